What follows belongs to an exercise in optimizing a design on an open flow for small area, a short achievable clock period and few clock cycles per item; a production flow would make more cautious choices.
At most, simulation tests tie the RTL to the original design; equivalence was not proved.
Runs are listed by start time; runs that overlapped did not see each other's results, and the first one shown may already differ from the original design.
Some runs may be left out. An edit can pass the tests and still lose a function that they never use.
For runs 2, 4, 5, 7 to 9 and 11, only the layout was checked, not whether the RTL still works.
Power and IR drop assume default switching activity.

==> design.v <==
`timescale 1ns / 1ps
package agpm_pkg;
  localparam int SAMPLE_W   = 16;
  localparam int GAIN_W     = 16;
  localparam int REG_IDX_W  = 4;
  localparam int STEP_W     = 4;
  localparam int SUM_W      = 34;    
  localparam int PROD_W     = 51;    
  localparam int SCALED_W   = 24;    
  localparam int PROD_SHIFT = 27;
  localparam int QUO_W      = 15;    
  localparam int NUM_W      = 31;
  localparam int RECOVERY_SHIFT = 5;
  localparam logic [GAIN_W-1:0]   GAIN_RESET = 16'd4096;
  localparam logic [15:0]         UNITY_Q15  = 16'h8000;
  localparam logic [NUM_W-1:0]    NUM_POS    = 31'd32767 * 31'd32768;
  localparam logic [NUM_W-1:0]    NUM_NEG    = 31'd32768 * 31'd32768;
  localparam logic signed [SAMPLE_W-1:0] SAMPLE_MAX = 16'sh7fff;
  localparam logic signed [SAMPLE_W-1:0] SAMPLE_MIN = 16'sh8000;
  localparam logic [REG_IDX_W-1:0] REG_MUSIC_GAIN = 4'd0;
  localparam logic [REG_IDX_W-1:0] REG_VOCAL_GAIN = 4'd1;
  typedef struct packed {
    logic signed [SAMPLE_W-1:0] vocal_sample;
    logic signed [SAMPLE_W-1:0] music_sample;
    logic                       in_last;
  } sample_t;
  typedef struct packed {
    logic signed [SAMPLE_W-1:0] mixed_sample;
    logic                       clipped;
    logic                       out_last;
  } result_t;
  typedef struct packed {
    logic [REG_IDX_W-1:0] reg_index;
    logic [GAIN_W-1:0]    wdata;
  } cfg_write_t;
  typedef enum logic [1:0] {
    MUL_MUSIC = 2'd0,
    MUL_VOCAL = 2'd1,
    MUL_SUM   = 2'd2
  } mul_sel_t;
  typedef enum logic [1:0] {
    ACC_HOLD = 2'd0,
    ACC_LOAD = 2'd1,
    ACC_ADD  = 2'd2
  } acc_op_t;
  typedef enum logic [2:0] {
    JMP_NONE     = 3'd0,
    JMP_NO_INPUT = 3'd1,
    JMP_NO_CLIP  = 3'd2,
    JMP_DIV_MORE = 3'd3,
    JMP_OUT_BUSY = 3'd4,
    JMP_ALWAYS   = 3'd5
  } jmp_t;
  localparam logic [STEP_W-1:0] STEP_IDLE    = 4'd0;
  localparam logic [STEP_W-1:0] STEP_MUL_M   = 4'd1;
  localparam logic [STEP_W-1:0] STEP_MUL_V   = 4'd2;
  localparam logic [STEP_W-1:0] STEP_ADD     = 4'd3;
  localparam logic [STEP_W-1:0] STEP_MUL_A   = 4'd4;
  localparam logic [STEP_W-1:0] STEP_SCALE   = 4'd5;
  localparam logic [STEP_W-1:0] STEP_CHECK   = 4'd6;
  localparam logic [STEP_W-1:0] STEP_DIV     = 4'd7;
  localparam logic [STEP_W-1:0] STEP_DIV_END = 4'd8;
  localparam logic [STEP_W-1:0] STEP_RECOVER = 4'd9;
  localparam logic [STEP_W-1:0] STEP_EMIT    = 4'd10;
  localparam logic [STEP_W-1:0] STEP_WRAP    = 4'd11;
  typedef struct packed {
    logic              accept;
    logic              mul_en;
    mul_sel_t          mul_sel;
    acc_op_t           acc_op;
    logic              scale_en;
    logic              div_init;
    logic              div_step;
    logic              att_load;
    logic              recover;
    logic              emit;
    jmp_t              jmp;
    logic [STEP_W-1:0] target;
  } ctl_t;
  typedef struct packed {
    logic in_valid;
    logic no_clip;
    logic div_more;
    logic out_busy;
  } stat_t;
endpackage
`timescale 1ns / 1ps
import agpm_pkg::*;
module agpm_seq (
  input  logic          clk,
  input  logic          rst,
  input  agpm_pkg::stat_t stat,
  output agpm_pkg::ctl_t  ctl
);
  logic [STEP_W-1:0] pc;
  logic [STEP_W-1:0] pc_next;
  logic              taken;
  agpm_pkg::ctl_t w;
  always_comb begin
    w = '0;
    case (pc)
      STEP_IDLE: begin
        w.accept = 1'b1;
        w.jmp    = JMP_NO_INPUT;
        w.target = STEP_IDLE;
      end
      STEP_MUL_M: begin
        w.mul_en  = 1'b1;
        w.mul_sel = MUL_MUSIC;
      end
      STEP_MUL_V: begin
        w.mul_en  = 1'b1;
        w.mul_sel = MUL_VOCAL;
        w.acc_op  = ACC_LOAD;
      end
      STEP_ADD: begin
        w.acc_op = ACC_ADD;
      end
      STEP_MUL_A: begin
        w.mul_en  = 1'b1;
        w.mul_sel = MUL_SUM;
      end
      STEP_SCALE: begin
        w.scale_en = 1'b1;
      end
      STEP_CHECK: begin
        w.div_init = 1'b1;
        w.jmp      = JMP_NO_CLIP;
        w.target   = STEP_RECOVER;
      end
      STEP_DIV: begin
        w.div_step = 1'b1;
        w.jmp      = JMP_DIV_MORE;
        w.target   = STEP_DIV;
      end
      STEP_DIV_END: begin
        w.att_load = 1'b1;
      end
      STEP_RECOVER: begin
        w.recover = 1'b1;
      end
      STEP_EMIT: begin
        w.emit   = 1'b1;
        w.jmp    = JMP_OUT_BUSY;
        w.target = STEP_EMIT;
      end
      STEP_WRAP: begin
        w.jmp    = JMP_ALWAYS;
        w.target = STEP_IDLE;
      end
      default: begin
        w.jmp    = JMP_ALWAYS;
        w.target = STEP_IDLE;
      end
    endcase
    ctl = w;
  end
  always_comb begin
    case (ctl.jmp)
      JMP_NONE:     taken = 1'b0;
      JMP_NO_INPUT: taken = ~stat.in_valid;
      JMP_NO_CLIP:  taken = stat.no_clip;
      JMP_DIV_MORE: taken = stat.div_more;
      JMP_OUT_BUSY: taken = stat.out_busy;
      JMP_ALWAYS:   taken = 1'b1;
      default:      taken = 1'b0;
    endcase
    pc_next = taken ? ctl.target : pc + 1'b1;
  end
  always_ff @(posedge clk) begin
    if (rst) begin
      pc <= STEP_IDLE;
    end else begin
      pc <= pc_next;
    end
  end
endmodule
`timescale 1ns / 1ps
import agpm_pkg::*;
module agpm_dp (
  input  logic            clk,
  input  logic            rst,
  input  agpm_pkg::ctl_t  ctl,
  output agpm_pkg::stat_t stat,
  input  logic            sample_valid,
  output logic            sample_ready,
  input  agpm_pkg::sample_t sample_data,
  output logic            result_valid,
  input  logic            result_ready,
  output agpm_pkg::result_t result_data,
  input  logic            cfg_valid,
  output logic            cfg_ready,
  input  agpm_pkg::cfg_write_t cfg_data
);
  localparam logic signed [SCALED_W-1:0] LEVEL_MAX = 24'sd32767;
  localparam logic signed [SCALED_W-1:0] LEVEL_MIN = -24'sd32768;
  logic [GAIN_W-1:0] music_gain;
  logic [GAIN_W-1:0] vocal_gain;
  logic signed [SAMPLE_W-1:0] vocal;
  logic signed [SAMPLE_W-1:0] music;
  logic                       last;
  logic signed [SUM_W-1:0]    mul_a;
  logic signed [GAIN_W:0]     mul_b;
  logic signed [PROD_W-1:0]   prod;
  logic signed [SUM_W-1:0]    acc;
  logic signed [PROD_W-1:0]   scaled;
  logic signed [SCALED_W-1:0] level;
  logic                       clip_pos;
  logic                       clip_neg;
  logic [SCALED_W-1:0]   divisor;
  logic [SCALED_W-1:0]   rem;
  logic [QUO_W-1:0]      dq;
  logic [3:0]            div_cnt;
  logic [NUM_W-1:0]      numer;
  logic [SCALED_W:0]     trial;
  logic [SCALED_W:0]     diff;
  logic                  fits;
  logic [15:0]           attenuation;
  logic [15:0]           headroom;
  logic signed [SAMPLE_W-1:0] mixed;
  logic                       clip;
  logic                       out_valid;
  agpm_pkg::result_t out_data;
  logic accept_fire;
  logic emit_fire;
  logic out_busy;
  assign sample_ready = ctl.accept;
  assign accept_fire  = sample_valid & ctl.accept;
  assign cfg_ready    = 1'b1;
  assign out_busy     = out_valid & ~result_ready;
  assign emit_fire    = ctl.emit & ~out_busy;
  assign result_valid = out_valid;
  assign result_data  = out_data;
  always_comb begin
    case (ctl.mul_sel)
      MUL_MUSIC: begin
        mul_a = {{(SUM_W-SAMPLE_W){music[SAMPLE_W-1]}}, music};
        mul_b = {1'b0, music_gain};
      end
      MUL_VOCAL: begin
        mul_a = {{(SUM_W-SAMPLE_W){vocal[SAMPLE_W-1]}}, vocal};
        mul_b = {1'b0, vocal_gain};
      end
      MUL_SUM: begin
        mul_a = acc;
        mul_b = {1'b0, attenuation};
      end
      default: begin
        mul_a = '0;
        mul_b = '0;
      end
    endcase
  end
  always_comb begin
    scaled = prod + (prod[PROD_W-1] ? PROD_W'((64'd1 << PROD_SHIFT) - 64'd1) : '0);
  end
  assign clip_pos = level > LEVEL_MAX;
  assign clip_neg = level < LEVEL_MIN;
  assign numer    = clip_pos ? NUM_POS : NUM_NEG;
  assign trial = {rem, dq[QUO_W-1]};
  assign diff  = trial - {1'b0, divisor};
  assign fits  = trial >= {1'b0, divisor};
  assign headroom = UNITY_Q15 - attenuation;
  assign stat.in_valid = sample_valid;
  assign stat.no_clip  = ~(clip_pos | clip_neg);
  assign stat.div_more = div_cnt != 4'd1;
  assign stat.out_busy = out_busy;
  always_ff @(posedge clk) begin
    if (rst) begin
      music_gain <= GAIN_RESET;
      vocal_gain <= GAIN_RESET;
    end else if (cfg_valid) begin
      if (cfg_data.reg_index == REG_MUSIC_GAIN) begin
        music_gain <= cfg_data.wdata;
      end else if (cfg_data.reg_index == REG_VOCAL_GAIN) begin
        vocal_gain <= cfg_data.wdata;
      end
    end
  end
  always_ff @(posedge clk) begin
    if (accept_fire) begin
      vocal <= sample_data.vocal_sample;
      music <= sample_data.music_sample;
      last  <= sample_data.in_last;
    end
    if (ctl.mul_en) begin
      prod <= mul_a * mul_b;
    end
    case (ctl.acc_op)
      ACC_HOLD: acc <= acc;
      ACC_LOAD: acc <= prod[SUM_W-1:0];
      ACC_ADD:  acc <= acc + prod[SUM_W-1:0];
      default:  acc <= acc;
    endcase
    if (ctl.scale_en) begin
      level <= scaled[PROD_W-1:PROD_SHIFT];
    end
    if (ctl.div_init) begin
      clip    <= clip_pos | clip_neg;
      mixed   <= clip_pos ? SAMPLE_MAX : clip_neg ? SAMPLE_MIN : level[SAMPLE_W-1:0];
      divisor <= clip_pos ? level : -level;
      rem     <= {{(SCALED_W-(NUM_W-QUO_W)){1'b0}}, numer[NUM_W-1:QUO_W]};
      dq      <= numer[QUO_W-1:0];
      div_cnt <= 4'(QUO_W);
    end else if (ctl.div_step) begin
      rem     <= fits ? diff[SCALED_W-1:0] : trial[SCALED_W-1:0];
      dq      <= {dq[QUO_W-2:0], fits};
      div_cnt <= div_cnt - 4'd1;
    end
  end
  always_ff @(posedge clk) begin
    if (rst) begin
      attenuation <= UNITY_Q15;
    end else if (ctl.att_load) begin
      attenuation <= {1'b0, dq};
    end else if (ctl.recover && attenuation < UNITY_Q15) begin
      attenuation <= attenuation + (headroom >> RECOVERY_SHIFT);
    end
  end
  always_ff @(posedge clk) begin
    if (rst) begin
      out_valid <= 1'b0;
    end else if (emit_fire) begin
      out_valid <= 1'b1;
    end else if (result_ready) begin
      out_valid <= 1'b0;
    end
  end
  always_ff @(posedge clk) begin
    if (emit_fire) begin
      out_data.mixed_sample <= mixed;
      out_data.clipped      <= clip;
      out_data.out_last     <= last;
    end
  end
endmodule
`timescale 1ns / 1ps
import agpm_pkg::*;
module adaptive_gain_pcm_mixer (
  input  logic        clk,
  input  logic        rst,
  input  logic        sample_valid,
  output logic        sample_ready,
  input  logic [15:0] sample_vocal,
  input  logic [15:0] sample_music,
  input  logic        sample_last,
  output logic        result_valid,
  input  logic        result_ready,
  output logic [15:0] result_mixed,
  output logic        result_clipped,
  output logic        result_last,
  input  logic        cfg_valid,
  output logic        cfg_ready,
  input  logic [3:0]  cfg_index,
  input  logic [15:0] cfg_wdata
);
  agpm_pkg::ctl_t ctl;
  agpm_pkg::stat_t stat;
  agpm_pkg::sample_t sample_data;
  agpm_pkg::result_t result_data;
  agpm_pkg::cfg_write_t cfg_data;
  assign sample_data    = {sample_vocal, sample_music, sample_last};
  assign cfg_data       = {cfg_index, cfg_wdata};
  assign result_mixed   = result_data.mixed_sample;
  assign result_clipped = result_data.clipped;
  assign result_last    = result_data.out_last;
  agpm_seq u_seq (
    .clk  (clk),
    .rst  (rst),
    .stat (stat),
    .ctl  (ctl)
  );
  agpm_dp u_dp (
    .clk          (clk),
    .rst          (rst),
    .ctl          (ctl),
    .stat         (stat),
    .sample_valid (sample_valid),
    .sample_ready (sample_ready),
    .sample_data  (sample_data),
    .result_valid (result_valid),
    .result_ready (result_ready),
    .result_data  (result_data),
    .cfg_valid    (cfg_valid),
    .cfg_ready    (cfg_ready),
    .cfg_data     (cfg_data)
  );
endmodule
==> run.sh <==
#!/bin/bash
# synth_recipe.tcl (not shown) runs the flow's synth.tcl, then flattens the netlist and writes it again
# the make line also repeats each setting of config.mk as NAME=value (left out here)
make -C /OpenROAD-flow-scripts/flow DESIGN_CONFIG=/design/flow/config.mk WORK_HOME=/design/flow/orfs CLKGATE_MAP_FILE= SYNTH_SCRIPT=/design/flow/synth_recipe.tcl finish
==> config.mk <==
export PLATFORM = sky130hd
export DESIGN_NAME = adaptive_gain_pcm_mixer
export DESIGN_NICKNAME = adaptive_gain_pcm_mixer
export VERILOG_FILES = /design/flow/design.v
export SDC_FILE = /design/flow/constraint.sdc
export NUM_CORES = 4
export LEC_CHECK = 0
export CAP_MARGIN = 20
export CORE_MARGIN = 2
export CORE_UTILIZATION = 40
export SLEW_MARGIN = 20
==> constraint.sdc <==
create_clock -name core_clock -period 10.0 [get_ports {clk}]
set_input_delay 2.0000 -clock core_clock [delete_from_list [all_inputs] [get_ports {clk}]]
set_output_delay 2.0000 -clock core_clock [all_outputs]
set_load 0.01 [all_outputs]
==> results of run 1 <==
## cells in the mapped netlist (all sizes together) (31+ instances only)
cell type  count  share of area [%]
a21o         107                2.2
a21oi        211                2.9
clkbuf       115                1.2
dfxtp         81                4.5
edfxtp       232                 19
fa           520                 29
ha           222                7.7
inv          685                7.2
mux2i         56                1.6
nand2        535                5.6
nand2b        31               0.54
nor2         335                3.5
nor2b         39               0.70
nor3          41               0.62
o21a          33               0.69
o21ai        112                1.6
xnor2         98                2.4
xor2          61                1.5
## sequential cells by signal, summed over array words and instances (netlist names)
| signal | flops |
|---|---|
| u_dp.prod | 51 |
| u_dp.mixed | 16 |
| u_dp.music_gain | 16 |
| u_dp.last | 1 |
| u_dp.level | 24 |
| u_dp.attenuation | 16 |
| u_dp.rem | 24 |
| u_dp.clip | 1 |
| u_dp.vocal | 16 |
| u_dp.out_valid | 1 |
| u_dp.divisor | 24 |
| ctl | 4 |
| u_dp.music | 16 |
| u_dp.vocal_gain | 16 |
| u_dp.ctl | 6 |
| u_dp.acc | 34 |
| u_dp.out_data | 18 |
| u_seq.ctl | 6 |
| u_seq.pc | 4 |
| u_dp.div_cnt | 4 |
| u_dp.dq | 15 |
## cell families after synthesis
kind of cell	Yosys count	share of synthesized area (%)
AND/OR/NAND/NOR	1134	13.7
buffers and inverters	822	8.60
adder cells (fa/ha/maj)	742	36.7
AO/OA/AOI/OAI	614	10.9
flip-flops	313	23.9
XOR/XNOR	159	3.88
multiplexers	78	2.32
other	1	0.0104
## power groups by stage
| stage | combinational (mW) | clock (mW) | sequential [mW] |
|---|---|---|---|
| 5_1_grt | 2.13 | 1.51 | 1.67 |
| 2_1_floorplan | 1.31 | 0 | 1.65 |
| 4_1_cts | 1.91 | 1.46 | 1.65 |
| 6_report | 1.91 | 1.43 | 1.66 |
| 3_3_place_gp | 1.87 | 0 | 1.68 |
| 3_5_place_dp | 1.87 | 0 | 1.68 |
## worst reg2reg max path, delay by kind of cell, from the launching register on
family          cells  cell delay, ns
compound gates      9            2.40
buf+inv             5            0.74
fa+ha+maj           7            3.51
xor+xnor            1            0.14
flops               1            0.36
simple gates        4            1.65
## worst paths after layout
check / slack [ns] / end / from / cells past startpoint
setup / recovery: 0.93 / u_dp.prod[48] / u_dp.ctl[16] / 26
hold / removal: 0.42 / u_dp.out_data[2] / u_dp.mixed[0] / 0
setup reg to reg: 0.93 / u_dp.prod[48] / u_dp.ctl[16] / 26
hold reg to reg: 0.42 / u_dp.out_data[2] / u_dp.mixed[0] / 0
## layer usage
| metal | up-vias | routed length, µm |
|---|---|---|
| met5 | - | 0 |
| met1 | 13300 | 44500 |
| met2 | 990 | 46300 |
| met3 | 263 | 7860 |
| met4 | 0 | 4590 |
| li1 | 12500 | - |
## metrics by stage
step	cell area (µm²)	power (mW)	util, %	hold WS (ns)	setup slack [ns]
floorplan	35900	2.96	-	0.400	2.19
global placement	38100	3.55	43.0	0.402	1.15
detailed placement	38100	3.55	43.0	0.405	1.08
finish	39400	4.99	44.5	0.417	0.934
global route	39400	5.30	44.5	0.422	0.610
CTS	39400	5.01	44.5	0.419	1.04
## layout make-up
type                            count  area, µm²  share of cell area, %
Inverter                          686       2570                   6.53
Timing Repair Buffer              133       1190                   3.01
Clock inverter                     27        260                  0.660
Antenna cell                        1       2.50                0.00635
Multi-Input combinational cell   2728      24300                   61.7
Sequential cell                   313       8600                   21.8
Clock buffer                       44       1010                   2.57
Tap cell                         1165       1460                   3.70
==> impl_metrics.csv, run 1 <==
group,metric,value,unit
timing,period_minus_slack,9.07,ns
floorplanning,die_x,304,µm
timing,slew_headroom,26.8,%
cts,post_cts_resized,0,
setup_path,crit_type,"register to register",
power_and_ir_drop,p_clk_share,28.6,%
cts,numCtsBuffers,39,
detailed_routing,drt-total-wl,103000,µm
timing,tightest_slew,1.09,ns
timing,hold_viol,0,
global_route,grt-ovfl-total,0,
hold_path,min_path_type,"register to register",
final_layout,final_cell_mix,"inv_1, nand2_1, fa_1",
cts,cts_setup_buffers,0,
setup_path,worst_setup_path_start_kind,"register",
timing,fin_tns_setup,0,ns
cts,h-tree-depth,2,
outcome,status,"complete, no violations",
detailed_routing,viasPerCell,5.30,
global_route,grt_max_degree,69,
floorplanning,die_height,304,µm
timing,finalCritPeriodShare,90.7,%
global_route,grt_pass1_wl,164000,µm
timing,fin_worst_skew,0.0285,ns
synthesis,syn_avg_cell_area,9.30,µm²
global_route,grt_antenna_before_repair,0,
floorplanning,core_area,88600,µm²
placement,gp_congestion,0.963,
final_layout,final_cells,5097,
setup_path,worst_ep_required_time,10.34,ns
cts,clk_latency,0.60,ns
timing,rsz0062_at_grt,"no",
detailed_routing,dr.pass1.iters,6,
final_layout,drive_gt1_share,4.71,%
floorplanning,rows,109,
synthesis,synth_seq_cells,313,
cts,cts_tree,"built",
cts,clk_path_buf_depth,3,
power_and_ir_drop,switching_share,38.0,%
setup_path,slowest_delay,0.73,ns
placement,hpwl,83000,µm
floorplanning,die_area,92200,µm²
global_route,grt_usage,22.9,%
setup_path,worst_path_most_repeated_cell,"fa_1",
power_and_ir_drop,vdd_ir_drop_max,91.7,µV
job,cap_violations,0,
synthesis,synth_cell_type_count,83,
power_and_ir_drop,p_leak,18.0,nW
final_layout,fillCellCount,8620,
placement,io_buffers,77,
floorplanning,ios,79,
power_and_ir_drop,power.share.sequential,33.2,%
detailed_routing,ant_nets,0,
detailed_routing,avgRoutedWirePerCell,20.3,µm
synthesis,synth-edff-count,232,
timing,setup_viol,0,
synthesis,ys.flop_type,"edfxtp_1",
cts,holdBufCountCts,0,
setup_path,crit_family,"adder cells",
final_layout,area_growth,9.74,%
synthesis,yosysWarnings,2,
power_and_ir_drop,p_int,3.10,mW
final_layout,final_common_cell,"inv_1",
power_and_ir_drop,power_frac_comb,38.2,%
cts,cts_num_sinks,313,
detailed_routing,num_vias,27000,
global_route,use_met2,36.5,%
global_route,grt_pass1_vias,28300,
timing,max_freq,0.110,GHz
synthesis,synth_area,35900,µm²
synthesis,async_flop_share,0,%
floorplanning,initial_core_util,40.5,%
synthesis,syn_inst,3863,
final_layout,fin_nets,4701,
setup_path,crit_buf_inv,5,
global_route,grt_use_met1,31.2,%
setup_path,cp.arrival,9.41,ns
setup_path,cp-end-kind,"register",
cts,path_clk_slew,0.06,ns
detailed_routing,drt_drc_violations_left,0,
detailed_routing,drt_iter0_markers,2417,
timing,final_max_slew_viol_count,0,
power_and_ir_drop,switching_power,1.90,mW
setup_path,cp_slowest_cell,"nor2_4",
setup_path,worstPathMaxFanout,25,
synthesis,ys_seq_area_share,23.9,%
placement,placed_cells,5025,
cts,cts_root_buffer,"clkbuf_16",
power_and_ir_drop,p_per_area,127,nW/µm²
global_route,grt_busiest_layer,"met2",
synthesis,syn-num-nets,4663,
global_route,met3_usage,3.80,%
Testbench counts, summed over its fixed seeds: cycles 22,464, items 2,048.
--- run 2: outline of the changes from run 1 ---
design.v: 388 -> 2058 lines; modules unchanged: 0
  agpm_div: new, 64 lines
  agpm_sum_abs: new, 907 lines, shown in part
  agpm_att_mul: new, 917 lines, not shown
  adaptive_gain_pcm_mixer: edited, 50 -> 152 lines
  removed: agpm_seq, agpm_dp
  code outside the modules changed too, not shown
==> module agpm_div as of run 2 <==
module agpm_div #(
  parameter int STEPS = 3
) (
  input  logic              clk,
  input  logic              rst,
  input  logic              start,       
  input  logic              neg,         
  input  logic [DIV_W-1:0]  d,           
  output logic              busy,
  output logic              done,        
  output logic [15:0]       att_out
);
  localparam int NCYC = (QUO_W + STEPS - 1) / STEPS;
  localparam int T    = NCYC * STEPS;    
  localparam int E    = T - QUO_W;       
  logic [DIV_W-1:0] dr;
  logic [DIV_W-1:0] rem;
  logic [T-1:0]     dq;                  
  logic [$clog2(NCYC+1)-1:0] cnt;
  logic [DIV_W-1:0] rem_n;
  logic [T-1:0]     dq_n;
  logic [T-1:0]     dq_init;
  logic [15:0]      n_init;
  assign n_init  = neg ? 16'd32768 : 16'd32767;
  assign dq_init = T'({n_init, 15'd0});
  always_comb begin
    logic [DIV_W:0] trial;
    rem_n = rem;
    dq_n  = dq;
    for (int i = 0; i < STEPS; i++) begin
      trial = {rem_n, dq_n[T-1]};
      if (trial >= {1'b0, dr}) begin
        rem_n = DIV_W'(trial - {1'b0, dr});
        dq_n  = {dq_n[T-2:0], 1'b1};
      end else begin
        rem_n = trial[DIV_W-1:0];
        dq_n  = {dq_n[T-2:0], 1'b0};
      end
    end
  end
  assign done    = busy && cnt == 1;
  assign att_out = {1'b0, dq_n[QUO_W-1:0]} + ((UNITY_Q15 - {1'b0, dq_n[QUO_W-1:0]}) >> RECOVERY_SHIFT);
  always_ff @(posedge clk) begin
    if (rst) begin
      busy <= 1'b0;
    end else if (start) begin
      busy <= 1'b1;
    end else if (done) begin
      busy <= 1'b0;
    end
  end
  always_ff @(posedge clk) begin
    if (start) begin
      dr  <= d;
      rem <= DIV_W'(n_init >> E);
      dq  <= dq_init;
      cnt <= NCYC[$bits(cnt)-1:0];
    end else if (busy) begin
      rem <= rem_n;
      dq  <= dq_n;
      cnt <= cnt - 1'b1;
    end
  end
endmodule
==> module agpm_sum_abs as of run 2, first 37 of 907 lines <==
module agpm_sum_abs (
  input  logic [15:0] m,
  input  logic [15:0] v,
  input  logic [15:0] gm,
  input  logic [15:0] gv,
  output logic        sgn,
  output logic [31:0] x
);
  wire bmo0_1 = m[0];
  wire bmt0_2 = (m[1] & ~m[0]);
  wire bmn0_3 = m[1];
  wire bmp0_4 = ((bmo0_1 & gm[0]) ^ bmn0_3);
  wire bmp0_5 = (((bmo0_1 & gm[1]) | (bmt0_2 & gm[0])) ^ bmn0_3);
  wire bmp0_6 = (((bmo0_1 & gm[2]) | (bmt0_2 & gm[1])) ^ bmn0_3);
  wire bmp0_7 = (((bmo0_1 & gm[3]) | (bmt0_2 & gm[2])) ^ bmn0_3);
  wire bmp0_8 = (((bmo0_1 & gm[4]) | (bmt0_2 & gm[3])) ^ bmn0_3);
  wire bmp0_9 = (((bmo0_1 & gm[5]) | (bmt0_2 & gm[4])) ^ bmn0_3);
  wire bmp0_10 = (((bmo0_1 & gm[6]) | (bmt0_2 & gm[5])) ^ bmn0_3);
  wire bmp0_11 = (((bmo0_1 & gm[7]) | (bmt0_2 & gm[6])) ^ bmn0_3);
  wire bmp0_12 = (((bmo0_1 & gm[8]) | (bmt0_2 & gm[7])) ^ bmn0_3);
  wire bmp0_13 = (((bmo0_1 & gm[9]) | (bmt0_2 & gm[8])) ^ bmn0_3);
  wire bmp0_14 = (((bmo0_1 & gm[10]) | (bmt0_2 & gm[9])) ^ bmn0_3);
  wire bmp0_15 = (((bmo0_1 & gm[11]) | (bmt0_2 & gm[10])) ^ bmn0_3);
  wire bmp0_16 = (((bmo0_1 & gm[12]) | (bmt0_2 & gm[11])) ^ bmn0_3);
  wire bmp0_17 = (((bmo0_1 & gm[13]) | (bmt0_2 & gm[12])) ^ bmn0_3);
  wire bmp0_18 = (((bmo0_1 & gm[14]) | (bmt0_2 & gm[13])) ^ bmn0_3);
  wire bmp0_19 = (((bmo0_1 & gm[15]) | (bmt0_2 & gm[14])) ^ bmn0_3);
  wire bmp0_20 = ((bmt0_2 & gm[15]) ^ bmn0_3);
  wire bmp0_21 = bmn0_3;
  wire bms0_22 = ~bmp0_21;
  wire bmo1_23 = (m[2] ^ m[1]);
  wire bmt1_24 = ((m[3] & (~m[2] & ~m[1])) | (~m[3] & (m[2] & m[1])));
  wire bmn1_25 = m[3];
  wire bmp1_26 = ((bmo1_23 & gm[0]) ^ bmn1_25);
  wire bmp1_27 = (((bmo1_23 & gm[1]) | (bmt1_24 & gm[0])) ^ bmn1_25);
  wire bmp1_28 = (((bmo1_23 & gm[2]) | (bmt1_24 & gm[1])) ^ bmn1_25);
  wire bmp1_29 = (((bmo1_23 & gm[3]) | (bmt1_24 & gm[2])) ^ bmn1_25);
==> module adaptive_gain_pcm_mixer as of run 2 <==
module adaptive_gain_pcm_mixer (
  input  logic        clk,
  input  logic        rst,
  input  logic        sample_valid,
  output logic        sample_ready,
  input  logic [15:0] sample_vocal,
  input  logic [15:0] sample_music,
  input  logic        sample_last,
  output logic        result_valid,
  input  logic        result_ready,
  output logic [15:0] result_mixed,
  output logic        result_clipped,
  output logic        result_last,
  input  logic        cfg_valid,
  output logic        cfg_ready,
  input  logic [3:0]  cfg_index,
  input  logic [15:0] cfg_wdata
);
  logic [GAIN_W-1:0] music_gain;
  logic [GAIN_W-1:0] vocal_gain;
  logic                       s1_valid;
  logic signed [SAMPLE_W-1:0] s1_vocal;
  logic signed [SAMPLE_W-1:0] s1_music;
  logic                       s1_last;
  logic                       s2_valid;
  logic                       s2_last;
  logic                       out_valid;
  logic [15:0]                out_mag;
  logic                       out_neg;
  logic                       out_clipped;
  logic                       out_last;
  logic [15:0]                attenuation;
  logic                       div_busy;
  logic                       div_done;
  logic [15:0]                div_att;
  logic out_free, s3_take, s2_free, s1_take, s1_free, accept;
  assign out_free     = ~out_valid | result_ready;
  assign s3_take      = s2_valid & out_free & ~div_busy;
  assign s2_free      = ~s2_valid | s3_take;
  assign s1_take      = s1_valid & s2_free;
  assign s1_free      = ~s1_valid | s1_take;
  assign sample_ready = s1_free;
  assign accept       = sample_valid & s1_free;
  assign cfg_ready    = 1'b1;
  assign result_valid   = out_valid;
  assign result_mixed   = (out_mag ^ {16{out_neg}}) + {15'd0, out_neg};
  assign result_clipped = out_clipped;
  assign result_last    = out_last;
  always_ff @(posedge clk) begin
    if (rst) begin
      music_gain <= GAIN_RESET;
      vocal_gain <= GAIN_RESET;
    end else if (cfg_valid) begin
      if (cfg_index == 4'd0) begin
        music_gain <= cfg_wdata;
      end else if (cfg_index == 4'd1) begin
        vocal_gain <= cfg_wdata;
      end
    end
  end
  always_ff @(posedge clk) begin
    if (rst) begin
      s1_valid <= 1'b0;
    end else if (s1_free) begin
      s1_valid <= sample_valid;
    end
  end
  always_ff @(posedge clk) begin
    if (accept) begin
      s1_vocal <= sample_vocal;
      s1_music <= sample_music;
      s1_last  <= sample_last;
    end
  end
  logic        sum_sgn;
  logic [31:0] sum_x;
  logic        s2_sgn;
  logic [31:0] s2_x;
  agpm_sum_abs u_sum (
    .m   (s1_music),
    .v   (s1_vocal),
    .gm  (music_gain),
    .gv  (vocal_gain),
    .sgn (sum_sgn),
    .x   (sum_x)
  );
  always_ff @(posedge clk) begin
    if (rst) begin
      s2_valid <= 1'b0;
    end else if (s2_free) begin
      s2_valid <= s1_valid;
    end
  end
  always_ff @(posedge clk) begin
    if (s1_take) begin
      s2_sgn  <= sum_sgn;
      s2_x    <= sum_x;
      s2_last <= s1_last;
    end
  end
  logic [PROD_W-1:0] prod;
  logic [DIV_W-1:0]  mag;
  logic              clip_pos;
  logic              clip_neg;
  logic              clip;
  logic [15:0]       att_rec;
  agpm_att_mul u_mul (
    .x   (s2_x),
    .s   (s2_sgn),
    .att (attenuation),
    .p   (prod)
  );
  assign mag      = prod[PROD_W-1:PROD_SHIFT];
  assign clip_pos = ~s2_sgn & (|mag[DIV_W-1:15]);
  assign clip_neg = s2_sgn & ((|mag[DIV_W-1:16]) | (mag[15] & (|mag[14:0])));
  assign clip     = clip_pos | clip_neg;
  assign att_rec  = attenuation + ((UNITY_Q15 - attenuation) >> RECOVERY_SHIFT);
  always_ff @(posedge clk) begin
    if (rst) begin
      out_valid <= 1'b0;
    end else if (out_free) begin
      out_valid <= s3_take;
    end
  end
  always_ff @(posedge clk) begin
    if (s3_take) begin
      out_mag     <= clip_pos ? 16'h7fff : clip_neg ? 16'h8000 : mag[15:0];
      out_neg     <= s2_sgn;
      out_clipped <= clip;
      out_last    <= s2_last;
    end
  end
  always_ff @(posedge clk) begin
    if (rst) begin
      attenuation <= UNITY_Q15;
    end else if (div_done) begin
      attenuation <= div_att;
    end else if (s3_take) begin
      attenuation <= att_rec;
    end
  end
  agpm_div #(.STEPS(3)) u_div (
    .clk     (clk),
    .rst     (rst),
    .start   (s3_take & clip),
    .neg     (clip_neg),
    .d       (mag),
    .busy    (div_busy),
    .done    (div_done),
    .att_out (div_att)
  );
endmodule
==> run 2 against run 1 <==
Synthesized cell count increased by 7.1%. Register-to-register slack got worse by 0.48 ns. Critical endpoint is now attenuation[9]. Die area increased by 6.0%. Highest routed layer is now met5. Cell count increased by 3.6%. Worst setup slack got worse by 0.48 ns. Global-route usage increased by 0.44 points. Clock skew decreased by 0.011 ns. First-iteration DRC count increased by 0.29%. Clock-buffer cell count decreased by 25. Final area increased by 3.9%. Critical path type unchanged. Area after synthesis increased by 6.1%.
==> impl_metrics.csv, run 2 <==
group,metric,value,unit
synthesis,synthAdderAreaFrac,33.5,%
global_route,grt-ovfl-total,0,
floorplanning,die_x,313,µm
hold_path,min_path_type,"register to register",
setup_path,worst_ep_required_time,10.40,ns
global_route,grt_usage,23.3,%
timing,slew_headroom,32.7,%
final_layout,area_growth,7.38,%
cts,cts_root_buffer,"clkbuf_16",
floorplanning,initial_core_util,40.2,%
cts,h-tree-depth,4,
synthesis,synth_area,38100,µm²
placement,hpwl,86900,µm
cts,numCtsBuffers,17,
detailed_routing,drt_iter0_markers,2424,
floorplanning,ios,79,
detailed_routing,viasPerCell,5.80,
timing,finalCritPeriodShare,95.4,%
final_layout,top_register,"s2_x",
timing,setup_viol,0,
detailed_routing,drt-total-wl,113000,µm
timing,fin_worst_skew,0.0179,ns
synthesis,yosysWarnings,2,
setup_path,cp-end-kind,"register",
synthesis,synth_top_cell_by_area,"fa_1",
timing,period_minus_slack,9.54,ns
synthesis,synth_cell_type_count,89,
detailed_routing,ant_nets,0,
hold_path,min_to,"out_last",
final_layout,final_cell_mix,"xnor2_1, fa_1, a22oi_1",
synthesis,synthMuxAreaShare,3.07,%
detailed_routing,dr.pass1.iters,6,
setup_path,r2r-end,"attenuation[9]",
setup_path,crit_buf_inv,3,
cts,path_clk_slew,0.09,ns
placement,place_area,40100,µm²
timing,hold_viol,0,
synthesis,synth_area_leaders,"fa_1, xnor2_1, edfxtp_1",
synthesis,synth_seq_cells,196,
setup_path,r2r_start,"u_div.dr[0]",
synthesis,synth_simple_gate_area_share,8.38,%
placement,gp_congestion,0.934,
synthesis,synth_most_common_cell,"xnor2_1",
hold_path,holdPathStages,0,
floorplanning,core_area,94700,µm²
floorplanning,die_height,313,µm
timing,final_max_slew_viol_count,0,
outcome,status,"complete, no violations",
timing,tightest_slew,1.01,ns
setup_path,worst_setup_path_start_kind,"register",
final_layout,largest_reg_flops,32,
final_layout,biggestRegsByFlops,"s2_x x32, u_div.dr x20, u_div.rem x20",
detailed_routing,num_vias,30600,
synthesis,async_flop_share,0,%
setup_path,crit_type,"register to register",
cts,clk_path_buf_depth,2,
setup_path,r2r_slack,0.46,ns
synthesis,synth-edff-count,122,
synthesis,yosysTopAreaCellShare,24.4,%
timing,holdWs,0.429,ns
final_layout,diodes,0,
cts,cts_num_sinks,196,
synthesis,ys.flop_type,"edfxtp_1",
global_route,grt_pass1_wl,180000,µm
final_layout,stdcell_area,40900,µm²
job,cap_violations,0,
setup_path,ff2ff_path_depth,39,
synthesis,syn_avg_cell_area,9.21,µm²
synthesis,synthXorXnorAreaFrac,15.3,%
cts,cts_tree,"built",
final_layout,drive_gt1_share,6.87,%
cts,clk_latency,0.52,ns
global_route,grt_max_degree,66,
setup_path,worstPathMaxFanout,9,
setup_path,crit_family,"compound AO/OA/AOI/OAI gates",
setup_path,cp.arrival,9.94,ns
hold_path,min_from,"s2_last",
synthesis,syn_inst,4137,
synthesis,synth_compound_gate_area_share,19.3,%
setup_path,slowest_delay,0.46,ns
timing,fin_tns_setup,0,ns
detailed_routing,drt_drc_violations_left,0,
synthesis,synthTopCellsByCount,"xnor2_1, fa_1, a22oi_1",
setup_path,cp_slowest_cell,"or4_4",
synthesis,synth_comb_area_leader,"adder cells",
global_route,grt_antenna_before_repair,1,
cts,holdBufCountCts,0,
final_layout,final_common_cell,"xnor2_1",
floorplanning,die_area,97800,µm²
final_layout,post-route-util,43.2,%
floorplanning,rows,113,
synthesis,syn-num-nets,4936,
placement,io_buffers,77,
detailed_routing,avgRoutedWirePerCell,21.4,µm
synthesis,ys_seq_area_share,13.5,%
setup_path,worst_path_most_repeated_cell,"ha_1",
global_route,grt_pass1_vias,31400,
final_layout,fin_nets,4803,
timing,max_freq,0.105,GHz
## run 2: changes by cell type after synthesis, moves of 55 or more
| cell | change |
|---|---|
| a21o_1 | -62 |
| a22oi_1 | +431 |
| buf_1 | +62 |
| clkbuf_1 | +143 |
| edfxtp_1 | -110 |
| fa_1 | -55 |
| inv_1 | -358 |
| nand2_1 | -283 |
| nor2_1 | -181 |
| xnor2_1 | +483 |
## run 2: cells by family after synthesis
| group | after synthesis |
|---|---|
| AO/OA/AOI/OAI | 1065 |
| XOR/XNOR | 668 |
| adder cells (fa/ha/maj) | 741 |
| buffers and inverters | 687 |
| flip-flops | 196 |
| multiplexers | 113 |
| other | 1 |
| AND/OR/NAND/NOR | 666 |
## run 2: cell type report
cell class	count	area (µm²)
tap	1265	1580
clock buffer	19	475
multi-input combinational	3254	30600
clock inverter	13	151
fill	9394	53800
sequential	196	5160
timing repair buffer	204	1750
inverter	331	1240
## run 2: worst max path at each step
stage	from	endpoint	cells after the start
floorplan	u_div.dr[1]	attenuation[9]	40
global placement	u_div.rem[0]	attenuation[9]	36
detailed placement	u_div.rem[0]	attenuation[9]	38
CTS	u_div.dr[0]	attenuation[9]	37
global route	u_div.dr[0]	attenuation[10]	40
finish	u_div.dr[0]	attenuation[9]	39
## run 2: timing repair
action	in CTS	in global routing
pin swaps	0	13
gates resized for setup	4	36
setup buffers	0	7
endpoints found under the setup margin	9	9
## run 2: per-stage QoR
stage | std cells | setup WS (ns)
detailed placement | 5243 | -0.272
global placement | 5243 | -0.0677
global route | 5282 | -0.0337
floorplan | 4137 | 0.366
finish | 5282 | 0.458
CTS | 5275 | 0.0451
## run 2: per-layer routing
metal,wire [µm],vias to the layer above,global-route usage [%],share of wire [%]
met1,47300,15200,29.6,42
met2,54400,1093,39.5,48
met4,4610,2,9.53,4.1
met3,6790,240,3.88,6.0
met5,11,-,0,0.0097
li1,-,14000,-,-
## run 2: worst register-to-register path: cells and delay by family, from the launching register on
kind | cells | cell delay (ns)
xor gates and xnor gates | 1 | 0.17
adders and majority gates | 5 | 1.60
AOI/OAI and AO/OA | 17 | 3.77
DFF | 1 | 0.39
and+or+nand+nor | 11 | 2.72
muxes | 2 | 0.35
buffers and inverters | 3 | 0.42
Power of run 2 is left out: the tool's default activity adds up to more than one toggle a clock period on the data nets, which glitch-free logic cannot reach.
==> run 3, diff against run 2 <==
--- a/design.v
+++ b/design.v
@@ -31,7 +31,7 @@
   logic [DIV_W-1:0] dr;
   logic [DIV_W-1:0] rem;
   logic [T-1:0]     dq;                  
-  logic [$clog2(NCYC+1)-1:0] cnt;
+  logic [3:0]       cnt;
   logic [DIV_W-1:0] rem_n;
   logic [T-1:0]     dq_n;
   logic [T-1:0]     dq_init;
@@ -69,7 +69,7 @@
       dr  <= d;
       rem <= DIV_W'(n_init >> E);
       dq  <= dq_init;
-      cnt <= NCYC[$bits(cnt)-1:0];
+      cnt <= 4'(NCYC);
     end else if (busy) begin
       rem <= rem_n;
       dq  <= dq_n;
==> run 3 against run 2 <==
Clock-buffer cell count down 2. Area after synthesis barely moved. Routed wire length increased by 6.4%. Fmax rose by 3.7%. Via count up 1.8%. First-iteration DRC count grew 15%. Final area shrank 0.40%. Sequential share of layout area increased by 0.10 points. Synthesized cell count rose by 1.1%. Register-to-register slack better by 0.34 ns. Clock skew fell by 0.0026 ns. Still clean.
==> impl_metrics.csv, run 3 <==
group,metric,value,unit
timing,rsz0062_at_grt,"no",
floorplanning,die_x,313,µm
cts,clk_path_buf_depth,2,
detailed_routing,avgRoutedWirePerCell,22.6,µm
synthesis,synthMuxAreaShare,2.35,%
synthesis,syn_avg_cell_area,9.12,µm²
detailed_routing,dr.pass1.iters,6,
synthesis,synthXorXnorAreaFrac,15.5,%
cts,holdBufCountCts,0,
synthesis,synth_cell_type_count,82,
final_layout,final_common_cell,"xnor2_1",
final_layout,biggestRegsByFlops,"s2_x x32, u_div.dr x20, u_div.rem x20",
synthesis,yosysWarnings,2,
synthesis,synth_simple_gate_area_share,8.69,%
hold_path,min_path_type,"register to register",
setup_path,crit_type,"register to register",
floorplanning,initial_core_util,40.3,%
detailed_routing,viasPerCell,5.86,
synthesis,synthTopCellsByCount,"xnor2_1, fa_1, a22oi_1",
setup_path,ff2ff_path_depth,45,
job,cap_violations,0,
placement,hpwl,91000,µm
floorplanning,core_area,94700,µm²
timing,max_freq,0.109,GHz
placement,pre_cts_ws,0.214,ns
synthesis,synthAdderAreaFrac,33.4,%
final_layout,multi_input_area,30500,µm²
final_layout,drive_gt1_share,6.03,%
final_layout,top_register,"s2_x",
cts,cts_num_sinks,197,
setup_path,slowest_delay,0.45,ns
floorplanning,die_height,313,µm
synthesis,syn_inst,4183,
timing,fin_worst_skew,0.0152,ns
synthesis,synth_seq_cells,197,
setup_path,worst_ep_required_time,10.44,ns
final_layout,final_cell_mix,"xnor2_1, fa_1, a22oi_1",
global_route,grt_antenna_before_repair,4,
detailed_routing,drt_iter0_markers,2779,
timing,period_minus_slack,9.20,ns
synthesis,yosysTopAreaCellShare,24.4,%
final_layout,area_growth,6.87,%
cts,cts_tree,"built",
global_route,grt_use_met1,32.2,%
synthesis,synth_area_leaders,"fa_1, xnor2_1, edfxtp_1",
synthesis,synth_top_cell_by_area,"fa_1",
global_route,grt_busiest_layer,"met2",
synthesis,syn-num-nets,4981,
synthesis,ys_seq_area_share,13.5,%
outcome,status,"complete, no violations",
synthesis,synth-edff-count,122,
detailed_routing,num_vias,31200,
setup_path,r2r_slack,0.80,ns
global_route,grt_pass1_vias,31400,
detailed_routing,drt_drc_violations_left,0,
global_route,met3_usage,3.48,%
hold_path,holdPathStages,0,
synthesis,synth_compound_gate_area_share,19.6,%
setup_path,cp.arrival,9.64,ns
synthesis,ys.flop_type,"edfxtp_1",
global_route,grt-ovfl-total,0,
timing,fin_tns_setup,0,ns
setup_path,worstPathMaxFanout,6,
global_route,use_met2,41.1,%
floorplanning,die_area,97900,µm²
global_route,grt_usage,24.7,%
cts,path_clk_slew,0.08,ns
detailed_routing,ant_nets,0,
final_layout,fin_nets,4834,
timing,finalCritPeriodShare,92.0,%
cts,h-tree-depth,4,
setup_path,worst_setup_path_start_kind,"register",
timing,slew_headroom,28.7,%
timing,setup_viol,0,
final_layout,seqCellArea,5180,µm²
synthesis,synth_comb_area_leader,"adder cells",
cts,numCtsBuffers,17,
detailed_routing,drt-total-wl,120000,µm
global_route,grt_pass1_wl,188000,µm
placement,gp_congestion,0.895,
timing,holdWs,0.425,ns
synthesis,async_flop_share,0,%
timing,tightest_slew,1.07,ns
final_layout,fillCellCount,9362,
global_route,grt_max_degree,56,
final_layout,largest_reg_flops,32,
floorplanning,ios,79,
setup_path,crit_buf_inv,6,
synthesis,synth_most_common_cell,"xnor2_1",
cts,clk_latency,0.52,ns
floorplanning,rows,113,
timing,hold_viol,0,
cts,cts_root_buffer,"clkbuf_16",
synthesis,synth_area,38100,µm²
setup_path,worstSetupPathDepth,45,
setup_path,cp_slowest_cell,"or3_1",
setup_path,crit_family,"compound AO/OA/AOI/OAI gates",
setup_path,cp-end-kind,"register",
timing,worst_slack,0.799,ns
timing,final_max_slew_viol_count,0,
placement,io_buffers,77,
## run 3: cell types whose count changed in the layout (fill, tap and decap cells not counted), sizes merged, moves of 7 or more
cell    before  now
a21oi      181  192
xor2        87   97
nand2b      26   38
mux2i       83   57
o22ai       12   23
a22o        30   15
nand4       28   21
o21ai      131  138
a211oi      22   29
nor2       152  175
a21o        45   57
## run 3: kinds of logic (layout without fill, tap and decap cells)
family	Yosys count	in the layout
buffers and inverters	691	557
other	1	2
and+or+nand+nor	697	697
DFF	197	197
muxes	86	86
AOI/OAI and AO/OA	1094	1094
xor gates and xnor gates	677	677
adders and majority gates	740	740
## run 3: worst paths after layout
check,start,end
worst max-delay path,u_div.dr[0],attenuation[12]
worst min-delay path,s2_last,out_last
worst max register to register,u_div.dr[0],attenuation[12]
worst min register to register,s2_last,out_last
## run 3: cell type report
class	count	share of cell area, %
Multi-Input combinational cell	3295	74.8
Clock inverter	15	0.399
Antenna cell	1	0.00614
Tap cell	1265	3.88
Sequential cell	197	12.7
Clock buffer	17	1.04
Inverter	326	3.00
Timing Repair Buffer	199	4.20
## run 3: repair_timing
| item | CTS | global route |
|---|---|---|
| endpoints found under the setup margin | 0 | 9 |
| setup buffers | 0 | 2 |
| gates resized for setup | 0 | 18 |
## run 3: worst reg2reg max path, delay by kind of cell (launching register included)
family / cells / cell delay (ns)
XOR/XNOR: 1 / 0.14
buffers and inverters: 6 / 0.79
AND/OR/NAND/NOR: 17 / 2.80
flip-flops: 1 / 0.40
adder cells (fa/ha/maj): 5 / 1.57
AO/OA/AOI/OAI: 16 / 3.43
## run 3: through the flow
stage	util [%]	area (µm²)	std cells
global placement	42.3	40000	5278
global route	43.0	40800	5314
finish	43.0	40800	5315
CTS	42.9	40600	5310
detailed placement	42.3	40000	5278
floorplan	-	38100	4183
## run 3: per-layer routing
| metal | vias up | wire length (µm) |
|---|---|---|
| li1 | 14200 | - |
| met1 | 15500 | 49500 |
| met2 | 1241 | 57200 |
| met3 | 260 | 8030 |
| met4 | 4 | 5430 |
| met5 | - | 31 |
Testbench counts for the RTL of run 3, summed over its fixed seeds: cycles 2,692, items 2,048.
Power of run 3 is left out for the same reason.
## Run 4: large edit since run 3, in outline
design.v: 2058 -> 2067 lines; modules unchanged: 0
  agpm_div: edited, 64 -> 64 lines
  agpm_sum_tree: new, 856 lines, shown in part
  agpm_att_lo: new, 508 lines, not shown
  agpm_att_hi: new, 344 lines, not shown
  agpm_booth_s16: new, 30 lines
  agpm_booth_att: new, 21 lines
  adaptive_gain_pcm_mixer: edited, 152 -> 226 lines
  removed: agpm_sum_abs, agpm_att_mul
==> module agpm_div as of run 4 <==
module agpm_div #(
  parameter int STEPS = 3
) (
  input  logic              clk,
  input  logic              rst,
  input  logic              go,          
  input  logic              neg,         
  input  logic [DIV_W-1:0]  d,           
  output logic              busy,
  output logic              done,        
  output logic [QUO_W-1:0]  q
);
  localparam int NCYC = (QUO_W + STEPS - 1) / STEPS;
  localparam int T    = NCYC * STEPS;    
  localparam int E    = T - QUO_W;       
  logic [DIV_W-1:0] dr;
  logic [DIV_W-1:0] rem;
  logic [T-1:0]     dq;                  
  logic [3:0]       cnt;
  logic [DIV_W-1:0] rem_n;
  logic [T-1:0]     dq_n;
  logic [T-1:0]     dq_init;
  logic [15:0]      n_init;
  assign n_init  = neg ? 16'd32768 : 16'd32767;
  assign dq_init = T'({n_init, 15'd0});
  always_comb begin
    logic [DIV_W:0] trial;
    rem_n = rem;
    dq_n  = dq;
    for (int i = 0; i < STEPS; i++) begin
      trial = {rem_n, dq_n[T-1]};
      if (trial >= {1'b0, dr}) begin
        rem_n = DIV_W'(trial - {1'b0, dr});
        dq_n  = {dq_n[T-2:0], 1'b1};
      end else begin
        rem_n = trial[DIV_W-1:0];
        dq_n  = {dq_n[T-2:0], 1'b0};
      end
    end
  end
  assign done = busy && cnt == 4'd1;
  assign q    = dq_n[QUO_W-1:0];
  always_ff @(posedge clk) begin
    if (rst) begin
      busy <= 1'b0;
    end else if (!busy) begin
      busy <= go;
    end else if (done) begin
      busy <= 1'b0;
    end
  end
  always_ff @(posedge clk) begin
    if (!busy) begin
      dr  <= d;
      rem <= DIV_W'(n_init >> E);
      dq  <= dq_init;
      cnt <= 4'(NCYC);
    end else begin
      rem <= rem_n;
      dq  <= dq_n;
      cnt <= cnt - 4'd1;
    end
  end
endmodule
==> module agpm_sum_tree as of run 4, first 35 of 856 lines <==
module agpm_sum_tree (
  input  logic [23:0] mc,       
  input  logic [23:0] vc,       
  input  logic [15:0] gm,
  input  logic [15:0] gv,
  output logic [32:0] ra,
  output logic [32:0] rb
);
  wire bmp0_1 = ((mc[2] & gm[0]) ^ mc[0]);
  wire bmp0_2 = (((mc[2] & gm[1]) | (mc[1] & gm[0])) ^ mc[0]);
  wire bmp0_3 = (((mc[2] & gm[2]) | (mc[1] & gm[1])) ^ mc[0]);
  wire bmp0_4 = (((mc[2] & gm[3]) | (mc[1] & gm[2])) ^ mc[0]);
  wire bmp0_5 = (((mc[2] & gm[4]) | (mc[1] & gm[3])) ^ mc[0]);
  wire bmp0_6 = (((mc[2] & gm[5]) | (mc[1] & gm[4])) ^ mc[0]);
  wire bmp0_7 = (((mc[2] & gm[6]) | (mc[1] & gm[5])) ^ mc[0]);
  wire bmp0_8 = (((mc[2] & gm[7]) | (mc[1] & gm[6])) ^ mc[0]);
  wire bmp0_9 = (((mc[2] & gm[8]) | (mc[1] & gm[7])) ^ mc[0]);
  wire bmp0_10 = (((mc[2] & gm[9]) | (mc[1] & gm[8])) ^ mc[0]);
  wire bmp0_11 = (((mc[2] & gm[10]) | (mc[1] & gm[9])) ^ mc[0]);
  wire bmp0_12 = (((mc[2] & gm[11]) | (mc[1] & gm[10])) ^ mc[0]);
  wire bmp0_13 = (((mc[2] & gm[12]) | (mc[1] & gm[11])) ^ mc[0]);
  wire bmp0_14 = (((mc[2] & gm[13]) | (mc[1] & gm[12])) ^ mc[0]);
  wire bmp0_15 = (((mc[2] & gm[14]) | (mc[1] & gm[13])) ^ mc[0]);
  wire bmp0_16 = (((mc[2] & gm[15]) | (mc[1] & gm[14])) ^ mc[0]);
  wire bmp0_17 = ((mc[1] & gm[15]) ^ mc[0]);
  wire bmp0_18 = mc[0];
  wire bms0_19 = ~bmp0_18;
  wire bmp1_20 = ((mc[5] & gm[0]) ^ mc[3]);
  wire bmp1_21 = (((mc[5] & gm[1]) | (mc[4] & gm[0])) ^ mc[3]);
  wire bmp1_22 = (((mc[5] & gm[2]) | (mc[4] & gm[1])) ^ mc[3]);
  wire bmp1_23 = (((mc[5] & gm[3]) | (mc[4] & gm[2])) ^ mc[3]);
  wire bmp1_24 = (((mc[5] & gm[4]) | (mc[4] & gm[3])) ^ mc[3]);
  wire bmp1_25 = (((mc[5] & gm[5]) | (mc[4] & gm[4])) ^ mc[3]);
  wire bmp1_26 = (((mc[5] & gm[6]) | (mc[4] & gm[5])) ^ mc[3]);
  wire bmp1_27 = (((mc[5] & gm[7]) | (mc[4] & gm[6])) ^ mc[3]);
==> module agpm_booth_s16 as of run 4 <==
module agpm_booth_s16 (
  input  logic [15:0] y,
  output logic [23:0] c
);
  wire eo0_1 = y[0];
  wire et0_2 = (y[1] & ~y[0]);
  wire en0_3 = y[1];
  wire eo1_4 = (y[2] ^ y[1]);
  wire et1_5 = ((y[3] & (~y[2] & ~y[1])) | (~y[3] & (y[2] & y[1])));
  wire en1_6 = y[3];
  wire eo2_7 = (y[4] ^ y[3]);
  wire et2_8 = ((y[5] & (~y[4] & ~y[3])) | (~y[5] & (y[4] & y[3])));
  wire en2_9 = y[5];
  wire eo3_10 = (y[6] ^ y[5]);
  wire et3_11 = ((y[7] & (~y[6] & ~y[5])) | (~y[7] & (y[6] & y[5])));
  wire en3_12 = y[7];
  wire eo4_13 = (y[8] ^ y[7]);
  wire et4_14 = ((y[9] & (~y[8] & ~y[7])) | (~y[9] & (y[8] & y[7])));
  wire en4_15 = y[9];
  wire eo5_16 = (y[10] ^ y[9]);
  wire et5_17 = ((y[11] & (~y[10] & ~y[9])) | (~y[11] & (y[10] & y[9])));
  wire en5_18 = y[11];
  wire eo6_19 = (y[12] ^ y[11]);
  wire et6_20 = ((y[13] & (~y[12] & ~y[11])) | (~y[13] & (y[12] & y[11])));
  wire en6_21 = y[13];
  wire eo7_22 = (y[14] ^ y[13]);
  wire et7_23 = ((y[15] & (~y[14] & ~y[13])) | (~y[15] & (y[14] & y[13])));
  wire en7_24 = y[15];
  assign c = {eo7_22, et7_23, en7_24, eo6_19, et6_20, en6_21, eo5_16, et5_17, en5_18, eo4_13, et4_14, en4_15, eo3_10, et3_11, en3_12, eo2_7, et2_8, en2_9, eo1_4, et1_5, en1_6, eo0_1, et0_2, en0_3};
endmodule
==> module agpm_booth_att as of run 4 <==
module agpm_booth_att (
  input  logic [15:0] y,
  output logic [14:0] c
);
  wire eo0_1 = y[0];
  wire et0_2 = (y[1] & ~y[0]);
  wire en0_3 = y[1];
  wire eo1_4 = (y[2] ^ y[1]);
  wire et1_5 = ((y[3] & (~y[2] & ~y[1])) | (~y[3] & (y[2] & y[1])));
  wire en1_6 = y[3];
  wire eo2_7 = (y[4] ^ y[3]);
  wire et2_8 = ((y[5] & (~y[4] & ~y[3])) | (~y[5] & (y[4] & y[3])));
  wire en2_9 = y[5];
  wire eo3_10 = (y[6] ^ y[5]);
  wire et3_11 = ((y[7] & (~y[6] & ~y[5])) | (~y[7] & (y[6] & y[5])));
  wire en3_12 = y[7];
  wire eo4_13 = (y[8] ^ y[7]);
  wire et4_14 = ((y[9] & (~y[8] & ~y[7])) | (~y[9] & (y[8] & y[7])));
  wire en4_15 = y[9];
  assign c = {eo4_13, et4_14, en4_15, eo3_10, et3_11, en3_12, eo2_7, et2_8, en2_9, eo1_4, et1_5, en1_6, eo0_1, et0_2, en0_3};
endmodule
==> module adaptive_gain_pcm_mixer as of run 4 <==
module adaptive_gain_pcm_mixer (
  input  logic        clk,
  input  logic        rst,
  input  logic        sample_valid,
  output logic        sample_ready,
  input  logic [15:0] sample_vocal,
  input  logic [15:0] sample_music,
  input  logic        sample_last,
  output logic        result_valid,
  input  logic        result_ready,
  output logic [15:0] result_mixed,
  output logic        result_clipped,
  output logic        result_last,
  input  logic        cfg_valid,
  output logic        cfg_ready,
  input  logic [3:0]  cfg_index,
  input  logic [15:0] cfg_wdata
);
  logic [GAIN_W-1:0] music_gain;
  logic [GAIN_W-1:0] vocal_gain;
  logic                s1_valid;
  logic [23:0]         s1_vocal_c;
  logic [23:0]         s1_music_c;
  logic                s1_last;
  logic                s2_valid;
  logic [SUM_W-1:0]    s2_ra;
  logic [SUM_W-1:0]    s2_rb;
  logic                s2_last;
  logic                s3_valid;
  logic                s3_sgn;
  logic [31:0]         s3_x;
  logic                s3_last;
  logic                s4_valid;
  logic                s4_replay;    
  logic                s4_sgn;
  logic [31:0]         s4_x;
  logic [42:0]         s4_l;
  logic [11:0]         s4_hc;
  logic                s4_last;
  logic                out_valid;
  logic [15:0]         out_mag;
  logic                out_neg;
  logic                out_pos_clip;
  logic                out_neg_clip;
  logic                out_last;
  logic [15:0]         attenuation;
  logic [14:0]         att_c;
  logic                div_busy;
  logic                div_done;
  logic [QUO_W-1:0]    div_q;
  logic                rec_pend;
  logic out_free, adv, s5_take, replay_go, s4_new;
  assign out_free     = ~out_valid | result_ready;
  assign adv          = out_free & ~div_busy & ~rec_pend & ~s4_replay;
  assign s5_take      = adv & s4_valid;
  assign replay_go    = s4_replay & ~div_busy & ~rec_pend;
  assign s4_new       = adv & s3_valid;
  assign sample_ready = adv;
  assign cfg_ready    = 1'b1;
  logic [15:0] out_sat;
  assign out_sat        = out_pos_clip ? 16'h7fff : out_neg_clip ? 16'h8000 : out_mag;
  assign result_valid   = out_valid;
  assign result_mixed   = (out_sat ^ {16{out_neg}}) + {15'd0, out_neg};
  assign result_clipped = out_pos_clip | out_neg_clip;
  assign result_last    = out_last;
  always_ff @(posedge clk) begin
    if (rst) begin
      music_gain <= GAIN_RESET;
      vocal_gain <= GAIN_RESET;
    end else if (cfg_valid) begin
      if (cfg_index == 4'd0) begin
        music_gain <= cfg_wdata;
      end else if (cfg_index == 4'd1) begin
        vocal_gain <= cfg_wdata;
      end
    end
  end
  always_ff @(posedge clk) begin
    if (rst) begin
      s1_valid <= 1'b0;
      s2_valid <= 1'b0;
      s3_valid <= 1'b0;
    end else if (adv) begin
      s1_valid <= sample_valid;
      s2_valid <= s1_valid;
      s3_valid <= s2_valid;
    end
  end
  logic [23:0] vocal_c;
  logic [23:0] music_c;
  agpm_booth_s16 u_enc_v (.y (sample_vocal), .c (vocal_c));
  agpm_booth_s16 u_enc_m (.y (sample_music), .c (music_c));
  always_ff @(posedge clk) begin
    if (adv) begin
      s1_vocal_c <= vocal_c;
      s1_music_c <= music_c;
      s1_last    <= sample_last;
    end
  end
  logic [SUM_W-1:0] sum_ra;
  logic [SUM_W-1:0] sum_rb;
  agpm_sum_tree u_sum (
    .mc (s1_music_c),
    .vc (s1_vocal_c),
    .gm (music_gain),
    .gv (vocal_gain),
    .ra (sum_ra),
    .rb (sum_rb)
  );
  always_ff @(posedge clk) begin
    if (adv) begin
      s2_ra   <= sum_ra;
      s2_rb   <= sum_rb;
      s2_last <= s1_last;
    end
  end
  logic [SUM_W-1:0] sum;
  assign sum = s2_ra + s2_rb;
  always_ff @(posedge clk) begin
    if (adv) begin
      s3_sgn  <= sum[SUM_W-1];
      s3_x    <= sum[31:0] ^ {32{sum[SUM_W-1]}};
      s3_last <= s2_last;
    end
  end
  logic        s4_in_sgn;
  logic [31:0] s4_in_x;
  logic [42:0] att_l;
  logic [11:0] att_hc;
  assign s4_in_sgn = s4_replay ? s4_sgn : s3_sgn;
  assign s4_in_x   = s4_replay ? s4_x : s3_x;
  agpm_att_lo u_mul_lo (
    .x   (s4_in_x),
    .s   (s4_in_sgn),
    .att (attenuation),
    .ac  (att_c),
    .l   (att_l),
    .hc  (att_hc)
  );
  always_ff @(posedge clk) begin
    if (rst) begin
      s4_valid  <= 1'b0;
      s4_replay <= 1'b0;
    end else if (replay_go) begin
      s4_replay <= 1'b0;
    end else if (adv) begin
      s4_valid  <= s3_valid;
      s4_replay <= s3_valid & s4_valid & (clip_pos | clip_neg);
    end
  end
  always_ff @(posedge clk) begin
    if (adv | replay_go) begin
      s4_sgn  <= s4_in_sgn;
      s4_x    <= s4_in_x;
      s4_l    <= att_l;
      s4_hc   <= att_hc;
    end
    if (adv) begin
      s4_last <= s3_last;
    end
  end
  logic [PROD_W-1:0] prod;
  logic [DIV_W-1:0]  mag;
  logic              clip_pos;
  logic              clip_neg;
  agpm_att_hi u_mul_hi (
    .x  (s4_x),
    .l  (s4_l),
    .hc (s4_hc),
    .p  (prod)
  );
  assign mag      = prod[PROD_W-1:PROD_SHIFT];
  assign clip_pos = ~s4_sgn & (|mag[DIV_W-1:15]);
  assign clip_neg = s4_sgn & ((|mag[DIV_W-1:16]) | (mag[15] & (|mag[14:0])));
  always_ff @(posedge clk) begin
    if (rst) begin
      out_valid <= 1'b0;
    end else if (out_free) begin
      out_valid <= s5_take;
    end
  end
  always_ff @(posedge clk) begin
    if (s5_take) begin
      out_mag      <= mag[15:0];
      out_neg      <= s4_sgn;
      out_pos_clip <= clip_pos;
      out_neg_clip <= clip_neg;
      out_last     <= s4_last;
    end
  end
  logic [15:0] att_rec;
  logic [15:0] att_next;
  logic [14:0] att_next_c;
  assign att_rec = attenuation + ((UNITY_Q15 - attenuation) >> RECOVERY_SHIFT);
  always_comb begin
    if (div_done) begin
      att_next = {1'b0, div_q};
    end else if ((adv & s3_valid) | replay_go | rec_pend) begin
      att_next = att_rec;
    end else begin
      att_next = attenuation;
    end
  end
  agpm_booth_att u_enc_att (.y (att_next), .c (att_next_c));
  always_ff @(posedge clk) begin
    if (rst) begin
      attenuation <= UNITY_Q15;
      att_c       <= 15'b100_000_000_000_000;    
      rec_pend    <= 1'b0;
    end else begin
      attenuation <= att_next;
      att_c       <= att_next_c;
      rec_pend    <= div_done;
    end
  end
  agpm_div #(.STEPS(2)) u_div (
    .clk  (clk),
    .rst  (rst),
    .go   (s5_take & (clip_pos | clip_neg)),
    .neg  (s4_sgn),
    .d    (mag),
    .busy (div_busy),
    .done (div_done),
    .q    (div_q)
  );
endmodule
--- a/config.mk
+++ b/config.mk
@@ -7,5 +7,6 @@
 export LEC_CHECK = 0
 export CAP_MARGIN = 20
 export CORE_MARGIN = 2
-export CORE_UTILIZATION = 40
+export CORE_UTILIZATION = 55
+export SETUP_SLACK_MARGIN = 2.5
 export SLEW_MARGIN = 20
==> run 4 against run 3 <==
Synthesized cell count is 6.7% higher. Routed wire length decreased by 5.7%. First-iteration DRC count shrank 11%. Critical endpoint is now s4_l[40]. Clock-buffer cell count up 37. Critical path depth shrank 26. Clock skew grew 0.033 ns. Utilization is 16 points higher. Still clean. Via count rose by 0.93%.
==> impl_metrics.csv, run 4 <==
group,metric,value,unit
floorplanning,die_x,284,µm
global_route,grt_max_degree,74,
final_layout,diodes,0,
hold_path,min_to,"s4_last",
synthesis,synth_comb_area_leader,"adder cells",
synthesis,ys.flop_type,"edfxtp_1",
synthesis,synth_area,43200,µm²
synthesis,synthXorXnorAreaFrac,14.5,%
timing,worst_slack,3.01,ns
detailed_routing,dr.pass1.iters,6,
placement,gp_congestion,0.902,
job,cap_violations,0,
synthesis,synth_most_common_cell,"inv_1",
setup_path,worstPathMaxFanout,23,
final_layout,final_common_cell,"inv_1",
setup_path,worst_path_most_repeated_cell,"fa_1",
final_layout,biggestRegsByFlops,"s2_ra x33, s2_rb x33, s4_l x33",
final_layout,area_growth,6.39,%
final_layout,final_cell_mix,"inv_1, xnor2_1, a22oi_1",
timing,max_freq,0.143,GHz
synthesis,syn_inst,4462,
detailed_routing,viasPerCell,5.87,
hold_path,holdPathStages,0,
synthesis,synthMuxAreaShare,2.68,%
setup_path,cp.arrival,7.34,ns
setup_path,worst_ep_required_time,10.35,ns
synthesis,syn-num-nets,5228,
synthesis,synthAdderAreaFrac,28.1,%
final_layout,post-route-util,59.2,%
timing,rsz0062_at_grt,"no",
synthesis,synth_area_leaders,"fa_1, edfxtp_1, xnor2_1",
floorplanning,die_area,80800,µm²
setup_path,cp_slowest_cell,"dfxtp_2",
placement,io_buffers,77,
global_route,grt_usage,28.1,%
timing,period_minus_slack,6.99,ns
cts,post_cts_resized,0,
cts,numCtsBuffers,46,
floorplanning,initial_core_util,55.7,%
floorplanning,die_height,284,µm
cts,cts_num_sinks,371,
placement,pre_cts_ws,3.02,ns
detailed_routing,drt-total-wl,113000,µm
detailed_routing,avgRoutedWirePerCell,21.2,µm
timing,hold_viol,0,
detailed_routing,drt_drc_violations_left,0,
hold_path,min_from,"s3_last",
setup_path,r2r-end,"s4_l[40]",
setup_path,r2r_start,"s4_replay",
cts,clk_latency,0.63,ns
synthesis,synth_seq_cells,371,
timing,fin_tns_setup,0,ns
setup_path,worst_setup_path_start_kind,"register",
global_route,grt_pass1_wl,181000,µm
setup_path,slowest_delay,0.58,ns
detailed_routing,drt_iter0_markers,2474,
synthesis,yosysTopAreaCellShare,20.1,%
synthesis,async_flop_share,0,%
outcome,status,"complete, no violations",
hold_path,min_path_type,"register to register",
synthesis,synth-edff-count,266,
cts,cts_setup_buffers,0,
timing,tightest_slew,1.06,ns
synthesis,synth_compound_gate_area_share,16.3,%
timing,final_max_slew_viol_count,0,
cts,cts_tree,"built",
detailed_routing,ant_nets,0,
final_layout,fin_nets,5052,
final_layout,drive_gt1_share,5.51,%
setup_path,r2r_slack,3.01,ns
setup_path,ff2ff_path_depth,19,
timing,fin_worst_skew,0.0486,ns
synthesis,synth_cell_type_count,90,
placement,hpwl,88100,µm
synthesis,yosysWarnings,2,
timing,slew_headroom,29.4,%
timing,setup_viol,0,
placement,place_area,44400,µm²
global_route,grt_antenna_before_repair,1,
final_layout,stdcell_area,45900,µm²
global_route,grt-ovfl-total,0,
cts,cts_root_buffer,"clkbuf_16",
floorplanning,core_area,77600,µm²
synthesis,syn_avg_cell_area,9.68,µm²
final_layout,fillCellCount,6898,
cts,holdBufCountCts,0,
setup_path,cp-end-kind,"register",
global_route,grt_pass1_vias,31300,
setup_path,crit_chain,"buf_4 -> mux2_2 -> a22oi_1 -> xnor2_1 -> fa_1 -> fa_1 -> fa_1 -> fa_1 -> ha_1 -> a21o_1 -> a21o_1 -> a21o_1 -> a221o_1 -> a22oi_1 -> nand3_1 -> and2_1 -> a21oi_1 -> o21ai_0 -> xor2_1",
synthesis,ys_seq_area_share,23.4,%
floorplanning,ios,79,
floorplanning,rows,102,
synthesis,synthTopCellsByCount,"inv_1, xnor2_1, a22oi_1",
cts,clk_path_buf_depth,3,
synthesis,synth_simple_gate_area_share,7.02,%
setup_path,crit_type,"register to register",
synthesis,synth_top_cell_by_area,"fa_1",
timing,finalCritPeriodShare,69.9,%
cts,path_clk_slew,0.06,ns
cts,h-tree-depth,2,
detailed_routing,num_vias,31500,
-- run 4: per-layer routing --
layer  vias up  share of wire [%]  global-route usage [%]
met3       167                4.9                    3.08
met2       876                 48                    46.7
met4         0                3.0                    8.64
met1     15700                 44                    38.6
met5         -                  0                       0
li1      14800                  -                       -
-- run 4: cell type report --
| type | instances | area [µm²] | share of cell area (%) |
|---|---|---|---|
| multi-input cells | 3169 | 29700 | 64.6 |
| flip-flops and latches | 371 | 10100 | 22.0 |
| clock inverters | 29 | 330 | 0.719 |
| inverters | 564 | 2120 | 4.61 |
| clock buffers | 54 | 1200 | 2.61 |
| well taps | 1040 | 1300 | 2.83 |
| repair buffers | 134 | 1210 | 2.64 |
-- run 4: kinds of logic (layout without fill, tap and decap cells) --
family / after synthesis / in the layout
compound gates: 1012 / 1012
buf+inv: 922 / 781
xor+xnor: 713 / 713
fa+ha+maj: 708 / 708
simple gates: 627 / 627
flops: 371 / 371
mux: 108 / 108
other cells: 1 / 1
-- run 4: critical path, delay by kind of cell, from the launching register on --
| family | cells | cell delay, ns |
|---|---|---|
| buffers and inverters | 1 | 0.40 |
| XOR/XNOR | 2 | 0.31 |
| multiplexers | 1 | 0.49 |
| AND/OR/NAND/NOR | 2 | 0.54 |
| flip-flops | 1 | 0.58 |
| adder cells (fa/ha/maj) | 5 | 2.38 |
| AO/OA/AOI/OAI | 8 | 2.00 |
-- run 4: metrics by stage --
step	hold WS [ns]	cells
4_1_cts	0.421	5360
5_1_grt	0.429	5361
3_3_place_gp	0.401	5277
6_report	0.422	5361
2_1_floorplan	0.400	4462
3_5_place_dp	0.405	5277
-- run 4: how the worst max path moves through the flow --
| stage | start | slack (ns) | end | cells past startpoint |
|---|---|---|---|---|
| floorplan | result_ready | 0.53 | att_c[14] | 10 |
| CTS | s4_replay | 2.98 | s4_l[40] | 19 |
| finish | s4_replay | 3.01 | s4_l[40] | 19 |
| detailed placement | s4_replay | 3.02 | s4_l[40] | 19 |
| global placement | s4_replay | 3.07 | s4_l[40] | 19 |
| global route | s4_replay | 2.57 | s4_l[40] | 19 |
Power of run 4 is left out for the same reason.
==> run 5, diff against run 4 <==
--- a/design.v
+++ b/design.v
@@ -13,9 +13,7 @@
 endpackage
 `timescale 1ns / 1ps
 import agpm_pkg::*;
-module agpm_div #(
-  parameter int STEPS = 3
-) (
+module agpm_div (
   input  logic              clk,
   input  logic              rst,
   input  logic              go,          
@@ -23,38 +21,37 @@
   input  logic [DIV_W-1:0]  d,           
   output logic              busy,
   output logic              done,        
-  output logic [QUO_W-1:0]  q
+  output logic [15:0]       att_out
 );
-  localparam int NCYC = (QUO_W + STEPS - 1) / STEPS;
-  localparam int T    = NCYC * STEPS;    
-  localparam int E    = T - QUO_W;       
+  localparam int NCYC = 8;
   logic [DIV_W-1:0] dr;
   logic [DIV_W-1:0] rem;
-  logic [T-1:0]     dq;                  
+  logic [QUO_W-2:0] qh;                  
   logic [3:0]       cnt;
-  logic [DIV_W-1:0] rem_n;
-  logic [T-1:0]     dq_n;
-  logic [T-1:0]     dq_init;
+  logic [DIV_W:0]   trial1;
+  logic [DIV_W:0]   trial2;
+  logic             fits1;
+  logic             fits2;
+  logic [DIV_W-1:0] rem1;
+  logic [DIV_W-1:0] rem2;
   logic [15:0]      n_init;
-  assign n_init  = neg ? 16'd32768 : 16'd32767;
-  assign dq_init = T'({n_init, 15'd0});
-  always_comb begin
-    logic [DIV_W:0] trial;
-    rem_n = rem;
-    dq_n  = dq;
-    for (int i = 0; i < STEPS; i++) begin
-      trial = {rem_n, dq_n[T-1]};
-      if (trial >= {1'b0, dr}) begin
-        rem_n = DIV_W'(trial - {1'b0, dr});
-        dq_n  = {dq_n[T-2:0], 1'b1};
-      end else begin
-        rem_n = trial[DIV_W-1:0];
-        dq_n  = {dq_n[T-2:0], 1'b0};
-      end
-    end
-  end
+  assign n_init = neg ? 16'd32768 : 16'd32767;
+  assign trial1 = {rem, 1'b0};
+  assign fits1  = trial1 >= {1'b0, dr};
+  assign rem1   = fits1 ? DIV_W'(trial1 - {1'b0, dr}) : trial1[DIV_W-1:0];
+  assign trial2 = {rem1, 1'b0};
+  assign fits2  = trial2 >= {1'b0, dr};
+  assign rem2   = fits2 ? DIV_W'(trial2 - {1'b0, dr}) : trial2[DIV_W-1:0];
+  logic [15:0] q0;
+  logic [15:0] q1;
+  logic [15:0] att_q0;
+  logic [15:0] att_q1;
+  assign q0      = {1'b0, qh, 1'b0};
+  assign q1      = {1'b0, qh, 1'b1};
+  assign att_q0  = q0 + ((UNITY_Q15 - q0) >> RECOVERY_SHIFT);
+  assign att_q1  = q1 + ((UNITY_Q15 - q1) >> RECOVERY_SHIFT);
+  assign att_out = fits1 ? att_q1 : att_q0;
   assign done = busy && cnt == 4'd1;
-  assign q    = dq_n[QUO_W-1:0];
   always_ff @(posedge clk) begin
     if (rst) begin
       busy <= 1'b0;
@@ -67,12 +64,12 @@
   always_ff @(posedge clk) begin
     if (!busy) begin
       dr  <= d;
-      rem <= DIV_W'(n_init >> E);
-      dq  <= dq_init;
+      rem <= DIV_W'(n_init);
+      qh  <= '0;
       cnt <= 4'(NCYC);
     end else begin
-      rem <= rem_n;
-      dq  <= dq_n;
+      rem <= rem2;
+      qh  <= {qh[QUO_W-4:0], fits1, fits2};
       cnt <= cnt - 4'd1;
     end
   end
@@ -1888,13 +1885,12 @@
   logic [14:0]         att_c;
   logic                div_busy;
   logic                div_done;
-  logic [QUO_W-1:0]    div_q;
-  logic                rec_pend;
+  logic [15:0]         div_att;
   logic out_free, adv, s5_take, replay_go, s4_new;
   assign out_free     = ~out_valid | result_ready;
-  assign adv          = out_free & ~div_busy & ~rec_pend & ~s4_replay;
+  assign adv          = out_free & ~div_busy & ~s4_replay;
   assign s5_take      = adv & s4_valid;
-  assign replay_go    = s4_replay & ~div_busy & ~rec_pend;
+  assign replay_go    = s4_replay & ~div_busy;
   assign s4_new       = adv & s3_valid;
   assign sample_ready = adv;
   assign cfg_ready    = 1'b1;
@@ -2035,8 +2031,8 @@
   assign att_rec = attenuation + ((UNITY_Q15 - attenuation) >> RECOVERY_SHIFT);
   always_comb begin
     if (div_done) begin
-      att_next = {1'b0, div_q};
-    end else if ((adv & s3_valid) | replay_go | rec_pend) begin
+      att_next = div_att;
+    end else if ((adv & s3_valid) | replay_go) begin
       att_next = att_rec;
     end else begin
       att_next = attenuation;
@@ -2047,21 +2043,19 @@
     if (rst) begin
       attenuation <= UNITY_Q15;
       att_c       <= 15'b100_000_000_000_000;    
-      rec_pend    <= 1'b0;
     end else begin
       attenuation <= att_next;
       att_c       <= att_next_c;
-      rec_pend    <= div_done;
     end
   end
-  agpm_div #(.STEPS(2)) u_div (
-    .clk  (clk),
-    .rst  (rst),
-    .go   (s5_take & (clip_pos | clip_neg)),
-    .neg  (s4_sgn),
-    .d    (mag),
-    .busy (div_busy),
-    .done (div_done),
-    .q    (div_q)
+  agpm_div u_div (
+    .clk     (clk),
+    .rst     (rst),
+    .go      (s5_take & (clip_pos | clip_neg)),
+    .neg     (s4_sgn),
+    .d       (mag),
+    .busy    (div_busy),
+    .done    (div_done),
+    .att_out (div_att)
   );
 endmodule
--- a/config.mk
+++ b/config.mk
@@ -8,5 +8,5 @@
 export CAP_MARGIN = 20
 export CORE_MARGIN = 2
 export CORE_UTILIZATION = 55
-export SETUP_SLACK_MARGIN = 2.5
+export SETUP_SLACK_MARGIN = 4.0
 export SLEW_MARGIN = 20
==> run 5 against run 4 <==
Utilization is 1.6 points higher. Worst hold slack better by 0.0051 ns. Global-route usage up 0.80 points. Synthesized cell count grew 1.5%. Via count grew 3.7%. Largest cell class unchanged. Final area increased by 4.2%. First-iteration DRC count about the same. Clock skew down 0.027 ns. Still clean on timing, DRC and antenna. Register-to-register slack improved by 1.1 ns. Non-clock buffer count increased by 77. Area after synthesis rose by 0.86%.
==> impl_metrics.csv, run 5 <==
group,metric,value,unit
synthesis,async_flop_share,0,%
cts,numCtsBuffers,46,
final_layout,area_growth,9.89,%
timing,fin_tns_setup,0,ns
timing,final_max_slew_viol_count,0,
detailed_routing,avgRoutedWirePerCell,21.6,µm
outcome,status,"complete, no violations",
cts,holdBufCountCts,0,
synthesis,syn_avg_cell_area,9.62,µm²
synthesis,synth_area,43600,µm²
synthesis,synth_area_leaders,"fa_1, edfxtp_1, xnor2_1",
setup_path,cp.arrival,3.90,ns
cts,path_clk_slew,0.06,ns
synthesis,yosysTopAreaCellShare,20.0,%
setup_path,ff2ff_path_depth,19,
synthesis,synth_cell_type_count,81,
cts,cts_root_buffer,"clkbuf_16",
floorplanning,die_x,285,µm
timing,slew_headroom,26.3,%
cts,cts_tree,"built",
setup_path,cp_slowest_cell,"clkdlybuf4s50_1",
timing,fin_worst_skew,0.0215,ns
floorplanning,ios,79,
global_route,grt-ovfl-total,0,
global_route,grt_max_degree,76,
detailed_routing,viasPerCell,5.90,
synthesis,syn_inst,4530,
timing,finalCritPeriodShare,59.0,%
floorplanning,initial_core_util,55.3,%
cts,h-tree-depth,2,
synthesis,synth_most_common_cell,"inv_1",
synthesis,yosysWarnings,2,
synthesis,ys_seq_area_share,23.0,%
setup_path,worstPathMaxFanout,5,
placement,io_buffers,77,
timing,tightest_slew,1.10,ns
cts,cts_num_sinks,368,
timing,setup_viol,0,
timing,max_freq,0.170,GHz
global_route,grt_antenna_before_repair,0,
detailed_routing,drt_drc_violations_left,0,
synthesis,synth_seq_cells,368,
placement,hpwl,89100,µm
setup_path,slowest_delay,0.67,ns
synthesis,synth_top_cell_by_area,"fa_1",
detailed_routing,drt-total-wl,119000,µm
detailed_routing,dr.pass1.iters,6,
synthesis,syn-num-nets,5315,
cts,clk_path_buf_depth,3,
final_layout,biggestRegsByFlops,"s2_ra x33, s2_rb x33, s4_l x33",
floorplanning,core_area,78700,µm²
floorplanning,die_area,81500,µm²
setup_path,worst_ep_required_time,8.00,ns
setup_path,crit_type,"input pin to primary output",
setup_path,worst_path_most_repeated_cell,"clkdlybuf4s50_1",
setup_path,cp-end-kind,"primary output",
final_layout,final_common_cell,"inv_1",
floorplanning,rows,103,
hold_path,holdPathStages,0,
timing,rsz0062_at_grt,"yes",
detailed_routing,num_vias,32600,
synthesis,synth-edff-count,266,
timing,period_minus_slack,5.90,ns
job,cap_violations,0,
floorplanning,die_height,285,µm
global_route,grt_pass1_vias,32500,
final_layout,diodes,0,
cts,clk_latency,0.60,ns
setup_path,crit_chain,"clkdlybuf4s50_1 -> nor2b_4 -> nor3_4 -> clkdlybuf4s50_1",
setup_path,worst_setup_path_start_kind,"input pin",
global_route,grt_pass1_wl,186000,µm
detailed_routing,drt_iter0_markers,2475,
synthesis,synthTopCellsByCount,"inv_1, xnor2_1, a22oi_1",
hold_path,min_path_type,"register to register",
timing,hold_viol,0,
global_route,grt_usage,28.9,%
final_layout,drive_gt1_share,9.01,%
final_layout,fin_nets,5233,
placement,gp_congestion,0.895,
synthesis,ys.flop_type,"edfxtp_1",
final_layout,final_cell_mix,"inv_1, xnor2_1, a22oi_1",
detailed_routing,ant_nets,0,
[run 5: changes by cell type after synthesis, moves of 13 or more]
cell | previous run | this run
and2_1 | 44 | 29
nand2_1 | 199 | 212
inv_1 | 554 | 572
o21ai_0 | 104 | 117
xor2_1 | 192 | 219
nor2_1 | 157 | 185
nand3_1 | 46 | 29
a21oi_1 | 168 | 192
ha_1 | 274 | 292
[run 5: stage by stage]
step	util [%]	instance area [µm²]	hold WS, ns	instances	setup slack, ns
after floorplan	-	43700	0.400	4530	2.23
after global placement	57.0	44900	0.401	5367	3.36
after detailed placement	57.0	44900	0.414	5367	3.28
after CTS	59.5	46900	0.427	5483	3.90
after global routing	60.8	47900	0.436	5535	3.90
final	60.8	47900	0.427	5535	4.10
[run 5: cell type report]
class | count | area [µm²]
Clock inverter | 23 | 195
Fill cell | 6795 | 30900
Inverter | 581 | 2200
Timing Repair Buffer | 211 | 1980
Sequential cell | 368 | 10000
Multi-Input combinational cell | 3240 | 30900
Tap cell | 1050 | 1310
Clock buffer | 62 | 1270
[run 5: cells by family after synthesis]
logic type / synth area share (%)
other cells: 0.00861
fa+ha+maj: 28.4
compound gates: 16.5
mux: 2.37
buf+inv: 8.07
xor+xnor: 15.0
simple gates: 6.61
flops: 23.0
[run 5: final timing paths]
check                                   from            to  slack (ns)
worst min register to register       s2_last       s3_last        0.43
worst min-delay path                 s2_last       s3_last        0.43
worst max-delay path            result_ready  sample_ready        4.10
worst max register to register     s4_replay      s4_l[41]        4.12
[run 5: what timing repair did]
action                     4_1_cts  5_1_grt
pin swaps                       13       47
resized for setup               44      103
setup endpoints to repair       43       34
gates cloned                     3        6
setup buffers                   28       46
[run 5: layer usage]
layer	vias to the layer above	track usage [%]	wire length [µm]	share of wire, %
li1	15100	-	-	-
met1	16100	37.7	50300	42
met2	1179	49.2	57800	48
met3	242	3.47	6880	5.8
met4	0	11.0	4460	3.7
met5	-	0	0	0
[run 5: critical path, delay by kind of cell]
| family | cells | cell delay [ns] |
|---|---|---|
| buffers and inverters | 2 | 1.18 |
| AND/OR/NAND/NOR | 2 | 0.70 |
Power of run 5 is not shown: the default activity estimate is doubtful for this run.
## Run 6: large edit since run 5, in outline
design.v: 2061 -> 1997 lines; modules unchanged: 2
  agpm_div: edited, 61 -> 67 lines
  agpm_att_mul: new, 809 lines, shown in part
  agpm_booth_att: edited, 21 -> 30 lines
  adaptive_gain_pcm_mixer: edited, 223 -> 187 lines
  removed: agpm_att_lo, agpm_att_hi
==> module agpm_div, changes in run 6 <==
@@ -6,7 +6,8 @@
   input  logic [DIV_W-1:0]  d,           
   output logic              busy,
   output logic              done,        
-  output logic [15:0]       att_out
+  output logic [15:0]       att_out,
+  output logic [24:0]       att_out_c    
 );
   localparam int NCYC = 8;
   logic [DIV_W-1:0] dr;
@@ -36,6 +37,11 @@
   assign att_q0  = q0 + ((UNITY_Q15 - q0) >> RECOVERY_SHIFT);
   assign att_q1  = q1 + ((UNITY_Q15 - q1) >> RECOVERY_SHIFT);
   assign att_out = fits1 ? att_q1 : att_q0;
+  logic [24:0] att_q0_c;
+  logic [24:0] att_q1_c;
+  agpm_booth_att u_enc0 (.y (att_q0), .c (att_q0_c));
+  agpm_booth_att u_enc1 (.y (att_q1), .c (att_q1_c));
+  assign att_out_c = fits1 ? att_q1_c : att_q0_c;
   assign done = busy && cnt == 4'd1;
   always_ff @(posedge clk) begin
     if (rst) begin
==> module agpm_att_mul as of run 6, first 32 of 809 lines <==
module agpm_att_mul (
  input  logic [31:0] x,
  input  logic [24:0] ac,       
  output logic [46:0] p
);
  wire bap0_1 = ((ac[2] & x[0]) ^ ac[0]);
  wire bap0_2 = (((ac[2] & x[1]) | (ac[1] & x[0])) ^ ac[0]);
  wire bap0_3 = (((ac[2] & x[2]) | (ac[1] & x[1])) ^ ac[0]);
  wire bap0_4 = (((ac[2] & x[3]) | (ac[1] & x[2])) ^ ac[0]);
  wire bap0_5 = (((ac[2] & x[4]) | (ac[1] & x[3])) ^ ac[0]);
  wire bap0_6 = (((ac[2] & x[5]) | (ac[1] & x[4])) ^ ac[0]);
  wire bap0_7 = (((ac[2] & x[6]) | (ac[1] & x[5])) ^ ac[0]);
  wire bap0_8 = (((ac[2] & x[7]) | (ac[1] & x[6])) ^ ac[0]);
  wire bap0_9 = (((ac[2] & x[8]) | (ac[1] & x[7])) ^ ac[0]);
  wire bap0_10 = (((ac[2] & x[9]) | (ac[1] & x[8])) ^ ac[0]);
  wire bap0_11 = (((ac[2] & x[10]) | (ac[1] & x[9])) ^ ac[0]);
  wire bap0_12 = (((ac[2] & x[11]) | (ac[1] & x[10])) ^ ac[0]);
  wire bap0_13 = (((ac[2] & x[12]) | (ac[1] & x[11])) ^ ac[0]);
  wire bap0_14 = (((ac[2] & x[13]) | (ac[1] & x[12])) ^ ac[0]);
  wire bap0_15 = (((ac[2] & x[14]) | (ac[1] & x[13])) ^ ac[0]);
  wire bap0_16 = (((ac[2] & x[15]) | (ac[1] & x[14])) ^ ac[0]);
  wire bap0_17 = (((ac[2] & x[16]) | (ac[1] & x[15])) ^ ac[0]);
  wire bap0_18 = (((ac[2] & x[17]) | (ac[1] & x[16])) ^ ac[0]);
  wire bap0_19 = (((ac[2] & x[18]) | (ac[1] & x[17])) ^ ac[0]);
  wire bap0_20 = (((ac[2] & x[19]) | (ac[1] & x[18])) ^ ac[0]);
  wire bap0_21 = (((ac[2] & x[20]) | (ac[1] & x[19])) ^ ac[0]);
  wire bap0_22 = (((ac[2] & x[21]) | (ac[1] & x[20])) ^ ac[0]);
  wire bap0_23 = (((ac[2] & x[22]) | (ac[1] & x[21])) ^ ac[0]);
  wire bap0_24 = (((ac[2] & x[23]) | (ac[1] & x[22])) ^ ac[0]);
  wire bap0_25 = (((ac[2] & x[24]) | (ac[1] & x[23])) ^ ac[0]);
  wire bap0_26 = (((ac[2] & x[25]) | (ac[1] & x[24])) ^ ac[0]);
  wire bap0_27 = (((ac[2] & x[26]) | (ac[1] & x[25])) ^ ac[0]);
==> module agpm_booth_att as of run 6 <==
module agpm_booth_att (
  input  logic [15:0] y,
  output logic [24:0] c
);
  wire eo0_1 = y[0];
  wire et0_2 = (y[1] & ~y[0]);
  wire en0_3 = y[1];
  wire eo1_4 = (y[2] ^ y[1]);
  wire et1_5 = ((y[3] & (~y[2] & ~y[1])) | (~y[3] & (y[2] & y[1])));
  wire en1_6 = y[3];
  wire eo2_7 = (y[4] ^ y[3]);
  wire et2_8 = ((y[5] & (~y[4] & ~y[3])) | (~y[5] & (y[4] & y[3])));
  wire en2_9 = y[5];
  wire eo3_10 = (y[6] ^ y[5]);
  wire et3_11 = ((y[7] & (~y[6] & ~y[5])) | (~y[7] & (y[6] & y[5])));
  wire en3_12 = y[7];
  wire eo4_13 = (y[8] ^ y[7]);
  wire et4_14 = ((y[9] & (~y[8] & ~y[7])) | (~y[9] & (y[8] & y[7])));
  wire en4_15 = y[9];
  wire eo5_16 = (y[10] ^ y[9]);
  wire et5_17 = ((y[11] & (~y[10] & ~y[9])) | (~y[11] & (y[10] & y[9])));
  wire en5_18 = y[11];
  wire eo6_19 = (y[12] ^ y[11]);
  wire et6_20 = ((y[13] & (~y[12] & ~y[11])) | (~y[13] & (y[12] & y[11])));
  wire en6_21 = y[13];
  wire eo7_22 = (y[14] ^ y[13]);
  wire et7_23 = ((y[15] & (~y[14] & ~y[13])) | (~y[15] & (y[14] & y[13])));
  wire en7_24 = y[15];
  assign c = {y[15], eo7_22, et7_23, en7_24, eo6_19, et6_20, en6_21, eo5_16, et5_17, en5_18, eo4_13, et4_14, en4_15, eo3_10, et3_11, en3_12, eo2_7, et2_8, en2_9, eo1_4, et1_5, en1_6, eo0_1, et0_2, en0_3};
endmodule
==> module adaptive_gain_pcm_mixer as of run 6 <==
module adaptive_gain_pcm_mixer (
  input  logic        clk,
  input  logic        rst,
  input  logic        sample_valid,
  output logic        sample_ready,
  input  logic [15:0] sample_vocal,
  input  logic [15:0] sample_music,
  input  logic        sample_last,
  output logic        result_valid,
  input  logic        result_ready,
  output logic [15:0] result_mixed,
  output logic        result_clipped,
  output logic        result_last,
  input  logic        cfg_valid,
  output logic        cfg_ready,
  input  logic [3:0]  cfg_index,
  input  logic [15:0] cfg_wdata
);
  logic [GAIN_W-1:0] music_gain;
  logic [GAIN_W-1:0] vocal_gain;
  logic                s1_valid;
  logic [23:0]         s1_vocal_c;
  logic [23:0]         s1_music_c;
  logic                s1_last;
  logic                s2_valid;
  logic [SUM_W-1:0]    s2_ra;
  logic [SUM_W-1:0]    s2_rb;
  logic                s2_last;
  logic                s3_valid;
  logic                s3_sgn;
  logic [31:0]         s3_x;
  logic                s3_last;
  logic                out_valid;
  logic [15:0]         out_mag;
  logic                out_neg;
  logic                out_pos_clip;
  logic                out_neg_clip;
  logic                out_last;
  logic [15:0]         attenuation;
  logic [24:0]         att_c;        
  logic                div_busy;
  logic                div_done;
  logic [15:0]         div_att;
  logic [24:0]         div_att_c;
  logic out_free, s4_take, s3_free, s2_take, s2_free, s1_take, s1_free, accept;
  assign out_free     = ~out_valid | result_ready;
  assign s4_take      = s3_valid & out_free & ~div_busy;
  assign s3_free      = ~s3_valid | s4_take;
  assign s2_take      = s2_valid & s3_free;
  assign s2_free      = ~s2_valid | s2_take;
  assign s1_take      = s1_valid & s2_free;
  assign s1_free      = ~s1_valid | s1_take;
  assign sample_ready = s1_free;
  assign accept       = sample_valid & s1_free;
  assign cfg_ready    = 1'b1;
  logic [15:0] out_sat;
  assign out_sat        = out_pos_clip ? 16'h7fff : out_neg_clip ? 16'h8000 : out_mag;
  assign result_valid   = out_valid;
  assign result_mixed   = (out_sat ^ {16{out_neg}}) + {15'd0, out_neg};
  assign result_clipped = out_pos_clip | out_neg_clip;
  assign result_last    = out_last;
  always_ff @(posedge clk) begin
    if (rst) begin
      music_gain <= GAIN_RESET;
      vocal_gain <= GAIN_RESET;
    end else if (cfg_valid) begin
      if (cfg_index == 4'd0) begin
        music_gain <= cfg_wdata;
      end else if (cfg_index == 4'd1) begin
        vocal_gain <= cfg_wdata;
      end
    end
  end
  always_ff @(posedge clk) begin
    if (rst) begin
      s1_valid <= 1'b0;
    end else if (s1_free) begin
      s1_valid <= sample_valid;
    end
  end
  logic [23:0] vocal_c;
  logic [23:0] music_c;
  agpm_booth_s16 u_enc_v (.y (sample_vocal), .c (vocal_c));
  agpm_booth_s16 u_enc_m (.y (sample_music), .c (music_c));
  always_ff @(posedge clk) begin
    if (accept) begin
      s1_vocal_c <= vocal_c;
      s1_music_c <= music_c;
      s1_last    <= sample_last;
    end
  end
  logic [SUM_W-1:0] sum_ra;
  logic [SUM_W-1:0] sum_rb;
  agpm_sum_tree u_sum (
    .mc (s1_music_c),
    .vc (s1_vocal_c),
    .gm (music_gain),
    .gv (vocal_gain),
    .ra (sum_ra),
    .rb (sum_rb)
  );
  always_ff @(posedge clk) begin
    if (rst) begin
      s2_valid <= 1'b0;
    end else if (s2_free) begin
      s2_valid <= s1_valid;
    end
  end
  always_ff @(posedge clk) begin
    if (s1_take) begin
      s2_ra   <= sum_ra;
      s2_rb   <= sum_rb;
      s2_last <= s1_last;
    end
  end
  logic [SUM_W-1:0] sum;
  assign sum = s2_ra + s2_rb;
  always_ff @(posedge clk) begin
    if (rst) begin
      s3_valid <= 1'b0;
    end else if (s3_free) begin
      s3_valid <= s2_valid;
    end
  end
  always_ff @(posedge clk) begin
    if (s2_take) begin
      s3_sgn  <= sum[SUM_W-1];
      s3_x    <= sum[SUM_W-1] ? 32'(-sum) : sum[31:0];
      s3_last <= s2_last;
    end
  end
  logic [PROD_W-1:0] prod;
  logic [DIV_W-1:0]  mag;
  logic              clip_pos;
  logic              clip_neg;
  logic [15:0]       att_rec;
  agpm_att_mul u_mul (
    .x   (s3_x),
    .ac  (att_c),
    .p   (prod)
  );
  assign mag      = prod[PROD_W-1:PROD_SHIFT];
  assign clip_pos = ~s3_sgn & (|mag[DIV_W-1:15]);
  assign clip_neg = s3_sgn & ((|mag[DIV_W-1:16]) | (mag[15] & (|mag[14:0])));
  assign att_rec  = attenuation + ((UNITY_Q15 - attenuation) >> RECOVERY_SHIFT);
  always_ff @(posedge clk) begin
    if (rst) begin
      out_valid <= 1'b0;
    end else if (out_free) begin
      out_valid <= s4_take;
    end
  end
  always_ff @(posedge clk) begin
    if (s4_take) begin
      out_mag      <= mag[15:0];
      out_neg      <= s3_sgn;
      out_pos_clip <= clip_pos;
      out_neg_clip <= clip_neg;
      out_last     <= s3_last;
    end
  end
  logic [24:0] att_rec_c;
  agpm_booth_att u_enc_att (.y (att_rec), .c (att_rec_c));
  always_ff @(posedge clk) begin
    if (rst) begin
      attenuation <= UNITY_Q15;
      att_c       <= 25'h1_60_0000;    
    end else if (div_done) begin
      attenuation <= div_att;
      att_c       <= div_att_c;
    end else if (s4_take) begin
      attenuation <= att_rec;
      att_c       <= att_rec_c;
    end
  end
  agpm_div u_div (
    .clk     (clk),
    .rst     (rst),
    .go      (s4_take & (clip_pos | clip_neg)),
    .neg     (s3_sgn),
    .d       (mag),
    .busy    (div_busy),
    .done    (div_done),
    .att_out   (div_att),
    .att_out_c (div_att_c)
  );
endmodule
==> run 6 against run 5 <==
Area after synthesis is 4.1% lower. Die area is 4.1% lower. Clock-buffer cell count is 17 lower. Synthesized cell count is 1.2% higher. Critical path depth is 19 higher. Via count is 2.6% higher. Largest cell class unchanged. Worst hold slack hardly changed. Utilization is 1.6 points higher. Sequential share of layout area is 4.2 points lower. Non-clock buffer count is 102 higher. Fmax is 5.5% lower.
==> impl_metrics.csv, run 6 <==
group,metric,value,unit
outcome,status,"complete, no violations",
timing,slew_headroom,23.6,%
timing,fin_worst_skew,0.0552,ns
floorplanning,die_height,280,µm
cts,path_clk_slew,0.06,ns
detailed_routing,viasPerCell,6.03,
setup_path,cp.arrival,6.58,ns
timing,holdWs,0.427,ns
synthesis,async_flop_share,0,%
hold_path,min_to,"s2_last",
timing,hold_viol,0,
final_layout,biggestRegsByFlops,"s2_ra x33, s2_rb x33, s3_x x32",
global_route,grt_pass1_wl,200000,µm
global_route,grt_usage,33.2,%
floorplanning,ios,79,
timing,final_max_slew_viol_count,0,
detailed_routing,drt_drc_violations_left,0,
setup_path,worst_setup_path_start_kind,"register",
detailed_routing,drt_iter0_markers,2940,
cts,cts_root_buffer,"clkbuf_16",
global_route,grt_antenna_before_repair,0,
floorplanning,die_x,280,µm
final_layout,fillCellCount,6581,
setup_path,cp-end-kind,"register",
synthesis,synth_most_common_cell,"inv_1",
cts,cts_tree,"built",
synthesis,synthMuxAreaShare,1.89,%
cts,clk_path_buf_depth,3,
setup_path,worstPathMaxFanout,7,
global_route,grt_max_degree,68,
setup_path,r2r_start,"s3_x[8]",
synthesis,synth-edff-count,190,
setup_path,ff2ff_path_depth,23,
floorplanning,die_area,78100,µm²
timing,worst_slack,3.76,ns
cts,h-tree-depth,2,
synthesis,syn_inst,4583,
synthesis,yosysTopAreaCellShare,21.5,%
synthesis,synth_top_cell_by_area,"fa_1",
placement,gp_congestion,0.943,
synthesis,synth_area_leaders,"fa_1, edfxtp_1, xnor2_1",
timing,max_freq,0.160,GHz
final_layout,fin_nets,5328,
synthesis,syn_avg_cell_area,9.11,µm²
final_layout,final_cell_mix,"inv_1, xnor2_1, a22oi_1",
synthesis,synth_comb_area_leader,"adder cells",
global_route,grt_pass1_vias,33700,
setup_path,r2r-end,"out_neg_clip",
setup_path,crit_type,"register to register",
detailed_routing,ant_nets,0,
setup_path,worst_ep_required_time,10.34,ns
hold_path,holdPathStages,0,
floorplanning,rows,101,
synthesis,synthTopCellsByCount,"inv_1, xnor2_1, a22oi_1",
synthesis,synthAdderAreaFrac,29.7,%
synthesis,ys.flop_type,"edfxtp_1",
global_route,grt-ovfl-total,0,
final_layout,final_cells,5556,
final_layout,final_common_cell,"inv_1",
detailed_routing,avgRoutedWirePerCell,23.4,µm
final_layout,area_growth,13.0,%
cts,numCtsBuffers,38,
timing,period_minus_slack,6.24,ns
hold_path,min_from,"s1_last",
synthesis,synth_cell_type_count,84,
setup_path,r2r_slack,3.76,ns
synthesis,synth_area,41800,µm²
placement,io_buffers,77,
synthesis,yosysWarnings,2,
cts,clk_latency,0.59,ns
floorplanning,initial_core_util,55.3,%
final_layout,drive_gt1_share,11.4,%
detailed_routing,dr.pass1.iters,6,
timing,fin_tns_setup,0,ns
timing,tightest_slew,1.14,ns
detailed_routing,num_vias,33500,
placement,placed_cells,5316,
placement,hpwl,91500,µm
timing,rsz0062_at_grt,"yes",
synthesis,synth_seq_cells,296,
synthesis,synth_compound_gate_area_share,16.9,%
synthesis,syn-num-nets,5363,
hold_path,min_path_type,"register to register",
detailed_routing,drt-total-wl,130000,µm
timing,setup_viol,0,
synthesis,synthXorXnorAreaFrac,15.4,%
final_layout,diodes,0,
job,cap_violations,0,
timing,finalCritPeriodShare,62.4,%
synthesis,ys_seq_area_share,18.7,%
cts,cts_num_sinks,296,
placement,pre_cts_ws,2.69,ns
synthesis,synth_simple_gate_area_share,8.34,%
floorplanning,core_area,75600,µm²
run 6: changes by cell type after synthesis, moves of 27 or more:
cell	change
inv_1	+28
o21ai_0	-40
clkbuf_1	+38
a21o_1	-35
a311oi_1	+27
xor2_1	-40
edfxtp_1	-76
nand3_1	+32
nor3_1	+29
nand2_1	+46
run 6: worst max-delay path, cell delays in order (launching register included):
cell	delay, ns
edfxtp_1	0.42
buf_12	0.17
buf_12	0.13
a22oi_2	0.22
xnor2_2	0.12
fa_1	0.55
inv_2	0.04
fa_1	0.53
inv_1	0.06
fa_2	0.46
fa_1	0.50
inv_2	0.05
ha_4	0.28
nand4_1	0.10
o21bai_2	0.19
a2111oi_2	0.07
a2111o_1	0.52
a21oi_4	0.20
a41oi_2	0.16
xnor2_2	0.16
or4b_4	0.53
nor3_4	0.20
a31oi_1	0.10
o31a_1	0.25
run 6: logic make-up (layout without fill, tap and decap cells):
logic type,count (synthesis),count (layout)
AO/OA/AOI/OAI,1005,1005
buffers and inverters,1001,996
AND/OR/NAND/NOR,751,751
XOR/XNOR,732,732
adder cells (fa/ha/maj),722,722
flip-flops,296,296
multiplexers,75,75
other,1,1
run 6: cell type report:
class / instances / area [µm²] / share of cell area [%]
inverters: 613 / 2310 / 4.90
clock inverters: 25 / 339 / 0.719
clock buffers: 45 / 1010 / 2.14
well taps: 978 / 1220 / 2.59
multi-input cells: 3286 / 31000 / 65.6
flip-flops and latches: 296 / 7890 / 16.7
repair buffers: 313 / 3450 / 7.30
run 6: per-stage QoR:
stage | utilization [%] | cell area (µm²)
floorplan | - | 42200
global placement | 56.8 | 42900
detailed placement | 56.8 | 42900
CTS | 61.5 | 46500
global route | 62.4 | 47200
finish | 62.4 | 47200
run 6: worst max path at each step:
stage / start / to / depth (start not counted)
3_5_place_dp: attenuation[7] / out_neg_clip / 20
6_report: s3_x[8] / out_neg_clip / 23
3_3_place_gp: attenuation[7] / out_neg_clip / 20
2_1_floorplan: s3_x[19] / out_neg_clip / 21
4_1_cts: s3_x[13] / out_neg_clip / 19
5_1_grt: s3_x[8] / out_neg_clip / 23
run 6: metal layers:
layer  up-vias  share of wire (%)  track usage [%]  wire (µm)
li1      15300                  -                -          -
met4         0                7.3             20.2       9450
met3       370                6.5             4.36       8500
met1     16400                 37             39.4      48300
met5         -                  0                0          0
met2      1402                 49             57.2      63700
run 6: timing repair:
item                       CTS  global route
hold buffers                 0             0
pin swaps                   37            78
setup endpoints to repair   52            33
gates resized for setup    130           100
cloned                       7             2
setup buffers              138            23
Testbench counts for the RTL of run 6, summed over its fixed seeds: cycles 3,072, items 2,048.
Power of run 6 is left out: the tool's default activity adds up to more than one toggle a clock period on the data nets, which glitch-free logic cannot reach.
--- run 7: outline of the changes from run 6 ---
design.v: 1997 -> 2008 lines; modules unchanged: 0
  agpm_div: edited, 67 -> 77 lines
  agpm_sum_tree: edited, 856 -> 904 lines, shown in part
  agpm_att_mul: edited, 809 -> 834 lines, not shown
  adaptive_gain_pcm_mixer: edited, 187 -> 175 lines
  removed: agpm_booth_s16, agpm_booth_att
==> module agpm_div as of run 7 <==
module agpm_div (
  input  logic              clk,
  input  logic              rst,
  input  logic              go,          
  input  logic              neg,         
  input  logic [DIV_W-1:0]  d,           
  output logic              busy,
  output logic              done,        
  output logic [15:0]       att_out
);
  localparam int NCYC = 5;
  logic [DIV_W-1:0] dr;
  logic [DIV_W-1:0] rem;
  logic [11:0]      qa;                  
  logic [3:0]       cnt;
  logic [DIV_W:0]   trial1;
  logic [DIV_W:0]   trial2;
  logic [DIV_W:0]   trial3;
  logic             fits1;
  logic             fits2;
  logic             fits3;
  logic [DIV_W-1:0] rem1;
  logic [DIV_W-1:0] rem2;
  logic [DIV_W-1:0] rem3;
  logic [15:0]      n_init;
  assign n_init = neg ? 16'd32768 : 16'd32767;
  assign trial1 = {rem, 1'b0};
  assign fits1  = trial1 >= {1'b0, dr};
  assign rem1   = fits1 ? DIV_W'(trial1 - {1'b0, dr}) : trial1[DIV_W-1:0];
  assign trial2 = {rem1, 1'b0};
  assign fits2  = trial2 >= {1'b0, dr};
  assign rem2   = fits2 ? DIV_W'(trial2 - {1'b0, dr}) : trial2[DIV_W-1:0];
  assign trial3 = {rem2, 1'b0};
  assign fits3  = trial3 >= {1'b0, dr};
  assign rem3   = fits3 ? DIV_W'(trial3 - {1'b0, dr}) : trial3[DIV_W-1:0];
  logic [15:0] base;
  logic [12:0] hi_m1;
  logic [12:0] hi_0;
  logic [12:0] hi_p1;
  logic        nz_hi;
  logic [4:0]  lo0;
  logic [4:0]  lo1;
  logic [15:0] att0;
  logic [15:0] att1;
  assign base  = {1'b0, qa, 3'b000} + 16'd1024 - {6'd0, qa[11:2]};
  assign hi_0  = base[15:3];
  assign hi_m1 = base[15:3] - 13'd1;
  assign hi_p1 = base[15:3] + 13'd1;
  assign nz_hi = qa[1] | qa[0] | fits1 | fits2;
  assign lo0   = {2'b00, base[2:0]} + {2'b00, fits1, fits2, 1'b0} - {4'd0, nz_hi};
  assign lo1   = {2'b00, base[2:0]} + {2'b00, fits1, fits2, 1'b1} - 5'd1;
  assign att0  = {lo0[4] ? hi_m1 : lo0[3] ? hi_p1 : hi_0, lo0[2:0]};
  assign att1  = {lo1[4] ? hi_m1 : lo1[3] ? hi_p1 : hi_0, lo1[2:0]};
  assign att_out = fits3 ? att1 : att0;
  assign done = busy && cnt == 4'd1;
  always_ff @(posedge clk) begin
    if (rst) begin
      busy <= 1'b0;
    end else if (!busy) begin
      busy <= go;
    end else if (done) begin
      busy <= 1'b0;
    end
  end
  always_ff @(posedge clk) begin
    if (!busy) begin
      dr  <= d;
      rem <= DIV_W'(n_init);
      qa  <= '0;
      cnt <= 4'(NCYC);
    end else begin
      rem <= rem3;
      qa  <= {qa[8:0], fits1, fits2, fits3};
      cnt <= cnt - 4'd1;
    end
  end
endmodule
==> module agpm_sum_tree as of run 7, first 37 of 904 lines <==
module agpm_sum_tree (
  input  logic [15:0] m,
  input  logic [15:0] v,
  input  logic [15:0] gm,
  input  logic [15:0] gv,
  output logic [32:0] ra,
  output logic [32:0] rb
);
  wire bmo0_1 = m[0];
  wire bmt0_2 = (m[1] & ~m[0]);
  wire bmn0_3 = m[1];
  wire bmp0_4 = ((bmo0_1 & gm[0]) ^ bmn0_3);
  wire bmp0_5 = (((bmo0_1 & gm[1]) | (bmt0_2 & gm[0])) ^ bmn0_3);
  wire bmp0_6 = (((bmo0_1 & gm[2]) | (bmt0_2 & gm[1])) ^ bmn0_3);
  wire bmp0_7 = (((bmo0_1 & gm[3]) | (bmt0_2 & gm[2])) ^ bmn0_3);
  wire bmp0_8 = (((bmo0_1 & gm[4]) | (bmt0_2 & gm[3])) ^ bmn0_3);
  wire bmp0_9 = (((bmo0_1 & gm[5]) | (bmt0_2 & gm[4])) ^ bmn0_3);
  wire bmp0_10 = (((bmo0_1 & gm[6]) | (bmt0_2 & gm[5])) ^ bmn0_3);
  wire bmp0_11 = (((bmo0_1 & gm[7]) | (bmt0_2 & gm[6])) ^ bmn0_3);
  wire bmp0_12 = (((bmo0_1 & gm[8]) | (bmt0_2 & gm[7])) ^ bmn0_3);
  wire bmp0_13 = (((bmo0_1 & gm[9]) | (bmt0_2 & gm[8])) ^ bmn0_3);
  wire bmp0_14 = (((bmo0_1 & gm[10]) | (bmt0_2 & gm[9])) ^ bmn0_3);
  wire bmp0_15 = (((bmo0_1 & gm[11]) | (bmt0_2 & gm[10])) ^ bmn0_3);
  wire bmp0_16 = (((bmo0_1 & gm[12]) | (bmt0_2 & gm[11])) ^ bmn0_3);
  wire bmp0_17 = (((bmo0_1 & gm[13]) | (bmt0_2 & gm[12])) ^ bmn0_3);
  wire bmp0_18 = (((bmo0_1 & gm[14]) | (bmt0_2 & gm[13])) ^ bmn0_3);
  wire bmp0_19 = (((bmo0_1 & gm[15]) | (bmt0_2 & gm[14])) ^ bmn0_3);
  wire bmp0_20 = ((bmt0_2 & gm[15]) ^ bmn0_3);
  wire bmp0_21 = bmn0_3;
  wire bms0_22 = ~bmp0_21;
  wire bmo1_23 = (m[2] ^ m[1]);
  wire bmt1_24 = ((m[3] & (~m[2] & ~m[1])) | (~m[3] & (m[2] & m[1])));
  wire bmn1_25 = m[3];
  wire bmp1_26 = ((bmo1_23 & gm[0]) ^ bmn1_25);
  wire bmp1_27 = (((bmo1_23 & gm[1]) | (bmt1_24 & gm[0])) ^ bmn1_25);
  wire bmp1_28 = (((bmo1_23 & gm[2]) | (bmt1_24 & gm[1])) ^ bmn1_25);
  wire bmp1_29 = (((bmo1_23 & gm[3]) | (bmt1_24 & gm[2])) ^ bmn1_25);
==> module adaptive_gain_pcm_mixer, changes in run 7 <==
@@ -19,8 +19,8 @@
   logic [GAIN_W-1:0] music_gain;
   logic [GAIN_W-1:0] vocal_gain;
   logic                s1_valid;
-  logic [23:0]         s1_vocal_c;
-  logic [23:0]         s1_music_c;
+  logic [SAMPLE_W-1:0] s1_vocal;
+  logic [SAMPLE_W-1:0] s1_music;
   logic                s1_last;
   logic                s2_valid;
   logic [SUM_W-1:0]    s2_ra;
@@ -37,11 +37,9 @@
   logic                out_neg_clip;
   logic                out_last;
   logic [15:0]         attenuation;
-  logic [24:0]         att_c;        
   logic                div_busy;
   logic                div_done;
   logic [15:0]         div_att;
-  logic [24:0]         div_att_c;
   logic out_free, s4_take, s3_free, s2_take, s2_free, s1_take, s1_free, accept;
   assign out_free     = ~out_valid | result_ready;
   assign s4_take      = s3_valid & out_free & ~div_busy;
@@ -78,22 +76,18 @@
       s1_valid <= sample_valid;
     end
   end
-  logic [23:0] vocal_c;
-  logic [23:0] music_c;
-  agpm_booth_s16 u_enc_v (.y (sample_vocal), .c (vocal_c));
-  agpm_booth_s16 u_enc_m (.y (sample_music), .c (music_c));
   always_ff @(posedge clk) begin
     if (accept) begin
-      s1_vocal_c <= vocal_c;
-      s1_music_c <= music_c;
-      s1_last    <= sample_last;
+      s1_vocal <= sample_vocal;
+      s1_music <= sample_music;
+      s1_last  <= sample_last;
     end
   end
   logic [SUM_W-1:0] sum_ra;
   logic [SUM_W-1:0] sum_rb;
   agpm_sum_tree u_sum (
-    .mc (s1_music_c),
-    .vc (s1_vocal_c),
+    .m  (s1_music),
+    .v  (s1_vocal),
     .gm (music_gain),
     .gv (vocal_gain),
     .ra (sum_ra),
@@ -136,7 +130,7 @@
   logic [15:0]       att_rec;
   agpm_att_mul u_mul (
     .x   (s3_x),
-    .ac  (att_c),
+    .att (attenuation),
     .p   (prod)
   );
   assign mag      = prod[PROD_W-1:PROD_SHIFT];
@@ -159,18 +153,13 @@
       out_last     <= s3_last;
     end
   end
-  logic [24:0] att_rec_c;
-  agpm_booth_att u_enc_att (.y (att_rec), .c (att_rec_c));
   always_ff @(posedge clk) begin
     if (rst) begin
       attenuation <= UNITY_Q15;
-      att_c       <= 25'h1_60_0000;    
     end else if (div_done) begin
       attenuation <= div_att;
-      att_c       <= div_att_c;
     end else if (s4_take) begin
       attenuation <= att_rec;
-      att_c       <= att_rec_c;
     end
   end
   agpm_div u_div (
@@ -181,7 +170,6 @@
     .d       (mag),
     .busy    (div_busy),
     .done    (div_done),
-    .att_out   (div_att),
-    .att_out_c (div_att_c)
+    .att_out (div_att)
   );
 endmodule
--- a/config.mk
+++ b/config.mk
@@ -8,5 +8,5 @@
 export CAP_MARGIN = 20
 export CORE_MARGIN = 2
 export CORE_UTILIZATION = 55
-export SETUP_SLACK_MARGIN = 4.0
+export SETUP_SLACK_MARGIN = 3.0
 export SLEW_MARGIN = 20
==> run 7 against run 6 <==
First-iteration DRC count grew 10%. Fmax is 15% lower. Highest routed layer is now met5. Final area down 0.92%. Register-to-register slack got worse by 1.1 ns. Flip-flop and latch count decreased by 33. Global-route usage grew 1.5 points. Area after synthesis down 0.64%. Synthesized cell count up 0.79%. Non-clock buffer count fell by 47. Routed wire length is 5.1% higher. Sequential share of layout area fell by 1.7 points. Clock-buffer cell count shrank 5.
==> impl_metrics.csv, run 7 <==
group,metric,value,unit
synthesis,syn_inst,4619,
synthesis,synth_top_cell_by_area,"fa_1",
global_route,grt_pass1_vias,35000,
setup_path,cp_slowest_cell,"ha_1",
setup_path,r2r-end,"attenuation[10]",
detailed_routing,num_vias,34900,
hold_path,holdPathStages,0,
final_layout,biggestRegsByFlops,"s2_ra x33, s2_rb x33, s3_x x32",
setup_path,worstPathMaxFanout,10,
floorplanning,core_area,74600,µm²
floorplanning,die_height,279,µm
cts,holdBufCountCts,0,
setup_path,worst_setup_path_start_kind,"register",
placement,gp_congestion,0.933,
global_route,grt_max_degree,63,
timing,rsz0062_at_grt,"yes",
global_route,grt_usage,34.7,%
floorplanning,ios,79,
final_layout,drive_gt1_share,12.3,%
final_layout,final_common_cell,"xnor2_1",
timing,hold_viol,0,
hold_path,min_path_type,"register to register",
global_route,grt-ovfl-total,0,
synthesis,syn-num-nets,5402,
floorplanning,initial_core_util,55.6,%
setup_path,slowest_delay,0.42,ns
timing,worst_slack,2.66,ns
synthesis,synthTopCellsByCount,"xnor2_1, inv_1, fa_1",
synthesis,synth_area_leaders,"fa_1, edfxtp_1, xnor2_1",
setup_path,ff2ff_path_depth,33,
cts,cts_num_sinks,263,
timing,period_minus_slack,7.34,ns
cts,clk_path_buf_depth,3,
floorplanning,rows,100,
setup_path,r2r_start,"u_div.dr[10]",
timing,fin_tns_setup,0,ns
synthesis,syn_avg_cell_area,8.98,µm²
floorplanning,die_x,279,µm
synthesis,yosysTopAreaCellShare,21.7,%
global_route,grt_antenna_before_repair,1,
floorplanning,die_area,77700,µm²
detailed_routing,viasPerCell,6.26,
setup_path,critPathLaunch,"u_div.dr[10]",
timing,max_freq,0.136,GHz
synthesis,synth_most_common_cell,"xnor2_1",
timing,fin_worst_skew,0.0389,ns
final_layout,fin_nets,5362,
timing,slew_headroom,26.6,%
detailed_routing,drt_iter0_markers,3242,
setup_path,crit_type,"register to register",
placement,hpwl,96200,µm
synthesis,async_flop_share,0,%
cts,path_clk_slew,0.06,ns
job,cap_violations,0,
synthesis,synth_cell_type_count,88,
cts,clk_latency,0.58,ns
setup_path,worst_ep_required_time,10.43,ns
timing,final_max_slew_viol_count,0,
detailed_routing,avgRoutedWirePerCell,24.5,µm
cts,numCtsBuffers,36,
setup_path,crit_end,"attenuation[10]",
cts,h-tree-depth,2,
timing,finalCritPeriodShare,73.4,%
detailed_routing,ant_nets,0,
final_layout,fillCellCount,6492,
placement,pre_cts_ws,1.05,ns
detailed_routing,dr.pass1.iters,7,
final_layout,final_cell_mix,"xnor2_1, inv_1, fa_1",
outcome,status,"complete, no violations",
setup_path,cp-end-kind,"register",
synthesis,synth_seq_cells,263,
setup_path,r2r_slack,2.66,ns
placement,io_buffers,77,
detailed_routing,drt_drc_violations_left,0,
detailed_routing,drt-total-wl,137000,µm
cts,cts_root_buffer,"clkbuf_16",
synthesis,synth-edff-count,174,
timing,setup_viol,0,
cts,cts_tree,"built",
synthesis,synth_area,41500,µm²
setup_path,cp.arrival,7.78,ns
global_route,grt_pass1_wl,208000,µm
synthesis,ys_seq_area_share,16.9,%
synthesis,ys.flop_type,"edfxtp_1",
synthesis,yosysWarnings,2,
final_layout,diodes,0,
timing,tightest_slew,1.10,ns
final_layout,area_growth,12.7,%
run 7: changes by cell type in the layout (fill, tap and decap cells not counted), moves of 37 or more:
cell     before  now
xor2_1      177  108
xnor2_1     541  591
a21oi_1     161  207
o21ai_0      69  111
nand2_1     257  217
a22oi_2      38    1
run 7: critical path, delay by kind of cell, from the launching register on:
family / cells / cell delay (ns)
compound gates: 17 / 3.32
simple gates: 4 / 0.75
buf+inv: 8 / 1.42
flops: 1 / 0.36
fa+ha+maj: 3 / 1.07
mux: 1 / 0.32
run 7: worst min path at each step:
stage / startpoint / to / slack (ns)
2_1_floorplan: u_div.cnt[0] / u_div.cnt[0] / 0.39
3_5_place_dp: s1_last / s2_last / 0.41
3_3_place_gp: s1_last / s2_last / 0.40
5_1_grt: s1_last / s2_last / 0.43
4_1_cts: s1_last / s2_last / 0.42
6_report: s1_last / s2_last / 0.42
run 7: cells by family after synthesis:
family / synth area share (%)
buf+inv: 8.48
other cells: 0.00904
simple gates: 8.58
mux: 1.79
fa+ha+maj: 30.0
compound gates: 19.4
xor+xnor: 14.8
flops: 16.9
run 7: metrics by stage:
step,hold slack (ns),util [%],area (µm²),instances
global placement,0.403,57.4,42800,5389
CTS,0.421,61.3,45700,5534
global route,0.434,62.7,46700,5574
floorplan,0.389,-,41600,4619
finish,0.421,62.7,46700,5574
detailed placement,0.407,57.4,42800,5389
run 7: final cells by class:
| class | count | area (µm²) | area share (%) |
|---|---|---|---|
| Timing Repair Buffer | 266 | 2610 | 5.58 |
| Sequential cell | 263 | 7040 | 15.1 |
| Clock inverter | 24 | 288 | 0.616 |
| Timing Repair inverter | 1 | 6.26 | 0.0134 |
| Inverter | 582 | 2210 | 4.73 |
| Clock buffer | 40 | 946 | 2.02 |
| Tap cell | 969 | 1210 | 2.59 |
| Multi-Input combinational cell | 3429 | 32400 | 69.4 |
run 7: routing by layer:
metal / part of all wire (%) / track usage [%] / up-vias / wire [µm]
li1: - / - / 15700 / -
met1: 38 / 41.6 / 17000 / 51400
met2: 47 / 58.0 / 1646 / 64100
met3: 7.2 / 4.37 / 462 / 9870
met4: 8.2 / 24.6 / 2 / 11200
met5: 0.0081 / 0 / - / 11
run 7: timing repair:
item                       in CTS  in global routing
hold endpoints to repair        0                  0
cloned                         11                  5
setup buffers                  70                 35
setup endpoints to repair      72                 41
gates resized for setup       202                141
pin swaps                      70                 81
Power of run 7 is left out for the same reason.
--- run 8: outline of the changes from run 7 ---
design.v: 2008 -> 2066 lines; modules unchanged: 0
  agpm_div: edited, 77 -> 64 lines
  agpm_sum_abs: new, 859 lines, not shown
  agpm_att_mul: edited, 834 -> 893 lines, shown in part
  agpm_booth_s16: new, 30 lines
  agpm_booth_att: new, 30 lines
  adaptive_gain_pcm_mixer: edited, 175 -> 172 lines
  removed: agpm_sum_tree
==> module agpm_div as of run 8 <==
module agpm_div #(
  parameter int STEPS = 3
) (
  input  logic              clk,
  input  logic              rst,
  input  logic              go,          
  input  logic              neg,         
  input  logic [DIV_W-1:0]  d,           
  output logic              busy,
  output logic              done,        
  output logic [QUO_W-1:0]  q
);
  localparam int NCYC = (QUO_W + STEPS - 1) / STEPS;
  localparam int T    = NCYC * STEPS;    
  localparam int E    = T - QUO_W;       
  logic [DIV_W-1:0] dr;
  logic [DIV_W-1:0] rem;
  logic [T-1:0]     dq;                  
  logic [3:0]       cnt;
  logic [DIV_W-1:0] rem_n;
  logic [T-1:0]     dq_n;
  logic [T-1:0]     dq_init;
  logic [15:0]      n_init;
  assign n_init  = neg ? 16'd32768 : 16'd32767;
  assign dq_init = T'({n_init, 15'd0});
  always_comb begin
    logic [DIV_W:0] trial;
    rem_n = rem;
    dq_n  = dq;
    for (int i = 0; i < STEPS; i++) begin
      trial = {rem_n, dq_n[T-1]};
      if (trial >= {1'b0, dr}) begin
        rem_n = DIV_W'(trial - {1'b0, dr});
        dq_n  = {dq_n[T-2:0], 1'b1};
      end else begin
        rem_n = trial[DIV_W-1:0];
        dq_n  = {dq_n[T-2:0], 1'b0};
      end
    end
  end
  assign done = busy && cnt == 4'd1;
  assign q    = dq_n[QUO_W-1:0];
  always_ff @(posedge clk) begin
    if (rst) begin
      busy <= 1'b0;
    end else if (!busy) begin
      busy <= go;
    end else if (done) begin
      busy <= 1'b0;
    end
  end
  always_ff @(posedge clk) begin
    if (!busy) begin
      dr  <= d;
      rem <= DIV_W'(n_init >> E);
      dq  <= dq_init;
      cnt <= 4'(NCYC);
    end else begin
      rem <= rem_n;
      dq  <= dq_n;
      cnt <= cnt - 4'd1;
    end
  end
endmodule
==> module agpm_att_mul as of run 8, first 33 of 893 lines <==
module agpm_att_mul (
  input  logic [31:0] x,
  input  logic        s,
  input  logic [15:0] att,
  input  logic [24:0] ac,       
  output logic [46:0] p
);
  wire bap0_1 = ((ac[2] & x[0]) ^ ac[0]);
  wire bap0_2 = (((ac[2] & x[1]) | (ac[1] & x[0])) ^ ac[0]);
  wire bap0_3 = (((ac[2] & x[2]) | (ac[1] & x[1])) ^ ac[0]);
  wire bap0_4 = (((ac[2] & x[3]) | (ac[1] & x[2])) ^ ac[0]);
  wire bap0_5 = (((ac[2] & x[4]) | (ac[1] & x[3])) ^ ac[0]);
  wire bap0_6 = (((ac[2] & x[5]) | (ac[1] & x[4])) ^ ac[0]);
  wire bap0_7 = (((ac[2] & x[6]) | (ac[1] & x[5])) ^ ac[0]);
  wire bap0_8 = (((ac[2] & x[7]) | (ac[1] & x[6])) ^ ac[0]);
  wire bap0_9 = (((ac[2] & x[8]) | (ac[1] & x[7])) ^ ac[0]);
  wire bap0_10 = (((ac[2] & x[9]) | (ac[1] & x[8])) ^ ac[0]);
  wire bap0_11 = (((ac[2] & x[10]) | (ac[1] & x[9])) ^ ac[0]);
  wire bap0_12 = (((ac[2] & x[11]) | (ac[1] & x[10])) ^ ac[0]);
  wire bap0_13 = (((ac[2] & x[12]) | (ac[1] & x[11])) ^ ac[0]);
  wire bap0_14 = (((ac[2] & x[13]) | (ac[1] & x[12])) ^ ac[0]);
  wire bap0_15 = (((ac[2] & x[14]) | (ac[1] & x[13])) ^ ac[0]);
  wire bap0_16 = (((ac[2] & x[15]) | (ac[1] & x[14])) ^ ac[0]);
  wire bap0_17 = (((ac[2] & x[16]) | (ac[1] & x[15])) ^ ac[0]);
  wire bap0_18 = (((ac[2] & x[17]) | (ac[1] & x[16])) ^ ac[0]);
  wire bap0_19 = (((ac[2] & x[18]) | (ac[1] & x[17])) ^ ac[0]);
  wire bap0_20 = (((ac[2] & x[19]) | (ac[1] & x[18])) ^ ac[0]);
  wire bap0_21 = (((ac[2] & x[20]) | (ac[1] & x[19])) ^ ac[0]);
  wire bap0_22 = (((ac[2] & x[21]) | (ac[1] & x[20])) ^ ac[0]);
  wire bap0_23 = (((ac[2] & x[22]) | (ac[1] & x[21])) ^ ac[0]);
  wire bap0_24 = (((ac[2] & x[23]) | (ac[1] & x[22])) ^ ac[0]);
  wire bap0_25 = (((ac[2] & x[24]) | (ac[1] & x[23])) ^ ac[0]);
  wire bap0_26 = (((ac[2] & x[25]) | (ac[1] & x[24])) ^ ac[0]);
==> module agpm_booth_s16 as of run 8 <==
module agpm_booth_s16 (
  input  logic [15:0] y,
  output logic [23:0] c
);
  wire eo0_1 = y[0];
  wire et0_2 = (y[1] & ~y[0]);
  wire en0_3 = y[1];
  wire eo1_4 = (y[2] ^ y[1]);
  wire et1_5 = ((y[3] & (~y[2] & ~y[1])) | (~y[3] & (y[2] & y[1])));
  wire en1_6 = y[3];
  wire eo2_7 = (y[4] ^ y[3]);
  wire et2_8 = ((y[5] & (~y[4] & ~y[3])) | (~y[5] & (y[4] & y[3])));
  wire en2_9 = y[5];
  wire eo3_10 = (y[6] ^ y[5]);
  wire et3_11 = ((y[7] & (~y[6] & ~y[5])) | (~y[7] & (y[6] & y[5])));
  wire en3_12 = y[7];
  wire eo4_13 = (y[8] ^ y[7]);
  wire et4_14 = ((y[9] & (~y[8] & ~y[7])) | (~y[9] & (y[8] & y[7])));
  wire en4_15 = y[9];
  wire eo5_16 = (y[10] ^ y[9]);
  wire et5_17 = ((y[11] & (~y[10] & ~y[9])) | (~y[11] & (y[10] & y[9])));
  wire en5_18 = y[11];
  wire eo6_19 = (y[12] ^ y[11]);
  wire et6_20 = ((y[13] & (~y[12] & ~y[11])) | (~y[13] & (y[12] & y[11])));
  wire en6_21 = y[13];
  wire eo7_22 = (y[14] ^ y[13]);
  wire et7_23 = ((y[15] & (~y[14] & ~y[13])) | (~y[15] & (y[14] & y[13])));
  wire en7_24 = y[15];
  assign c = {eo7_22, et7_23, en7_24, eo6_19, et6_20, en6_21, eo5_16, et5_17, en5_18, eo4_13, et4_14, en4_15, eo3_10, et3_11, en3_12, eo2_7, et2_8, en2_9, eo1_4, et1_5, en1_6, eo0_1, et0_2, en0_3};
endmodule
==> module agpm_booth_att as of run 8 <==
module agpm_booth_att (
  input  logic [15:0] y,
  output logic [24:0] c
);
  wire eo0_1 = y[0];
  wire et0_2 = (y[1] & ~y[0]);
  wire en0_3 = y[1];
  wire eo1_4 = (y[2] ^ y[1]);
  wire et1_5 = ((y[3] & (~y[2] & ~y[1])) | (~y[3] & (y[2] & y[1])));
  wire en1_6 = y[3];
  wire eo2_7 = (y[4] ^ y[3]);
  wire et2_8 = ((y[5] & (~y[4] & ~y[3])) | (~y[5] & (y[4] & y[3])));
  wire en2_9 = y[5];
  wire eo3_10 = (y[6] ^ y[5]);
  wire et3_11 = ((y[7] & (~y[6] & ~y[5])) | (~y[7] & (y[6] & y[5])));
  wire en3_12 = y[7];
  wire eo4_13 = (y[8] ^ y[7]);
  wire et4_14 = ((y[9] & (~y[8] & ~y[7])) | (~y[9] & (y[8] & y[7])));
  wire en4_15 = y[9];
  wire eo5_16 = (y[10] ^ y[9]);
  wire et5_17 = ((y[11] & (~y[10] & ~y[9])) | (~y[11] & (y[10] & y[9])));
  wire en5_18 = y[11];
  wire eo6_19 = (y[12] ^ y[11]);
  wire et6_20 = ((y[13] & (~y[12] & ~y[11])) | (~y[13] & (y[12] & y[11])));
  wire en6_21 = y[13];
  wire eo7_22 = (y[14] ^ y[13]);
  wire et7_23 = ((y[15] & (~y[14] & ~y[13])) | (~y[15] & (y[14] & y[13])));
  wire en7_24 = y[15];
  assign c = {y[15], eo7_22, et7_23, en7_24, eo6_19, et6_20, en6_21, eo5_16, et5_17, en5_18, eo4_13, et4_14, en4_15, eo3_10, et3_11, en3_12, eo2_7, et2_8, en2_9, eo1_4, et1_5, en1_6, eo0_1, et0_2, en0_3};
endmodule
==> module adaptive_gain_pcm_mixer as of run 8 <==
module adaptive_gain_pcm_mixer (
  input  logic        clk,
  input  logic        rst,
  input  logic        sample_valid,
  output logic        sample_ready,
  input  logic [15:0] sample_vocal,
  input  logic [15:0] sample_music,
  input  logic        sample_last,
  output logic        result_valid,
  input  logic        result_ready,
  output logic [15:0] result_mixed,
  output logic        result_clipped,
  output logic        result_last,
  input  logic        cfg_valid,
  output logic        cfg_ready,
  input  logic [3:0]  cfg_index,
  input  logic [15:0] cfg_wdata
);
  logic [GAIN_W-1:0] music_gain;
  logic [GAIN_W-1:0] vocal_gain;
  logic                s1_valid;
  logic [23:0]         s1_vocal_c;
  logic [23:0]         s1_music_c;
  logic                s1_last;
  logic                s2_valid;
  logic                s2_sgn;
  logic [31:0]         s2_x;
  logic                s2_last;
  logic                out_valid;
  logic [15:0]         out_mag;
  logic                out_neg;
  logic                out_pos_clip;
  logic                out_neg_clip;
  logic                out_last;
  logic [15:0]         attenuation;
  logic [24:0]         att_c;
  logic                div_busy;
  logic                div_done;
  logic [QUO_W-1:0]    div_q;
  logic                rec_pend;
  logic out_free, s3_take, s2_free, s1_take, s1_free, accept;
  assign out_free     = ~out_valid | result_ready;
  assign s3_take      = s2_valid & out_free & ~div_busy & ~rec_pend;
  assign s2_free      = ~s2_valid | s3_take;
  assign s1_take      = s1_valid & s2_free;
  assign s1_free      = ~s1_valid | s1_take;
  assign sample_ready = s1_free;
  assign accept       = sample_valid & s1_free;
  assign cfg_ready    = 1'b1;
  logic [15:0] out_sat;
  assign out_sat        = out_pos_clip ? 16'h7fff : out_neg_clip ? 16'h8000 : out_mag;
  assign result_valid   = out_valid;
  assign result_mixed   = (out_sat ^ {16{out_neg}}) + {15'd0, out_neg};
  assign result_clipped = out_pos_clip | out_neg_clip;
  assign result_last    = out_last;
  always_ff @(posedge clk) begin
    if (rst) begin
      music_gain <= GAIN_RESET;
      vocal_gain <= GAIN_RESET;
    end else if (cfg_valid) begin
      if (cfg_index == 4'd0) begin
        music_gain <= cfg_wdata;
      end else if (cfg_index == 4'd1) begin
        vocal_gain <= cfg_wdata;
      end
    end
  end
  logic [23:0] vocal_c;
  logic [23:0] music_c;
  agpm_booth_s16 u_enc_v (.y (sample_vocal), .c (vocal_c));
  agpm_booth_s16 u_enc_m (.y (sample_music), .c (music_c));
  always_ff @(posedge clk) begin
    if (rst) begin
      s1_valid <= 1'b0;
    end else if (s1_free) begin
      s1_valid <= sample_valid;
    end
  end
  always_ff @(posedge clk) begin
    if (accept) begin
      s1_vocal_c <= vocal_c;
      s1_music_c <= music_c;
      s1_last    <= sample_last;
    end
  end
  logic        sum_sgn;
  logic [31:0] sum_x;
  agpm_sum_abs u_sum (
    .mc  (s1_music_c),
    .vc  (s1_vocal_c),
    .gm  (music_gain),
    .gv  (vocal_gain),
    .sgn (sum_sgn),
    .x   (sum_x)
  );
  always_ff @(posedge clk) begin
    if (rst) begin
      s2_valid <= 1'b0;
    end else if (s2_free) begin
      s2_valid <= s1_valid;
    end
  end
  always_ff @(posedge clk) begin
    if (s1_take) begin
      s2_sgn  <= sum_sgn;
      s2_x    <= sum_x;
      s2_last <= s1_last;
    end
  end
  logic [PROD_W-1:0] prod;
  logic [DIV_W-1:0]  mag;
  logic              clip_pos;
  logic              clip_neg;
  agpm_att_mul u_mul (
    .x   (s2_x),
    .s   (s2_sgn),
    .att (attenuation),
    .ac  (att_c),
    .p   (prod)
  );
  assign mag      = prod[PROD_W-1:PROD_SHIFT];
  assign clip_pos = ~s2_sgn & (|mag[DIV_W-1:15]);
  assign clip_neg = s2_sgn & ((|mag[DIV_W-1:16]) | (mag[15] & (|mag[14:0])));
  always_ff @(posedge clk) begin
    if (rst) begin
      out_valid <= 1'b0;
    end else if (out_free) begin
      out_valid <= s3_take;
    end
  end
  always_ff @(posedge clk) begin
    if (s3_take) begin
      out_mag      <= mag[15:0];
      out_neg      <= s2_sgn;
      out_pos_clip <= clip_pos;
      out_neg_clip <= clip_neg;
      out_last     <= s2_last;
    end
  end
  logic [15:0] att_rec;
  logic [24:0] att_rec_c;
  assign att_rec = attenuation + ((UNITY_Q15 - attenuation) >> RECOVERY_SHIFT);
  agpm_booth_att u_enc_att (.y (att_rec), .c (att_rec_c));
  always_ff @(posedge clk) begin
    if (rst) begin
      attenuation <= UNITY_Q15;
      att_c       <= 25'h1_60_0000;    
    end else if (div_done) begin
      attenuation <= {1'b0, div_q};
    end else if (s3_take | rec_pend) begin
      attenuation <= att_rec;
      att_c       <= att_rec_c;
    end
  end
  always_ff @(posedge clk) begin
    if (rst) begin
      rec_pend <= 1'b0;
    end else begin
      rec_pend <= div_done;
    end
  end
  agpm_div #(.STEPS(3)) u_div (
    .clk  (clk),
    .rst  (rst),
    .go   (s3_take & (clip_pos | clip_neg)),
    .neg  (s2_sgn),
    .d    (mag),
    .busy (div_busy),
    .done (div_done),
    .q    (div_q)
  );
endmodule
--- a/config.mk
+++ b/config.mk
@@ -8,5 +8,5 @@
 export CAP_MARGIN = 20
 export CORE_MARGIN = 2
 export CORE_UTILIZATION = 55
-export SETUP_SLACK_MARGIN = 3.0
+export SETUP_SLACK_MARGIN = 2.5
 export SLEW_MARGIN = 20
==> run 8 against run 7 <==
Still clean. Flip-flop and latch count decreased by 24. Global-route usage down 1.1 points. Die area is 5.1% lower. Via count shrank 7.0%. Sequential share of layout area is 1.3 points lower. Area after synthesis down 5.1%. Clock-buffer cell count up 2. Worst setup slack worse by 0.39 ns. Cell count is 4.8% lower. Clock skew decreased by 0.010 ns. Critical endpoint is now u_div.rem[18]. Largest cell class unchanged.
==> impl_metrics.csv, run 8 <==
group,metric,value,unit
outcome,status,"complete, no violations",
timing,setup_viol,0,
synthesis,syn_avg_cell_area,9.13,µm²
timing,fin_worst_skew,0.0286,ns
placement,gp_congestion,0.977,
setup_path,worst_ep_required_time,10.43,ns
placement,place_area,40500,µm²
cts,cts_num_sinks,239,
setup_path,worst_path_most_repeated_cell,"buf_4",
global_route,grt_pass1_wl,194000,µm
synthesis,synth-edff-count,123,
timing,tightest_slew,1.11,ns
floorplanning,rows,98,
placement,placed_cells,5039,
global_route,grt_pass1_vias,33300,
cts,clk_latency,0.58,ns
detailed_routing,drt-total-wl,124000,µm
final_layout,top_register,"s2_x",
final_layout,fillCellCount,6273,
cts,numCtsBuffers,28,
timing,slew_headroom,25.7,%
synthesis,synth_area_leaders,"fa_1, xnor2_1, a22oi_1",
setup_path,crit_type,"register to register",
synthesis,synth_cell_type_count,101,
floorplanning,core_area,71100,µm²
final_layout,final_cell_mix,"xnor2_1, a22oi_1, inv_1",
floorplanning,die_height,272,µm
synthesis,synth_seq_cells,239,
cts,holdBufCountCts,0,
global_route,grt_max_degree,54,
final_layout,final_common_cell,"xnor2_1",
setup_path,cp_slowest_cell,"edfxtp_1",
cts,cts_tree,"built",
synthesis,syn-num-nets,5099,
floorplanning,ios,79,
cts,clk_path_buf_depth,3,
global_route,grt_antenna_before_repair,2,
final_layout,area_growth,12.3,%
floorplanning,die_area,73700,µm²
detailed_routing,drt_iter0_markers,2725,
placement,io_buffers,77,
setup_path,cp-end-kind,"register",
setup_path,worstPathMaxFanout,7,
final_layout,largest_reg_flops,32,
synthesis,synth_most_common_cell,"xnor2_1",
synthesis,synth_top_cell_by_area,"fa_1",
timing,finalCritPeriodShare,77.3,%
detailed_routing,dr.pass1.iters,6,
setup_path,slowest_delay,0.42,ns
global_route,grt_usage,33.6,%
synthesis,async_flop_share,0,%
final_layout,drive_gt1_share,12.4,%
timing,fin_tns_setup,0,ns
timing,rsz0062_at_grt,"yes",
floorplanning,die_x,272,µm
detailed_routing,ant_nets,0,
job,cap_violations,0,
final_layout,final_cells,5305,
synthesis,yosysTopAreaCellShare,23.6,%
floorplanning,initial_core_util,55.4,%
synthesis,ys.flop_type,"edfxtp_1",
synthesis,yosysWarnings,2,
detailed_routing,num_vias,32400,
detailed_routing,drt_drc_violations_left,0,
cts,h-tree-depth,1,
final_layout,fin_nets,5117,
setup_path,worst_setup_path_start_kind,"register",
timing,final_max_slew_viol_count,0,
final_layout,stdcell_area,44200,µm²
timing,hold_viol,0,
detailed_routing,avgRoutedWirePerCell,23.4,µm
setup_path,cp.arrival,8.16,ns
synthesis,synth_area,39400,µm²
timing,max_freq,0.129,GHz
placement,hpwl,92300,µm
global_route,grt-ovfl-total,0,
synthesis,syn_inst,4313,
hold_path,min_path_type,"register to register",
final_layout,multi_input_area,30700,µm²
cts,cts_root_buffer,"clkbuf_16",
detailed_routing,viasPerCell,6.12,
synthesis,synthTopCellsByCount,"xnor2_1, inv_1, a22oi_1",
cts,path_clk_slew,0.06,ns
final_layout,seqCellArea,6090,µm²
synthesis,ys_seq_area_share,15.3,%
timing,period_minus_slack,7.73,ns
-- run 8: layout make-up --
type                       count  area share, %
sequential                   239           13.8
clock buffer                  42           1.99
tap                          950           2.69
timing repair buffer         371           7.76
inverter                     500           4.27
antenna                        2         0.0113
multi-input combinational   3191           69.3
clock inverter                10          0.187
-- run 8: kinds of logic after synthesis --
family / count (synthesis) / share of synthesized area, %
AOI/OAI and AO/OA: 985 / 17.6
DFF: 239 / 15.3
adders and majority gates: 728 / 32.0
muxes: 88 / 2.37
xor gates and xnor gates: 714 / 16.0
other: 1 / 0.00953
buffers and inverters: 883 / 8.56
and+or+nand+nor: 675 / 8.18
-- run 8: final timing paths --
check	from	to	slack, ns	depth (start not counted)
setup / recovery	u_div.dr[1]	u_div.rem[18]	2.27	46
hold / removal	s2_last	out_last	0.42	0
setup reg to reg	u_div.dr[1]	u_div.rem[18]	2.27	46
hold reg to reg	s2_last	out_last	0.42	0
-- run 8: repair_timing --
item,4_1_cts,5_1_grt
setup buffers,159,53
pin swaps,22,28
cloned,0,0
resized for setup,81,94
endpoints found under the setup margin,60,59
-- run 8: per-layer routing --
metal | share of wire (%) | vias to the layer above | global-route usage, %
met3 | 7.3 | 442 | 4.36
met1 | 40 | 16000 | 42.5
met2 | 47 | 1455 | 56.3
met4 | 6.1 | 0 | 17.7
li1 | - | 14500 | -
met5 | 0 | - | 0
-- run 8: worst max-delay path: cells and delay by family, from the launching register on --
kind                       cells  cell delay [ns]
buffers and inverters         27             3.49
and+or+nand+nor                4             0.37
DFF                            1             0.42
xor gates and xnor gates       1             0.13
AOI/OAI and AO/OA             10             2.19
muxes                          2             0.52
adders and majority gates      2             0.44
-- run 8: per-stage QoR --
stage	utilization (%)	hold WS, ns	setup slack (ns)
floorplan	-	0.388	2.51
global placement	57.0	0.403	1.19
detailed placement	57.0	0.405	1.04
CTS	60.9	0.422	2.45
global route	62.2	0.432	2.05
finish	62.2	0.421	2.27
Power of run 8 is left out for the same reason.
==> run 9, diff against run 8 <==
--- a/config.mk
+++ b/config.mk
@@ -8,5 +8,5 @@
 export CAP_MARGIN = 20
 export CORE_MARGIN = 2
 export CORE_UTILIZATION = 55
-export SETUP_SLACK_MARGIN = 2.5
+export SETUP_SLACK_MARGIN = 3.2
 export SLEW_MARGIN = 20
==> run 9 against run 8 <==
Final area is 6.4% higher. Sequential share of layout area is 0.73 points lower. Area after synthesis stayed put. Utilization is 4.0 points higher. Worst setup slack better by 0.26 ns. Critical endpoint is now u_div.rem[15]. Still clean.
==> impl_metrics.csv, run 9 <==
group,metric,value,unit
synthesis,ys.flop_type,"edfxtp_1",
timing,tightest_slew,1.08,ns
final_layout,seqCellArea,6130,µm²
synthesis,yosysTopAreaCellShare,23.6,%
final_layout,fillCellCount,5863,
floorplanning,die_x,272,µm
detailed_routing,num_vias,33900,
timing,rsz0062_at_grt,"yes",
floorplanning,initial_core_util,55.4,%
cts,cts_num_sinks,239,
detailed_routing,drt-total-wl,137000,µm
floorplanning,die_height,272,µm
final_layout,largest_reg_flops,32,
detailed_routing,drt_drc_violations_left,0,
detailed_routing,ant_nets,0,
cts,cts_root_buffer,"clkbuf_16",
synthesis,synth_area_leaders,"fa_1, xnor2_1, a22oi_1",
placement,io_buffers,77,
synthesis,ys_seq_area_share,15.3,%
timing,setup_viol,0,
setup_path,crit_type,"register to register",
synthesis,synthTopCellsByCount,"xnor2_1, inv_1, a22oi_1",
synthesis,synth_top_cell_by_area,"fa_1",
final_layout,area_growth,19.5,%
setup_path,cp_slowest_cell,"edfxtp_1",
final_layout,final_common_cell,"xnor2_1",
setup_path,crit_family,"compound AO/OA/AOI/OAI gates",
setup_path,slowest_delay,0.43,ns
setup_path,worst_ep_required_time,10.50,ns
hold_path,min_path_type,"register to register",
global_route,grt_usage,36.9,%
setup_path,worstSetupPathDepth,33,
synthesis,syn-num-nets,5099,
floorplanning,die_area,73700,µm²
final_layout,final_cell_mix,"xnor2_1, inv_1, fa_1",
placement,gp_congestion,0.942,
setup_path,r2r-end,"u_div.rem[15]",
global_route,grt_antenna_before_repair,4,
final_layout,diodes,0,
synthesis,yosysWarnings,2,
global_route,grt_max_degree,77,
cts,holdBufCountCts,0,
job,cap_violations,0,
setup_path,worst_path_most_repeated_cell,"ha_4",
floorplanning,core_area,71100,µm²
cts,h-tree-depth,1,
outcome,status,"complete, no violations",
detailed_routing,avgRoutedWirePerCell,25.4,µm
cts,cts_tree,"built",
cts,numCtsBuffers,28,
setup_path,ff2ff_path_depth,33,
setup_path,r2r_start,"u_div.dr[1]",
synthesis,synth-edff-count,123,
setup_path,r2r_slack,2.53,ns
placement,hpwl,93800,µm
detailed_routing,viasPerCell,6.26,
floorplanning,ios,79,
final_layout,multi_input_area,32200,µm²
synthesis,syn_avg_cell_area,9.13,µm²
global_route,grt-ovfl-total,0,
timing,final_max_slew_viol_count,0,
timing,period_minus_slack,7.47,ns
synthesis,synth_seq_cells,239,
timing,max_freq,0.134,GHz
synthesis,synth_most_common_cell,"xnor2_1",
final_layout,fin_nets,5227,
synthesis,synth_cell_type_count,101,
timing,hold_viol,0,
detailed_routing,drt_iter0_markers,3484,
setup_path,cp-end-kind,"register",
cts,path_clk_slew,0.06,ns
setup_path,cp.arrival,7.97,ns
setup_path,crit_end,"u_div.rem[15]",
cts,clk_path_buf_depth,3,
setup_path,worst_setup_path_start_kind,"register",
synthesis,async_flop_share,0,%
timing,fin_tns_setup,0,ns
detailed_routing,dr.pass1.iters,7,
global_route,grt_pass1_wl,207000,µm
global_route,grt_pass1_vias,33900,
floorplanning,rows,98,
final_layout,drive_gt1_share,19.5,%
timing,fin_worst_skew,0.0210,ns
setup_path,critPathLaunch,"u_div.dr[1]",
synthesis,syn_inst,4313,
synthesis,synth_area,39400,µm²
setup_path,crit_buf_inv,5,
timing,slew_headroom,28.1,%
setup_path,worstPathMaxFanout,8,
final_layout,top_register,"s2_x",
timing,finalCritPeriodShare,74.7,%
cts,clk_latency,0.60,ns
==> run 9: cell counts after synthesis <==
Identical to the previous run, type by type.
==> run 9: layout make-up <==
class	instances	share of cell area, %
clock buffer	30	1.53
timing repair buffer	478	9.81
tap	950	2.53
clock inverter	22	0.561
multi-input combinational	3194	68.5
inverter	500	4.02
sequential	239	13.0
==> run 9: layer usage <==
| layer | GRT usage (%) | wire, µm | up-vias |
|---|---|---|---|
| li1 | - | - | 14800 |
| met1 | 49.6 | 54400 | 16800 |
| met2 | 57.9 | 61200 | 1866 |
| met3 | 7.87 | 14200 | 422 |
| met4 | 15.4 | 7640 | 6 |
| met5 | 0 | 41 | - |
==> run 9: how the worst min path moves through the flow <==
stage	start	to	cells past startpoint
floorplan	u_div.cnt[0]	u_div.cnt[0]	1
global placement	s1_last	s2_last	0
detailed placement	s2_last	out_last	0
CTS	s2_last	out_last	0
global route	s1_last	s2_last	0
finish	s2_last	out_last	0
==> run 9: repair_timing <==
action                     4_1_cts  5_1_grt
pin swaps                       96      158
setup endpoints to repair       88       58
resized for setup              289      190
setup buffers                  264       45
cloned                           5        2
==> run 9: cells by family (layout without fill, tap and decap cells) <==
family / count (synthesis) / after routing / synth area share [%]
buffers and inverters: 883 / 1030 / 8.56
DFF: 239 / 239 / 15.3
AOI/OAI and AO/OA: 985 / 987 / 17.6
adders and majority gates: 728 / 728 / 32.0
other: 1 / 1 / 0.00953
muxes: 88 / 88 / 2.37
and+or+nand+nor: 675 / 676 / 8.18
xor gates and xnor gates: 714 / 714 / 16.0
==> run 9: worst register-to-register path: cells and delay by family, from the launching register on <==
family	cells	cell delay (ns)
multiplexers	2	0.64
adder cells (fa/ha/maj)	3	0.72
AND/OR/NAND/NOR	8	1.22
buffers and inverters	5	0.90
AO/OA/AOI/OAI	15	3.48
flip-flops	1	0.43
==> run 9: through the flow <==
step	setup slack [ns]	hold slack (ns)	utilization, %	area [µm²]	instances
finish	2.53	0.420	66.2	47000	5413
global route	2.34	0.427	66.2	47000	5413
CTS	2.67	0.420	64.3	45700	5366
detailed placement	1.31	0.405	57.4	40800	5045
global placement	1.46	0.403	57.4	40800	5045
floorplan	3.21	0.388	-	39600	4313
Power of run 9 is left out for the same reason.
--- run 10: outline of the changes from run 9 ---
design.v: 2066 -> 2087 lines; modules unchanged: 1
  agpm_sum_tree: new, 904 lines, not shown
  agpm_att_mul: edited, 893 -> 917 lines, shown in part
  adaptive_gain_pcm_mixer: edited, 172 -> 184 lines
  removed: agpm_sum_abs, agpm_booth_s16, agpm_booth_att
==> module agpm_att_mul as of run 10, first 33 of 917 lines <==
module agpm_att_mul (
  input  logic [31:0] x,
  input  logic        s,
  input  logic [15:0] att,
  output logic [46:0] p
);
  wire bao0_1 = att[0];
  wire bat0_2 = (att[1] & ~att[0]);
  wire ban0_3 = att[1];
  wire bap0_4 = ((bao0_1 & x[0]) ^ ban0_3);
  wire bap0_5 = (((bao0_1 & x[1]) | (bat0_2 & x[0])) ^ ban0_3);
  wire bap0_6 = (((bao0_1 & x[2]) | (bat0_2 & x[1])) ^ ban0_3);
  wire bap0_7 = (((bao0_1 & x[3]) | (bat0_2 & x[2])) ^ ban0_3);
  wire bap0_8 = (((bao0_1 & x[4]) | (bat0_2 & x[3])) ^ ban0_3);
  wire bap0_9 = (((bao0_1 & x[5]) | (bat0_2 & x[4])) ^ ban0_3);
  wire bap0_10 = (((bao0_1 & x[6]) | (bat0_2 & x[5])) ^ ban0_3);
  wire bap0_11 = (((bao0_1 & x[7]) | (bat0_2 & x[6])) ^ ban0_3);
  wire bap0_12 = (((bao0_1 & x[8]) | (bat0_2 & x[7])) ^ ban0_3);
  wire bap0_13 = (((bao0_1 & x[9]) | (bat0_2 & x[8])) ^ ban0_3);
  wire bap0_14 = (((bao0_1 & x[10]) | (bat0_2 & x[9])) ^ ban0_3);
  wire bap0_15 = (((bao0_1 & x[11]) | (bat0_2 & x[10])) ^ ban0_3);
  wire bap0_16 = (((bao0_1 & x[12]) | (bat0_2 & x[11])) ^ ban0_3);
  wire bap0_17 = (((bao0_1 & x[13]) | (bat0_2 & x[12])) ^ ban0_3);
  wire bap0_18 = (((bao0_1 & x[14]) | (bat0_2 & x[13])) ^ ban0_3);
  wire bap0_19 = (((bao0_1 & x[15]) | (bat0_2 & x[14])) ^ ban0_3);
  wire bap0_20 = (((bao0_1 & x[16]) | (bat0_2 & x[15])) ^ ban0_3);
  wire bap0_21 = (((bao0_1 & x[17]) | (bat0_2 & x[16])) ^ ban0_3);
  wire bap0_22 = (((bao0_1 & x[18]) | (bat0_2 & x[17])) ^ ban0_3);
  wire bap0_23 = (((bao0_1 & x[19]) | (bat0_2 & x[18])) ^ ban0_3);
  wire bap0_24 = (((bao0_1 & x[20]) | (bat0_2 & x[19])) ^ ban0_3);
  wire bap0_25 = (((bao0_1 & x[21]) | (bat0_2 & x[20])) ^ ban0_3);
  wire bap0_26 = (((bao0_1 & x[22]) | (bat0_2 & x[21])) ^ ban0_3);
  wire bap0_27 = (((bao0_1 & x[23]) | (bat0_2 & x[22])) ^ ban0_3);
==> module adaptive_gain_pcm_mixer as of run 10 <==
module adaptive_gain_pcm_mixer (
  input  logic        clk,
  input  logic        rst,
  input  logic        sample_valid,
  output logic        sample_ready,
  input  logic [15:0] sample_vocal,
  input  logic [15:0] sample_music,
  input  logic        sample_last,
  output logic        result_valid,
  input  logic        result_ready,
  output logic [15:0] result_mixed,
  output logic        result_clipped,
  output logic        result_last,
  input  logic        cfg_valid,
  output logic        cfg_ready,
  input  logic [3:0]  cfg_index,
  input  logic [15:0] cfg_wdata
);
  logic [GAIN_W-1:0] music_gain;
  logic [GAIN_W-1:0] vocal_gain;
  logic                s1_valid;
  logic [SAMPLE_W-1:0] s1_vocal;
  logic [SAMPLE_W-1:0] s1_music;
  logic                s1_last;
  logic                s2_valid;
  logic [SUM_W-1:0]    s2_ra;
  logic [SUM_W-1:0]    s2_rb;
  logic                s2_last;
  logic                s3_valid;
  logic                s3_sgn;
  logic [31:0]         s3_x;
  logic                s3_last;
  logic                out_valid;
  logic [15:0]         out_mag;
  logic                out_neg;
  logic                out_pos_clip;
  logic                out_neg_clip;
  logic                out_last;
  logic [15:0]         attenuation;
  logic                div_busy;
  logic                div_done;
  logic [QUO_W-1:0]    div_q;
  logic                rec_pend;
  logic out_free, s4_take, s3_free, s2_take, s2_free, s1_take, s1_free, accept;
  assign out_free     = ~out_valid | result_ready;
  assign s4_take      = s3_valid & out_free & ~div_busy & ~rec_pend;
  assign s3_free      = ~s3_valid | s4_take;
  assign s2_take      = s2_valid & s3_free;
  assign s2_free      = ~s2_valid | s2_take;
  assign s1_take      = s1_valid & s2_free;
  assign s1_free      = ~s1_valid | s1_take;
  assign sample_ready = s1_free;
  assign accept       = sample_valid & s1_free;
  assign cfg_ready    = 1'b1;
  logic [15:0] out_sat;
  assign out_sat        = out_pos_clip ? 16'h7fff : out_neg_clip ? 16'h8000 : out_mag;
  assign result_valid   = out_valid;
  assign result_mixed   = (out_sat ^ {16{out_neg}}) + {15'd0, out_neg};
  assign result_clipped = out_pos_clip | out_neg_clip;
  assign result_last    = out_last;
  always_ff @(posedge clk) begin
    if (rst) begin
      music_gain <= GAIN_RESET;
      vocal_gain <= GAIN_RESET;
    end else if (cfg_valid) begin
      if (cfg_index == 4'd0) begin
        music_gain <= cfg_wdata;
      end else if (cfg_index == 4'd1) begin
        vocal_gain <= cfg_wdata;
      end
    end
  end
  always_ff @(posedge clk) begin
    if (rst) begin
      s1_valid <= 1'b0;
    end else if (s1_free) begin
      s1_valid <= sample_valid;
    end
  end
  always_ff @(posedge clk) begin
    if (accept) begin
      s1_vocal <= sample_vocal;
      s1_music <= sample_music;
      s1_last  <= sample_last;
    end
  end
  logic [SUM_W-1:0] sum_ra;
  logic [SUM_W-1:0] sum_rb;
  agpm_sum_tree u_sum (
    .m  (s1_music),
    .v  (s1_vocal),
    .gm (music_gain),
    .gv (vocal_gain),
    .ra (sum_ra),
    .rb (sum_rb)
  );
  always_ff @(posedge clk) begin
    if (rst) begin
      s2_valid <= 1'b0;
    end else if (s2_free) begin
      s2_valid <= s1_valid;
    end
  end
  always_ff @(posedge clk) begin
    if (s1_take) begin
      s2_ra   <= sum_ra;
      s2_rb   <= sum_rb;
      s2_last <= s1_last;
    end
  end
  logic [SUM_W-1:0] sum;
  assign sum = s2_ra + s2_rb;
  always_ff @(posedge clk) begin
    if (rst) begin
      s3_valid <= 1'b0;
    end else if (s3_free) begin
      s3_valid <= s2_valid;
    end
  end
  always_ff @(posedge clk) begin
    if (s2_take) begin
      s3_sgn  <= sum[SUM_W-1];
      s3_x    <= sum[31:0] ^ {32{sum[SUM_W-1]}};
      s3_last <= s2_last;
    end
  end
  logic [PROD_W-1:0] prod;
  logic [DIV_W-1:0]  mag;
  logic              clip_pos;
  logic              clip_neg;
  logic [15:0]       att_rec;
  agpm_att_mul u_mul (
    .x   (s3_x),
    .s   (s3_sgn),
    .att (attenuation),
    .p   (prod)
  );
  assign mag      = prod[PROD_W-1:PROD_SHIFT];
  assign clip_pos = ~s3_sgn & (|mag[DIV_W-1:15]);
  assign clip_neg = s3_sgn & ((|mag[DIV_W-1:16]) | (mag[15] & (|mag[14:0])));
  assign att_rec  = attenuation + ((UNITY_Q15 - attenuation) >> RECOVERY_SHIFT);
  always_ff @(posedge clk) begin
    if (rst) begin
      out_valid <= 1'b0;
    end else if (out_free) begin
      out_valid <= s4_take;
    end
  end
  always_ff @(posedge clk) begin
    if (s4_take) begin
      out_mag      <= mag[15:0];
      out_neg      <= s3_sgn;
      out_pos_clip <= clip_pos;
      out_neg_clip <= clip_neg;
      out_last     <= s3_last;
    end
  end
  always_ff @(posedge clk) begin
    if (rst) begin
      attenuation <= UNITY_Q15;
    end else if (div_done) begin
      attenuation <= {1'b0, div_q};
    end else if (s4_take | rec_pend) begin
      attenuation <= att_rec;
    end
  end
  always_ff @(posedge clk) begin
    if (rst) begin
      rec_pend <= 1'b0;
    end else begin
      rec_pend <= div_done;
    end
  end
  agpm_div #(.STEPS(3)) u_div (
    .clk  (clk),
    .rst  (rst),
    .go   (s4_take & (clip_pos | clip_neg)),
    .neg  (s3_sgn),
    .d    (mag),
    .busy (div_busy),
    .done (div_done),
    .q    (div_q)
  );
endmodule
--- a/config.mk
+++ b/config.mk
@@ -8,5 +8,5 @@
 export CAP_MARGIN = 20
 export CORE_MARGIN = 2
 export CORE_UTILIZATION = 55
-export SETUP_SLACK_MARGIN = 3.2
+export SETUP_SLACK_MARGIN = 2.5
 export SLEW_MARGIN = 20
==> run 10 against run 9 <==
Still clean on timing, DRC and antenna. Fmax grew 2.7%. Register-to-register slack gained 0.20 ns. Clock-buffer cell count grew 16. Via count shrank 5.0%. Worst hold slack gained 0.0024 ns. Utilization shrank 6.6 points. Die area grew 2.1%. Sequential share of layout area grew 3.4 points. Clock skew grew 0.025 ns. Synthesized cell count grew 1.6%. First-iteration DRC count shrank 15%. Critical path type unchanged. Largest cell class unchanged.
==> impl_metrics.csv, run 10 <==
group,metric,value,unit
synthesis,yosysWarnings,2,
job,cap_violations,0,
floorplanning,die_x,274,µm
synthesis,synthXorXnorAreaFrac,14.9,%
final_layout,biggestRegsByFlops,"s2_ra x33, s2_rb x33, s3_x x32",
floorplanning,die_height,274,µm
cts,numCtsBuffers,34,
timing,worst_slack,2.73,ns
floorplanning,rows,99,
synthesis,synth_seq_cells,267,
timing,final_max_slew_viol_count,0,
synthesis,synthTopCellsByCount,"xnor2_1, inv_1, fa_1",
timing,finalCritPeriodShare,72.7,%
detailed_routing,num_vias,32200,
global_route,grt-ovfl-total,0,
global_route,grt_usage,33.3,%
detailed_routing,ant_nets,0,
synthesis,async_flop_share,0,%
setup_path,worstPathMaxFanout,12,
final_layout,fin_nets,5033,
timing,tightest_slew,1.08,ns
final_layout,final_common_cell,"xnor2_1",
synthesis,synthMuxAreaShare,2.00,%
global_route,grt_antenna_before_repair,0,
synthesis,ys_seq_area_share,17.6,%
cts,cts_tree,"built",
detailed_routing,viasPerCell,6.15,
floorplanning,die_area,75300,µm²
placement,pre_cts_ws,1.47,ns
final_layout,drive_gt1_share,6.49,%
synthesis,syn-num-nets,5172,
outcome,status,"complete, no violations",
timing,fin_worst_skew,0.0458,ns
setup_path,crit_type,"register to register",
synthesis,synthAdderAreaFrac,31.4,%
setup_path,cp.arrival,7.69,ns
floorplanning,initial_core_util,55.3,%
synthesis,synth_most_common_cell,"xnor2_1",
setup_path,cp-end-kind,"register",
synthesis,synth_area_leaders,"fa_1, edfxtp_1, xnor2_1",
timing,period_minus_slack,7.27,ns
synthesis,synth-edff-count,174,
setup_path,slowest_delay,0.51,ns
cts,h-tree-depth,2,
detailed_routing,drt-total-wl,126000,µm
cts,clk_path_buf_depth,3,
cts,cts_num_sinks,267,
final_layout,multi_input_area,30200,µm²
placement,hpwl,92600,µm
synthesis,syn_avg_cell_area,9.17,µm²
global_route,grt_max_degree,68,
detailed_routing,dr.pass1.iters,5,
setup_path,worst_setup_path_start_kind,"register",
timing,max_freq,0.138,GHz
synthesis,synth_cell_type_count,79,
cts,holdBufCountCts,0,
setup_path,worst_ep_required_time,10.42,ns
final_layout,final_cell_mix,"xnor2_1, inv_1, fa_1",
timing,rsz0062_at_grt,"no",
hold_path,min_path_type,"register to register",
global_route,grt_pass1_vias,31800,
placement,io_buffers,77,
detailed_routing,drt_iter0_markers,2978,
timing,setup_viol,0,
synthesis,synth_top_cell_by_area,"fa_1",
cts,clk_latency,0.56,ns
cts,path_clk_slew,0.06,ns
setup_path,worst_path_most_repeated_cell,"a21o_1",
synthesis,ys.flop_type,"edfxtp_1",
final_layout,fillCellCount,6528,
global_route,grt_pass1_wl,191000,µm
setup_path,cp_slowest_cell,"or4_1",
cts,cts_root_buffer,"clkbuf_16",
synthesis,synth_comb_area_leader,"adder cells",
synthesis,yosysTopAreaCellShare,23.1,%
synthesis,synth_simple_gate_area_share,7.55,%
synthesis,syn_inst,4383,
final_layout,seqCellArea,7100,µm²
timing,fin_tns_setup,0,ns
final_layout,area_growth,7.71,%
placement,gp_congestion,0.960,
detailed_routing,avgRoutedWirePerCell,24.1,µm
synthesis,synth_compound_gate_area_share,17.9,%
timing,slew_headroom,27.7,%
floorplanning,ios,79,
floorplanning,core_area,72700,µm²
synthesis,synth_area,40200,µm²
detailed_routing,drt_drc_violations_left,0,
timing,hold_viol,0,
run 10: cell count changes after synthesis, sizes merged, moves of 41 or more:
| cell | previous run | this run |
|---|---|---|
| buf | 35 | 76 |
| xnor2 | 640 | 567 |
| edfxtp | 123 | 174 |
| xor2 | 74 | 118 |
| clkbuf | 348 | 267 |
| inv | 497 | 568 |
| a21oi | 168 | 228 |
| a22oi | 492 | 430 |
run 10: stage by stage:
step,area [µm²],hold slack [ns],cells,util [%]
detailed placement,41400,0.409,5139,56.9
global placement,41400,0.403,5139,56.9
floorplan,40200,0.388,4383,-
finish,43300,0.422,5229,59.5
global route,43300,0.438,5228,59.5
CTS,42800,0.423,5207,58.8
run 10: layer usage:
layer / routed length [µm] / vias to the layer above / GRT usage (%)
li1: - / 14500 / -
met1: 49200 / 16000 / 41.7
met2: 59900 / 1346 / 55.4
met3: 8310 / 339 / 4.49
met4: 8300 / 0 / 18.8
met5: 0 / - / 0
run 10: cell type report:
class	count	share of cell area [%]
Clock buffer	46	2.14
Inverter	573	4.97
Timing Repair Buffer	163	3.51
Tap cell	959	2.77
Antenna cell	1	0.00578
Clock inverter	15	0.413
Sequential cell	267	16.4
Multi-Input combinational cell	3205	69.8
run 10: timing repair:
| item | CTS | global route |
|---|---|---|
| setup buffers | 5 | 18 |
| endpoints found under the setup margin | 49 | 25 |
| pin swaps | 3 | 13 |
| resized for setup | 37 | 72 |
| cloned | 2 | 3 |
run 10: kinds of logic (layout without fill, tap and decap cells):
logic type	Yosys count	in the layout
multiplexers	75	78
adder cells (fa/ha/maj)	731	731
other	1	2
AO/OA/AOI/OAI	1055	1057
flip-flops	267	267
AND/OR/NAND/NOR	653	653
buffers and inverters	916	797
XOR/XNOR	685	685
run 10: final timing paths:
kind           startpoint            end  slack [ns]  depth (start not counted)
max          u_div.dr[13]  u_div.rem[19]        2.73                         29
min               s2_last        s3_last        0.42                          0
max reg2reg  u_div.dr[13]  u_div.rem[19]        2.73                         29
min reg2reg       s2_last        s3_last        0.42                          0
run 10: worst max-delay path: cells and delay by family (launching register included):
family	cells	cell delay, ns
AOI/OAI and AO/OA	14	2.87
adders and majority gates	3	0.91
buffers and inverters	3	0.48
DFF	1	0.33
muxes	2	0.69
and+or+nand+nor	7	1.82
Testbench counts for the RTL of run 10, summed over its fixed seeds: cycles 2,824, items 2,048.
Power of run 10 is left out for the same reason.
==> run 11, diff against run 10 <==
==> design.v: back to that of run 8 <==
--- a/config.mk
+++ b/config.mk
@@ -8,5 +8,6 @@
 export CAP_MARGIN = 20
 export CORE_MARGIN = 2
 export CORE_UTILIZATION = 55
-export SETUP_SLACK_MARGIN = 2.5
+export SETUP_SLACK_MARGIN = 3.0
 export SLEW_MARGIN = 20
+export TNS_END_PERCENT = 5
==> run 11 against run 10 <==
Via count grew 2.7%. Global-route usage rose by 2.3 points. Still clean. Die area down 2.0%. Final area increased by 3.5%. Worst hold slack got worse by 0.0038 ns. Critical path type unchanged. Clock skew down 0.014 ns. Sequential share of layout area decreased by 2.9 points. Routed wire length grew 4.1%. Register-to-register slack got worse by 0.08 ns. Non-clock buffer count is 223 higher.
==> impl_metrics.csv, run 11 <==
group,metric,value,unit
floorplanning,core_area,71100,µm²
floorplanning,die_height,272,µm
final_layout,stdcell_area,44800,µm²
setup_path,worst_path_most_repeated_cell,"a21oi_2",
cts,cts_num_sinks,239,
synthesis,ys.flop_type,"edfxtp_1",
setup_path,worst_ep_required_time,10.45,ns
final_layout,post-route-util,63.0,%
final_layout,final_cells,5323,
global_route,grt-ovfl-total,0,
final_layout,fin_nets,5134,
setup_path,ff2ff_path_depth,34,
synthesis,syn_inst,4313,
synthesis,yosysTopAreaCellShare,23.6,%
synthesis,async_flop_share,0,%
setup_path,critPathLaunch,"u_div.dr[2]",
timing,hold_viol,0,
global_route,use_met2,59.0,%
synthesis,yosysWarnings,2,
setup_path,r2r_start,"u_div.dr[2]",
synthesis,synth_most_common_cell,"xnor2_1",
detailed_routing,num_vias,33000,
cts,path_clk_slew,0.06,ns
timing,period_minus_slack,7.35,ns
detailed_routing,viasPerCell,6.21,
timing,finalCritPeriodShare,73.5,%
final_layout,drive_gt1_share,13.6,%
timing,fin_worst_skew,0.0316,ns
setup_path,slowest_delay,0.44,ns
synthesis,synth_cell_type_count,101,
timing,rsz0062_at_grt,"yes",
global_route,grt_use_met1,44.4,%
hold_path,min_path_type,"register to register",
final_layout,area_growth,13.8,%
final_layout,top_register,"s2_x",
synthesis,syn_avg_cell_area,9.13,µm²
final_layout,final_cell_mix,"xnor2_1, a22oi_1, inv_1",
setup_path,worst_setup_path_start_kind,"register",
setup_path,crit_type,"register to register",
cts,clk_path_buf_depth,3,
global_route,grt_antenna_before_repair,1,
placement,hpwl,94200,µm
global_route,grt_max_degree,77,
detailed_routing,dr.pass1.iters,6,
job,cap_violations,0,
global_route,grt_busiest_layer,"met2",
timing,max_freq,0.136,GHz
setup_path,worstPathMaxFanout,7,
setup_path,cp.arrival,7.80,ns
global_route,grt_usage,35.6,%
synthesis,synth-edff-count,123,
synthesis,synthTopCellsByCount,"xnor2_1, inv_1, a22oi_1",
floorplanning,die_area,73700,µm²
floorplanning,rows,98,
synthesis,syn-num-nets,5099,
placement,place_area,40600,µm²
global_route,met3_usage,5.81,%
timing,tightest_slew,1.17,ns
synthesis,ys_seq_area_share,15.3,%
setup_path,r2r_slack,2.65,ns
cts,numCtsBuffers,29,
detailed_routing,avgRoutedWirePerCell,24.6,µm
synthesis,synth_seq_cells,239,
placement,io_buffers,77,
global_route,grt_pass1_wl,202000,µm
floorplanning,ios,79,
timing,final_max_slew_viol_count,0,
cts,cts_root_buffer,"clkbuf_16",
setup_path,r2r-end,"u_div.rem[2]",
timing,fin_tns_setup,0,ns
setup_path,cp-end-kind,"register",
placement,placed_cells,5040,
timing,setup_viol,0,
final_layout,largest_reg_flops,32,
cts,cts_tree,"built",
synthesis,synth_area,39400,µm²
detailed_routing,drt-total-wl,131000,µm
synthesis,synth_top_cell_by_area,"fa_1",
synthesis,synth_area_leaders,"fa_1, xnor2_1, a22oi_1",
detailed_routing,drt_iter0_markers,2950,
cts,h-tree-depth,1,
detailed_routing,ant_nets,0,
timing,slew_headroom,22.0,%
final_layout,final_common_cell,"xnor2_1",
floorplanning,initial_core_util,55.4,%
setup_path,cp_slowest_cell,"a221o_1",
cts,clk_latency,0.59,ns
floorplanning,die_x,272,µm
placement,gp_congestion,0.944,
setup_path,crit_end,"u_div.rem[2]",
global_route,grt_pass1_vias,33900,
outcome,status,"complete, no violations",
detailed_routing,drt_drc_violations_left,0,
cts,holdBufCountCts,0,
run 11: cell count changes in the layout (fill, tap and decap cells not counted), sizes merged, moves of 13 or more:
cell | previous run | this run
buf | 87 | 310
xnor2 | 567 | 640
inv | 567 | 501
a22oi | 430 | 492
a21oi | 228 | 168
edfxtp | 174 | 123
xor2 | 118 | 74
o31ai | 40 | 3
o21ai | 106 | 75
dfxtp | 93 | 116
a21o | 33 | 50
a31o | 17 | 3
mux2i | 34 | 47
o211ai | 23 | 10
run 11: area by class of cell:
type	instances	area [µm²]
Inverter	500	1880
Multi-Input combinational cell	3192	31000
Clock inverter	16	250
Fill cell	6117	26300
Antenna cell	3	7.51
Tap cell	950	1190
Timing Repair Buffer	386	3570
Clock buffer	37	861
Sequential cell	239	6070
run 11: worst min path at each step:
stage	end	slack [ns]	start	depth (start not counted)
2_1_floorplan	u_div.cnt[0]	0.39	u_div.cnt[0]	1
3_3_place_gp	u_div.cnt[0]	0.40	u_div.cnt[0]	1
3_5_place_dp	u_div.cnt[0]	0.41	u_div.cnt[0]	1
4_1_cts	u_div.cnt[0]	0.42	u_div.cnt[0]	1
5_1_grt	out_last	0.44	s2_last	0
6_report	u_div.cnt[0]	0.42	u_div.cnt[0]	1
run 11: metrics by stage:
step	hold slack, ns	setup slack (ns)
after detailed placement	0.408	1.39
after CTS	0.423	2.85
final	0.418	2.65
after global placement	0.401	1.47
after global routing	0.436	2.40
after floorplan	0.388	3.00
run 11: cell families after synthesis:
group,Yosys count,synth area share [%]
AOI/OAI and AO/OA,985,17.6
and+or+nand+nor,675,8.18
xor gates and xnor gates,714,16.0
muxes,88,2.37
DFF,239,15.3
buffers and inverters,883,8.56
adders and majority gates,728,32.0
other,1,0.00953
run 11: worst max-delay path, delay by kind of cell, from the launching register on:
kind / cells / cell delay, ns
AOI/OAI and AO/OA: 20 / 4.30
and+or+nand+nor: 6 / 1.29
adders and majority gates: 3 / 0.67
buffers and inverters: 5 / 0.59
DFF: 1 / 0.37
run 11: routing by layer:
metal  vias up  wire length, µm
li1      14600                -
met1     16500            50700
met2      1576            61800
met3       418            10200
met4         2             8150
met5         -               18
run 11: what timing repair did:
item | CTS | global route
resized for setup | 186 | 26
gates cloned | 1 | 0
setup buffers | 205 | 21
setup endpoints to repair | 82 | 61
pin swaps | 63 | 27
Power of run 11 is left out for the same reason.
==> run 12, diff against run 11 <==
==> design.v: back to that of run 10 <==
--- a/config.mk
+++ b/config.mk
@@ -7,7 +7,7 @@
 export LEC_CHECK = 0
 export CAP_MARGIN = 20
 export CORE_MARGIN = 2
-export CORE_UTILIZATION = 55
-export SETUP_SLACK_MARGIN = 3.0
+export CORE_UTILIZATION = 68
+export PLACE_DENSITY = 0.74
+export SETUP_SLACK_MARGIN = 2.8
 export SLEW_MARGIN = 20
-export TNS_END_PERCENT = 5
==> run 12 against run 11 <==
Synthesized cell count rose by 1.6%. Area after synthesis up 2.1%. Fmax increased by 1.3%. Worst hold slack gained 0.0023 ns. Sequential share of layout area rose by 2.5 points. Critical path depth down 15. First-iteration DRC count increased by 29%. Flip-flop and latch count increased by 28. Global-route usage rose by 5.3 points.
==> impl_metrics.csv, run 12 <==
group,metric,value,unit
final_layout,post-route-util,75.4,%
floorplanning,ios,79,
setup_path,slowest_delay,1.01,ns
setup_path,worstPathMaxFanout,17,
setup_path,cp_slowest_cell,"edfxtp_1",
timing,max_freq,0.138,GHz
placement,place_area,41100,µm²
cts,cts_tree,"built",
hold_path,min_to,"out_last",
cts,cts_root_buffer,"clkbuf_16",
detailed_routing,drt_drc_violations_left,0,
global_route,grt_usage,40.8,%
hold_path,min_from,"s3_last",
synthesis,synthMuxAreaShare,2.00,%
synthesis,synth_seq_cells,267,
final_layout,final_cell_mix,"xnor2_1, inv_1, fa_1",
timing,final_max_slew_viol_count,0,
cts,cts_num_sinks,267,
synthesis,yosysWarnings,2,
setup_path,crit_buf_inv,2,
synthesis,yosysTopAreaCellShare,23.1,%
synthesis,synth_most_common_cell,"xnor2_1",
synthesis,synth_top_cell_by_area,"fa_1",
detailed_routing,avgRoutedWirePerCell,24.7,µm
synthesis,ys.flop_type,"edfxtp_1",
timing,finalCritPeriodShare,72.5,%
floorplanning,core_area,58700,µm²
setup_path,crit_family,"adder cells",
setup_path,crit_chain,"a22oi_1 -> xnor2_1 -> fa_1 -> fa_1 -> inv_1 -> fa_1 -> fa_1 -> inv_1 -> ha_1 -> a21oi_2 -> o21ai_1 -> a2111oi_4 -> nor3_4 -> or3_4 -> xor2_2 -> or4_1 -> or3_1 -> nor3_2 -> o21ai_1",
timing,hold_viol,0,
floorplanning,die_height,247,µm
hold_path,holdPathStages,0,
hold_path,min_path_type,"register to register",
outcome,status,"complete, no violations",
timing,holdWs,0.421,ns
timing,rsz0062_at_grt,"no",
synthesis,synth_cell_type_count,79,
global_route,grt_pass1_wl,191000,µm
setup_path,r2r_start,"s3_x[7]",
synthesis,synth-edff-count,174,
global_route,grt_max_degree,69,
final_layout,drive_gt1_share,9.38,%
cts,h-tree-depth,2,
job,cap_violations,0,
timing,setup_viol,0,
setup_path,cp.arrival,7.55,ns
floorplanning,rows,89,
global_route,grt_pass1_vias,33300,
setup_path,worst_ep_required_time,10.30,ns
synthesis,syn-num-nets,5172,
global_route,grt_antenna_before_repair,0,
synthesis,synth_comb_area_leader,"adder cells",
timing,fin_tns_setup,0,ns
setup_path,ff2ff_path_depth,19,
timing,period_minus_slack,7.25,ns
detailed_routing,dr.pass1.iters,7,
synthesis,syn_inst,4383,
floorplanning,die_x,247,µm
final_layout,biggestRegsByFlops,"s2_ra x33, s2_rb x33, s3_x x32",
cts,path_clk_slew,0.06,ns
floorplanning,initial_core_util,68.5,%
synthesis,synth_area,40200,µm²
final_layout,diodes,0,
setup_path,cp-end-kind,"register",
global_route,grt-ovfl-total,0,
cts,numCtsBuffers,35,
placement,hpwl,88200,µm
synthesis,ys_seq_area_share,17.6,%
setup_path,worst_setup_path_start_kind,"register",
synthesis,async_flop_share,0,%
synthesis,synthXorXnorAreaFrac,14.9,%
detailed_routing,viasPerCell,6.61,
cts,clk_path_buf_depth,3,
synthesis,synth_simple_gate_area_share,7.55,%
detailed_routing,num_vias,33600,
synthesis,synth_compound_gate_area_share,17.9,%
setup_path,worst_path_most_repeated_cell,"fa_1",
final_layout,fillCellCount,4291,
placement,io_buffers,77,
detailed_routing,ant_nets,0,
synthesis,syn_avg_cell_area,9.17,µm²
synthesis,synth_area_leaders,"fa_1, edfxtp_1, xnor2_1",
cts,clk_latency,0.56,ns
placement,gp_congestion,1.00,
timing,slew_headroom,23.1,%
detailed_routing,drt_iter0_markers,3814,
setup_path,r2r-end,"out_neg_clip",
synthesis,synthAdderAreaFrac,31.4,%
detailed_routing,drt-total-wl,126000,µm
floorplanning,die_area,61100,µm²
final_layout,stdcell_area,44300,µm²
setup_path,crit_type,"register to register",
setup_path,r2r_slack,2.75,ns
final_layout,fin_nets,5079,
timing,tightest_slew,1.15,ns
synthesis,synthTopCellsByCount,"xnor2_1, inv_1, fa_1",
final_layout,final_common_cell,"xnor2_1",
timing,fin_worst_skew,0.0284,ns
final_layout,area_growth,10.1,%
run 12: cell types whose count changed in the layout (fill, tap and decap cells not counted), moves of 21 or more:
cell,delta
a21oi_1,+63
a22oi_1,-67
buf_12,-21
buf_4,-154
edfxtp_1,+51
inv_1,+73
o21ai_0,+22
o31ai_1,+38
xnor2_1,-71
xor2_1,+44
run 12: layout make-up:
| class | count | area (µm²) | share of cell area, % |
|---|---|---|---|
| Multi-Input combinational cell | 3208 | 30900 | 69.7 |
| Tap cell | 773 | 967 | 2.19 |
| Clock buffer | 45 | 976 | 2.20 |
| Timing Repair Buffer | 205 | 1990 | 4.50 |
| Sequential cell | 267 | 7110 | 16.1 |
| Inverter | 573 | 2150 | 4.87 |
| Clock inverter | 18 | 199 | 0.449 |
run 12: metrics by stage:
step	std cells	setup WS (ns)
after floorplan	4383	2.79
after global placement	4948	1.74
after detailed placement	4948	1.53
after CTS	5032	2.80
after global routing	5089	2.68
final	5089	2.75
run 12: worst max-delay path by stage:
stage | end | startpoint | slack, ns | cells after the start
finish | out_neg_clip | s3_x[7] | 2.75 | 19
global route | out_neg_clip | s3_x[7] | 2.68 | 19
global placement | u_div.rem[19] | u_div.dr[8] | 1.74 | 27
CTS | u_div.rem[10] | u_div.dr[8] | 2.80 | 32
detailed placement | u_div.rem[19] | u_div.dr[1] | 1.53 | 28
floorplan | out_neg_clip | attenuation[1] | 2.79 | 27
run 12: cell families after synthesis:
| logic type | Yosys count |
|---|---|
| xor gates and xnor gates | 685 |
| buffers and inverters | 916 |
| AOI/OAI and AO/OA | 1055 |
| DFF | 267 |
| and+or+nand+nor | 653 |
| muxes | 75 |
| other | 1 |
| adders and majority gates | 731 |
run 12: timing repair:
action,in CTS,in global routing
hold buffers,0,0
pin swaps,10,61
gates cloned,9,3
setup buffers,12,53
endpoints found under the setup margin,47,26
resized for setup,95,140
run 12: worst reg2reg max path: stages (launching register included):
cell	delay (ns)
edfxtp_1	1.01
a22oi_1	0.22
xnor2_1	0.50
fa_1	0.57
fa_1	0.56
inv_1	0.08
fa_1	0.51
fa_1	0.57
inv_1	0.05
ha_1	0.38
a21oi_2	0.21
o21ai_1	0.12
a2111oi_4	0.33
nor3_4	0.12
or3_4	0.44
xor2_2	0.20
or4_1	0.50
or3_1	0.33
nor3_2	0.21
o21ai_1	0.10
run 12: routing by layer:
metal	track usage, %	wire [µm]	vias to the layer above
met2	65.2	57000	2070
met4	30.5	11400	2
met1	48.8	44400	16400
li1	-	-	14600
met5	0.490	43	-
met3	8.39	12800	599
Testbench counts for the RTL of run 12, summed over its fixed seeds: cycles 2,824, items 2,048.
Power of run 12 is left out for the same reason.
==> run 13, diff against run 12 <==
==> design.v: back to that of run 6 <==
--- a/config.mk
+++ b/config.mk
@@ -7,7 +7,7 @@
 export LEC_CHECK = 0
 export CAP_MARGIN = 20
 export CORE_MARGIN = 2
-export CORE_UTILIZATION = 68
-export PLACE_DENSITY = 0.74
-export SETUP_SLACK_MARGIN = 2.8
+export CORE_UTILIZATION = 55
+export SETUP_SLACK_MARGIN = 4.0
 export SLEW_MARGIN = 20
+export TNS_END_PERCENT = 5
==> run 13 against run 12 <==
Fmax grew 18%. Clock-buffer cell count is the same. Critical path depth grew 4. Register-to-register slack gained 1.1 ns. Worst hold slack gained 0.0070 ns. Flip-flop and latch count grew 29. Sequential share of layout area grew 0.88 points. Global-route usage shrank 7.7 points. Largest cell class unchanged.
==> impl_metrics.csv, run 13 <==
group,metric,value,unit
setup_path,cp-end-kind,"register",
global_route,grt_busiest_layer,"met2",
setup_path,crit_type,"register to register",
global_route,met3_usage,4.36,%
detailed_routing,ant_nets,0,
timing,max_freq,0.162,GHz
setup_path,worst_ep_required_time,10.34,ns
synthesis,syn-num-nets,5363,
detailed_routing,dr.pass1.iters,6,
detailed_routing,drt_iter0_markers,2992,
synthesis,syn_inst,4583,
cts,h-tree-depth,2,
setup_path,worst_setup_path_start_kind,"register",
synthesis,synthTopCellsByCount,"inv_1, xnor2_1, a22oi_1",
synthesis,ys.flop_type,"edfxtp_1",
floorplanning,core_area,75600,µm²
timing,final_max_slew_viol_count,0,
timing,hold_viol,0,
global_route,grt_antenna_before_repair,0,
synthesis,synth_top_cell_by_area,"fa_1",
synthesis,synth_area_leaders,"fa_1, edfxtp_1, xnor2_1",
timing,finalCritPeriodShare,61.7,%
synthesis,synthXorXnorAreaFrac,15.4,%
global_route,grt_pass1_wl,200000,µm
timing,rsz0062_at_grt,"yes",
synthesis,synth_area,41800,µm²
global_route,grt_use_met1,39.4,%
setup_path,worstPathMaxFanout,6,
synthesis,synthMuxAreaShare,1.89,%
final_layout,area_growth,11.6,%
detailed_routing,drt_drc_violations_left,0,
synthesis,ys_seq_area_share,18.7,%
setup_path,cp.arrival,6.50,ns
synthesis,yosysWarnings,2,
cts,cts_root_buffer,"clkbuf_16",
synthesis,syn_avg_cell_area,9.11,µm²
synthesis,synth_most_common_cell,"inv_1",
timing,slew_headroom,23.2,%
synthesis,synth_cell_type_count,84,
final_layout,diodes,0,
synthesis,synth_compound_gate_area_share,16.9,%
cts,clk_latency,0.59,ns
synthesis,yosysTopAreaCellShare,21.5,%
synthesis,async_flop_share,0,%
cts,cts_tree,"built",
detailed_routing,num_vias,33200,
timing,fin_worst_skew,0.0550,ns
floorplanning,die_x,280,µm
global_route,grt-ovfl-total,0,
placement,placed_cells,5316,
final_layout,fin_nets,5306,
final_layout,stdcell_area,46600,µm²
synthesis,synth_simple_gate_area_share,8.34,%
floorplanning,ios,79,
global_route,grt_pass1_vias,33700,
synthesis,synthAdderAreaFrac,29.7,%
synthesis,synth-edff-count,190,
hold_path,min_path_type,"register to register",
placement,io_buffers,77,
placement,hpwl,91500,µm
global_route,use_met2,57.2,%
final_layout,biggestRegsByFlops,"s2_ra x33, s2_rb x33, s3_x x32",
detailed_routing,avgRoutedWirePerCell,23.3,µm
global_route,grt_max_degree,68,
timing,tightest_slew,1.15,ns
final_layout,final_cell_mix,"inv_1, xnor2_1, a22oi_1",
timing,worst_slack,3.83,ns
floorplanning,die_area,78100,µm²
placement,pre_cts_ws,2.69,ns
cts,clk_path_buf_depth,3,
floorplanning,die_height,280,µm
final_layout,final_cells,5534,
cts,numCtsBuffers,38,
cts,holdBufCountCts,0,
floorplanning,initial_core_util,55.3,%
detailed_routing,drt-total-wl,129000,µm
floorplanning,rows,101,
global_route,grt_usage,33.2,%
synthesis,synth_comb_area_leader,"adder cells",
detailed_routing,viasPerCell,6.01,
cts,cts_num_sinks,296,
final_layout,drive_gt1_share,9.70,%
cts,path_clk_slew,0.06,ns
placement,gp_congestion,0.943,
timing,fin_tns_setup,0,ns
final_layout,final_common_cell,"inv_1",
job,cap_violations,0,
outcome,status,"complete, no violations",
placement,place_area,42900,µm²
timing,period_minus_slack,6.17,ns
timing,setup_viol,0,
synthesis,synth_seq_cells,296,
## run 13: cell types whose count changed after synthesis, moves of 17 or more
cell      previous run  this run
a22oi_1            430       491
o31ai_1             40        15
o21ai_0             94        77
inv_1              560       600
a21oi_1            228       172
buf_1               66        30
xor2_1             118       179
nand2_1            218       258
a311oi_1             4        28
clkbuf_1           267       345
nand3_1             26        61
## run 13: cells by family after synthesis
family,count (synthesis)
AOI/OAI and AO/OA,1005
xor gates and xnor gates,732
adders and majority gates,722
buffers and inverters,1001
DFF,296
muxes,75
other,1
and+or+nand+nor,751
## run 13: critical path, cell delays in order, from the launching register on
cell and delay [ns]:
edfxtp_1 0.44, buf_6 0.17, buf_16 0.15, a22oi_2 0.19
xor2_1 0.11, fa_1 0.52, inv_1 0.06, fa_1 0.49
inv_1 0.05, fa_1 0.51, fa_1 0.54, inv_1 0.04
ha_1 0.30, a21oi_1 0.07, o21ai_0 0.35, nor2_1 0.14
o21a_2 0.27, a21oi_4 0.19, a41oi_2 0.14, xnor2_2 0.18
or4b_4 0.55, nor3_4 0.13, a31oi_1 0.10, o31a_1 0.25
## run 13: area by class of cell
cell class,instances,area (µm²)
clock buffer,45,1010
clock inverter,25,339
fill,6644,29000
inverter,613,2310
multi-input combinational,3286,30600
sequential,296,7890
tap,978,1220
timing repair buffer,291,3190
## run 13: what timing repair did
action                                  CTS  global route
cloned                                    7             1
endpoints found under the setup margin   52            34
setup buffers                           136             4
gates resized for setup                 127            22
pin swaps                                35            16
## run 13: final timing paths
kind / from / to / slack (ns) / cells past startpoint
hold / removal: s1_last / s2_last / 0.43 / 0
hold reg to reg: s1_last / s2_last / 0.43 / 0
setup / recovery: s3_x[13] / out_neg_clip / 3.83 / 23
setup reg to reg: s3_x[13] / out_neg_clip / 3.83 / 23
## run 13: per-layer routing
| metal | routed length [µm] | vias up |
|---|---|---|
| met1 | 48000 | 16200 |
| met5 | 0 | - |
| met4 | 9350 | 0 |
| li1 | - | 15300 |
| met2 | 63300 | 1415 |
| met3 | 8500 | 362 |
## run 13: per-stage QoR
step           hold WS (ns)  util, %
2_1_floorplan         0.400        -
3_3_place_gp          0.403     56.8
3_5_place_dp          0.406     56.8
4_1_cts               0.421     61.4
5_1_grt               0.439     61.6
6_report              0.428     61.6
Testbench counts for the RTL of run 13, summed over its fixed seeds: cycles 3,072, items 2,048.
Power of run 13 is not shown: the default activity estimate is doubtful for this run.
==> run 14, diff against run 13 <==
--- a/config.mk
+++ b/config.mk
@@ -5,6 +5,7 @@
 export SDC_FILE = /design/flow/constraint.sdc
 export NUM_CORES = 4
 export LEC_CHECK = 0
+export ABC_AREA = 1
 export CAP_MARGIN = 20
 export CORE_MARGIN = 2
 export CORE_UTILIZATION = 55
==> run 14 against run 13 <==
Still clean. Utilization shrank 1.6 points. Clock skew shrank 0.0087 ns. Routed wire length grew 13%. Final area grew 1.7%. Largest cell class unchanged. Highest routed layer unchanged.
==> impl_metrics.csv, run 14 <==
group,metric,value,unit
synthesis,ys_seq_area_share,17.9,%
final_layout,final_cell_mix,"inv_1, nand2_1, xor2_1",
placement,place_area,45200,µm²
final_layout,area_growth,8.24,%
hold_path,min_path_type,"register to register",
setup_path,worst_setup_path_start_kind,"register",
final_layout,fin_nets,6382,
detailed_routing,dr.pass1.iters,6,
floorplanning,rows,103,
floorplanning,initial_core_util,55.5,%
global_route,grt_pass1_wl,223000,µm
hold_path,min_to,"s2_last",
timing,period_minus_slack,5.94,ns
timing,hold_viol,0,
floorplanning,die_height,286,µm
final_layout,final_cells,6682,
global_route,grt_antenna_before_repair,0,
detailed_routing,viasPerCell,5.78,
synthesis,syn_inst,5651,
outcome,status,"complete, no violations",
synthesis,synth_cell_type_count,58,
timing,tightest_slew,1.09,ns
hold_path,holdPathStages,0,
cts,clk_path_buf_depth,3,
synthesis,synth-edff-count,190,
detailed_routing,num_vias,38600,
cts,cts_num_sinks,296,
final_layout,biggestRegsByFlops,"s2_ra x33, s2_rb x33, s3_x x32",
synthesis,ys.flop_type,"edfxtp_1",
floorplanning,die_area,81900,µm²
floorplanning,core_area,78900,µm²
setup_path,r2r-end,"u_div.busy",
setup_path,cp-end-kind,"register",
synthesis,synth_most_common_cell,"inv_1",
placement,gp_congestion,1.00,
detailed_routing,drt_drc_violations_left,0,
synthesis,syn-num-nets,6431,
synthesis,synthTopCellsByCount,"inv_1, nand2_1, xor2_1",
global_route,grt_usage,35.5,%
job,cap_violations,0,
final_layout,final_common_cell,"inv_1",
setup_path,ff2ff_path_depth,26,
synthesis,synth_area_leaders,"fa_1, edfxtp_1, xor2_1",
timing,fin_tns_setup,0,ns
final_layout,drive_gt1_share,5.13,%
setup_path,cp.arrival,6.37,ns
setup_path,r2r_start,"s3_x[29]",
synthesis,yosysWarnings,2,
detailed_routing,avgRoutedWirePerCell,21.8,µm
synthesis,syn_avg_cell_area,7.75,µm²
timing,final_max_slew_viol_count,0,
timing,worst_slack,4.06,ns
placement,io_buffers,77,
synthesis,synth_area,43800,µm²
timing,max_freq,0.168,GHz
synthesis,async_flop_share,0,%
setup_path,r2r_slack,4.06,ns
timing,slew_headroom,27.7,%
final_layout,stdcell_area,47400,µm²
global_route,grt_max_degree,68,
hold_path,min_from,"s1_last",
setup_path,critPathLaunch,"s3_x[29]",
timing,fin_worst_skew,0.0463,ns
timing,rsz0062_at_grt,"yes",
synthesis,synth_top_cell_by_area,"fa_1",
detailed_routing,ant_nets,0,
detailed_routing,drt-total-wl,146000,µm
synthesis,synth_seq_cells,296,
detailed_routing,drt_iter0_markers,3691,
placement,placed_cells,6554,
setup_path,crit_type,"register to register",
final_layout,diodes,0,
timing,setup_viol,0,
global_route,grt_pass1_vias,37800,
cts,cts_root_buffer,"clkbuf_16",
global_route,grt-ovfl-total,0,
placement,hpwl,112000,µm
placement,pre_cts_ws,3.17,ns
cts,cts_tree,"built",
setup_path,worstPathMaxFanout,8,
floorplanning,die_x,286,µm
cts,numCtsBuffers,38,
timing,finalCritPeriodShare,59.4,%
cts,clk_latency,0.61,ns
setup_path,worst_ep_required_time,10.44,ns
cts,path_clk_slew,0.06,ns
floorplanning,ios,79,
synthesis,yosysTopAreaCellShare,20.5,%
cts,h-tree-depth,2,
## run 14: layout make-up
cell class	instances	area, µm²
Multi-Input combinational cell	3973	30900
Clock inverter	30	325
Tap cell	1050	1310
Timing Repair inverter	1	7.51
Inverter	1125	4370
Fill cell	7443	31500
Sequential cell	296	7850
Clock buffer	40	958
Timing Repair Buffer	167	1680
## run 14: metal layers
layer,share of wire [%],global-route usage (%),up-vias
li1,-,-,18000
met1,39,44.4,18400
met2,47,58.7,1754
met3,7.3,4.65,444
met4,7.2,21.9,0
met5,0,0,-
## run 14: worst max path at each step
stage	end	slack (ns)	cells past startpoint
detailed placement	u_div.busy	3.17	27
global placement	u_div.busy	3.30	27
CTS	u_div.busy	4.01	29
global route	u_div.busy	3.75	28
finish	u_div.busy	4.06	26
floorplan	u_div.busy	4.46	28
## run 14: through the flow
step	hold slack, ns	util, %
after floorplan	0.400	-
after global placement	0.404	57.2
after detailed placement	0.408	57.2
after CTS	0.423	59.5
after global routing	0.428	60.1
final	0.421	60.1
## run 14: worst max-delay path, cell delays in order (launching register included)
cell	delay [ns]
edfxtp_1	0.59
clkinvlp_4	0.27
buf_12	0.19
o22ai_1	0.14
xor2_1	0.19
fa_1	0.47
fa_1	0.54
inv_1	0.07
fa_1	0.51
fa_1	0.57
inv_1	0.05
ha_1	0.47
nand2_1	0.19
nor2_1	0.25
nand2_1	0.15
nor3_2	0.19
nand3_1	0.15
nand3_1	0.16
nand2_1	0.09
nor2_1	0.09
nand3_1	0.10
nand2_1	0.07
inv_1	0.04
nand2_1	0.07
nand2_1	0.05
nand2_1	0.05
a21oi_1	0.06
## run 14: cells by family (layout without fill, tap and decap cells)
logic type | Yosys count | after routing | share of synthesized area (%)
AOI/OAI and AO/OA | 1031 | 1031 | 13.7
xor gates and xnor gates | 677 | 677 | 13.6
adders and majority gates | 722 | 722 | 28.3
buffers and inverters | 1382 | 1363 | 11.9
DFF | 296 | 296 | 17.9
muxes | 4 | 4 | 0.100
other | 1 | 1 | 0.00857
and+or+nand+nor | 1538 | 1538 | 14.4
## run 14: timing repair
| item | in CTS | in global routing |
|---|---|---|
| gates resized for setup | 47 | 49 |
| cloned | 1 | 0 |
| setup endpoints to repair | 39 | 24 |
| pin swaps | 0 | 1 |
| hold buffers | 0 | 0 |
| setup buffers | 38 | 19 |
Power of run 14 is not shown: default switching activity piles up to over one toggle a cycle in this logic, so the estimate is an artifact.
==> run 15, diff against run 14 <==
--- a/design.v
+++ b/design.v
@@ -1254,496 +1254,494 @@
   wire bap8_310 = (ac[24] & x[29]);
   wire bap8_311 = (ac[24] & x[30]);
   wire bap8_312 = (ac[24] & x[31]);
-  wire hs313 = bas0_35 ^ bap1_67;
-  wire hc314 = bas0_35 & bap1_67;
-  wire hs315 = bap1_68 ^ bap2_101;
-  wire hc316 = bap1_68 & bap2_101;
-  wire hs317 = bap0_11 ^ bap1_44;
-  wire hc318 = bap0_11 & bap1_44;
-  wire hs319 = bap0_12 ^ bap1_45;
-  wire hc320 = bap0_12 & bap1_45;
-  wire fs321 = bap0_13 ^ bap1_46 ^ bap2_79;
-  wire fc322 = (bap0_13 & bap1_46) | (bap2_79 & (bap0_13 ^ bap1_46));
-  wire hs323 = bap3_112 ^ bap4_145;
-  wire hc324 = bap3_112 & bap4_145;
-  wire fs325 = bap0_14 ^ bap1_47 ^ bap2_80;
-  wire fc326 = (bap0_14 & bap1_47) | (bap2_80 & (bap0_14 ^ bap1_47));
-  wire hs327 = bap3_113 ^ bap4_146;
-  wire hc328 = bap3_113 & bap4_146;
-  wire fs329 = bap0_15 ^ bap1_48 ^ bap2_81;
-  wire fc330 = (bap0_15 & bap1_48) | (bap2_81 & (bap0_15 ^ bap1_48));
-  wire fs331 = bap3_114 ^ bap4_147 ^ bap5_180;
-  wire fc332 = (bap3_114 & bap4_147) | (bap5_180 & (bap3_114 ^ bap4_147));
-  wire hs333 = bap6_213 ^ bap7_246;
-  wire hc334 = bap6_213 & bap7_246;
-  wire fs335 = bap0_16 ^ bap1_49 ^ bap2_82;
-  wire fc336 = (bap0_16 & bap1_49) | (bap2_82 & (bap0_16 ^ bap1_49));
-  wire fs337 = bap3_115 ^ bap4_148 ^ bap5_181;
-  wire fc338 = (bap3_115 & bap4_148) | (bap5_181 & (bap3_115 ^ bap4_148));
-  wire hs339 = bap6_214 ^ bap7_247;
-  wire hc340 = bap6_214 & bap7_247;
-  wire fs341 = bap0_17 ^ bap1_50 ^ bap2_83;
-  wire fc342 = (bap0_17 & bap1_50) | (bap2_83 & (bap0_17 ^ bap1_50));
-  wire fs343 = bap3_116 ^ bap4_149 ^ bap5_182;
-  wire fc344 = (bap3_116 & bap4_149) | (bap5_182 & (bap3_116 ^ bap4_149));
-  wire fs345 = bap6_215 ^ bap7_248 ^ bap8_281;
-  wire fc346 = (bap6_215 & bap7_248) | (bap8_281 & (bap6_215 ^ bap7_248));
-  wire fs347 = bap0_18 ^ bap1_51 ^ bap2_84;
-  wire fc348 = (bap0_18 & bap1_51) | (bap2_84 & (bap0_18 ^ bap1_51));
-  wire fs349 = bap3_117 ^ bap4_150 ^ bap5_183;
-  wire fc350 = (bap3_117 & bap4_150) | (bap5_183 & (bap3_117 ^ bap4_150));
-  wire fs351 = bap6_216 ^ bap7_249 ^ bap8_282;
-  wire fc352 = (bap6_216 & bap7_249) | (bap8_282 & (bap6_216 ^ bap7_249));
-  wire fs353 = bap0_19 ^ bap1_52 ^ bap2_85;
-  wire fc354 = (bap0_19 & bap1_52) | (bap2_85 & (bap0_19 ^ bap1_52));
-  wire fs355 = bap3_118 ^ bap4_151 ^ bap5_184;
-  wire fc356 = (bap3_118 & bap4_151) | (bap5_184 & (bap3_118 ^ bap4_151));
-  wire fs357 = bap6_217 ^ bap7_250 ^ bap8_283;
-  wire fc358 = (bap6_217 & bap7_250) | (bap8_283 & (bap6_217 ^ bap7_250));
-  wire fs359 = bap0_20 ^ bap1_53 ^ bap2_86;
-  wire fc360 = (bap0_20 & bap1_53) | (bap2_86 & (bap0_20 ^ bap1_53));
-  wire fs361 = bap3_119 ^ bap4_152 ^ bap5_185;
-  wire fc362 = (bap3_119 & bap4_152) | (bap5_185 & (bap3_119 ^ bap4_152));
-  wire fs363 = bap6_218 ^ bap7_251 ^ bap8_284;
-  wire fc364 = (bap6_218 & bap7_251) | (bap8_284 & (bap6_218 ^ bap7_251));
-  wire fs365 = bap0_21 ^ bap1_54 ^ bap2_87;
-  wire fc366 = (bap0_21 & bap1_54) | (bap2_87 & (bap0_21 ^ bap1_54));
-  wire fs367 = bap3_120 ^ bap4_153 ^ bap5_186;
-  wire fc368 = (bap3_120 & bap4_153) | (bap5_186 & (bap3_120 ^ bap4_153));
-  wire fs369 = bap6_219 ^ bap7_252 ^ bap8_285;
-  wire fc370 = (bap6_219 & bap7_252) | (bap8_285 & (bap6_219 ^ bap7_252));
-  wire fs371 = bap0_22 ^ bap1_55 ^ bap2_88;
-  wire fc372 = (bap0_22 & bap1_55) | (bap2_88 & (bap0_22 ^ bap1_55));
-  wire fs373 = bap3_121 ^ bap4_154 ^ bap5_187;
-  wire fc374 = (bap3_121 & bap4_154) | (bap5_187 & (bap3_121 ^ bap4_154));
-  wire fs375 = bap6_220 ^ bap7_253 ^ bap8_286;
-  wire fc376 = (bap6_220 & bap7_253) | (bap8_286 & (bap6_220 ^ bap7_253));
-  wire fs377 = bap0_23 ^ bap1_56 ^ bap2_89;
-  wire fc378 = (bap0_23 & bap1_56) | (bap2_89 & (bap0_23 ^ bap1_56));
-  wire fs379 = bap3_122 ^ bap4_155 ^ bap5_188;
-  wire fc380 = (bap3_122 & bap4_155) | (bap5_188 & (bap3_122 ^ bap4_155));
-  wire fs381 = bap6_221 ^ bap7_254 ^ bap8_287;
-  wire fc382 = (bap6_221 & bap7_254) | (bap8_287 & (bap6_221 ^ bap7_254));
-  wire fs383 = bap0_24 ^ bap1_57 ^ bap2_90;
-  wire fc384 = (bap0_24 & bap1_57) | (bap2_90 & (bap0_24 ^ bap1_57));
-  wire fs385 = bap3_123 ^ bap4_156 ^ bap5_189;
-  wire fc386 = (bap3_123 & bap4_156) | (bap5_189 & (bap3_123 ^ bap4_156));
-  wire fs387 = bap6_222 ^ bap7_255 ^ bap8_288;
-  wire fc388 = (bap6_222 & bap7_255) | (bap8_288 & (bap6_222 ^ bap7_255));
-  wire fs389 = bap0_25 ^ bap1_58 ^ bap2_91;
-  wire fc390 = (bap0_25 & bap1_58) | (bap2_91 & (bap0_25 ^ bap1_58));
-  wire fs391 = bap3_124 ^ bap4_157 ^ bap5_190;
-  wire fc392 = (bap3_124 & bap4_157) | (bap5_190 & (bap3_124 ^ bap4_157));
-  wire fs393 = bap6_223 ^ bap7_256 ^ bap8_289;
-  wire fc394 = (bap6_223 & bap7_256) | (bap8_289 & (bap6_223 ^ bap7_256));
-  wire fs395 = bap0_26 ^ bap1_59 ^ bap2_92;
-  wire fc396 = (bap0_26 & bap1_59) | (bap2_92 & (bap0_26 ^ bap1_59));
-  wire fs397 = bap3_125 ^ bap4_158 ^ bap5_191;
-  wire fc398 = (bap3_125 & bap4_158) | (bap5_191 & (bap3_125 ^ bap4_158));
-  wire fs399 = bap6_224 ^ bap7_257 ^ bap8_290;
-  wire fc400 = (bap6_224 & bap7_257) | (bap8_290 & (bap6_224 ^ bap7_257));
-  wire fs401 = bap0_27 ^ bap1_60 ^ bap2_93;
-  wire fc402 = (bap0_27 & bap1_60) | (bap2_93 & (bap0_27 ^ bap1_60));
-  wire fs403 = bap3_126 ^ bap4_159 ^ bap5_192;
-  wire fc404 = (bap3_126 & bap4_159) | (bap5_192 & (bap3_126 ^ bap4_159));
-  wire fs405 = bap6_225 ^ bap7_258 ^ bap8_291;
-  wire fc406 = (bap6_225 & bap7_258) | (bap8_291 & (bap6_225 ^ bap7_258));
-  wire fs407 = bap0_28 ^ bap1_61 ^ bap2_94;
-  wire fc408 = (bap0_28 & bap1_61) | (bap2_94 & (bap0_28 ^ bap1_61));
-  wire fs409 = bap3_127 ^ bap4_160 ^ bap5_193;
-  wire fc410 = (bap3_127 & bap4_160) | (bap5_193 & (bap3_127 ^ bap4_160));
-  wire fs411 = bap6_226 ^ bap7_259 ^ bap8_292;
-  wire fc412 = (bap6_226 & bap7_259) | (bap8_292 & (bap6_226 ^ bap7_259));
-  wire fs413 = bap0_29 ^ bap1_62 ^ bap2_95;
-  wire fc414 = (bap0_29 & bap1_62) | (bap2_95 & (bap0_29 ^ bap1_62));
-  wire fs415 = bap3_128 ^ bap4_161 ^ bap5_194;
-  wire fc416 = (bap3_128 & bap4_161) | (bap5_194 & (bap3_128 ^ bap4_161));
-  wire fs417 = bap6_227 ^ bap7_260 ^ bap8_293;
-  wire fc418 = (bap6_227 & bap7_260) | (bap8_293 & (bap6_227 ^ bap7_260));
-  wire fs419 = bap0_30 ^ bap1_63 ^ bap2_96;
-  wire fc420 = (bap0_30 & bap1_63) | (bap2_96 & (bap0_30 ^ bap1_63));
-  wire fs421 = bap3_129 ^ bap4_162 ^ bap5_195;
-  wire fc422 = (bap3_129 & bap4_162) | (bap5_195 & (bap3_129 ^ bap4_162));
-  wire fs423 = bap6_228 ^ bap7_261 ^ bap8_294;
-  wire fc424 = (bap6_228 & bap7_261) | (bap8_294 & (bap6_228 ^ bap7_261));
-  wire fs425 = bap0_31 ^ bap1_64 ^ bap2_97;
-  wire fc426 = (bap0_31 & bap1_64) | (bap2_97 & (bap0_31 ^ bap1_64));
-  wire fs427 = bap3_130 ^ bap4_163 ^ bap5_196;
-  wire fc428 = (bap3_130 & bap4_163) | (bap5_196 & (bap3_130 ^ bap4_163));
-  wire fs429 = bap6_229 ^ bap7_262 ^ bap8_295;
-  wire fc430 = (bap6_229 & bap7_262) | (bap8_295 & (bap6_229 ^ bap7_262));
-  wire fs431 = bap0_32 ^ bap1_65 ^ bap2_98;
-  wire fc432 = (bap0_32 & bap1_65) | (bap2_98 & (bap0_32 ^ bap1_65));
-  wire fs433 = bap3_131 ^ bap4_164 ^ bap5_197;
-  wire fc434 = (bap3_131 & bap4_164) | (bap5_197 & (bap3_131 ^ bap4_164));
-  wire fs435 = bap6_230 ^ bap7_263 ^ bap8_296;
-  wire fc436 = (bap6_230 & bap7_263) | (bap8_296 & (bap6_230 ^ bap7_263));
-  wire fs437 = bap0_33 ^ bap1_66 ^ bap2_99;
-  wire fc438 = (bap0_33 & bap1_66) | (bap2_99 & (bap0_33 ^ bap1_66));
-  wire fs439 = bap3_132 ^ bap4_165 ^ bap5_198;
-  wire fc440 = (bap3_132 & bap4_165) | (bap5_198 & (bap3_132 ^ bap4_165));
-  wire fs441 = bap6_231 ^ bap7_264 ^ bap8_297;
-  wire fc442 = (bap6_231 & bap7_264) | (bap8_297 & (bap6_231 ^ bap7_264));
-  wire fs443 = hs313 ^ bap2_100 ^ bap3_133;
-  wire fc444 = (hs313 & bap2_100) | (bap3_133 & (hs313 ^ bap2_100));
-  wire fs445 = bap4_166 ^ bap5_199 ^ bap6_232;
-  wire fc446 = (bap4_166 & bap5_199) | (bap6_232 & (bap4_166 ^ bap5_199));
-  wire fs447 = ~(bap7_265 ^ bap8_298);
-  wire fc448 = (bap7_265 | bap8_298);
-  wire fs449 = hs315 ^ bap3_134 ^ bap4_167;
-  wire fc450 = (hs315 & bap3_134) | (bap4_167 & (hs315 ^ bap3_134));
-  wire fs451 = bap5_200 ^ bap6_233 ^ bap7_266;
-  wire fc452 = (bap5_200 & bap6_233) | (bap7_266 & (bap5_200 ^ bap6_233));
-  wire fs453 = ~(bap8_299 ^ hc314);
-  wire fc454 = (bap8_299 | hc314);
-  wire fs455 = bas1_70 ^ bap2_102 ^ bap3_135;
-  wire fc456 = (bas1_70 & bap2_102) | (bap3_135 & (bas1_70 ^ bap2_102));
-  wire fs457 = bap4_168 ^ bap5_201 ^ bap6_234;
-  wire fc458 = (bap4_168 & bap5_201) | (bap6_234 & (bap4_168 ^ bap5_201));
-  wire fs459 = bap7_267 ^ bap8_300 ^ hc316;
-  wire fc460 = (bap7_267 & bap8_300) | (hc316 & (bap7_267 ^ bap8_300));
-  wire fs461 = bap2_103 ^ bap3_136 ^ bap4_169;
-  wire fc462 = (bap2_103 & bap3_136) | (bap4_169 & (bap2_103 ^ bap3_136));
-  wire fs463 = bap5_202 ^ bap6_235 ^ bap7_268;
-  wire fc464 = (bap5_202 & bap6_235) | (bap7_268 & (bap5_202 ^ bap6_235));
-  wire hs465 = ~bap8_301;
-  wire fs466 = bas2_105 ^ bap3_137 ^ bap4_170;
-  wire fc467 = (bas2_105 & bap3_137) | (bap4_170 & (bas2_105 ^ bap3_137));
-  wire fs468 = bap5_203 ^ bap6_236 ^ bap7_269;
-  wire fc469 = (bap5_203 & bap6_236) | (bap7_269 & (bap5_203 ^ bap6_236));
-  wire fs470 = bap3_138 ^ bap4_171 ^ bap5_204;
-  wire fc471 = (bap3_138 & bap4_171) | (bap5_204 & (bap3_138 ^ bap4_171));
-  wire hs472 = bap6_237 ^ bap7_270;
-  wire hc473 = bap6_237 & bap7_270;
-  wire fs474 = bas3_140 ^ bap4_172 ^ bap5_205;
-  wire fc475 = (bas3_140 & bap4_172) | (bap5_205 & (bas3_140 ^ bap4_172));
-  wire hs476 = bap4_173 ^ bap5_206;
-  wire hc477 = bap4_173 & bap5_206;
-  wire hs478 = bap0_7 ^ bap1_40;
-  wire hc479 = bap0_7 & bap1_40;
-  wire hs480 = bap0_8 ^ bap1_41;
-  wire hc481 = bap0_8 & bap1_41;
-  wire fs482 = bap0_9 ^ bap1_42 ^ bap2_75;
-  wire fc483 = (bap0_9 & bap1_42) | (bap2_75 & (bap0_9 ^ bap1_42));
-  wire hs484 = bap3_108 ^ bap4_141;
-  wire hc485 = bap3_108 & bap4_141;
-  wire fs486 = bap0_10 ^ bap1_43 ^ bap2_76;
-  wire fc487 = (bap0_10 & bap1_43) | (bap2_76 & (bap0_10 ^ bap1_43));
-  wire hs488 = bap3_109 ^ bap4_142;
-  wire hc489 = bap3_109 & bap4_142;
-  wire fs490 = hs317 ^ bap2_77 ^ bap3_110;
-  wire fc491 = (hs317 & bap2_77) | (bap3_110 & (hs317 ^ bap2_77));
-  wire fs492 = bap4_143 ^ bap5_176 ^ ac[15];
-  wire fc493 = (bap4_143 & bap5_176) | (ac[15] & (bap4_143 ^ bap5_176));
-  wire fs494 = hs319 ^ bap2_78 ^ bap3_111;
-  wire fc495 = (hs319 & bap2_78) | (bap3_111 & (hs319 ^ bap2_78));
-  wire fs496 = bap4_144 ^ bap5_177 ^ hc318;
-  wire fc497 = (bap4_144 & bap5_177) | (hc318 & (bap4_144 ^ bap5_177));
-  wire fs498 = fs321 ^ hs323 ^ bap5_178;
-  wire fc499 = (fs321 & hs323) | (bap5_178 & (fs321 ^ hs323));
-  wire fs500 = bap6_211 ^ ac[18] ^ hc320;
-  wire fc501 = (bap6_211 & ac[18]) | (hc320 & (bap6_211 ^ ac[18]));
-  wire fs502 = fs325 ^ hs327 ^ bap5_179;
-  wire fc503 = (fs325 & hs327) | (bap5_179 & (fs325 ^ hs327));
-  wire fs504 = bap6_212 ^ fc322 ^ hc324;
-  wire fc505 = (bap6_212 & fc322) | (hc324 & (bap6_212 ^ fc322));
-  wire fs506 = fs329 ^ fs331 ^ hs333;
-  wire fc507 = (fs329 & fs331) | (hs333 & (fs329 ^ fs331));
-  wire fs508 = ac[21] ^ fc326 ^ hc328;
-  wire fc509 = (ac[21] & fc326) | (hc328 & (ac[21] ^ fc326));
-  wire fs510 = fs335 ^ fs337 ^ hs339;
-  wire fc511 = (fs335 & fs337) | (hs339 & (fs335 ^ fs337));
-  wire fs512 = fc330 ^ fc332 ^ hc334;
-  wire fc513 = (fc330 & fc332) | (hc334 & (fc330 ^ fc332));
-  wire fs514 = fs341 ^ fs343 ^ fs345;
-  wire fc515 = (fs341 & fs343) | (fs345 & (fs341 ^ fs343));
-  wire fs516 = fc336 ^ fc338 ^ hc340;
-  wire fc517 = (fc336 & fc338) | (hc340 & (fc336 ^ fc338));
-  wire fs518 = fs347 ^ fs349 ^ fs351;
-  wire fc519 = (fs347 & fs349) | (fs351 & (fs347 ^ fs349));
-  wire fs520 = fc342 ^ fc344 ^ fc346;
-  wire fc521 = (fc342 & fc344) | (fc346 & (fc342 ^ fc344));
-  wire fs522 = fs353 ^ fs355 ^ fs357;
-  wire fc523 = (fs353 & fs355) | (fs357 & (fs353 ^ fs355));
-  wire fs524 = fc348 ^ fc350 ^ fc352;
-  wire fc525 = (fc348 & fc350) | (fc352 & (fc348 ^ fc350));
-  wire fs526 = fs359 ^ fs361 ^ fs363;
-  wire fc527 = (fs359 & fs361) | (fs363 & (fs359 ^ fs361));
-  wire fs528 = fc354 ^ fc356 ^ fc358;
-  wire fc529 = (fc354 & fc356) | (fc358 & (fc354 ^ fc356));
-  wire fs530 = fs365 ^ fs367 ^ fs369;
-  wire fc531 = (fs365 & fs367) | (fs369 & (fs365 ^ fs367));
-  wire fs532 = fc360 ^ fc362 ^ fc364;
-  wire fc533 = (fc360 & fc362) | (fc364 & (fc360 ^ fc362));
-  wire fs534 = fs371 ^ fs373 ^ fs375;
-  wire fc535 = (fs371 & fs373) | (fs375 & (fs371 ^ fs373));
-  wire fs536 = fc366 ^ fc368 ^ fc370;
-  wire fc537 = (fc366 & fc368) | (fc370 & (fc366 ^ fc368));
-  wire fs538 = fs377 ^ fs379 ^ fs381;
-  wire fc539 = (fs377 & fs379) | (fs381 & (fs377 ^ fs379));
-  wire fs540 = fc372 ^ fc374 ^ fc376;
-  wire fc541 = (fc372 & fc374) | (fc376 & (fc372 ^ fc374));
-  wire fs542 = fs383 ^ fs385 ^ fs387;
-  wire fc543 = (fs383 & fs385) | (fs387 & (fs383 ^ fs385));
-  wire fs544 = fc378 ^ fc380 ^ fc382;
-  wire fc545 = (fc378 & fc380) | (fc382 & (fc378 ^ fc380));
-  wire fs546 = fs389 ^ fs391 ^ fs393;
-  wire fc547 = (fs389 & fs391) | (fs393 & (fs389 ^ fs391));
-  wire fs548 = fc384 ^ fc386 ^ fc388;
-  wire fc549 = (fc384 & fc386) | (fc388 & (fc384 ^ fc386));
-  wire fs550 = fs395 ^ fs397 ^ fs399;
-  wire fc551 = (fs395 & fs397) | (fs399 & (fs395 ^ fs397));
-  wire fs552 = fc390 ^ fc392 ^ fc394;
-  wire fc553 = (fc390 & fc392) | (fc394 & (fc390 ^ fc392));
-  wire fs554 = fs401 ^ fs403 ^ fs405;
-  wire fc555 = (fs401 & fs403) | (fs405 & (fs401 ^ fs403));
-  wire fs556 = fc396 ^ fc398 ^ fc400;
-  wire fc557 = (fc396 & fc398) | (fc400 & (fc396 ^ fc398));
-  wire fs558 = fs407 ^ fs409 ^ fs411;
-  wire fc559 = (fs407 & fs409) | (fs411 & (fs407 ^ fs409));
-  wire fs560 = fc402 ^ fc404 ^ fc406;
-  wire fc561 = (fc402 & fc404) | (fc406 & (fc402 ^ fc404));
-  wire fs562 = fs413 ^ fs415 ^ fs417;
-  wire fc563 = (fs413 & fs415) | (fs417 & (fs413 ^ fs415));
-  wire fs564 = fc408 ^ fc410 ^ fc412;
-  wire fc565 = (fc408 & fc410) | (fc412 & (fc408 ^ fc410));
-  wire fs566 = fs419 ^ fs421 ^ fs423;
-  wire fc567 = (fs419 & fs421) | (fs423 & (fs419 ^ fs421));
-  wire fs568 = fc414 ^ fc416 ^ fc418;
-  wire fc569 = (fc414 & fc416) | (fc418 & (fc414 ^ fc416));
-  wire fs570 = fs425 ^ fs427 ^ fs429;
-  wire fc571 = (fs425 & fs427) | (fs429 & (fs425 ^ fs427));
-  wire fs572 = fc420 ^ fc422 ^ fc424;
-  wire fc573 = (fc420 & fc422) | (fc424 & (fc420 ^ fc422));
-  wire fs574 = fs431 ^ fs433 ^ fs435;
-  wire fc575 = (fs431 & fs433) | (fs435 & (fs431 ^ fs433));
-  wire fs576 = fc426 ^ fc428 ^ fc430;
-  wire fc577 = (fc426 & fc428) | (fc430 & (fc426 ^ fc428));
-  wire fs578 = fs437 ^ fs439 ^ fs441;
-  wire fc579 = (fs437 & fs439) | (fs441 & (fs437 ^ fs439));
-  wire fs580 = fc432 ^ fc434 ^ fc436;
-  wire fc581 = (fc432 & fc434) | (fc436 & (fc432 ^ fc434));
-  wire fs582 = fs443 ^ fs445 ^ fs447;
-  wire fc583 = (fs443 & fs445) | (fs447 & (fs443 ^ fs445));
-  wire fs584 = fc438 ^ fc440 ^ fc442;
-  wire fc585 = (fc438 & fc440) | (fc442 & (fc438 ^ fc440));
-  wire fs586 = fs449 ^ fs451 ^ fs453;
-  wire fc587 = (fs449 & fs451) | (fs453 & (fs449 ^ fs451));
-  wire fs588 = fc444 ^ fc446 ^ fc448;
-  wire fc589 = (fc444 & fc446) | (fc448 & (fc444 ^ fc446));
-  wire fs590 = fs455 ^ fs457 ^ fs459;
-  wire fc591 = (fs455 & fs457) | (fs459 & (fs455 ^ fs457));
-  wire fs592 = fc450 ^ fc452 ^ fc454;
-  wire fc593 = (fc450 & fc452) | (fc454 & (fc450 ^ fc452));
-  wire fs594 = fs461 ^ fs463 ^ hs465;
-  wire fc595 = (fs461 & fs463) | (hs465 & (fs461 ^ fs463));
-  wire fs596 = fc456 ^ fc458 ^ fc460;
-  wire fc597 = (fc456 & fc458) | (fc460 & (fc456 ^ fc458));
-  wire fs598 = fs466 ^ fs468 ^ bap8_302;
-  wire fc599 = (fs466 & fs468) | (bap8_302 & (fs466 ^ fs468));
-  wire fs600 = fc462 ^ fc464 ^ bap8_301;
-  wire fc601 = (fc462 & fc464) | (bap8_301 & (fc462 ^ fc464));
-  wire fs602 = fs470 ^ hs472 ^ bap8_303;
-  wire fc603 = (fs470 & hs472) | (bap8_303 & (fs470 ^ hs472));
-  wire fs604 = ~(fc467 ^ fc469);
-  wire fc605 = (fc467 | fc469);
-  wire fs606 = fs474 ^ bap6_238 ^ bap7_271;
-  wire fc607 = (fs474 & bap6_238) | (bap7_271 & (fs474 ^ bap6_238));
-  wire fs608 = bap8_304 ^ fc471 ^ hc473;
-  wire fc609 = (bap8_304 & fc471) | (hc473 & (bap8_304 ^ fc471));
-  wire fs610 = hs476 ^ bap6_239 ^ bap7_272;
-  wire fc611 = (hs476 & bap6_239) | (bap7_272 & (hs476 ^ bap6_239));
-  wire fs612 = ~(bap8_305 ^ fc475);
-  wire fc613 = (bap8_305 | fc475);
-  wire fs614 = bas4_175 ^ bap5_207 ^ bap6_240;
-  wire fc615 = (bas4_175 & bap5_207) | (bap6_240 & (bas4_175 ^ bap5_207));
-  wire fs616 = bap7_273 ^ bap8_306 ^ hc477;
-  wire fc617 = (bap7_273 & bap8_306) | (hc477 & (bap7_273 ^ bap8_306));
-  wire fs618 = bap5_208 ^ bap6_241 ^ bap7_274;
-  wire fc619 = (bap5_208 & bap6_241) | (bap7_274 & (bap5_208 ^ bap6_241));
-  wire hs620 = ~bap8_307;
-  wire fs621 = bas5_210 ^ bap6_242 ^ bap7_275;
-  wire fc622 = (bas5_210 & bap6_242) | (bap7_275 & (bas5_210 ^ bap6_242));
-  wire hs623 = bap6_243 ^ bap7_276;
-  wire hc624 = bap6_243 & bap7_276;
-  wire hs625 = bap0_5 ^ bap1_38;
-  wire hc626 = bap0_5 & bap1_38;
-  wire hs627 = bap0_6 ^ bap1_39;
-  wire hc628 = bap0_6 & bap1_39;
-  wire fs629 = hs478 ^ bap2_73 ^ bap3_106;
-  wire fc630 = (hs478 & bap2_73) | (bap3_106 & (hs478 ^ bap2_73));
-  wire fs631 = hs480 ^ bap2_74 ^ bap3_107;
-  wire fc632 = (hs480 & bap2_74) | (bap3_107 & (hs480 ^ bap2_74));
-  wire fs633 = fs482 ^ hs484 ^ ac[12];
-  wire fc634 = (fs482 & hs484) | (ac[12] & (fs482 ^ hs484));
-  wire fs635 = fs486 ^ hs488 ^ fc483;
-  wire fc636 = (fs486 & hs488) | (fc483 & (fs486 ^ hs488));
-  wire fs637 = fs490 ^ fs492 ^ fc487;
-  wire fc638 = (fs490 & fs492) | (fc487 & (fs490 ^ fs492));
-  wire fs639 = fs494 ^ fs496 ^ fc491;
-  wire fc640 = (fs494 & fs496) | (fc491 & (fs494 ^ fs496));
-  wire fs641 = fs498 ^ fs500 ^ fc495;
-  wire fc642 = (fs498 & fs500) | (fc495 & (fs498 ^ fs500));
-  wire fs643 = fs502 ^ fs504 ^ fc499;
-  wire fc644 = (fs502 & fs504) | (fc499 & (fs502 ^ fs504));
-  wire fs645 = fs506 ^ fs508 ^ fc503;
-  wire fc646 = (fs506 & fs508) | (fc503 & (fs506 ^ fs508));
-  wire fs647 = fs510 ^ fs512 ^ fc507;
-  wire fc648 = (fs510 & fs512) | (fc507 & (fs510 ^ fs512));
-  wire fs649 = fs514 ^ fs516 ^ fc511;
-  wire fc650 = (fs514 & fs516) | (fc511 & (fs514 ^ fs516));
-  wire fs651 = fs518 ^ fs520 ^ fc515;
-  wire fc652 = (fs518 & fs520) | (fc515 & (fs518 ^ fs520));
-  wire fs653 = fs522 ^ fs524 ^ fc519;
-  wire fc654 = (fs522 & fs524) | (fc519 & (fs522 ^ fs524));
-  wire fs655 = fs526 ^ fs528 ^ fc523;
-  wire fc656 = (fs526 & fs528) | (fc523 & (fs526 ^ fs528));
-  wire fs657 = fs530 ^ fs532 ^ fc527;
-  wire fc658 = (fs530 & fs532) | (fc527 & (fs530 ^ fs532));
-  wire fs659 = fs534 ^ fs536 ^ fc531;
-  wire fc660 = (fs534 & fs536) | (fc531 & (fs534 ^ fs536));
-  wire fs661 = fs538 ^ fs540 ^ fc535;
-  wire fc662 = (fs538 & fs540) | (fc535 & (fs538 ^ fs540));
-  wire fs663 = fs542 ^ fs544 ^ fc539;
-  wire fc664 = (fs542 & fs544) | (fc539 & (fs542 ^ fs544));
-  wire fs665 = fs546 ^ fs548 ^ fc543;
-  wire fc666 = (fs546 & fs548) | (fc543 & (fs546 ^ fs548));
-  wire fs667 = fs550 ^ fs552 ^ fc547;
-  wire fc668 = (fs550 & fs552) | (fc547 & (fs550 ^ fs552));
-  wire fs669 = fs554 ^ fs556 ^ fc551;
-  wire fc670 = (fs554 & fs556) | (fc551 & (fs554 ^ fs556));
-  wire fs671 = fs558 ^ fs560 ^ fc555;
-  wire fc672 = (fs558 & fs560) | (fc555 & (fs558 ^ fs560));
-  wire fs673 = fs562 ^ fs564 ^ fc559;
-  wire fc674 = (fs562 & fs564) | (fc559 & (fs562 ^ fs564));
-  wire fs675 = fs566 ^ fs568 ^ fc563;
-  wire fc676 = (fs566 & fs568) | (fc563 & (fs566 ^ fs568));
-  wire fs677 = fs570 ^ fs572 ^ fc567;
-  wire fc678 = (fs570 & fs572) | (fc567 & (fs570 ^ fs572));
-  wire fs679 = fs574 ^ fs576 ^ fc571;
-  wire fc680 = (fs574 & fs576) | (fc571 & (fs574 ^ fs576));
-  wire fs681 = fs578 ^ fs580 ^ fc575;
-  wire fc682 = (fs578 & fs580) | (fc575 & (fs578 ^ fs580));
-  wire fs683 = fs582 ^ fs584 ^ fc579;
-  wire fc684 = (fs582 & fs584) | (fc579 & (fs582 ^ fs584));
-  wire fs685 = fs586 ^ fs588 ^ fc583;
-  wire fc686 = (fs586 & fs588) | (fc583 & (fs586 ^ fs588));
-  wire fs687 = fs590 ^ fs592 ^ fc587;
-  wire fc688 = (fs590 & fs592) | (fc587 & (fs590 ^ fs592));
-  wire fs689 = fs594 ^ fs596 ^ fc591;
-  wire fc690 = (fs594 & fs596) | (fc591 & (fs594 ^ fs596));
-  wire fs691 = fs598 ^ fs600 ^ fc595;
-  wire fc692 = (fs598 & fs600) | (fc595 & (fs598 ^ fs600));
-  wire fs693 = fs602 ^ fs604 ^ fc599;
-  wire fc694 = (fs602 & fs604) | (fc599 & (fs602 ^ fs604));
-  wire fs695 = fs606 ^ fs608 ^ fc603;
-  wire fc696 = (fs606 & fs608) | (fc603 & (fs606 ^ fs608));
-  wire fs697 = fs610 ^ fs612 ^ fc607;
-  wire fc698 = (fs610 & fs612) | (fc607 & (fs610 ^ fs612));
-  wire fs699 = fs614 ^ fs616 ^ fc611;
-  wire fc700 = (fs614 & fs616) | (fc611 & (fs614 ^ fs616));
-  wire fs701 = fs618 ^ hs620 ^ fc615;
-  wire fc702 = (fs618 & hs620) | (fc615 & (fs618 ^ hs620));
-  wire fs703 = fs621 ^ bap8_308 ^ fc619;
-  wire fc704 = (fs621 & bap8_308) | (fc619 & (fs621 ^ bap8_308));
-  wire fs705 = ~(hs623 ^ bap8_309);
-  wire fc706 = (hs623 | bap8_309);
-  wire fs707 = bas6_245 ^ bap7_277 ^ bap8_310;
-  wire fc708 = (bas6_245 & bap7_277) | (bap8_310 & (bas6_245 ^ bap7_277));
-  wire hs709 = bap7_278 ^ bap8_311;
-  wire hc710 = bap7_278 & bap8_311;
-  wire hs711 = bap0_3 ^ bap1_36;
-  wire hc712 = bap0_3 & bap1_36;
-  wire hs713 = bap0_4 ^ bap1_37;
-  wire hc714 = bap0_4 & bap1_37;
-  wire fs715 = hs625 ^ bap2_71 ^ ac[6];
-  wire fc716 = (hs625 & bap2_71) | (ac[6] & (hs625 ^ bap2_71));
-  wire fs717 = hs627 ^ bap2_72 ^ hc626;
-  wire fc718 = (hs627 & bap2_72) | (hc626 & (hs627 ^ bap2_72));
-  wire fs719 = fs629 ^ ac[9] ^ hc628;
-  wire fc720 = (fs629 & ac[9]) | (hc628 & (fs629 ^ ac[9]));
+  wire ab313 = ~bap8_298;
+  wire ab314 = ~bap8_298;
+  wire hs315 = bap0_11 ^ bap1_44;
+  wire hc316 = bap0_11 & bap1_44;
+  wire hs317 = bap0_12 ^ bap1_45;
+  wire hc318 = bap0_12 & bap1_45;
+  wire fs319 = bap0_13 ^ bap1_46 ^ bap2_79;
+  wire fc320 = (bap0_13 & bap1_46) | (bap2_79 & (bap0_13 ^ bap1_46));
+  wire hs321 = bap3_112 ^ bap4_145;
+  wire hc322 = bap3_112 & bap4_145;
+  wire fs323 = bap0_14 ^ bap1_47 ^ bap2_80;
+  wire fc324 = (bap0_14 & bap1_47) | (bap2_80 & (bap0_14 ^ bap1_47));
+  wire hs325 = bap3_113 ^ bap4_146;
+  wire hc326 = bap3_113 & bap4_146;
+  wire fs327 = bap0_15 ^ bap1_48 ^ bap2_81;
+  wire fc328 = (bap0_15 & bap1_48) | (bap2_81 & (bap0_15 ^ bap1_48));
+  wire fs329 = bap3_114 ^ bap4_147 ^ bap5_180;
+  wire fc330 = (bap3_114 & bap4_147) | (bap5_180 & (bap3_114 ^ bap4_147));
+  wire hs331 = bap6_213 ^ bap7_246;
+  wire hc332 = bap6_213 & bap7_246;
+  wire fs333 = bap0_16 ^ bap1_49 ^ bap2_82;
+  wire fc334 = (bap0_16 & bap1_49) | (bap2_82 & (bap0_16 ^ bap1_49));
+  wire fs335 = bap3_115 ^ bap4_148 ^ bap5_181;
+  wire fc336 = (bap3_115 & bap4_148) | (bap5_181 & (bap3_115 ^ bap4_148));
+  wire hs337 = bap6_214 ^ bap7_247;
+  wire hc338 = bap6_214 & bap7_247;
+  wire fs339 = bap0_17 ^ bap1_50 ^ bap2_83;
+  wire fc340 = (bap0_17 & bap1_50) | (bap2_83 & (bap0_17 ^ bap1_50));
+  wire fs341 = bap3_116 ^ bap4_149 ^ bap5_182;
+  wire fc342 = (bap3_116 & bap4_149) | (bap5_182 & (bap3_116 ^ bap4_149));
+  wire fs343 = bap6_215 ^ bap7_248 ^ bap8_281;
+  wire fc344 = (bap6_215 & bap7_248) | (bap8_281 & (bap6_215 ^ bap7_248));
+  wire fs345 = bap0_18 ^ bap1_51 ^ bap2_84;
+  wire fc346 = (bap0_18 & bap1_51) | (bap2_84 & (bap0_18 ^ bap1_51));
+  wire fs347 = bap3_117 ^ bap4_150 ^ bap5_183;
+  wire fc348 = (bap3_117 & bap4_150) | (bap5_183 & (bap3_117 ^ bap4_150));
+  wire fs349 = bap6_216 ^ bap7_249 ^ bap8_282;
+  wire fc350 = (bap6_216 & bap7_249) | (bap8_282 & (bap6_216 ^ bap7_249));
+  wire fs351 = bap0_19 ^ bap1_52 ^ bap2_85;
+  wire fc352 = (bap0_19 & bap1_52) | (bap2_85 & (bap0_19 ^ bap1_52));
+  wire fs353 = bap3_118 ^ bap4_151 ^ bap5_184;
+  wire fc354 = (bap3_118 & bap4_151) | (bap5_184 & (bap3_118 ^ bap4_151));
+  wire fs355 = bap6_217 ^ bap7_250 ^ bap8_283;
+  wire fc356 = (bap6_217 & bap7_250) | (bap8_283 & (bap6_217 ^ bap7_250));
+  wire fs357 = bap0_20 ^ bap1_53 ^ bap2_86;
+  wire fc358 = (bap0_20 & bap1_53) | (bap2_86 & (bap0_20 ^ bap1_53));
+  wire fs359 = bap3_119 ^ bap4_152 ^ bap5_185;
+  wire fc360 = (bap3_119 & bap4_152) | (bap5_185 & (bap3_119 ^ bap4_152));
+  wire fs361 = bap6_218 ^ bap7_251 ^ bap8_284;
+  wire fc362 = (bap6_218 & bap7_251) | (bap8_284 & (bap6_218 ^ bap7_251));
+  wire fs363 = bap0_21 ^ bap1_54 ^ bap2_87;
+  wire fc364 = (bap0_21 & bap1_54) | (bap2_87 & (bap0_21 ^ bap1_54));
+  wire fs365 = bap3_120 ^ bap4_153 ^ bap5_186;
+  wire fc366 = (bap3_120 & bap4_153) | (bap5_186 & (bap3_120 ^ bap4_153));
+  wire fs367 = bap6_219 ^ bap7_252 ^ bap8_285;
+  wire fc368 = (bap6_219 & bap7_252) | (bap8_285 & (bap6_219 ^ bap7_252));
+  wire fs369 = bap0_22 ^ bap1_55 ^ bap2_88;
+  wire fc370 = (bap0_22 & bap1_55) | (bap2_88 & (bap0_22 ^ bap1_55));
+  wire fs371 = bap3_121 ^ bap4_154 ^ bap5_187;
+  wire fc372 = (bap3_121 & bap4_154) | (bap5_187 & (bap3_121 ^ bap4_154));
+  wire fs373 = bap6_220 ^ bap7_253 ^ bap8_286;
+  wire fc374 = (bap6_220 & bap7_253) | (bap8_286 & (bap6_220 ^ bap7_253));
+  wire fs375 = bap0_23 ^ bap1_56 ^ bap2_89;
+  wire fc376 = (bap0_23 & bap1_56) | (bap2_89 & (bap0_23 ^ bap1_56));
+  wire fs377 = bap3_122 ^ bap4_155 ^ bap5_188;
+  wire fc378 = (bap3_122 & bap4_155) | (bap5_188 & (bap3_122 ^ bap4_155));
+  wire fs379 = bap6_221 ^ bap7_254 ^ bap8_287;
+  wire fc380 = (bap6_221 & bap7_254) | (bap8_287 & (bap6_221 ^ bap7_254));
+  wire fs381 = bap0_24 ^ bap1_57 ^ bap2_90;
+  wire fc382 = (bap0_24 & bap1_57) | (bap2_90 & (bap0_24 ^ bap1_57));
+  wire fs383 = bap3_123 ^ bap4_156 ^ bap5_189;
+  wire fc384 = (bap3_123 & bap4_156) | (bap5_189 & (bap3_123 ^ bap4_156));
+  wire fs385 = bap6_222 ^ bap7_255 ^ bap8_288;
+  wire fc386 = (bap6_222 & bap7_255) | (bap8_288 & (bap6_222 ^ bap7_255));
+  wire fs387 = bap0_25 ^ bap1_58 ^ bap2_91;
+  wire fc388 = (bap0_25 & bap1_58) | (bap2_91 & (bap0_25 ^ bap1_58));
+  wire fs389 = bap3_124 ^ bap4_157 ^ bap5_190;
+  wire fc390 = (bap3_124 & bap4_157) | (bap5_190 & (bap3_124 ^ bap4_157));
+  wire fs391 = bap6_223 ^ bap7_256 ^ bap8_289;
+  wire fc392 = (bap6_223 & bap7_256) | (bap8_289 & (bap6_223 ^ bap7_256));
+  wire fs393 = bap0_26 ^ bap1_59 ^ bap2_92;
+  wire fc394 = (bap0_26 & bap1_59) | (bap2_92 & (bap0_26 ^ bap1_59));
+  wire fs395 = bap3_125 ^ bap4_158 ^ bap5_191;
+  wire fc396 = (bap3_125 & bap4_158) | (bap5_191 & (bap3_125 ^ bap4_158));
+  wire fs397 = bap6_224 ^ bap7_257 ^ bap8_290;
+  wire fc398 = (bap6_224 & bap7_257) | (bap8_290 & (bap6_224 ^ bap7_257));
+  wire fs399 = bap0_27 ^ bap1_60 ^ bap2_93;
+  wire fc400 = (bap0_27 & bap1_60) | (bap2_93 & (bap0_27 ^ bap1_60));
+  wire fs401 = bap3_126 ^ bap4_159 ^ bap5_192;
+  wire fc402 = (bap3_126 & bap4_159) | (bap5_192 & (bap3_126 ^ bap4_159));
+  wire fs403 = bap6_225 ^ bap7_258 ^ bap8_291;
+  wire fc404 = (bap6_225 & bap7_258) | (bap8_291 & (bap6_225 ^ bap7_258));
+  wire fs405 = bap0_28 ^ bap1_61 ^ bap2_94;
+  wire fc406 = (bap0_28 & bap1_61) | (bap2_94 & (bap0_28 ^ bap1_61));
+  wire fs407 = bap3_127 ^ bap4_160 ^ bap5_193;
+  wire fc408 = (bap3_127 & bap4_160) | (bap5_193 & (bap3_127 ^ bap4_160));
+  wire fs409 = bap6_226 ^ bap7_259 ^ bap8_292;
+  wire fc410 = (bap6_226 & bap7_259) | (bap8_292 & (bap6_226 ^ bap7_259));
+  wire fs411 = bap0_29 ^ bap1_62 ^ bap2_95;
+  wire fc412 = (bap0_29 & bap1_62) | (bap2_95 & (bap0_29 ^ bap1_62));
+  wire fs413 = bap3_128 ^ bap4_161 ^ bap5_194;
+  wire fc414 = (bap3_128 & bap4_161) | (bap5_194 & (bap3_128 ^ bap4_161));
+  wire fs415 = bap6_227 ^ bap7_260 ^ bap8_293;
+  wire fc416 = (bap6_227 & bap7_260) | (bap8_293 & (bap6_227 ^ bap7_260));
+  wire fs417 = bap0_30 ^ bap1_63 ^ bap2_96;
+  wire fc418 = (bap0_30 & bap1_63) | (bap2_96 & (bap0_30 ^ bap1_63));
+  wire fs419 = bap3_129 ^ bap4_162 ^ bap5_195;
+  wire fc420 = (bap3_129 & bap4_162) | (bap5_195 & (bap3_129 ^ bap4_162));
+  wire fs421 = bap6_228 ^ bap7_261 ^ bap8_294;
+  wire fc422 = (bap6_228 & bap7_261) | (bap8_294 & (bap6_228 ^ bap7_261));
+  wire fs423 = bap0_31 ^ bap1_64 ^ bap2_97;
+  wire fc424 = (bap0_31 & bap1_64) | (bap2_97 & (bap0_31 ^ bap1_64));
+  wire fs425 = bap3_130 ^ bap4_163 ^ bap5_196;
+  wire fc426 = (bap3_130 & bap4_163) | (bap5_196 & (bap3_130 ^ bap4_163));
+  wire fs427 = bap6_229 ^ bap7_262 ^ bap8_295;
+  wire fc428 = (bap6_229 & bap7_262) | (bap8_295 & (bap6_229 ^ bap7_262));
+  wire fs429 = bap0_32 ^ bap1_65 ^ bap2_98;
+  wire fc430 = (bap0_32 & bap1_65) | (bap2_98 & (bap0_32 ^ bap1_65));
+  wire fs431 = bap3_131 ^ bap4_164 ^ bap5_197;
+  wire fc432 = (bap3_131 & bap4_164) | (bap5_197 & (bap3_131 ^ bap4_164));
+  wire fs433 = bap6_230 ^ bap7_263 ^ bap8_296;
+  wire fc434 = (bap6_230 & bap7_263) | (bap8_296 & (bap6_230 ^ bap7_263));
+  wire fs435 = bap0_33 ^ bap1_66 ^ bap2_99;
+  wire fc436 = (bap0_33 & bap1_66) | (bap2_99 & (bap0_33 ^ bap1_66));
+  wire fs437 = bap3_132 ^ bap4_165 ^ bap5_198;
+  wire fc438 = (bap3_132 & bap4_165) | (bap5_198 & (bap3_132 ^ bap4_165));
+  wire fs439 = bap6_231 ^ bap7_264 ^ bap8_297;
+  wire fc440 = (bap6_231 & bap7_264) | (bap8_297 & (bap6_231 ^ bap7_264));
+  wire fs441 = bas0_35 ^ bap1_67 ^ bap2_100;
+  wire fc442 = (bas0_35 & bap1_67) | (bap2_100 & (bas0_35 ^ bap1_67));
+  wire fs443 = bap3_133 ^ bap4_166 ^ bap5_199;
+  wire fc444 = (bap3_133 & bap4_166) | (bap5_199 & (bap3_133 ^ bap4_166));
+  wire fs445 = bap6_232 ^ bap7_265 ^ ab313;
+  wire fc446 = (bap6_232 & bap7_265) | (ab313 & (bap6_232 ^ bap7_265));
+  wire fs447 = bap1_68 ^ bap2_101 ^ bap3_134;
+  wire fc448 = (bap1_68 & bap2_101) | (bap3_134 & (bap1_68 ^ bap2_101));
+  wire fs449 = bap4_167 ^ bap5_200 ^ bap6_233;
+  wire fc450 = (bap4_167 & bap5_200) | (bap6_233 & (bap4_167 ^ bap5_200));
+  wire fs451 = bap7_266 ^ bap8_299 ^ ab314;
+  wire fc452 = (bap7_266 & bap8_299) | (ab314 & (bap7_266 ^ bap8_299));
+  wire fs453 = bas1_70 ^ bap2_102 ^ bap3_135;
+  wire fc454 = (bas1_70 & bap2_102) | (bap3_135 & (bas1_70 ^ bap2_102));
+  wire fs455 = bap4_168 ^ bap5_201 ^ bap6_234;
+  wire fc456 = (bap4_168 & bap5_201) | (bap6_234 & (bap4_168 ^ bap5_201));
+  wire fs457 = bap7_267 ^ bap8_300 ^ bap8_298;
+  wire fc458 = (bap7_267 & bap8_300) | (bap8_298 & (bap7_267 ^ bap8_300));
+  wire fs459 = bap2_103 ^ bap3_136 ^ bap4_169;
+  wire fc460 = (bap2_103 & bap3_136) | (bap4_169 & (bap2_103 ^ bap3_136));
+  wire fs461 = bap5_202 ^ bap6_235 ^ bap7_268;
+  wire fc462 = (bap5_202 & bap6_235) | (bap7_268 & (bap5_202 ^ bap6_235));
+  wire hs463 = ~bap8_301;
+  wire fs464 = bas2_105 ^ bap3_137 ^ bap4_170;
+  wire fc465 = (bas2_105 & bap3_137) | (bap4_170 & (bas2_105 ^ bap3_137));
+  wire fs466 = bap5_203 ^ bap6_236 ^ bap7_269;
+  wire fc467 = (bap5_203 & bap6_236) | (bap7_269 & (bap5_203 ^ bap6_236));
+  wire fs468 = bap3_138 ^ bap4_171 ^ bap5_204;
+  wire fc469 = (bap3_138 & bap4_171) | (bap5_204 & (bap3_138 ^ bap4_171));
+  wire hs470 = bap6_237 ^ bap7_270;
+  wire hc471 = bap6_237 & bap7_270;
+  wire fs472 = bas3_140 ^ bap4_172 ^ bap5_205;
+  wire fc473 = (bas3_140 & bap4_172) | (bap5_205 & (bas3_140 ^ bap4_172));
+  wire hs474 = bap4_173 ^ bap5_206;
+  wire hc475 = bap4_173 & bap5_206;
+  wire hs476 = bap0_7 ^ bap1_40;
+  wire hc477 = bap0_7 & bap1_40;
+  wire hs478 = bap0_8 ^ bap1_41;
+  wire hc479 = bap0_8 & bap1_41;
+  wire fs480 = bap0_9 ^ bap1_42 ^ bap2_75;
+  wire fc481 = (bap0_9 & bap1_42) | (bap2_75 & (bap0_9 ^ bap1_42));
+  wire hs482 = bap3_108 ^ bap4_141;
+  wire hc483 = bap3_108 & bap4_141;
+  wire fs484 = bap0_10 ^ bap1_43 ^ bap2_76;
+  wire fc485 = (bap0_10 & bap1_43) | (bap2_76 & (bap0_10 ^ bap1_43));
+  wire hs486 = bap3_109 ^ bap4_142;
+  wire hc487 = bap3_109 & bap4_142;
+  wire fs488 = hs315 ^ bap2_77 ^ bap3_110;
+  wire fc489 = (hs315 & bap2_77) | (bap3_110 & (hs315 ^ bap2_77));
+  wire fs490 = bap4_143 ^ bap5_176 ^ ac[15];
+  wire fc491 = (bap4_143 & bap5_176) | (ac[15] & (bap4_143 ^ bap5_176));
+  wire fs492 = hs317 ^ bap2_78 ^ bap3_111;
+  wire fc493 = (hs317 & bap2_78) | (bap3_111 & (hs317 ^ bap2_78));
+  wire fs494 = bap4_144 ^ bap5_177 ^ hc316;
+  wire fc495 = (bap4_144 & bap5_177) | (hc316 & (bap4_144 ^ bap5_177));
+  wire fs496 = fs319 ^ hs321 ^ bap5_178;
+  wire fc497 = (fs319 & hs321) | (bap5_178 & (fs319 ^ hs321));
+  wire fs498 = bap6_211 ^ ac[18] ^ hc318;
+  wire fc499 = (bap6_211 & ac[18]) | (hc318 & (bap6_211 ^ ac[18]));
+  wire fs500 = fs323 ^ hs325 ^ bap5_179;
+  wire fc501 = (fs323 & hs325) | (bap5_179 & (fs323 ^ hs325));
+  wire fs502 = bap6_212 ^ fc320 ^ hc322;
+  wire fc503 = (bap6_212 & fc320) | (hc322 & (bap6_212 ^ fc320));
+  wire fs504 = fs327 ^ fs329 ^ hs331;
+  wire fc505 = (fs327 & fs329) | (hs331 & (fs327 ^ fs329));
+  wire fs506 = ac[21] ^ fc324 ^ hc326;
+  wire fc507 = (ac[21] & fc324) | (hc326 & (ac[21] ^ fc324));
+  wire fs508 = fs333 ^ fs335 ^ hs337;
+  wire fc509 = (fs333 & fs335) | (hs337 & (fs333 ^ fs335));
+  wire fs510 = fc328 ^ fc330 ^ hc332;
+  wire fc511 = (fc328 & fc330) | (hc332 & (fc328 ^ fc330));
+  wire fs512 = fs339 ^ fs341 ^ fs343;
+  wire fc513 = (fs339 & fs341) | (fs343 & (fs339 ^ fs341));
+  wire fs514 = fc334 ^ fc336 ^ hc338;
+  wire fc515 = (fc334 & fc336) | (hc338 & (fc334 ^ fc336));
+  wire fs516 = fs345 ^ fs347 ^ fs349;
+  wire fc517 = (fs345 & fs347) | (fs349 & (fs345 ^ fs347));
+  wire fs518 = fc340 ^ fc342 ^ fc344;
+  wire fc519 = (fc340 & fc342) | (fc344 & (fc340 ^ fc342));
+  wire fs520 = fs351 ^ fs353 ^ fs355;
+  wire fc521 = (fs351 & fs353) | (fs355 & (fs351 ^ fs353));
+  wire fs522 = fc346 ^ fc348 ^ fc350;
+  wire fc523 = (fc346 & fc348) | (fc350 & (fc346 ^ fc348));
+  wire fs524 = fs357 ^ fs359 ^ fs361;
+  wire fc525 = (fs357 & fs359) | (fs361 & (fs357 ^ fs359));
+  wire fs526 = fc352 ^ fc354 ^ fc356;
+  wire fc527 = (fc352 & fc354) | (fc356 & (fc352 ^ fc354));
+  wire fs528 = fs363 ^ fs365 ^ fs367;
+  wire fc529 = (fs363 & fs365) | (fs367 & (fs363 ^ fs365));
+  wire fs530 = fc358 ^ fc360 ^ fc362;
+  wire fc531 = (fc358 & fc360) | (fc362 & (fc358 ^ fc360));
+  wire fs532 = fs369 ^ fs371 ^ fs373;
+  wire fc533 = (fs369 & fs371) | (fs373 & (fs369 ^ fs371));
+  wire fs534 = fc364 ^ fc366 ^ fc368;
+  wire fc535 = (fc364 & fc366) | (fc368 & (fc364 ^ fc366));
+  wire fs536 = fs375 ^ fs377 ^ fs379;
+  wire fc537 = (fs375 & fs377) | (fs379 & (fs375 ^ fs377));
+  wire fs538 = fc370 ^ fc372 ^ fc374;
+  wire fc539 = (fc370 & fc372) | (fc374 & (fc370 ^ fc372));
+  wire fs540 = fs381 ^ fs383 ^ fs385;
+  wire fc541 = (fs381 & fs383) | (fs385 & (fs381 ^ fs383));
+  wire fs542 = fc376 ^ fc378 ^ fc380;
+  wire fc543 = (fc376 & fc378) | (fc380 & (fc376 ^ fc378));
+  wire fs544 = fs387 ^ fs389 ^ fs391;
+  wire fc545 = (fs387 & fs389) | (fs391 & (fs387 ^ fs389));
+  wire fs546 = fc382 ^ fc384 ^ fc386;
+  wire fc547 = (fc382 & fc384) | (fc386 & (fc382 ^ fc384));
+  wire fs548 = fs393 ^ fs395 ^ fs397;
+  wire fc549 = (fs393 & fs395) | (fs397 & (fs393 ^ fs395));
+  wire fs550 = fc388 ^ fc390 ^ fc392;
+  wire fc551 = (fc388 & fc390) | (fc392 & (fc388 ^ fc390));
+  wire fs552 = fs399 ^ fs401 ^ fs403;
+  wire fc553 = (fs399 & fs401) | (fs403 & (fs399 ^ fs401));
+  wire fs554 = fc394 ^ fc396 ^ fc398;
+  wire fc555 = (fc394 & fc396) | (fc398 & (fc394 ^ fc396));
+  wire fs556 = fs405 ^ fs407 ^ fs409;
+  wire fc557 = (fs405 & fs407) | (fs409 & (fs405 ^ fs407));
+  wire fs558 = fc400 ^ fc402 ^ fc404;
+  wire fc559 = (fc400 & fc402) | (fc404 & (fc400 ^ fc402));
+  wire fs560 = fs411 ^ fs413 ^ fs415;
+  wire fc561 = (fs411 & fs413) | (fs415 & (fs411 ^ fs413));
+  wire fs562 = fc406 ^ fc408 ^ fc410;
+  wire fc563 = (fc406 & fc408) | (fc410 & (fc406 ^ fc408));
+  wire fs564 = fs417 ^ fs419 ^ fs421;
+  wire fc565 = (fs417 & fs419) | (fs421 & (fs417 ^ fs419));
+  wire fs566 = fc412 ^ fc414 ^ fc416;
+  wire fc567 = (fc412 & fc414) | (fc416 & (fc412 ^ fc414));
+  wire fs568 = fs423 ^ fs425 ^ fs427;
+  wire fc569 = (fs423 & fs425) | (fs427 & (fs423 ^ fs425));
+  wire fs570 = fc418 ^ fc420 ^ fc422;
+  wire fc571 = (fc418 & fc420) | (fc422 & (fc418 ^ fc420));
+  wire fs572 = fs429 ^ fs431 ^ fs433;
+  wire fc573 = (fs429 & fs431) | (fs433 & (fs429 ^ fs431));
+  wire fs574 = fc424 ^ fc426 ^ fc428;
+  wire fc575 = (fc424 & fc426) | (fc428 & (fc424 ^ fc426));
+  wire fs576 = fs435 ^ fs437 ^ fs439;
+  wire fc577 = (fs435 & fs437) | (fs439 & (fs435 ^ fs437));
+  wire fs578 = fc430 ^ fc432 ^ fc434;
+  wire fc579 = (fc430 & fc432) | (fc434 & (fc430 ^ fc432));
+  wire fs580 = fs441 ^ fs443 ^ fs445;
+  wire fc581 = (fs441 & fs443) | (fs445 & (fs441 ^ fs443));
+  wire fs582 = fc436 ^ fc438 ^ fc440;
+  wire fc583 = (fc436 & fc438) | (fc440 & (fc436 ^ fc438));
+  wire fs584 = fs447 ^ fs449 ^ fs451;
+  wire fc585 = (fs447 & fs449) | (fs451 & (fs447 ^ fs449));
+  wire fs586 = fc442 ^ fc444 ^ fc446;
+  wire fc587 = (fc442 & fc444) | (fc446 & (fc442 ^ fc444));
+  wire fs588 = fs453 ^ fs455 ^ fs457;
+  wire fc589 = (fs453 & fs455) | (fs457 & (fs453 ^ fs455));
+  wire fs590 = fc448 ^ fc450 ^ fc452;
+  wire fc591 = (fc448 & fc450) | (fc452 & (fc448 ^ fc450));
+  wire fs592 = fs459 ^ fs461 ^ hs463;
+  wire fc593 = (fs459 & fs461) | (hs463 & (fs459 ^ fs461));
+  wire fs594 = fc454 ^ fc456 ^ fc458;
+  wire fc595 = (fc454 & fc456) | (fc458 & (fc454 ^ fc456));
+  wire fs596 = fs464 ^ fs466 ^ bap8_302;
+  wire fc597 = (fs464 & fs466) | (bap8_302 & (fs464 ^ fs466));
+  wire fs598 = fc460 ^ fc462 ^ bap8_301;
+  wire fc599 = (fc460 & fc462) | (bap8_301 & (fc460 ^ fc462));
+  wire fs600 = fs468 ^ hs470 ^ bap8_303;
+  wire fc601 = (fs468 & hs470) | (bap8_303 & (fs468 ^ hs470));
+  wire fs602 = ~(fc465 ^ fc467);
+  wire fc603 = (fc465 | fc467);
+  wire fs604 = fs472 ^ bap6_238 ^ bap7_271;
+  wire fc605 = (fs472 & bap6_238) | (bap7_271 & (fs472 ^ bap6_238));
+  wire fs606 = bap8_304 ^ fc469 ^ hc471;
+  wire fc607 = (bap8_304 & fc469) | (hc471 & (bap8_304 ^ fc469));
+  wire fs608 = hs474 ^ bap6_239 ^ bap7_272;
+  wire fc609 = (hs474 & bap6_239) | (bap7_272 & (hs474 ^ bap6_239));
+  wire fs610 = ~(bap8_305 ^ fc473);
+  wire fc611 = (bap8_305 | fc473);
+  wire fs612 = bas4_175 ^ bap5_207 ^ bap6_240;
+  wire fc613 = (bas4_175 & bap5_207) | (bap6_240 & (bas4_175 ^ bap5_207));
+  wire fs614 = bap7_273 ^ bap8_306 ^ hc475;
+  wire fc615 = (bap7_273 & bap8_306) | (hc475 & (bap7_273 ^ bap8_306));
+  wire fs616 = bap5_208 ^ bap6_241 ^ bap7_274;
+  wire fc617 = (bap5_208 & bap6_241) | (bap7_274 & (bap5_208 ^ bap6_241));
+  wire hs618 = ~bap8_307;
+  wire fs619 = bas5_210 ^ bap6_242 ^ bap7_275;
+  wire fc620 = (bas5_210 & bap6_242) | (bap7_275 & (bas5_210 ^ bap6_242));
+  wire hs621 = bap6_243 ^ bap7_276;
+  wire hc622 = bap6_243 & bap7_276;
+  wire hs623 = bap0_5 ^ bap1_38;
+  wire hc624 = bap0_5 & bap1_38;
+  wire hs625 = bap0_6 ^ bap1_39;
+  wire hc626 = bap0_6 & bap1_39;
+  wire fs627 = hs476 ^ bap2_73 ^ bap3_106;
+  wire fc628 = (hs476 & bap2_73) | (bap3_106 & (hs476 ^ bap2_73));
+  wire fs629 = hs478 ^ bap2_74 ^ bap3_107;
+  wire fc630 = (hs478 & bap2_74) | (bap3_107 & (hs478 ^ bap2_74));
+  wire fs631 = fs480 ^ hs482 ^ ac[12];
+  wire fc632 = (fs480 & hs482) | (ac[12] & (fs480 ^ hs482));
+  wire fs633 = fs484 ^ hs486 ^ fc481;
+  wire fc634 = (fs484 & hs486) | (fc481 & (fs484 ^ hs486));
+  wire fs635 = fs488 ^ fs490 ^ fc485;
+  wire fc636 = (fs488 & fs490) | (fc485 & (fs488 ^ fs490));
+  wire fs637 = fs492 ^ fs494 ^ fc489;
+  wire fc638 = (fs492 & fs494) | (fc489 & (fs492 ^ fs494));
+  wire fs639 = fs496 ^ fs498 ^ fc493;
+  wire fc640 = (fs496 & fs498) | (fc493 & (fs496 ^ fs498));
+  wire fs641 = fs500 ^ fs502 ^ fc497;
+  wire fc642 = (fs500 & fs502) | (fc497 & (fs500 ^ fs502));
+  wire fs643 = fs504 ^ fs506 ^ fc501;
+  wire fc644 = (fs504 & fs506) | (fc501 & (fs504 ^ fs506));
+  wire fs645 = fs508 ^ fs510 ^ fc505;
+  wire fc646 = (fs508 & fs510) | (fc505 & (fs508 ^ fs510));
+  wire fs647 = fs512 ^ fs514 ^ fc509;
+  wire fc648 = (fs512 & fs514) | (fc509 & (fs512 ^ fs514));
+  wire fs649 = fs516 ^ fs518 ^ fc513;
+  wire fc650 = (fs516 & fs518) | (fc513 & (fs516 ^ fs518));
+  wire fs651 = fs520 ^ fs522 ^ fc517;
+  wire fc652 = (fs520 & fs522) | (fc517 & (fs520 ^ fs522));
+  wire fs653 = fs524 ^ fs526 ^ fc521;
+  wire fc654 = (fs524 & fs526) | (fc521 & (fs524 ^ fs526));
+  wire fs655 = fs528 ^ fs530 ^ fc525;
+  wire fc656 = (fs528 & fs530) | (fc525 & (fs528 ^ fs530));
+  wire fs657 = fs532 ^ fs534 ^ fc529;
+  wire fc658 = (fs532 & fs534) | (fc529 & (fs532 ^ fs534));
+  wire fs659 = fs536 ^ fs538 ^ fc533;
+  wire fc660 = (fs536 & fs538) | (fc533 & (fs536 ^ fs538));
+  wire fs661 = fs540 ^ fs542 ^ fc537;
+  wire fc662 = (fs540 & fs542) | (fc537 & (fs540 ^ fs542));
+  wire fs663 = fs544 ^ fs546 ^ fc541;
+  wire fc664 = (fs544 & fs546) | (fc541 & (fs544 ^ fs546));
+  wire fs665 = fs548 ^ fs550 ^ fc545;
+  wire fc666 = (fs548 & fs550) | (fc545 & (fs548 ^ fs550));
+  wire fs667 = fs552 ^ fs554 ^ fc549;
+  wire fc668 = (fs552 & fs554) | (fc549 & (fs552 ^ fs554));
+  wire fs669 = fs556 ^ fs558 ^ fc553;
+  wire fc670 = (fs556 & fs558) | (fc553 & (fs556 ^ fs558));
+  wire fs671 = fs560 ^ fs562 ^ fc557;
+  wire fc672 = (fs560 & fs562) | (fc557 & (fs560 ^ fs562));
+  wire fs673 = fs564 ^ fs566 ^ fc561;
+  wire fc674 = (fs564 & fs566) | (fc561 & (fs564 ^ fs566));
+  wire fs675 = fs568 ^ fs570 ^ fc565;
+  wire fc676 = (fs568 & fs570) | (fc565 & (fs568 ^ fs570));
+  wire fs677 = fs572 ^ fs574 ^ fc569;
+  wire fc678 = (fs572 & fs574) | (fc569 & (fs572 ^ fs574));
+  wire fs679 = fs576 ^ fs578 ^ fc573;
+  wire fc680 = (fs576 & fs578) | (fc573 & (fs576 ^ fs578));
+  wire fs681 = fs580 ^ fs582 ^ fc577;
+  wire fc682 = (fs580 & fs582) | (fc577 & (fs580 ^ fs582));
+  wire fs683 = fs584 ^ fs586 ^ fc581;
+  wire fc684 = (fs584 & fs586) | (fc581 & (fs584 ^ fs586));
+  wire fs685 = fs588 ^ fs590 ^ fc585;
+  wire fc686 = (fs588 & fs590) | (fc585 & (fs588 ^ fs590));
+  wire fs687 = fs592 ^ fs594 ^ fc589;
+  wire fc688 = (fs592 & fs594) | (fc589 & (fs592 ^ fs594));
+  wire fs689 = fs596 ^ fs598 ^ fc593;
+  wire fc690 = (fs596 & fs598) | (fc593 & (fs596 ^ fs598));
+  wire fs691 = fs600 ^ fs602 ^ fc597;
+  wire fc692 = (fs600 & fs602) | (fc597 & (fs600 ^ fs602));
+  wire fs693 = fs604 ^ fs606 ^ fc601;
+  wire fc694 = (fs604 & fs606) | (fc601 & (fs604 ^ fs606));
+  wire fs695 = fs608 ^ fs610 ^ fc605;
+  wire fc696 = (fs608 & fs610) | (fc605 & (fs608 ^ fs610));
+  wire fs697 = fs612 ^ fs614 ^ fc609;
+  wire fc698 = (fs612 & fs614) | (fc609 & (fs612 ^ fs614));
+  wire fs699 = fs616 ^ hs618 ^ fc613;
+  wire fc700 = (fs616 & hs618) | (fc613 & (fs616 ^ hs618));
+  wire fs701 = fs619 ^ bap8_308 ^ fc617;
+  wire fc702 = (fs619 & bap8_308) | (fc617 & (fs619 ^ bap8_308));
+  wire fs703 = ~(hs621 ^ bap8_309);
+  wire fc704 = (hs621 | bap8_309);
+  wire fs705 = bas6_245 ^ bap7_277 ^ bap8_310;
+  wire fc706 = (bas6_245 & bap7_277) | (bap8_310 & (bas6_245 ^ bap7_277));
+  wire hs707 = bap7_278 ^ bap8_311;
+  wire hc708 = bap7_278 & bap8_311;
+  wire hs709 = bap0_3 ^ bap1_36;
+  wire hc710 = bap0_3 & bap1_36;
+  wire hs711 = bap0_4 ^ bap1_37;
+  wire hc712 = bap0_4 & bap1_37;
+  wire fs713 = hs623 ^ bap2_71 ^ ac[6];
+  wire fc714 = (hs623 & bap2_71) | (ac[6] & (hs623 ^ bap2_71));
+  wire fs715 = hs625 ^ bap2_72 ^ hc624;
+  wire fc716 = (hs625 & bap2_72) | (hc624 & (hs625 ^ bap2_72));
+  wire fs717 = fs627 ^ ac[9] ^ hc626;
+  wire fc718 = (fs627 & ac[9]) | (hc626 & (fs627 ^ ac[9]));
+  wire fs719 = fs629 ^ hc477 ^ fc628;
+  wire fc720 = (fs629 & hc477) | (fc628 & (fs629 ^ hc477));
   wire fs721 = fs631 ^ hc479 ^ fc630;
   wire fc722 = (fs631 & hc479) | (fc630 & (fs631 ^ hc479));
-  wire fs723 = fs633 ^ hc481 ^ fc632;
-  wire fc724 = (fs633 & hc481) | (fc632 & (fs633 ^ hc481));
-  wire fs725 = fs635 ^ hc485 ^ fc634;
-  wire fc726 = (fs635 & hc485) | (fc634 & (fs635 ^ hc485));
-  wire fs727 = fs637 ^ hc489 ^ fc636;
-  wire fc728 = (fs637 & hc489) | (fc636 & (fs637 ^ hc489));
-  wire fs729 = fs639 ^ fc493 ^ fc638;
-  wire fc730 = (fs639 & fc493) | (fc638 & (fs639 ^ fc493));
-  wire fs731 = fs641 ^ fc497 ^ fc640;
-  wire fc732 = (fs641 & fc497) | (fc640 & (fs641 ^ fc497));
-  wire fs733 = fs643 ^ fc501 ^ fc642;
-  wire fc734 = (fs643 & fc501) | (fc642 & (fs643 ^ fc501));
-  wire fs735 = fs645 ^ fc505 ^ fc644;
-  wire fc736 = (fs645 & fc505) | (fc644 & (fs645 ^ fc505));
-  wire fs737 = fs647 ^ fc509 ^ fc646;
-  wire fc738 = (fs647 & fc509) | (fc646 & (fs647 ^ fc509));
-  wire fs739 = fs649 ^ fc513 ^ fc648;
-  wire fc740 = (fs649 & fc513) | (fc648 & (fs649 ^ fc513));
-  wire fs741 = fs651 ^ fc517 ^ fc650;
-  wire fc742 = (fs651 & fc517) | (fc650 & (fs651 ^ fc517));
-  wire fs743 = fs653 ^ fc521 ^ fc652;
-  wire fc744 = (fs653 & fc521) | (fc652 & (fs653 ^ fc521));
-  wire fs745 = fs655 ^ fc525 ^ fc654;
-  wire fc746 = (fs655 & fc525) | (fc654 & (fs655 ^ fc525));
-  wire fs747 = fs657 ^ fc529 ^ fc656;
-  wire fc748 = (fs657 & fc529) | (fc656 & (fs657 ^ fc529));
-  wire fs749 = fs659 ^ fc533 ^ fc658;
-  wire fc750 = (fs659 & fc533) | (fc658 & (fs659 ^ fc533));
-  wire fs751 = fs661 ^ fc537 ^ fc660;
-  wire fc752 = (fs661 & fc537) | (fc660 & (fs661 ^ fc537));
-  wire fs753 = fs663 ^ fc541 ^ fc662;
-  wire fc754 = (fs663 & fc541) | (fc662 & (fs663 ^ fc541));
-  wire fs755 = fs665 ^ fc545 ^ fc664;
-  wire fc756 = (fs665 & fc545) | (fc664 & (fs665 ^ fc545));
-  wire fs757 = fs667 ^ fc549 ^ fc666;
-  wire fc758 = (fs667 & fc549) | (fc666 & (fs667 ^ fc549));
-  wire fs759 = fs669 ^ fc553 ^ fc668;
-  wire fc760 = (fs669 & fc553) | (fc668 & (fs669 ^ fc553));
-  wire fs761 = fs671 ^ fc557 ^ fc670;
-  wire fc762 = (fs671 & fc557) | (fc670 & (fs671 ^ fc557));
-  wire fs763 = fs673 ^ fc561 ^ fc672;
-  wire fc764 = (fs673 & fc561) | (fc672 & (fs673 ^ fc561));
-  wire fs765 = fs675 ^ fc565 ^ fc674;
-  wire fc766 = (fs675 & fc565) | (fc674 & (fs675 ^ fc565));
-  wire fs767 = fs677 ^ fc569 ^ fc676;
-  wire fc768 = (fs677 & fc569) | (fc676 & (fs677 ^ fc569));
-  wire fs769 = fs679 ^ fc573 ^ fc678;
-  wire fc770 = (fs679 & fc573) | (fc678 & (fs679 ^ fc573));
-  wire fs771 = fs681 ^ fc577 ^ fc680;
-  wire fc772 = (fs681 & fc577) | (fc680 & (fs681 ^ fc577));
-  wire fs773 = fs683 ^ fc581 ^ fc682;
-  wire fc774 = (fs683 & fc581) | (fc682 & (fs683 ^ fc581));
-  wire fs775 = fs685 ^ fc585 ^ fc684;
-  wire fc776 = (fs685 & fc585) | (fc684 & (fs685 ^ fc585));
-  wire fs777 = fs687 ^ fc589 ^ fc686;
-  wire fc778 = (fs687 & fc589) | (fc686 & (fs687 ^ fc589));
-  wire fs779 = fs689 ^ fc593 ^ fc688;
-  wire fc780 = (fs689 & fc593) | (fc688 & (fs689 ^ fc593));
-  wire fs781 = fs691 ^ fc597 ^ fc690;
-  wire fc782 = (fs691 & fc597) | (fc690 & (fs691 ^ fc597));
-  wire fs783 = fs693 ^ fc601 ^ fc692;
-  wire fc784 = (fs693 & fc601) | (fc692 & (fs693 ^ fc601));
-  wire fs785 = fs695 ^ fc605 ^ fc694;
-  wire fc786 = (fs695 & fc605) | (fc694 & (fs695 ^ fc605));
-  wire fs787 = fs697 ^ fc609 ^ fc696;
-  wire fc788 = (fs697 & fc609) | (fc696 & (fs697 ^ fc609));
-  wire fs789 = fs699 ^ fc613 ^ fc698;
-  wire fc790 = (fs699 & fc613) | (fc698 & (fs699 ^ fc613));
-  wire fs791 = fs701 ^ fc617 ^ fc700;
-  wire fc792 = (fs701 & fc617) | (fc700 & (fs701 ^ fc617));
-  wire fs793 = fs703 ^ bap8_307 ^ fc702;
-  wire fc794 = (fs703 & bap8_307) | (fc702 & (fs703 ^ bap8_307));
-  wire fs795 = fs705 ^ fc622 ^ fc704;
-  wire fc796 = (fs705 & fc622) | (fc704 & (fs705 ^ fc622));
-  wire fs797 = fs707 ^ hc624 ^ fc706;
-  wire fc798 = (fs707 & hc624) | (fc706 & (fs707 ^ hc624));
-  wire fs799 = ~(hs709 ^ fc708);
-  wire fc800 = (hs709 | fc708);
-  wire [46:0] ra = {fs799, fs797, fs795, fs793, fs791, fs789, fs787, fs785, fs783, fs781, fs779, fs777, fs775, fs773, fs771, fs769, fs767, fs765, fs763, fs761, fs759, fs757, fs755, fs753, fs751, fs749, fs747, fs745, fs743, fs741, fs739, fs737, fs735, fs733, fs731, fs729, fs727, fs725, fs723, fs721, fs719, fs717, fs715, hs713, hs711, bap0_2, bap0_1};
-  wire [46:0] rb = {fc798, fc796, fc794, fc792, fc790, fc788, fc786, fc784, fc782, fc780, fc778, fc776, fc774, fc772, fc770, fc768, fc766, fc764, fc762, fc760, fc758, fc756, fc754, fc752, fc750, fc748, fc746, fc744, fc742, fc740, fc738, fc736, fc734, fc732, fc730, fc728, fc726, fc724, fc722, fc720, fc718, fc716, hc714, hc712, ac[3], 1'b0, ac[0]};
+  wire fs723 = fs633 ^ hc483 ^ fc632;
+  wire fc724 = (fs633 & hc483) | (fc632 & (fs633 ^ hc483));
+  wire fs725 = fs635 ^ hc487 ^ fc634;
+  wire fc726 = (fs635 & hc487) | (fc634 & (fs635 ^ hc487));
+  wire fs727 = fs637 ^ fc491 ^ fc636;
+  wire fc728 = (fs637 & fc491) | (fc636 & (fs637 ^ fc491));
+  wire fs729 = fs639 ^ fc495 ^ fc638;
+  wire fc730 = (fs639 & fc495) | (fc638 & (fs639 ^ fc495));
+  wire fs731 = fs641 ^ fc499 ^ fc640;
+  wire fc732 = (fs641 & fc499) | (fc640 & (fs641 ^ fc499));
+  wire fs733 = fs643 ^ fc503 ^ fc642;
+  wire fc734 = (fs643 & fc503) | (fc642 & (fs643 ^ fc503));
+  wire fs735 = fs645 ^ fc507 ^ fc644;
+  wire fc736 = (fs645 & fc507) | (fc644 & (fs645 ^ fc507));
+  wire fs737 = fs647 ^ fc511 ^ fc646;
+  wire fc738 = (fs647 & fc511) | (fc646 & (fs647 ^ fc511));
+  wire fs739 = fs649 ^ fc515 ^ fc648;
+  wire fc740 = (fs649 & fc515) | (fc648 & (fs649 ^ fc515));
+  wire fs741 = fs651 ^ fc519 ^ fc650;
+  wire fc742 = (fs651 & fc519) | (fc650 & (fs651 ^ fc519));
+  wire fs743 = fs653 ^ fc523 ^ fc652;
+  wire fc744 = (fs653 & fc523) | (fc652 & (fs653 ^ fc523));
+  wire fs745 = fs655 ^ fc527 ^ fc654;
+  wire fc746 = (fs655 & fc527) | (fc654 & (fs655 ^ fc527));
+  wire fs747 = fs657 ^ fc531 ^ fc656;
+  wire fc748 = (fs657 & fc531) | (fc656 & (fs657 ^ fc531));
+  wire fs749 = fs659 ^ fc535 ^ fc658;
+  wire fc750 = (fs659 & fc535) | (fc658 & (fs659 ^ fc535));
+  wire fs751 = fs661 ^ fc539 ^ fc660;
+  wire fc752 = (fs661 & fc539) | (fc660 & (fs661 ^ fc539));
+  wire fs753 = fs663 ^ fc543 ^ fc662;
+  wire fc754 = (fs663 & fc543) | (fc662 & (fs663 ^ fc543));
+  wire fs755 = fs665 ^ fc547 ^ fc664;
+  wire fc756 = (fs665 & fc547) | (fc664 & (fs665 ^ fc547));
+  wire fs757 = fs667 ^ fc551 ^ fc666;
+  wire fc758 = (fs667 & fc551) | (fc666 & (fs667 ^ fc551));
+  wire fs759 = fs669 ^ fc555 ^ fc668;
+  wire fc760 = (fs669 & fc555) | (fc668 & (fs669 ^ fc555));
+  wire fs761 = fs671 ^ fc559 ^ fc670;
+  wire fc762 = (fs671 & fc559) | (fc670 & (fs671 ^ fc559));
+  wire fs763 = fs673 ^ fc563 ^ fc672;
+  wire fc764 = (fs673 & fc563) | (fc672 & (fs673 ^ fc563));
+  wire fs765 = fs675 ^ fc567 ^ fc674;
+  wire fc766 = (fs675 & fc567) | (fc674 & (fs675 ^ fc567));
+  wire fs767 = fs677 ^ fc571 ^ fc676;
+  wire fc768 = (fs677 & fc571) | (fc676 & (fs677 ^ fc571));
+  wire fs769 = fs679 ^ fc575 ^ fc678;
+  wire fc770 = (fs679 & fc575) | (fc678 & (fs679 ^ fc575));
+  wire fs771 = fs681 ^ fc579 ^ fc680;
+  wire fc772 = (fs681 & fc579) | (fc680 & (fs681 ^ fc579));
+  wire fs773 = fs683 ^ fc583 ^ fc682;
+  wire fc774 = (fs683 & fc583) | (fc682 & (fs683 ^ fc583));
+  wire fs775 = fs685 ^ fc587 ^ fc684;
+  wire fc776 = (fs685 & fc587) | (fc684 & (fs685 ^ fc587));
+  wire fs777 = fs687 ^ fc591 ^ fc686;
+  wire fc778 = (fs687 & fc591) | (fc686 & (fs687 ^ fc591));
+  wire fs779 = fs689 ^ fc595 ^ fc688;
+  wire fc780 = (fs689 & fc595) | (fc688 & (fs689 ^ fc595));
+  wire fs781 = fs691 ^ fc599 ^ fc690;
+  wire fc782 = (fs691 & fc599) | (fc690 & (fs691 ^ fc599));
+  wire fs783 = fs693 ^ fc603 ^ fc692;
+  wire fc784 = (fs693 & fc603) | (fc692 & (fs693 ^ fc603));
+  wire fs785 = fs695 ^ fc607 ^ fc694;
+  wire fc786 = (fs695 & fc607) | (fc694 & (fs695 ^ fc607));
+  wire fs787 = fs697 ^ fc611 ^ fc696;
+  wire fc788 = (fs697 & fc611) | (fc696 & (fs697 ^ fc611));
+  wire fs789 = fs699 ^ fc615 ^ fc698;
+  wire fc790 = (fs699 & fc615) | (fc698 & (fs699 ^ fc615));
+  wire fs791 = fs701 ^ bap8_307 ^ fc700;
+  wire fc792 = (fs701 & bap8_307) | (fc700 & (fs701 ^ bap8_307));
+  wire fs793 = fs703 ^ fc620 ^ fc702;
+  wire fc794 = (fs703 & fc620) | (fc702 & (fs703 ^ fc620));
+  wire fs795 = fs705 ^ hc622 ^ fc704;
+  wire fc796 = (fs705 & hc622) | (fc704 & (fs705 ^ hc622));
+  wire fs797 = ~(hs707 ^ fc706);
+  wire fc798 = (hs707 | fc706);
+  wire [46:0] ra = {fs797, fs795, fs793, fs791, fs789, fs787, fs785, fs783, fs781, fs779, fs777, fs775, fs773, fs771, fs769, fs767, fs765, fs763, fs761, fs759, fs757, fs755, fs753, fs751, fs749, fs747, fs745, fs743, fs741, fs739, fs737, fs735, fs733, fs731, fs729, fs727, fs725, fs723, fs721, fs719, fs717, fs715, fs713, hs711, hs709, bap0_2, bap0_1};
+  wire [46:0] rb = {fc796, fc794, fc792, fc790, fc788, fc786, fc784, fc782, fc780, fc778, fc776, fc774, fc772, fc770, fc768, fc766, fc764, fc762, fc760, fc758, fc756, fc754, fc752, fc750, fc748, fc746, fc744, fc742, fc740, fc738, fc736, fc734, fc732, fc730, fc728, fc726, fc724, fc722, fc720, fc718, fc716, fc714, hc712, hc710, ac[3], 1'b0, ac[0]};
   assign p = ra + rb;
 endmodule
 module agpm_booth_s16 (
--- a/config.mk
+++ b/config.mk
@@ -9,6 +9,6 @@
 export CAP_MARGIN = 20
 export CORE_MARGIN = 2
 export CORE_UTILIZATION = 55
-export SETUP_SLACK_MARGIN = 4.0
+export SETUP_SLACK_MARGIN = 4.5
 export SLEW_MARGIN = 20
 export TNS_END_PERCENT = 5
==> run 15 against run 14 <==
Highest routed layer is now met5. Critical path depth down 17. Still clean. Via count up 0.57%. Routed wire length up 0.98%. Worst setup slack better by 0.25 ns. Global-route usage about the same. Non-clock buffer count up 92. Clock-buffer cell count up 2. Flip-flop and latch count unchanged.
==> impl_metrics.csv, run 15 <==
group,metric,value,unit
synthesis,synth_area,43700,µm²
final_layout,final_common_cell,"inv_1",
job,cap_violations,0,
timing,max_freq,0.176,GHz
synthesis,synthTopCellsByCount,"inv_1, nand2_1, xor2_1",
synthesis,synth_most_common_cell,"inv_1",
global_route,grt_usage,35.5,%
placement,io_buffers,77,
synthesis,synth_seq_cells,296,
hold_path,min_from,"s1_last",
final_layout,drive_gt1_share,11.9,%
final_layout,diodes,0,
floorplanning,initial_core_util,55.4,%
hold_path,min_to,"s2_last",
cts,clk_path_buf_depth,3,
global_route,grt_antenna_before_repair,2,
detailed_routing,avgRoutedWirePerCell,21.8,µm
global_route,grt_pass1_wl,223000,µm
timing,rsz0062_at_grt,"yes",
synthesis,ys_seq_area_share,17.9,%
floorplanning,ios,79,
timing,hold_viol,0,
detailed_routing,num_vias,38800,
synthesis,synth_top_cell_by_area,"fa_1",
cts,cts_root_buffer,"clkbuf_16",
global_route,grt_max_degree,68,
timing,fin_worst_skew,0.0369,ns
synthesis,yosysWarnings,2,
floorplanning,core_area,78900,µm²
hold_path,min_path_type,"register to register",
synthesis,async_flop_share,0,%
synthesis,synth-edff-count,190,
floorplanning,die_area,81700,µm²
detailed_routing,dr.pass1.iters,6,
setup_path,r2r-end,"s2_ra[18]",
timing,slew_headroom,28.6,%
cts,clk_latency,0.59,ns
floorplanning,rows,103,
cts,path_clk_slew,0.06,ns
cts,cts_num_sinks,296,
final_layout,final_cell_mix,"inv_1, nand2_1, xor2_1",
placement,gp_congestion,1.03,
synthesis,synth_area_leaders,"fa_1, edfxtp_1, xor2_1",
detailed_routing,drt_drc_violations_left,0,
setup_path,crit_chain,"clkdlybuf4s50_1 -> nor2_2 -> nor3_2 -> buf_12 -> nor2_4 -> inv_1 -> nor2_1 -> nand2_2 -> dlygate4sd2_1",
cts,h-tree-depth,2,
floorplanning,die_height,286,µm
setup_path,slowest_delay,0.42,ns
timing,setup_viol,0,
setup_path,r2r_slack,4.47,ns
final_layout,final_cells,6746,
cts,numCtsBuffers,37,
floorplanning,die_x,286,µm
placement,hpwl,109000,µm
outcome,status,"complete, no violations",
timing,final_max_slew_viol_count,0,
synthesis,syn_inst,5618,
final_layout,area_growth,14.8,%
timing,period_minus_slack,5.69,ns
timing,finalCritPeriodShare,56.9,%
detailed_routing,drt-total-wl,147000,µm
timing,tightest_slew,1.07,ns
setup_path,crit_type,"input pin to primary output",
setup_path,crit_family,"buffers and inverters",
synthesis,synth_cell_type_count,64,
setup_path,cp_slowest_cell,"clkdlybuf4s50_1",
global_route,grt-ovfl-total,0,
detailed_routing,ant_nets,0,
setup_path,cp-end-kind,"primary output",
final_layout,fin_nets,6445,
cts,cts_tree,"built",
global_route,grt_pass1_vias,37700,
synthesis,syn-num-nets,6396,
setup_path,r2r_start,"s1_music_c[12]",
synthesis,syn_avg_cell_area,7.78,µm²
setup_path,cp.arrival,3.69,ns
hold_path,holdPathStages,0,
synthesis,yosysTopAreaCellShare,20.7,%
final_layout,biggestRegsByFlops,"s2_ra x33, s2_rb x33, s3_x x32",
setup_path,worstPathMaxFanout,30,
timing,fin_tns_setup,0,ns
cts,holdBufCountCts,0,
detailed_routing,drt_iter0_markers,3779,
setup_path,worst_setup_path_start_kind,"input pin",
detailed_routing,viasPerCell,5.75,
setup_path,worst_ep_required_time,8.00,ns
placement,placed_cells,6532,
setup_path,crit_buf_inv,4,
setup_path,ff2ff_path_depth,11,
synthesis,ys.flop_type,"edfxtp_1",
run 15: what timing repair did:
action | CTS | global route
resized for setup | 165 | 404
endpoints found under the hold margin | 0 | 0
setup buffers | 93 | 45
gates cloned | 4 | 4
endpoints found under the setup margin | 59 | 48
pin swaps | 14 | 155
run 15: cell families (layout without fill, tap and decap cells):
logic type                 count (synthesis)  after routing  synth area share [%]
adders and majority gates                720            720                  28.4
xor gates and xnor gates                 675            675                  13.6
muxes                                      4              4                 0.103
DFF                                      296            296                  17.9
AOI/OAI and AO/OA                       1010           1010                  13.6
other                                      1              1               0.00858
and+or+nand+nor                         1519           1519                  14.4
buffers and inverters                   1393           1471                  12.0
run 15: area by class of cell:
class                   count  area (µm²)
clock buffers              42         985
clock inverters            26         272
fillers                  7048       28700
inverters                1140        4420
multi-input cells        3929       32600
flip-flops and latches    296        7840
well taps                1050        1310
repair buffers            259        2750
repair inverters            4        30.0
run 15: worst max-delay path by stage:
stage / from / endpoint / slack (ns) / cells after the start
2_1_floorplan: attenuation[11] / u_div.busy / 4.57 / 29
6_report: result_ready / sample_ready / 4.31 / 9
4_1_cts: result_ready / sample_ready / 4.36 / 9
5_1_grt: out_neg_clip / result_mixed[14] / 4.25 / 13
3_5_place_dp: attenuation[3] / u_div.busy / 3.82 / 28
3_3_place_gp: attenuation[3] / u_div.busy / 3.89 / 28
run 15: routing by layer:
layer	vias to the layer above	global-route usage (%)	wire length, µm
li1	18000	-	-
met1	18600	44.3	56300
met2	1719	59.7	70300
met3	431	5.01	11100
met4	2	19.0	9570
met5	-	0	13
run 15: per-stage QoR:
step	util [%]	setup WS, ns	hold WS, ns	cell area [µm²]
after floorplan	-	4.57	0.400	43700
after global placement	57.2	3.89	0.403	45100
after detailed placement	57.2	3.82	0.407	45100
after CTS	60.8	4.36	0.421	47900
after global routing	63.6	4.25	0.428	50200
final	63.6	4.31	0.421	50200
Testbench counts for the RTL of run 15, summed over its fixed seeds: cycles 3,072, items 2,048.
Power of run 15 is left out for the same reason.
==> run 16, diff against run 15 <==
--- a/config.mk
+++ b/config.mk
@@ -9,6 +9,6 @@
 export CAP_MARGIN = 20
 export CORE_MARGIN = 2
 export CORE_UTILIZATION = 55
-export SETUP_SLACK_MARGIN = 4.5
+export SETUP_SLACK_MARGIN = 4.0
 export SLEW_MARGIN = 20
 export TNS_END_PERCENT = 5
==> run 16 against run 15 <==
Still clean on timing, DRC and antenna. Non-clock buffer count shrank 60. Die area is the same. Cell count down 0.90%. Flip-flop and latch count stayed put. Area after synthesis did not move. Register-to-register slack worse by 0.29 ns. Critical path depth is the same. Clock-buffer cell count down 1. Sequential share of layout area is 0.82 points higher. First-iteration DRC count is 12% lower. Clock skew increased by 0.0093 ns. Fmax is 4.4% lower. Largest cell class unchanged. Highest routed layer is now met4.
==> impl_metrics.csv, run 16 <==
group,metric,value,unit
outcome,status,"complete, no violations",
final_layout,fin_nets,6383,
synthesis,synth_cell_type_count,64,
cts,path_clk_slew,0.06,ns
synthesis,ys.flop_type,"edfxtp_1",
setup_path,r2r_start,"s3_x[23]",
final_layout,final_cell_mix,"inv_1, nand2_1, xor2_1",
global_route,grt_pass1_wl,220000,µm
timing,tightest_slew,1.05,ns
hold_path,min_path_type,"register to register",
synthesis,syn_inst,5618,
cts,clk_latency,0.60,ns
setup_path,worstPathMaxFanout,30,
timing,slew_headroom,29.8,%
floorplanning,die_x,286,µm
job,cap_violations,0,
synthesis,synth-edff-count,190,
timing,fin_tns_setup,0,ns
synthesis,syn-num-nets,6396,
setup_path,worst_ep_required_time,8.00,ns
floorplanning,die_height,286,µm
synthesis,synthTopCellsByCount,"inv_1, nand2_1, xor2_1",
timing,rsz0062_at_grt,"yes",
synthesis,synth_area_leaders,"fa_1, edfxtp_1, xor2_1",
global_route,grt_antenna_before_repair,1,
floorplanning,ios,79,
timing,final_max_slew_viol_count,0,
global_route,grt_usage,35.1,%
synthesis,ys_seq_area_share,17.9,%
cts,holdBufCountCts,0,
detailed_routing,num_vias,38300,
synthesis,synth_top_cell_by_area,"fa_1",
timing,finalCritPeriodShare,59.5,%
floorplanning,die_area,81700,µm²
synthesis,synth_seq_cells,296,
global_route,grt-ovfl-total,0,
setup_path,crit_type,"input pin to primary output",
global_route,grt_pass1_vias,37100,
synthesis,syn_avg_cell_area,7.78,µm²
cts,cts_root_buffer,"clkbuf_16",
setup_path,cp-end-kind,"primary output",
floorplanning,initial_core_util,55.4,%
synthesis,yosysTopAreaCellShare,20.7,%
global_route,grt_max_degree,68,
final_layout,area_growth,8.95,%
detailed_routing,avgRoutedWirePerCell,21.5,µm
timing,fin_worst_skew,0.0463,ns
synthesis,synth_most_common_cell,"inv_1",
synthesis,async_flop_share,0,%
detailed_routing,drt_drc_violations_left,0,
timing,hold_viol,0,
setup_path,cp.arrival,3.95,ns
timing,setup_viol,0,
timing,period_minus_slack,5.95,ns
detailed_routing,drt_iter0_markers,3312,
cts,h-tree-depth,2,
placement,gp_congestion,1.01,
synthesis,synth_area,43700,µm²
detailed_routing,viasPerCell,5.72,
timing,max_freq,0.168,GHz
timing,holdWs,0.427,ns
floorplanning,core_area,78900,µm²
final_layout,biggestRegsByFlops,"s2_ra x33, s2_rb x33, s3_x x32",
detailed_routing,drt-total-wl,144000,µm
cts,cts_num_sinks,296,
cts,clk_path_buf_depth,3,
setup_path,worst_setup_path_start_kind,"input pin",
hold_path,min_from,"s1_last",
final_layout,final_common_cell,"inv_1",
cts,numCtsBuffers,36,
placement,io_buffers,77,
final_layout,drive_gt1_share,6.28,%
floorplanning,rows,103,
detailed_routing,dr.pass1.iters,6,
detailed_routing,ant_nets,0,
synthesis,yosysWarnings,2,
cts,cts_tree,"built",
placement,hpwl,110000,µm
setup_path,critPathLaunch,"result_ready",
-- run 16: routing by layer --
layer | track usage (%) | routed length [µm]
met4 | 18.7 | 8980
met3 | 4.24 | 10100
met5 | 0 | 0
met2 | 58.7 | 68500
met1 | 44.5 | 56300
-- run 16: worst max-delay path, stage by stage --
cell,delay (ns)
clkdlybuf4s50_1,0.42
nor2_2,0.17
nor3_2,0.06
buf_6,0.21
nor2_2,0.18
inv_1,0.08
nor2_1,0.15
nand2_2,0.15
clkdlybuf4s50_1,0.51
-- run 16: logic make-up after synthesis --
| kind of cell | after synthesis | share of synthesized area (%) |
|---|---|---|
| AND/OR/NAND/NOR | 1519 | 14.4 |
| XOR/XNOR | 675 | 13.6 |
| flip-flops | 296 | 17.9 |
| AO/OA/AOI/OAI | 1010 | 13.6 |
| adder cells (fa/ha/maj) | 720 | 28.4 |
| other | 1 | 0.00858 |
| buffers and inverters | 1393 | 12.0 |
| multiplexers | 4 | 0.103 |
-- run 16: final cells by class --
class                      count  area (µm²)
antenna                        2        5.00
clock buffer                  41         920
clock inverter                25         249
fill                        7421       31200
inverter                    1140        4410
multi-input combinational   3929       30900
sequential                   296        7840
tap                         1050        1310
timing repair buffer         199        2010
timing repair inverter         3        22.5
-- run 16: final timing paths --
path | endpoint | slack [ns] | cells after the start
max | sample_ready | 4.05 | 9
min | s2_last | 0.43 | 0
max reg2reg | u_div.busy | 4.18 | 26
min reg2reg | s2_last | 0.43 | 0
-- run 16: timing repair --
item	4_1_cts	5_1_grt
pin swaps	0	9
gates cloned	0	3
resized for setup	1	124
setup buffers	0	83
endpoints found under the setup margin	7	36
-- run 16: through the flow --
stage / worst slack, ns / area [µm²] / util [%] / cells
floorplan: 4.38 / 43700 / - / 5618
detailed placement: 3.83 / 45100 / 57.2 / 6531
CTS: 3.82 / 46300 / 58.7 / 6597
global route: 3.91 / 47600 / 60.4 / 6683
finish: 4.05 / 47600 / 60.4 / 6685
global placement: 3.78 / 45100 / 57.2 / 6531
Power of run 16 is left out for the same reason.

[static timing again, ports no longer ideal]
How much do the figures lean on ideal ports? The routed layouts below were timed once more, with nothing changed but the port constraints. Step 1 assumes that a clkbuf_16 drives the clock port and a buf_2 every other input. Step 2 also shifts input and output timing later by t, the mid clock arrival at the registers, as if the neighbouring blocks saw the same clock. Slacks: ideal ports / drivers / drivers and shift; pairs: ideal ports / drivers.
| run | t, ns | setup WS [ns] | latest minus earliest clock arrival (ns) |
|---|---|---|---|
| run 1 | 0.635 | 0.934 / 0.934 / 0.934 | 0.028 / 0.028 |
| run 2 | 0.581 | 0.458 / 0.458 / 0.458 | 0.018 / 0.018 |
| run 3 | 0.581 | 0.799 / 0.799 / 0.799 | 0.016 / 0.017 |
| run 4 | 0.668 | 3.009 / 3.009 / 3.009 | 0.050 / 0.050 |
| run 5 | 0.663 | 4.103 / 4.080 / 4.080 | 0.025 / 0.025 |
| run 6 | 0.637 | 3.762 / 3.762 / 3.762 | 0.055 / 0.056 |
| run 7 | 0.631 | 2.658 / 2.658 / 2.658 | 0.041 / 0.041 |
| run 8 | 0.627 | 2.272 / 2.272 / 2.272 | 0.028 / 0.029 |
| run 9 | 0.659 | 2.531 / 2.531 / 2.531 | 0.021 / 0.021 |
| run 10 | 0.600 | 2.729 / 2.729 / 2.729 | 0.046 / 0.046 |
| run 11 | 0.644 | 2.654 / 2.654 / 2.654 | 0.034 / 0.034 |
| run 12 | 0.601 | 2.746 / 2.746 / 2.746 | 0.029 / 0.029 |
| run 13 | 0.637 | 3.835 / 3.835 / 3.835 | 0.055 / 0.056 |
| run 14 | 0.665 | 4.062 / 4.062 / 4.062 | 0.047 / 0.047 |
| run 15 | 0.645 | 4.308 / 4.286 / 4.286 | 0.037 / 0.037 |
| run 16 | 0.653 | 4.048 / 4.025 / 4.025 | 0.049 / 0.049 |
After both steps setup and hold are still met in every run listed.
